This is an optimization exercise on Yosys and OpenROAD, whose aim is small area and a short achievable clock period, not a production implementation.
Where RTL was checked, it was by simulation tests only, not by an equivalence proof against the original.
The runs stand in the order in which they began. Some may have run side by side, so a run need not build on the results above it, and the first need not be the original design.
Some runs may be left out. An edit can pass the tests and still lose a function that they never use.
For runs 3 to 7 and 11, only the layout was checked, not whether the RTL still works.
Power is estimated from default activity; no workload was simulated.

==> design/flow/design.v <==
package gp_imem_pkg;
  localparam int          BOOT_WORDS_DEF = 42;
  localparam logic [31:0] NOP_WORD_DEF   = 32'h0000_0000;
  localparam logic [BOOT_WORDS_DEF*32-1:0] BOOT_TABLE = {
    32'h00000000,
    32'h00000000,
    32'h00000000,
    32'h00000000,
    32'h00000000,
    32'h1000ffff,
    32'hac020000,
    32'h00431020,
    32'h24030002,
    32'h24020001,
    32'h00000000,
    32'h0bf00000,
    32'h00000000,
    32'h02000008,
    32'h26100300,
    32'h3c100000,
    32'h00000000,
    32'h11e0fffc,
    32'h31ef0001,
    32'h8d8f0004,
    32'h00000000,
    32'h15aefffe,
    32'h25ad0001,
    32'h240e0040,
    32'h240d0000,
    32'had8c0000,
    32'h358c0001,
    32'h3c0c2000,
    32'h00000000,
    32'h1540fffa,
    32'h254affff,
    32'h25290004,
    32'h25080004,
    32'had2b0000,
    32'h8d0b0000,
    32'h240a0010,
    32'h25290200,
    32'h3c090000,
    32'h25080100,
    32'h3c080000,
    32'h37bd0ff0,
    32'h3c1d1000
  };
  typedef enum logic {
    BOOT = 1'b0,
    RUN  = 1'b1
  } gp_state_e;
endpackage
module gp_imem_boot_rom #(
  parameter int                DATA_W     = 32,
  parameter int                IDX_W      = 6,
  parameter int                BOOT_WORDS = gp_imem_pkg::BOOT_WORDS_DEF,
  parameter logic [DATA_W-1:0] NOP_WORD   = DATA_W'(gp_imem_pkg::NOP_WORD_DEF)
) (
  input  logic [IDX_W-1:0]  idx,
  output logic [DATA_W-1:0] word
);
  always_comb begin
    word = NOP_WORD;
    if ((32'(idx) < BOOT_WORDS) && (32'(idx) < gp_imem_pkg::BOOT_WORDS_DEF))
      word = DATA_W'(gp_imem_pkg::BOOT_TABLE[32*idx +: 32]);
  end
endmodule
module gp_imem #(
  parameter int                ADDR_W     = 30,
  parameter int                DATA_W     = 32,
  parameter int                DEPTH      = 64,
  parameter int                BOOT_WORDS = gp_imem_pkg::BOOT_WORDS_DEF,
  parameter logic [DATA_W-1:0] NOP_WORD   = DATA_W'(gp_imem_pkg::NOP_WORD_DEF)
) (
  input  logic              clk,
  input  logic              rst,
  input  logic [ADDR_W-1:0] addr,
  input  logic              stall,
  output logic [DATA_W-1:0] inst,
  output logic              ready,
  input  logic              reload,
  input  logic              wr_en,
  input  logic [ADDR_W-1:0] wr_addr,
  input  logic [DATA_W-1:0] wr_data,
  output logic              wr_ack,
  output logic              wr_err,
  output logic              par_err
);
  localparam int IDX_W = (DEPTH > 1) ? $clog2(DEPTH) : 1;
  localparam int MEM_W = DATA_W;
  gp_imem_pkg::gp_state_e         state_q, state_d;
  logic [IDX_W-1:0]  boot_idx_q, boot_idx_d;
  logic [ADDR_W-1:0] addr_r;
  logic              wr_ack_q, wr_err_q;
  logic [MEM_W-1:0]  mem [DEPTH];
  logic [DATA_W-1:0] boot_word;
  logic              boot_we, wr_accept, wr_in_range, rd_in_range, rd_bad;
  logic [MEM_W-1:0]  boot_row, wr_row, rd_row;
  gp_imem_boot_rom #(
    .DATA_W     (DATA_W),
    .IDX_W      (IDX_W),
    .BOOT_WORDS (BOOT_WORDS),
    .NOP_WORD   (NOP_WORD)
  ) u_boot_rom (
    .idx  (boot_idx_q),
    .word (boot_word)
  );
  always_ff @(posedge clk or negedge rst) begin
    if (!rst) begin
      state_q    <= gp_imem_pkg::BOOT;
      boot_idx_q <= '0;
      addr_r     <= '0;
      wr_ack_q   <= 1'b0;
      wr_err_q   <= 1'b0;
    end else begin
      state_q    <= state_d;
      boot_idx_q <= boot_idx_d;
      if (!stall) addr_r <= addr;
      wr_ack_q   <= wr_accept;
      wr_err_q   <= wr_accept && !wr_in_range;
    end
  end
  always_comb begin
    state_d    = state_q;
    boot_idx_d = boot_idx_q;
    boot_we    = 1'b0;
    wr_accept  = 1'b0;
    case (state_q)
      gp_imem_pkg::BOOT: begin
        boot_we    = 1'b1;
        boot_idx_d = boot_idx_q + IDX_W'(1);
        if (boot_idx_q == IDX_W'(BOOT_WORDS - 1)) begin
          state_d    = gp_imem_pkg::RUN;
          boot_idx_d = '0;
        end
      end
      gp_imem_pkg::RUN: begin
        if (reload) begin
          state_d    = gp_imem_pkg::BOOT;
          boot_idx_d = '0;
        end else begin
          wr_accept = wr_en;
        end
      end
      default: state_d = gp_imem_pkg::BOOT;
    endcase
  end
  assign wr_in_range = (wr_addr < ADDR_W'(DEPTH));
  assign rd_in_range = (addr_r  < ADDR_W'(DEPTH));
  assign boot_row = boot_word;
  assign wr_row   = wr_data;
  always_ff @(posedge clk) begin
    if (boot_we)
      mem[boot_idx_q] <= boot_row;
    else if (wr_accept && wr_in_range)
      mem[wr_addr[IDX_W-1:0]] <= wr_row;
  end
  assign rd_row = mem[addr_r[IDX_W-1:0]];
  assign ready  = (state_q == gp_imem_pkg::RUN);
  assign rd_bad = 1'b0;
  assign inst    = (ready && rd_in_range && !rd_bad) ? rd_row[DATA_W-1:0] : NOP_WORD;
  assign par_err = rd_bad;
  assign wr_ack  = wr_ack_q;
  assign wr_err  = wr_err_q;
endmodule
==> design/flow/run.sh <==
#!/bin/bash
# synth_recipe.tcl (not shown) runs the flow's synth.tcl, then flattens the netlist and writes it again
# the make line also repeats each setting of config.mk as NAME=value (left out here)
make -C /OpenROAD-flow-scripts/flow DESIGN_CONFIG=/design/flow/config.mk WORK_HOME=/design/flow/orfs CLKGATE_MAP_FILE= SYNTH_SCRIPT=/design/flow/synth_recipe.tcl finish
==> design/flow/config.mk <==
export PLATFORM = sky130hd
export DESIGN_NAME = gp_imem
export DESIGN_NICKNAME = gp_imem
export VERILOG_FILES = /design/flow/design.v
export SDC_FILE = /design/flow/constraint.sdc
export NUM_CORES = 4
export LEC_CHECK = 0
export CAP_MARGIN = 20
export CORE_MARGIN = 2
export CORE_UTILIZATION = 40
export SETUP_SLACK_MARGIN = 1.5
export SLEW_MARGIN = 20
==> design/flow/constraint.sdc <==
create_clock -name core_clock -period 5.5 [get_ports {clk}]
set_input_delay 1.1000 -clock core_clock [delete_from_list [all_inputs] [get_ports {clk}]]
set_output_delay 1.1000 -clock core_clock [all_outputs]
set_load 0.01 [all_outputs]
==> results of run 1 <==
==> repair_timing <==
action / CTS / global route
setup endpoints to repair: 212 / 945
setup buffers: 130 / 57
pin swaps: 70 / 78
gates resized for setup: 416 / 127
cloned: 22 / 9
==> metal layers <==
metal / vias up / share of wire
met3: 395 / 0.089
met5: - / 0.000053
li1: 17700 / -
met2: 2398 / 0.47
met1: 24100 / 0.40
met4: 2 / 0.039
==> power breakdown <==
| group | switching (µW) | internal, µW | total [µW] |
|---|---|---|---|
| Clock | 5950 | 7810 | 13800 |
| Combinational | 1390 | 1390 | 2780 |
| Sequential | 41.4 | 17200 | 17300 |
==> cell families (layout without fill, tap and decap cells) <==
group | count (synthesis) | after routing | share of synthesized area
other cells | 1 | 3 | 0.0000457
simple gates | 390 | 391 | 0.0217
buf+inv | 255 | 1037 | 0.0184
mux | 686 | 686 | 0.156
compound gates | 475 | 478 | 0.0409
fa+ha+maj | 10 | 10 | 0.00153
flops | 2087 | 2087 | 0.762
xor+xnor | 1 | 1 | 0.000107
==> final cells by class <==
| class | instances | area [µm²] | area share |
|---|---|---|---|
| flip-flops and latches | 2087 | 62500 | 0.624 |
| multi-input cells | 1567 | 20100 | 0.200 |
| repair buffers | 634 | 7630 | 0.0761 |
| clock buffers | 257 | 5420 | 0.0541 |
| well taps | 2688 | 3360 | 0.0336 |
| clock inverters | 123 | 1110 | 0.0111 |
| inverters | 23 | 101 | 0.00101 |
| diodes | 2 | 5.00 | 0.0000499 |
==> Yosys cell counts (21+ instances only) <==
| cell type | n | area share |
|---|---|---|
| o22ai_1 | 27 | 0.0021 |
| a22oi_1 | 80 | 0.0073 |
| buf_6 | 36 | 0.0049 |
| nor2b_1 | 21 | 0.0016 |
| nor3_1 | 50 | 0.0031 |
| mux4_2 | 465 | 0.13 |
| o21ai_0 | 73 | 0.0045 |
| clkbuf_1 | 104 | 0.0048 |
| mux2_2 | 57 | 0.0078 |
| mux2i_1 | 164 | 0.020 |
| edfxtp_1 | 2048 | 0.75 |
| a221o_1 | 32 | 0.0039 |
| a21oi_1 | 88 | 0.0054 |
| a221oi_1 | 40 | 0.0043 |
| inv_1 | 21 | 0.00096 |
| buf_2 | 44 | 0.0027 |
| dfrtp_1 | 39 | 0.012 |
| nor2_1 | 122 | 0.0056 |
| nand2_1 | 116 | 0.0053 |
==> stage by stage <==
stage | instance area [µm²] | hold WS, ns | instances | utilization
2_1_floorplan | 82500 | 0.480 | 3905 | -
3_3_place_gp | 89200 | 0.489 | 6772 | 0.437
3_5_place_dp | 89300 | 0.497 | 6779 | 0.438
4_1_cts | 99000 | 0.389 | 7311 | 0.485
5_1_grt | 100000 | 0.441 | 7380 | 0.491
6_report | 100000 | 0.416 | 7381 | 0.491
==> worst paths after layout <==
kind | depth (start not counted) | from | slack (ns) | endpoint
worst min-delay path | 1 | rst | 0.42 | wr_ack_q
max in group asynchronous | 1 | rst | 4.29 | addr_r[4]
worst max register to register | 9 | boot_idx_q[1] | 1.60 | mem[29][9]
worst min register to register | 1 | addr_r[11] | 0.51 | addr_r[11]
worst max-delay path | 14 | addr_r[0] | 0.66 | inst[25]
min in group core_clock | 1 | addr_r[11] | 0.51 | addr_r[11]
==> flip-flops by register name, indices dropped and copies added (netlist names) <==
signal,cells
boot_idx_q,6
state_q,1
addr_r,30
mem,2048
wr_err_q,1
wr_ack_q,1
==> run notes, run 1 <==
clock skew=0.0323 ns; hold crit path type=in2async; initial DRC count=5,548; GRT Total Usage=0.231; Core ar.=204,000 µm²; Setup CP Type=reg2out; sequential fraction of the synthesis area=0.762; P&R area growth vs syn=22.2%; final setup TNS=0 ns; Routed WL=246,000 µm; maximum VDD drop=0.340 mV; final antenna-violating net count=0; MaxCap Viol Count=0; Slew Viols, Final=0; Hold Buf Count CTS=0; final net count=4,624; Post-DP HPWL=132,000 µm; global-route wire length before repair=339,000 µm; Cell Area, Synth=82,000 µm²; number of fill cells=16,400; RSZ-0062 raised after global routing=true; count of cell types in the netlist=68; vias=44,700; status=finished clean; power per cell area=337 nW/µm²; CTS root buf=clkbuf_16; fmax=207 MHz; die width=457 µm; Final min period=4.84 ns; synthesized flop and latch total=2,087; largest net degree at the start of global routing=65; clk buf depth=3; crit share post-route=0.880; Setup violations, final=0; Vias/cell=6.05; Clock transition at path regs=0.06 ns; H-tree level count=4; LEAKAGE=0.0323 µW; most common cell after layout, fill and taps aside=edfxtp_1; required time worst endpoint=4.40 ns; Syn Inst Count=3,905; Routed WL per cell=33.3 µm; crit path max fanout=8; TritonCTS sink count=2,087; Port Buf Inserts=131; DRC Markers=0; CP most frequent cell=buf_6; global-route track usage on met1=0.326; CTS tree=done; CP max-delay cell=dfrtp_4; Most used DFF post-synth=edfxtp_1; met3 Use GR=0.0380; Top-Level Pins=133; Ys Warns=2; Overall Power=33,800 µW; antenna violations before repair=4; DIE HEIGHT=457 µm; Post-synth EDFFs=2,048; number of global-route vias before repair=43,900; share of layout cells above drive strength 1=0.347; Initial Utilization=0.402; commonest non-fill, non-tap cells in the layout=edfxtp_1, mux4_2, buf_4; worst endpoint data arrival time=3.74 ns; number of buffers and inverters on the critical path=9; crit-path cells=buf_6, buf_12, buf_16, buf_4, buf_6, buf_8, buf_16, mux4_2, nor2_2, o22ai_2, a32oi_1, buf_4, o22ai_4, buf_6; drt pass-1 iters=6; GPL Wtd Cong=0.840; global route total overflow=0; asr flop ratio synth=0.0187; Worst-Skew Late Latency=0.85 ns; Final Hold Vio Count=0; Critical Path Source Type=register; DIE AREA=209,000 µm²; final worst slack=0.661 ns; Crit. End Element=output pin; Max-slew headroom=0.245; GRT busiest layer=met2; mean post-synth cell area=21.0 µm²; met2 Use GR=0.366; largest stage delay on the critical path=0.58 ns; CTS Buf Count=204; pre-CTS setup slack=0.213 ns; num rows=166; Largest delay share family, worst path=buffers and inverters; Worst-Margin Slew=1.13 ns
==> run 2, diff against run 1 <==
==> design/flow/design.v (replaced) <==
package gp_imem_pkg;
  localparam int          BOOT_WORDS_DEF = 42;
  localparam logic [31:0] NOP_WORD_DEF   = 32'h0000_0000;
  localparam logic [BOOT_WORDS_DEF*32-1:0] BOOT_TABLE = {
    32'h00000000,
    32'h00000000,
    32'h00000000,
    32'h00000000,
    32'h00000000,
    32'h1000ffff,
    32'hac020000,
    32'h00431020,
    32'h24030002,
    32'h24020001,
    32'h00000000,
    32'h0bf00000,
    32'h00000000,
    32'h02000008,
    32'h26100300,
    32'h3c100000,
    32'h00000000,
    32'h11e0fffc,
    32'h31ef0001,
    32'h8d8f0004,
    32'h00000000,
    32'h15aefffe,
    32'h25ad0001,
    32'h240e0040,
    32'h240d0000,
    32'had8c0000,
    32'h358c0001,
    32'h3c0c2000,
    32'h00000000,
    32'h1540fffa,
    32'h254affff,
    32'h25290004,
    32'h25080004,
    32'had2b0000,
    32'h8d0b0000,
    32'h240a0010,
    32'h25290200,
    32'h3c090000,
    32'h25080100,
    32'h3c080000,
    32'h37bd0ff0,
    32'h3c1d1000
  };
  typedef enum logic {
    BOOT = 1'b0,
    RUN  = 1'b1
  } gp_state_e;
endpackage
module gp_imem_boot_rom #(
  parameter int                DATA_W     = 32,
  parameter int                IDX_W      = 6,
  parameter int                BOOT_WORDS = gp_imem_pkg::BOOT_WORDS_DEF,
  parameter logic [DATA_W-1:0] NOP_WORD   = DATA_W'(gp_imem_pkg::NOP_WORD_DEF)
) (
  input  logic [IDX_W-1:0]  idx,
  output logic [DATA_W-1:0] word
);
  always_comb begin
    word = NOP_WORD;
    if ((32'(idx) < BOOT_WORDS) && (32'(idx) < gp_imem_pkg::BOOT_WORDS_DEF))
      word = DATA_W'(gp_imem_pkg::BOOT_TABLE[32*idx +: 32]);
  end
endmodule
module gp_imem (
  input  logic        clk,
  input  logic        rst,
  input  logic [29:0] addr,
  input  logic        stall,
  output logic [31:0] inst,
  output logic        ready,
  input  logic        reload,
  input  logic        wr_en,
  input  logic [29:0] wr_addr,
  input  logic [31:0] wr_data,
  output logic        wr_ack,
  output logic        wr_err,
  output logic        par_err
);
  localparam int DEPTH = 64;
  localparam int BOOT_WORDS = gp_imem_pkg::BOOT_WORDS_DEF;
  logic        run_q;           
  logic [5:0]  boot_idx_q;      
  logic [5:0]  ra_q;            
  logic        ra_hi_q;         
  logic [31:0] inst_q;
  logic        wr_ack_q, wr_err_q;
  logic [31:0] mem [DEPTH];
  logic [31:0] boot_word;
  logic        boot_last, wr_accept, wr_hi, wen, run_d, ra_hi_d, rd_en, hit;
  logic [5:0]  waddr, ra_d;
  logic [31:0] wdata, rd;
  logic [DEPTH-1:0] we, rsel;
  gp_imem_boot_rom u_boot_rom (
    .idx  (boot_idx_q),
    .word (boot_word)
  );
  assign boot_last = (boot_idx_q == 6'(BOOT_WORDS - 1));
  assign wr_accept = run_q & ~reload & wr_en;
  assign wr_hi     = |wr_addr[29:6];
  assign run_d     = run_q ? ~reload : boot_last;
  assign ra_d      = stall ? ra_q : addr[5:0];
  assign ra_hi_d   = stall ? ra_hi_q : |addr[29:6];
  assign wen   = ~run_q | (wr_accept & ~wr_hi);
  assign waddr = run_q ? wr_addr[5:0] : boot_idx_q;
  assign wdata = run_q ? wr_data : boot_word;
  assign rd_en = run_d & ~ra_hi_d;
  for (genvar i = 0; i < DEPTH; i++) begin : g_dec
    assign we[i]   = wen && (waddr == 6'(i));
    assign rsel[i] = rd_en && (ra_d == 6'(i)) && !we[i];
  end
  assign hit = rd_en && wen && (waddr == ra_d);
  always_comb begin
    rd = {32{hit}} & wdata;
    for (int i = 0; i < DEPTH; i++) rd = rd | ({32{rsel[i]}} & mem[i]);
  end
  always_ff @(posedge clk or negedge rst) begin
    if (!rst) begin
      run_q      <= 1'b0;
      boot_idx_q <= '0;
      ra_q       <= '0;
      ra_hi_q    <= 1'b0;
      inst_q     <= '0;
      wr_ack_q   <= 1'b0;
      wr_err_q   <= 1'b0;
    end else begin
      run_q      <= run_d;
      if (!run_q) boot_idx_q <= boot_last ? 6'd0 : boot_idx_q + 6'd1;
      ra_q       <= ra_d;
      ra_hi_q    <= ra_hi_d;
      inst_q     <= rd;
      wr_ack_q   <= wr_accept;
      wr_err_q   <= wr_accept & wr_hi;
    end
  end
  for (genvar i = 0; i < DEPTH; i++) begin : g_word
    always_ff @(posedge clk) begin
      if (we[i]) mem[i] <= wdata;
    end
  end
  assign ready   = run_q;
  assign inst    = inst_q;
  assign par_err = 1'b0;
  assign wr_ack  = wr_ack_q;
  assign wr_err  = wr_err_q;
endmodule
==> run 2 against run 1 <==
  * Still clean
  * Largest power group unchanged
  * Area after synthesis down 5.7%
  * Setup slack improved by 0.74 ns
  * First-iteration DRC count is 83% higher
  * Critical path depth decreased by 2
  * Largest cell class unchanged
==> run notes, run 2 <==
hold crit path type=in2async; Synth top cells by count=edfxtp_1, a22oi_1, a22o_1; final setup TNS=0 ns (unchanged); Setup violations, final=0 (unchanged); DIE HEIGHT=444 µm (-2.9%); reg2reg path depth=16 (+7); Ys Warns=3 (+1); top flop regs=mem x2048, inst_q x32; Vias/cell=6.91 (+14%); share of layout cells above drive strength 1=0.213 (-0.135); DIE AREA=197,000 µm² (-5.7%); asr flop ratio synth=0.0229 (+0.00421); Crit. End Element=register; global route total overflow=0 (unchanged); CTS Buf Count=196 (-3.9%); top cell type's share of synthesized area=0.795 (+0.0454); GRT Total Usage=0.328 (+0.0967); most numerous cell in the Yosys netlist=edfxtp_1; Routed WL per cell=43.8 µm (+31%); Final min period=4.10 ns (-0.740 ns); clock skew=0.0464 ns (+0.0141 ns); power per cell area=402 nW/µm² (+19%); Clock transition at path regs=0.07 ns (about the same); non-filler cells, final=7,514 (+1.8%); initial DRC count=10,100 (+83%); synth top area cells=edfxtp_1, a22oi_1, a22o_1, a221oi_1, dfrtp_1; required time worst endpoint=6.24 ns (+1.84 ns); MaxCap Viol Count=0 (unchanged); Worst-Margin Slew=1.16 ns (+0.0326 ns); mean post-synth cell area=18.2 µm² (-13%); area leader, netlist=edfxtp_1; number of global-route vias before repair=47,600 (+8.4%); Setup CP Type=in2reg; global-route wire length before repair=434,000 µm (+28%); synthesized flop and latch total=2,096 (+0.43%); Initial Utilization=0.402 (about the same); Placed Area=86,300 µm² (-3.5%); CTS root buf=clkbuf_16; vias=51,900 (+16%); TritonCTS sink count=2,096 (+0.43%); clk buf depth=3 (unchanged); Top reg by flops=mem; count of cell types in the netlist=70 (+2.9%); worst r2r src=boot_idx_q[5]; Cells after DPL=7,078 (+4.4%); Post-DP HPWL=195,000 µm (+48%); status=finished clean; antenna violations before repair=23 (+19); Worst-Skew Late Latency=0.89 ns (+0.04 ns); RSZ-0062 raised after global routing=true; die width=444 µm (-2.9%); max FFs per register=2,048 (unchanged); Reg2Reg Setup Slack=1.50 ns (-0.10 ns); P&R area growth vs syn=21.8%; post-route cell area=94,200 µm² (-6.0%); LEAKAGE=0.0304 µW (-5.8%); Critical Path Source Type=primary input; CTS tree=done; Top-Level Pins=133 (unchanged); sequential fraction of the synthesis area=0.811 (+0.0491); final worst slack=1.40 ns (+0.740 ns); worst endpoint data arrival time=4.84 ns (+1.10 ns); final net count=4,921 (+6.4%); Core ar.=192,000 µm² (-5.8%); crit path max fanout=7 (-1); num rows=161 (-3.0%); largest net degree at the start of global routing=65 (unchanged); Port Buf Inserts=131 (unchanged); R2R Path End=inst_q[2]; pre-CTS setup slack=-0.0547 ns (-0.268 ns); most common cell after layout, fill and taps aside=edfxtp_1; Final Hold Vio Count=0 (unchanged); drt pass-1 iters=6 (unchanged); maximum VDD drop=0.367 mV (+7.9%); fmax=244 MHz (+18%); crit share post-route=0.745 (-0.134); DRC Markers=0 (unchanged); Most used DFF post-synth=edfxtp_1; Max-slew headroom=0.226 (-0.0182); Slew Viols, Final=0 (unchanged); Routed WL=329,000 µm (+34%); final antenna-violating net count=0 (unchanged); WHS=0.291 ns (-0.125 ns); Syn Inst Count=4,242 (+8.6%); Hold Buf Count CTS=0 (unchanged); H-tree level count=4 (unchanged); GPL Wtd Cong=0.983 (+17%); commonest non-fill, non-tap cells in the layout=edfxtp_1, a22oi_1, buf_4; Cell Area, Synth=77,300 µm² (-5.7%); Post-synth EDFFs=2,048 (unchanged)
-- run 2: layout make-up --
type                            instances  area (µm²)
Fill cell                           15600       98200
Sequential cell                      2096       62700
Multi-Input combinational cell       1857       15500
Timing Repair Buffer                  629        6390
Clock buffer                          273        5400
Tap cell                             2526        3160
Clock inverter                         90         890
Inverter                               32         124
Antenna cell                           11        27.5
-- run 2: logic make-up after synthesis --
kind of cell	count (synthesis)	synth area share
DFF	2096	0.811
muxes	14	0.00183
xor gates and xnor gates	9	0.00102
buffers and inverters	289	0.0159
and+or+nand+nor	622	0.0417
other	1	0.0000485
adders and majority gates	12	0.00194
AOI/OAI and AO/OA	1199	0.127
-- run 2: how the worst max path moves through the flow --
stage / from / endpoint / slack [ns] / cells after the start
after CTS: boot_idx_q[1] / inst_q[11] / 1.48 / 12
final: wr_addr[10] / inst_q[24] / 1.40 / 12
after detailed placement: wr_addr[11] / inst_q[8] / -0.05 / 13
after floorplan: wr_addr[25] / inst_q[21] / 0.28 / 9
after global routing: wr_addr[13] / inst_q[10] / 1.42 / 13
after global placement: wr_addr[10] / inst_q[8] / -0.16 / 13
-- run 2: power by group --
group          total (µW)  internal, µW  switching, µW
registers           19800         19700           97.1
clock network       13500          7440           6030
logic                4510           658           3850
-- run 2: what timing repair did --
item	in CTS	in global routing
pin swaps	29	42
hold endpoints to repair	0	0
gates resized for setup	147	82
setup buffers	40	17
setup endpoints to repair	96	160
cloned	2	1
-- run 2: per-stage QoR --
step / power [µW] / util
after floorplan: 22000 / -
after global placement: 24300 / 0.448
after detailed placement: 24400 / 0.448
after CTS: 37600 / 0.487
after global routing: 38600 / 0.489
final: 37800 / 0.490
-- run 2: routing by layer --
metal / share of wire / routed length, µm / up-vias / GRT usage
li1: - / - / 19300 / -
met1: 0.34 / 113000 / 26700 / 0.421
met2: 0.43 / 142000 / 4857 / 0.484
met3: 0.16 / 51400 / 1036 / 0.114
met4: 0.070 / 22900 / 28 / 0.186
met5: 0.00053 / 174 / - / 0
-- run 2: worst max-delay path, cell delays in order --
cell and delay, ns:
buf_6 0.10, or4_4 0.52, or4_4 0.58, o21ai_4 0.24, buf_12 0.19, a2111oi_4 0.08
buf_6 0.16, buf_4 0.17, buf_4 0.20, a222oi_1 0.48, nand4_1 0.46, or4_1 0.54
==> run 3, diff against run 2 <==
--- a/design/flow/design.v
+++ b/design/flow/design.v
@@ -92,7 +92,7 @@
   logic [31:0] boot_word;
   logic        boot_last, wr_accept, wr_hi, wen, run_d, ra_hi_d, rd_en, hit;
   logic [5:0]  waddr, ra_d;
-  logic [31:0] wdata, rd;
+  logic [31:0] wdata, rd, inst_d;
   logic [DEPTH-1:0] we, rsel;
   gp_imem_boot_rom u_boot_rom (
     .idx  (boot_idx_q),
@@ -107,16 +107,17 @@
   assign wen   = ~run_q | (wr_accept & ~wr_hi);
   assign waddr = run_q ? wr_addr[5:0] : boot_idx_q;
   assign wdata = run_q ? wr_data : boot_word;
-  assign rd_en = run_d & ~ra_hi_d;
   for (genvar i = 0; i < DEPTH; i++) begin : g_dec
     assign we[i]   = wen && (waddr == 6'(i));
-    assign rsel[i] = rd_en && (ra_d == 6'(i)) && !we[i];
+    assign rsel[i] = (ra_d == 6'(i));
   end
-  assign hit = rd_en && wen && (waddr == ra_d);
+  assign rd_en = run_d & ~ra_hi_d;
+  assign hit   = wen && (waddr == ra_d);
   always_comb begin
-    rd = {32{hit}} & wdata;
+    rd = '0;
     for (int i = 0; i < DEPTH; i++) rd = rd | ({32{rsel[i]}} & mem[i]);
   end
+  assign inst_d = rd_en ? (hit ? wdata : rd) : 32'h0;
   always_ff @(posedge clk or negedge rst) begin
     if (!rst) begin
       run_q      <= 1'b0;
@@ -131,7 +132,7 @@
       if (!run_q) boot_idx_q <= boot_last ? 6'd0 : boot_idx_q + 6'd1;
       ra_q       <= ra_d;
       ra_hi_q    <= ra_hi_d;
-      inst_q     <= rd;
+      inst_q     <= inst_d;
       wr_ack_q   <= wr_accept;
       wr_err_q   <= wr_accept & wr_hi;
     end
--- a/design/flow/config.mk
+++ b/design/flow/config.mk
@@ -7,6 +7,7 @@
 export LEC_CHECK = 0
 export CAP_MARGIN = 20
 export CORE_MARGIN = 2
-export CORE_UTILIZATION = 40
-export SETUP_SLACK_MARGIN = 1.5
+export CORE_UTILIZATION = 60
+export PLACE_DENSITY = 0.7
+export SETUP_SLACK_MARGIN = 3.0
 export SLEW_MARGIN = 20
==> run 3 against run 2 <==
  * The run now fails in 5_1_grt
  * Synthesized cell count grew 6.9%
  * Area after synthesis grew 2.2%
==> run notes, run 3 <==
status=stopped before the end; stopping stage=5_1_grt; Tool Error=[ERROR GRT-0232] Routing congestion too high. Check the congestion heatmap in the GUI.; TritonCTS sink count=2,096 (unchanged); DIE HEIGHT=367 µm (-17%); Synth top cells by count=edfxtp_1, a22oi_1, nand2_1; top cell type's share of synthesized area=0.778 (-0.0171); die width=367 µm (-17%); pre-CTS setup slack=0.532 ns (+0.586 ns); Post-synth EDFFs=2,048 (unchanged); CTS root buf=clkbuf_16; largest net degree at the start of global routing=66; asr flop ratio synth=0.0229 (unchanged); synth top area cells=edfxtp_1, a22oi_1, a22o_1, dfrtp_1, a221oi_1; Placed Area=86,300 µm² (about the same); Syn Inst Count=4,536 (+6.9%); Initial Utilization=0.603 (+0.201); Port Buf Inserts=131 (unchanged); Hold Buf Count CTS=0 (unchanged); most numerous cell in the Yosys netlist=edfxtp_1; clk buf depth=3 (unchanged); Most used DFF post-synth=edfxtp_1; synthesized flop and latch total=2,096 (unchanged); GRT Total Usage=0.778; area leader, netlist=edfxtp_1; sequential fraction of the synthesis area=0.793 (-0.0174); Cell Area, Synth=79,000 µm² (+2.2%); CTS Buf Count=196 (unchanged); Ys Warns=3 (unchanged); Top-Level Pins=133 (unchanged); num rows=133 (-17%); GPL Wtd Cong=0.990 (+0.70%); Post-DP HPWL=204,000 µm (+4.7%); H-tree level count=4 (unchanged); global route total overflow=99; mean post-synth cell area=17.4 µm² (-4.4%); count of cell types in the netlist=84 (+20%)
## run 3: cell count changes after synthesis, sizes merged, moves of 28 or more
cell	before	now
o21ai	36	115
nor2	83	123
and3	37	9
buf	118	161
o22ai	8	55
a221oi	256	133
a2111oi	62	14
nand2	92	168
a22o	264	159
a2bb2oi	2	48
nand3	154	68
a22oi	414	612
nor3	84	43
## run 3: kinds of logic after synthesis
logic type | count (synthesis) | synth area share
xor gates and xnor gates | 9 | 0.000998
buffers and inverters | 327 | 0.0188
adders and majority gates | 12 | 0.00187
AOI/OAI and AO/OA | 1418 | 0.139
and+or+nand+nor | 652 | 0.0429
other | 1 | 0.0000475
DFF | 2096 | 0.793
muxes | 21 | 0.00279
## run 3: per-stage QoR
step	cells	hold slack, ns
global placement	6484	0.495
detailed placement	6485	0.492
CTS	7520	0.224
floorplan	4536	0.450
## run 3: power groups by stage
stage	clock (µW)	combinational, µW	sequential (µW)
after global placement	0	9630	23700
after CTS	13300	15700	23300
after floorplan	0	4820	23600
after detailed placement	0	9880	23800
## run 3: what timing repair did
action	in CTS
endpoints found under the hold margin	0
cloned	131
setup buffers	535
endpoints found under the setup margin	4126
resized for setup	1100
pin swaps	214
## run 3: metal layers
layer  GRT usage  GRT overflow
met5       0.497             0
met4       0.720            52
met3       0.696             0
met2       0.877            46
met1       0.796             1
## run 3: worst max path at each step
stage	start	endpoint	slack, ns	cells after the start
floorplan	stall	inst_q[16]	2.16	12
global placement	addr[1]	inst_q[11]	0.35	10
detailed placement	addr[2]	inst_q[17]	0.53	8
CTS	stall	inst_q[28]	2.59	14
==> run 4, diff against run 3 <==
--- a/design/flow/config.mk
+++ b/design/flow/config.mk
@@ -8,6 +8,8 @@
 export CAP_MARGIN = 20
 export CORE_MARGIN = 2
 export CORE_UTILIZATION = 60
+export CTS_CLUSTER_DIAMETER = 100
+export CTS_CLUSTER_SIZE = 30
 export PLACE_DENSITY = 0.7
-export SETUP_SLACK_MARGIN = 3.0
+export SETUP_SLACK_MARGIN = 1.5
 export SLEW_MARGIN = 20
==> run 4 against run 3 <==
  * Now clean on timing, DRC and antenna
  * Area after synthesis is the same
  * Synthesized cell count is the same
==> run notes, run 4 <==
final antenna-violating net count=0; Initial Utilization=0.603 (unchanged); worst r2r src=boot_idx_q[3]; max FFs per register=2,048; Setup violations, final=0; TritonCTS sink count=2,096 (unchanged); Final Hold Vio Count=0; sequential fraction of the synthesis area=0.793 (unchanged); DIE HEIGHT=367 µm (unchanged); Final min period=4.19 ns; number of buffers and inverters on the critical path=2; Critical Path Source Type=primary input; final net count=4,959; Vias/cell=8.45; GRT Total Usage=0.522; Post-synth EDFFs=2,048 (unchanged); fmax=239 MHz; clk buf depth=3 (unchanged); number of global-route vias before repair=50,300; P&R area growth vs syn=12.5%; Overall Power=41,800 µW; maximum VDD drop=1.15 mV; Port Buf Inserts=131 (unchanged); worst endpoint data arrival time=4.77 ns; required time worst endpoint=6.08 ns; top cell type's share of synthesized area=0.778 (unchanged); global route total overflow=0; MaxCap Viol Count=0; reg2reg path depth=8; count of cell types in the netlist=84 (unchanged); final core utilization=0.678; crit path max fanout=19; initial DRC count=13,900; Slew Viols, Final=0; drt pass-1 iters=12; DIE AREA=135,000 µm²; Clock transition at path regs=0.11 ns; Crit. path cell count=8; CTS tree=done; Most used DFF post-synth=edfxtp_1; commonest non-fill, non-tap cells in the layout=edfxtp_1, a22oi_1, buf_4; Setup CP Type=in2reg; top flop regs=mem x2048, inst_q x32; CTS Buf Count=81 (-59%); status=finished clean; crit-path cells=clkdlybuf4s50_1, or3b_1, nand2_2, buf_4, nand2_1, o22ai_1, nor3_1, a31oi_1; hold crit path type=in2async; Cell Area, Synth=79,000 µm² (unchanged); share of layout cells above drive strength 1=0.137; Core ar.=131,000 µm²; Top reg by flops=mem; vias=56,500; largest stage delay on the critical path=0.77 ns; area leader, netlist=edfxtp_1; Top-Level Pins=133 (unchanged); antenna violations before repair=13; die width=367 µm (unchanged); DRC Markers=0; power per cell area=470 nW/µm²; most common cell after layout, fill and taps aside=edfxtp_1; R2R Path End=inst_q[31]; Largest delay share family, worst path=simple AND/OR/NAND/NOR gates; synthesized flop and latch total=2,096 (unchanged); Ys Warns=3 (unchanged); Reg2Reg Setup Slack=1.46 ns; Crit. End Element=register; crit share post-route=0.762; num rows=133 (unchanged); Hold Buf Count CTS=0 (unchanged); most numerous cell in the Yosys netlist=edfxtp_1; H-tree level count=3 (-1); synth top area cells=edfxtp_1, a22oi_1, a22o_1, dfrtp_1, a221oi_1; Synth top cells by count=edfxtp_1, a22oi_1, nand2_1; mean post-synth cell area=17.4 µm² (unchanged); final setup TNS=0 ns; CP max-delay cell=nor3_1; LEAKAGE=0.0277 µW; largest net degree at the start of global routing=66; Syn Inst Count=4,536 (unchanged); RSZ-0062 raised after global routing=true; global-route wire length before repair=461,000 µm; Worst-Margin Slew=1.24 ns; Max-slew headroom=0.172; Worst-Skew Late Latency=0.75 ns; clock skew=0.0346 ns; GPL Wtd Cong=1.01 (+1.8%); Post-DP HPWL=206,000 µm (+0.89%); Routed WL per cell=53.0 µm; asr flop ratio synth=0.0229 (unchanged); CTS root buf=clkbuf_16; Routed WL=354,000 µm
## run 4: area by class of cell
class,instances,area (µm²)
antenna,28,70.1
clock buffer,124,2290
clock inverter,8,115
fill,8693,42200
inverter,15,56.3
multi-input combinational,2113,15700
sequential,2096,62700
tap,1755,2200
timing repair buffer,544,5800
## run 4: layer usage
metal  track usage  wire [µm]  vias to the layer above
met5       0.00178         80                        -
met4         0.393      37200                       12
met3         0.249      71300                     1915
met2         0.707     140000                     7149
met1         0.652     105000                    27700
li1              -          -                    19800
## run 4: worst max-delay path by stage
stage,startpoint,to,slack [ns]
CTS,addr[2],inst_q[20],1.40
global placement,addr[3],inst_q[31],-0.03
global route,addr[5],inst_q[20],1.41
detailed placement,addr[2],inst_q[20],0.32
finish,addr[5],inst_q[2],1.31
floorplan,boot_idx_q[0],mem[0][23],0.55
## run 4: through the flow
step	worst slack (ns)	instance area, µm²	hold WS, ns	instances
after floorplan	0.545	79000	0.450	4536
after global placement	-0.0293	86100	0.474	6506
after detailed placement	0.323	86200	0.487	6510
after CTS	1.40	88600	0.222	6647
after global routing	1.41	88800	0.241	6655
final	1.31	88900	0.210	6683
## run 4: cell families (layout without fill, tap and decap cells)
kind of cell,after synthesis,after routing,synth area share
muxes,21,21,0.00279
and+or+nand+nor,652,652,0.0429
xor gates and xnor gates,9,9,0.000998
other,1,29,0.0000475
buffers and inverters,327,691,0.0188
adders and majority gates,12,12,0.00187
DFF,2096,2096,0.793
AOI/OAI and AO/OA,1418,1418,0.139
## run 4: report_power, final
part / switching, µW / leakage [µW] / total (µW) / internal [µW]
Clock: 4760 / 0.00116 / 7770 / 3010
Sequential: 406 / 0.0194 / 23400 / 23000
Combinational: 8800 / 0.00711 / 10600 / 1840
Total: 14000 / 0.0277 / 41800 / 27800
## run 4: timing repair
item	4_1_cts	5_1_grt
setup buffers	5	7
pin swaps	4	5
endpoints found under the setup margin	19	341
resized for setup	6	19
hold endpoints to repair	0	0
## run 4: worst register-to-register path: stages (launching register included)
cell and delay, ns:
dfrtp_1 0.94, mux2i_1 0.30, xnor2_1 0.19, or4_1 0.59
or3_2 0.67, buf_4 0.37, o2111ai_1 0.24, nor3_1 0.20
a21oi_2 0.39
==> run 5, diff against run 4 <==
--- a/design/flow/design.v
+++ b/design/flow/design.v
@@ -108,14 +108,24 @@
   assign waddr = run_q ? wr_addr[5:0] : boot_idx_q;
   assign wdata = run_q ? wr_data : boot_word;
   for (genvar i = 0; i < DEPTH; i++) begin : g_dec
-    assign we[i]   = wen && (waddr == 6'(i));
-    assign rsel[i] = (ra_d == 6'(i));
+    assign we[i] = wen && (waddr == 6'(i));
   end
   assign rd_en = run_d & ~ra_hi_d;
   assign hit   = wen && (waddr == ra_d);
-  always_comb begin
-    rd = '0;
-    for (int i = 0; i < DEPTH; i++) rd = rd | ({32{rsel[i]}} & mem[i]);
+  gp_imem_dec u_rsel (
+    .a   (ra_d),
+    .sel (rsel)
+  );
+  for (genvar b = 0; b < 32; b++) begin : g_rd
+    logic [DEPTH-1:0] col;
+    for (genvar i = 0; i < DEPTH; i++) begin : g_col
+      assign col[i] = mem[i][b];
+    end
+    gp_imem_rdbit u_rdbit (
+      .sel (rsel),
+      .d   (col),
+      .y   (rd[b])
+    );
   end
   assign inst_d = rd_en ? (hit ? wdata : rd) : 32'h0;
   always_ff @(posedge clk or negedge rst) begin
@@ -148,3 +158,34 @@
   assign wr_ack  = wr_ack_q;
   assign wr_err  = wr_err_q;
 endmodule
+module gp_imem_dec (
+  input  logic [5:0]  a,
+  output logic [63:0] sel
+);
+  for (genvar i = 0; i < 64; i++) begin : g_sel
+    assign sel[i] = (a == 6'(i));
+  end
+endmodule
+module gp_imem_rdbit (
+  input  logic [63:0] sel,
+  input  logic [63:0] d,
+  output logic        y
+);
+  logic [21:0] t;    
+  for (genvar g = 0; g < 21; g++) begin : g_grp
+    gp_imem_aoi222 u_aoi (
+      .a0 (sel[3*g]),   .b0 (d[3*g]),
+      .a1 (sel[3*g+1]), .b1 (d[3*g+1]),
+      .a2 (sel[3*g+2]), .b2 (d[3*g+2]),
+      .y  (t[g])
+    );
+  end
+  assign t[21] = ~(sel[63] & d[63]);
+  assign y = ~&t;
+endmodule
+module gp_imem_aoi222 (
+  input  logic a0, b0, a1, b1, a2, b2,
+  output logic y
+);
+  assign y = ~((a0 & b0) | (a1 & b1) | (a2 & b2));
+endmodule
==> design/flow/flow/run.sh (new file) <==
#!/bin/bash
# Standard layout, with buf_4 as the port buffer instead of the cell buffer_ports picks by itself
# (a delay cell that repair_timing cannot resize out of its footprint).
set -euo pipefail
export BUFFER_PORTS_ARGS="-buffer_cell sky130_fd_sc_hd__buf_4"
bash standard.sh > standard.log 2>&1
==> design/flow/standard.sh (new file) <==
#!/bin/bash
# synth_recipe.tcl (not shown) runs the flow's synth.tcl, then flattens the netlist and writes it again
# the make line also repeats each setting of config.mk as NAME=value (left out here)
make -C /OpenROAD-flow-scripts/flow DESIGN_CONFIG=/design/flow/config.mk WORK_HOME=/design/flow/orfs CLKGATE_MAP_FILE= SYNTH_SCRIPT=/design/flow/synth_recipe.tcl "${@:-finish}"
==> design/flow/config.mk (replaced) <==
export PLATFORM = sky130hd
export DESIGN_NAME = gp_imem
export DESIGN_NICKNAME = gp_imem
export VERILOG_FILES = /design/flow/design.v
export SDC_FILE = /design/flow/constraint.sdc
export NUM_CORES = 4
export LEC_CHECK = 0
export CAP_MARGIN = 20
export CORE_MARGIN = 2
export CORE_UTILIZATION = 40
export SETUP_SLACK_MARGIN = 1.5
export SLEW_MARGIN = 20
export SYNTH_HIERARCHICAL = 1
removed: design/flow/run.sh
==> run 5 against run 4 <==
  * Global-route usage is 28 points lower
  * Clock skew grew 0.0095 ns
  * Count of clock-buffer cells in the layout grew 124
  * Sequential power is essentially flat
  * Register-to-register slack improved by 0.12 ns
  * Clock power increased by 76%
  * Fmax increased by 3.5%
  * Non-clock buffer count fell by 124
  * Combinational power is 9.8% lower
  * Final area up 0.25%
  * Critical path type unchanged
  * Critical endpoint is now inst_q[5]
==> run notes, run 5 <==
status=finished clean; worst r2r src=boot_idx_q[0]; Critical Path Source Type=primary input; Final Hold Vio Count=0 (unchanged); antenna violations before repair=7 (-6); Top-Level Pins=133 (unchanged); Clock transition at path regs=0.06 ns (-0.05 ns); global-route wire length before repair=333,000 µm (-28%); final antenna-violating net count=0 (unchanged); clock skew=0.0440 ns (+0.00946 ns); Top reg by flops=mem; Crit. End Element=register; R2R Path End=mem[49][15]; Routed WL=243,000 µm (-31%); fmax=247 MHz (+3.5%); sequential fraction of the synthesis area=0.837 (+0.0433); multi-input logic area=13,100 µm² (-16%); Reg2Reg Setup Slack=1.58 ns (+0.12 ns); num rows=158 (+19%); top cell type's share of synthesized area=0.821 (+0.0425); power per cell area=520 nW/µm² (+11%); Post-synth EDFFs=2,048 (unchanged); hold crit path type=in2async; Placed Area=82,100 µm² (-4.7%); Slew Viols, Final=0 (unchanged); LEAKAGE=0.0283 µW (+2.3%); pre-CTS setup slack=-0.252 ns (-0.576 ns); Cells after DPL=6,490 (-0.31%); drt pass-1 iters=9 (-3); CTS root buf=clkbuf_16; WHS=0.330 ns (+0.120 ns); RSZ-0062 raised after global routing=true; vias=44,800 (-21%); TritonCTS sink count=2,096 (unchanged); top flop regs=mem x2048, inst_q x32; MaxCap Viol Count=0 (unchanged); Cell Area, Synth=74,900 µm² (-5.2%); Ys Warns=9 (+6); global route total overflow=0 (unchanged); crit path max fanout=18 (-1); Worst-Margin Slew=1.19 ns (-0.0500 ns); DIE HEIGHT=437 µm (+19%); Vias/cell=6.51 (-23%); Post-DP HPWL=144,000 µm (-30%); mean post-synth cell area=20.3 µm² (+17%); clk buf depth=3 (unchanged); final net count=4,341 (-12%); DIE AREA=191,000 µm² (+42%); Routed WL per cell=35.2 µm (-34%); number of fill cells=15,400 (+77%); commonest non-fill, non-tap cells in the layout=edfxtp_1, a222oi_1, buf_4; initial DRC count=7,907 (-43%); share of layout cells above drive strength 1=0.214 (+0.0768); Setup violations, final=0 (unchanged); Final min period=4.05 ns (-0.143 ns); reg2reg path depth=8 (unchanged); die width=437 µm (+19%); Most used DFF post-synth=edfxtp_1; CTS tree=done; post-route cell area=89,100 µm² (+0.25%); Core ar.=186,000 µm² (+42%); required time worst endpoint=6.25 ns (+0.17 ns); Max-slew headroom=0.206 (+0.0333); final worst slack=1.45 ns (+0.143 ns); count of cell types in the netlist=65 (-23%); largest net degree at the start of global routing=66 (unchanged); synth top area cells=edfxtp_1, a222oi_1, dfrtp_1, nand4_1, nor2_1; number of global-route vias before repair=42,800 (-15%); DRC Markers=0 (unchanged); asr flop ratio synth=0.0229 (unchanged); GPL Wtd Cong=0.915 (-9.2%); most numerous cell in the Yosys netlist=edfxtp_1; GRT Total Usage=0.247 (-0.275); Hold Buf Count CTS=0 (unchanged); synthesized flop and latch total=2,096 (unchanged); area leader, netlist=edfxtp_1; Worst-Skew Late Latency=0.85 ns (+0.10 ns); final setup TNS=0 ns (unchanged); Synth top cells by count=edfxtp_1, a222oi_1, nor2_1; CTS Buf Count=200 (+150%); Syn Inst Count=3,685 (-19%); Register Area=62,700 µm² (about the same); non-filler cells, final=6,888 (+3.1%); Initial Utilization=0.403 (-0.199); max FFs per register=2,048 (unchanged); worst endpoint data arrival time=4.79 ns (+0.02 ns); P&R area growth vs syn=19.0%; Setup CP Type=in2reg; most common cell after layout, fill and taps aside=edfxtp_1; H-tree level count=4 (+1); crit share post-route=0.736 (-0.0260); Port Buf Inserts=131 (unchanged); maximum VDD drop=0.380 mV (-67%)
run 5: cell types whose count changed in the layout (fill, tap and decap cells not counted), moves of 56 or more:
cell | before | now
a221oi_1 | 132 | 2
a222oi_1 | 91 | 672
a22o_1 | 146 | 2
a22oi_1 | 609 | 2
buf_12 | 107 | 33
buf_4 | 299 | 386
clkbuf_16 | 86 | 202
clkdlybuf4s50_1 | 129 | 0
nand2_1 | 152 | 86
nor2_4 | 64 | 120
o21ai_0 | 107 | 16
run 5: worst max path at each step:
stage	depth (start not counted)	to	slack, ns	startpoint
floorplan	7	mem[20][0]	1.20	wr_addr[10]
finish	12	inst_q[5]	1.45	stall
global route	12	inst_q[5]	1.37	stall
detailed placement	12	inst_q[5]	-0.25	stall
global placement	12	inst_q[13]	-0.36	stall
CTS	11	inst_q[5]	1.36	stall
run 5: Yosys stat by module (local to each module, per instance):
| module | cells | area [µm²] | flip-flops and latches |
|---|---|---|---|
| gp_imem | 2440 | 64900 | 2096 |
| gp_imem_aoi222 | 1 | 10.0 | 0 |
| gp_imem_boot_rom | 190 | 1170 | 0 |
| gp_imem_dec | 95 | 465 | 0 |
| gp_imem_rdbit | 9 | 51.3 | 0 |
run 5: worst max-delay path, stage by stage:
cell      delay (ns)
buf_4           0.18
mux2_4          0.43
or4b_4          0.65
nor2_4          0.54
buf_4           0.25
buf_4           0.17
a222oi_1        0.10
nand4_1         0.73
nor4_4          0.14
nand2_1         0.11
a31oi_1         0.05
a311oi_1        0.30
run 5: repair_timing:
action	in CTS	in global routing
setup buffers	2	17
endpoints found under the hold margin	0	0
endpoints found under the setup margin	146	242
resized for setup	22	20
pin swaps	10	8
gates cloned	0	2
run 5: cell type report:
type | instances | area share
Multi-Input combinational cell | 1502 | 0.147
Inverter | 14 | 0.000590
Timing Repair Buffer | 420 | 0.0402
Clock buffer | 248 | 0.0594
Antenna cell | 6 | 0.000168
Sequential cell | 2096 | 0.704
Clock inverter | 122 | 0.0139
Tap cell | 2480 | 0.0348
run 5: logic make-up (layout without fill, tap and decap cells):
family,count (synthesis),in the layout,synth area share
other,2,8,0.000100
XOR/XNOR,8,8,0.000935
AND/OR/NAND/NOR,576,577,0.0395
adder cells (fa/ha/maj),11,11,0.00180
flip-flops,2096,2096,0.837
multiplexers,49,50,0.00736
buffers and inverters,89,804,0.00559
AO/OA/AOI/OAI,854,854,0.108
run 5: per-layer routing:
metal  vias up  GRT usage  routed length [µm]
met3       520     0.0550               28300
li1      18000          -                   -
met4         2      0.138               14200
met2      3124      0.386              112000
met1     23200      0.321               88000
met5         -          0                  12
run 5: where the power goes:
part           leakage [µW]  total (µW)  switching [µW]  internal (µW)
clock               0.00320       13700            5950           7790
combinational       0.00574        9560            7920           1630
sequential           0.0194       23100             440          22600
total                0.0283       46400           14300          32100
run 5: stage by stage:
step           utilization  power [µW]
2_1_floorplan            -       27300
3_3_place_gp         0.442       32300
3_5_place_dp         0.442       32700
4_1_cts              0.478       46200
5_1_grt              0.480       47500
6_report             0.480       46400
==> run 6, diff against run 5 <==
--- a/design/flow/design.v
+++ b/design/flow/design.v
@@ -89,10 +89,10 @@
   logic [31:0] inst_q;
   logic        wr_ack_q, wr_err_q;
   logic [31:0] mem [DEPTH];
-  logic [31:0] boot_word;
-  logic        boot_last, wr_accept, wr_hi, wen, run_d, ra_hi_d, rd_en, hit;
-  logic [5:0]  waddr, ra_d;
-  logic [31:0] wdata, rd, inst_d;
+  logic [31:0] boot_word, wdata, inst_d;
+  logic        boot_last, wr_accept, wr_hi, host_wen, run_d, ra_hi_d, rd_en;
+  logic        hit, boot_hit, host_hit, kill, take;
+  logic [5:0]  ra_d;
   logic [DEPTH-1:0] we, rsel;
   gp_imem_boot_rom u_boot_rom (
     .idx  (boot_idx_q),
@@ -101,17 +101,20 @@
   assign boot_last = (boot_idx_q == 6'(BOOT_WORDS - 1));
   assign wr_accept = run_q & ~reload & wr_en;
   assign wr_hi     = |wr_addr[29:6];
+  assign host_wen  = wr_accept & ~wr_hi;
   assign run_d     = run_q ? ~reload : boot_last;
   assign ra_d      = stall ? ra_q : addr[5:0];
   assign ra_hi_d   = stall ? ra_hi_q : |addr[29:6];
-  assign wen   = ~run_q | (wr_accept & ~wr_hi);
-  assign waddr = run_q ? wr_addr[5:0] : boot_idx_q;
   assign wdata = run_q ? wr_data : boot_word;
-  for (genvar i = 0; i < DEPTH; i++) begin : g_dec
-    assign we[i] = wen && (waddr == 6'(i));
-  end
-  assign rd_en = run_d & ~ra_hi_d;
-  assign hit   = wen && (waddr == ra_d);
+  for (genvar i = 0; i < DEPTH; i++) begin : g_we
+    assign we[i] = (~run_q && boot_idx_q == 6'(i)) || (host_wen && wr_addr[5:0] == 6'(i));
+  end
+  assign rd_en    = run_d & ~ra_hi_d;
+  assign boot_hit = ~run_q && (boot_idx_q == ra_d);
+  assign host_hit = host_wen && (wr_addr[5:0] == ra_d);
+  assign hit      = boot_hit | host_hit;
+  assign take     = rd_en & hit;
+  assign kill     = rd_en & ~hit;
   gp_imem_dec u_rsel (
     .a   (ra_d),
     .sel (rsel)
@@ -122,12 +125,14 @@
       assign col[i] = mem[i][b];
     end
     gp_imem_rdbit u_rdbit (
-      .sel (rsel),
-      .d   (col),
-      .y   (rd[b])
-    );
-  end
-  assign inst_d = rd_en ? (hit ? wdata : rd) : 32'h0;
+      .sel  (rsel),
+      .d    (col),
+      .kill (kill),
+      .take (take),
+      .w    (wdata[b]),
+      .y    (inst_d[b])
+    );
+  end
   always_ff @(posedge clk or negedge rst) begin
     if (!rst) begin
       run_q      <= 1'b0;
@@ -162,16 +167,32 @@
   input  logic [5:0]  a,
   output logic [63:0] sel
 );
+  logic [5:0] an;
+  logic [7:0] lo_n, hi_n;
+  assign an = ~a;
+  for (genvar j = 0; j < 8; j++) begin : g_pre
+    gp_imem_nand3 u_lo (
+      .a (j[0] ? a[0] : an[0]), .b (j[1] ? a[1] : an[1]), .c (j[2] ? a[2] : an[2]), .y (lo_n[j])
+    );
+    gp_imem_nand3 u_hi (
+      .a (j[0] ? a[3] : an[3]), .b (j[1] ? a[4] : an[4]), .c (j[2] ? a[5] : an[5]), .y (hi_n[j])
+    );
+  end
   for (genvar i = 0; i < 64; i++) begin : g_sel
-    assign sel[i] = (a == 6'(i));
+    gp_imem_nor2 u_sel (.a (lo_n[i % 8]), .b (hi_n[i / 8]), .y (sel[i]));
   end
 endmodule
 module gp_imem_rdbit (
   input  logic [63:0] sel,
   input  logic [63:0] d,
+  input  logic        kill,
+  input  logic        take,
+  input  logic        w,
   output logic        y
 );
-  logic [21:0] t;    
+  logic [23:0] t;    
+  logic [5:0]  u;    
+  logic [1:0]  v;    
   for (genvar g = 0; g < 21; g++) begin : g_grp
     gp_imem_aoi222 u_aoi (
       .a0 (sel[3*g]),   .b0 (d[3*g]),
@@ -180,8 +201,20 @@
       .y  (t[g])
     );
   end
-  assign t[21] = ~(sel[63] & d[63]);
-  assign y = ~&t;
+  gp_imem_nand2 u_last (.a (sel[63]), .b (d[63]), .y (t[21]));
+  assign t[23:22] = 2'b11;
+  for (genvar k = 0; k < 6; k++) begin : g_n4
+    gp_imem_nand4 u_n4 (.a (t[4*k]), .b (t[4*k+1]), .c (t[4*k+2]), .d (t[4*k+3]), .y (u[k]));
+  end
+  gp_imem_nor3 u_v0 (.a (u[0]), .b (u[1]), .c (u[2]), .y (v[0]));
+  gp_imem_nor3 u_v1 (.a (u[3]), .b (u[4]), .c (u[5]), .y (v[1]));
+  gp_imem_rdout u_out (.v0 (v[0]), .v1 (v[1]), .kill (kill), .take (take), .w (w), .y (y));
+endmodule
+module gp_imem_rdout (
+  input  logic v0, v1, kill, take, w,
+  output logic y
+);
+  assign y = (~(v0 & v1) & kill) | (w & take);
 endmodule
 module gp_imem_aoi222 (
   input  logic a0, b0, a1, b1, a2, b2,
@@ -189,3 +222,33 @@
 );
   assign y = ~((a0 & b0) | (a1 & b1) | (a2 & b2));
 endmodule
+module gp_imem_nand2 (
+  input  logic a, b,
+  output logic y
+);
+  assign y = ~(a & b);
+endmodule
+module gp_imem_nand3 (
+  input  logic a, b, c,
+  output logic y
+);
+  assign y = ~(a & b & c);
+endmodule
+module gp_imem_nand4 (
+  input  logic a, b, c, d,
+  output logic y
+);
+  assign y = ~(a & b & c & d);
+endmodule
+module gp_imem_nor2 (
+  input  logic a, b,
+  output logic y
+);
+  assign y = ~(a | b);
+endmodule
+module gp_imem_nor3 (
+  input  logic a, b, c,
+  output logic y
+);
+  assign y = ~(a | b | c);
+endmodule
--- a/design/flow/config.mk
+++ b/design/flow/config.mk
@@ -8,6 +8,8 @@
 export CAP_MARGIN = 20
 export CORE_MARGIN = 2
 export CORE_UTILIZATION = 40
+export CTS_CLUSTER_DIAMETER = 80
+export CTS_CLUSTER_SIZE = 20
 export SETUP_SLACK_MARGIN = 1.5
 export SLEW_MARGIN = 20
 export SYNTH_HIERARCHICAL = 1
==> run 6 against run 5 <==
  * Die area increased by 0.63%
  * Sequential share of layout area grew 2.5 points
  * First-iteration DRC count rose by 17%
  * Count of clock-buffer cells in the layout is 79 lower
  * Clock power down 34%
  * Global-route usage down 0.47 points
==> run notes, run 6 <==
status=finished clean; Hold Buf Count CTS=0 (unchanged); sequential share of power=0.559 (+0.061); most numerous cell in the Yosys netlist=edfxtp_1; DIE HEIGHT=438 µm (+0.32%); Port Buf Inserts=131 (unchanged); GRT Total Usage=0.243 (-0.00470); synthesized flop and latch total=2,096 (unchanged); Logic pwr share=0.221 (+0.015); DRC Markers=0 (unchanged); clock skew=0.0667 ns (+0.0227 ns); CTS tree=done; P&R area growth vs syn=14.2%; XOR/XNOR Fraction of Synth Area=0.00197 (+0.00104); Synth top cells by count=edfxtp_1, a222oi_1, nand4_1; simple-gate share of the synthesized area=0.0469 (+0.00735); crit share post-route=0.746 (+0.0104); Ys Warns=9 (unchanged); Slew Viols, Final=0 (unchanged); most common cell after layout, fill and taps aside=edfxtp_1; WHS=0.288 ns (-0.0420 ns); Crit. End Element=register; mux cell area share after synthesis=0.00597 (-0.00139); Initial Utilization=0.402 (-0.00126); Most used DFF post-synth=edfxtp_1; asr flop ratio synth=0.0229 (unchanged); vias=44,200 (-1.4%); drt pass-1 iters=10 (+1); Net Sw Frac=0.316 (+0.00708); post-route cell area=86,100 µm² (-3.4%); final worst slack=1.40 ns (-0.0572 ns); antenna violations before repair=8 (+1); Critical Path Source Type=primary input; Cell Int Power=28,000 µW (-13%); global-route wire length before repair=330,000 µm (-1.1%); Worst-Margin Slew=1.13 ns (-0.0639 ns); Syn Inst Count=3,753 (+1.8%); DIE AREA=192,000 µm² (+0.63%); worst endpoint data arrival time=4.75 ns (-0.04 ns); worst r2r src=boot_idx_q[1]; Compound-Gate Fraction of Synth Area=0.105 (-0.00277); Vias/cell=6.50 (about the same); clk buf depth=3 (unchanged); count of cell types in the netlist=72 (+11%); crit path max fanout=21 (+3); hold crit path type=in2async; synth top area cells=edfxtp_1, a222oi_1, nand4_1, dfrtp_1, nor3_2; TritonCTS sink count=2,096 (unchanged); die width=438 µm (+0.32%); sequential fraction of the synthesis area=0.831 (-0.00530); clock network power share=0.220 (-0.076); Worst-Skew Late Latency=0.81 ns (-0.04 ns); Setup CP Type=in2reg; commonest non-fill, non-tap cells in the layout=edfxtp_1, a222oi_1, buf_4; num rows=159 (+0.63%); Core ar.=188,000 µm² (+0.95%); final antenna-violating net count=0 (unchanged); Placed Area=82,500 µm² (+0.51%); mean post-synth cell area=20.1 µm² (-1.2%); Cell Area, Synth=75,400 µm² (+0.64%); Post-synth EDFFs=2,048 (unchanged); Routed WL=240,000 µm (-1.2%); Max-slew headroom=0.248 (+0.0426); initial DRC count=9,272 (+17%); largest family of logic cells by synthesized area=compound AO/OA/AOI/OAI gates; Post-DP HPWL=144,000 µm (-0.13%); CTS root buf=clkbuf_16; Setup violations, final=0 (unchanged); global route total overflow=0 (unchanged); maximum VDD drop=0.382 mV (+0.56%); GPL Wtd Cong=0.935 (+2.2%); reg2reg path depth=10 (+2); Routed WL per cell=35.3 µm (+0.13%); Top-Level Pins=133 (unchanged); power per cell area=475 nW/µm² (-8.7%); adder-cell share of the synthesized area=0.00212 (+0.000320); number of global-route vias before repair=41,300 (-3.5%); required time worst endpoint=6.15 ns (-0.10 ns); top flop regs=mem x2048, inst_q x32; Top reg by flops=mem; Clock transition at path regs=0.08 ns (+0.02 ns); MaxCap Viol Count=0 (unchanged); area leader, netlist=edfxtp_1; share of layout cells above drive strength 1=0.179 (-0.0347); R2R Path End=inst_q[16]; top cell type's share of synthesized area=0.816 (-0.00520); Final Hold Vio Count=0 (unchanged); switching power=12,900 µW (-9.8%); max FFs per register=2,048 (unchanged); Final min period=4.10 ns (+0.0572 ns); final setup TNS=0 ns (unchanged); final net count=4,343 (+0.046%); LEAKAGE=0.0267 µW (-5.7%); largest net degree at the start of global routing=66 (unchanged); pre-CTS setup slack=0.181 ns (+0.434 ns); fmax=244 MHz (-1.4%); RSZ-0062 raised after global routing=true; H-tree level count=3 (-1); CTS Buf Count=117 (-42%); Reg2Reg Setup Slack=1.54 ns (-0.04 ns)
-- run 6: worst max-delay path: stages --
cell	delay, ns
buf_4	0.18
mux2i_2	0.20
inv_1	0.21
inv_1	0.17
nand3_2	0.26
buf_6	0.26
nor2_4	0.19
buf_4	0.22
a222oi_1	0.58
nand4_1	0.36
nor3_4	0.50
nand2_1	0.23
a22o_1	0.25
-- run 6: what timing repair did --
item | in CTS | in global routing
gates resized for setup | 13 | 28
gates cloned | 1 | 1
setup endpoints to repair | 73 | 187
pin swaps | 3 | 17
setup buffers | 0 | 3
-- run 6: worst max path at each step --
| stage | from | end | slack, ns | cells past startpoint |
|---|---|---|---|---|
| finish | stall | inst_q[3] | 1.40 | 13 |
| global route | stall | inst_q[16] | 1.40 | 14 |
| CTS | stall | inst_q[19] | 1.46 | 13 |
| detailed placement | stall | inst_q[27] | 0.18 | 12 |
| global placement | stall | inst_q[27] | 0.21 | 12 |
| floorplan | wr_addr[18] | mem[21][0] | 1.40 | 5 |
-- run 6: area by class of cell --
| class | count | area (µm²) |
|---|---|---|
| antenna | 4 | 10.0 |
| clock buffer | 169 | 3140 |
| clock inverter | 11 | 161 |
| fill | 15600 | 101000 |
| inverter | 25 | 93.8 |
| multi-input combinational | 1620 | 13800 |
| sequential | 2096 | 62700 |
| tap | 2495 | 3120 |
| timing repair buffer | 374 | 3030 |
-- run 6: stage by stage --
| stage | instances | utilization | total power (µW) |
|---|---|---|---|
| 6_report | 6794 | 0.459 | 40900 |
| 5_1_grt | 6791 | 0.459 | 42000 |
| 4_1_cts | 6785 | 0.458 | 40900 |
| 3_5_place_dp | 6604 | 0.440 | 32100 |
| 3_3_place_gp | 6602 | 0.440 | 31800 |
| 2_1_floorplan | 3785 | - | 27000 |
-- run 6: cell families (layout without fill, tap and decap cells) --
group,count (synthesis),count (layout)
flops,2096,2096
buf+inv,71,579
mux,41,41
simple gates,624,626
other cells,34,70
xor+xnor,17,17
fa+ha+maj,13,13
compound gates,857,857
-- run 6: layer usage --
metal,share of wire,GRT usage
met5,0.000050,0
met3,0.11,0.0408
met2,0.46,0.375
met4,0.043,0.0993
met1,0.39,0.342
-- run 6: per-module statistics from Yosys (local to each module, per instance) --
module / cells inside / flops+latches / times used
gp_imem_nand3: 1 / 0 / 16
gp_imem_rdbit: 1 / 0 / 32
gp_imem_nor3: 1 / 0 / 64
gp_imem_dec: 6 / 0 / 1
gp_imem_boot_rom: 200 / 0 / 1
gp_imem: 2411 / 2096 / 1
gp_imem_aoi222: 1 / 0 / 672
gp_imem_nand2: 1 / 0 / 32
gp_imem_rdout: 2 / 0 / 32
gp_imem_nand4: 1 / 0 / 192
gp_imem_nor2: 1 / 0 / 64
-- run 6: power by group through the flow --
stage	registers, µW	logic [µW]	clock network (µW)
finish	22900	9020	9000
global route	23000	9370	9630
CTS	22900	8860	9110
detailed placement	23300	8840	0
global placement	23200	8610	0
floorplan	23200	3820	0
==> run 7, diff against run 6 <==
--- a/design/flow/config.mk
+++ b/design/flow/config.mk
@@ -7,9 +7,9 @@
 export LEC_CHECK = 0
 export CAP_MARGIN = 20
 export CORE_MARGIN = 2
-export CORE_UTILIZATION = 40
+export CORE_UTILIZATION = 45
 export CTS_CLUSTER_DIAMETER = 80
 export CTS_CLUSTER_SIZE = 20
-export SETUP_SLACK_MARGIN = 1.5
+export SETUP_SLACK_MARGIN = 2.8
 export SLEW_MARGIN = 20
 export SYNTH_HIERARCHICAL = 1
==> run 7 against run 6 <==
  * Clock skew shrank 0.022 ns
  * Sequential power is essentially flat
  * Hold slack gained 0.11 ns
  * Register-to-register slack gained 0.48 ns
  * Critical path depth grew 1
  * Core utilization grew 9.8 points
  * Clock power grew 2.2%
==> run notes, run 7 <==
DIE AREA=171,000 µm² (-11%); Cells after DPL=6,323 (-4.3%); Core ar.=167,000 µm² (-11%); CP max-delay cell=nor3_4; top flop regs=mem x2048, inst_q x32; Syn Inst Count=3,753 (unchanged); number of fill cells=12,600 (-19%); Largest delay share family, worst path=simple AND/OR/NAND/NOR gates; Ys Warns=9 (unchanged); adder-cell share of the synthesized area=0.00212 (unchanged); simple-gate share of the synthesized area=0.0469 (unchanged); global route total overflow=0 (unchanged); power per cell area=485 nW/µm² (+2.1%); GPL Wtd Cong=0.966 (+3.3%); CP most frequent cell=buf_4; Top-Level Pins=133 (unchanged); Post-DP HPWL=144,000 µm (+0.19%); CTS Buf Count=118 (+0.85%); maximum VDD drop=0.424 mV (+11%); number of buffers and inverters on the critical path=6 (+1); LEAKAGE=0.0298 µW (+12%); vias=48,100 (+8.8%); Crit. End Element=register; worst endpoint data arrival time=4.32 ns (-0.43 ns); Slew Viols, Final=0 (unchanged); Worst-Margin Slew=0.980 ns (-0.147 ns); MaxCap Viol Count=0 (unchanged); crit share post-route=0.661 (-0.0852); CTS root buf=clkbuf_16; H-tree level count=3 (unchanged); commonest non-fill, non-tap cells in the layout=edfxtp_1, a222oi_1, buf_4; Final min period=3.63 ns (-0.468 ns); final setup TNS=0 ns (unchanged); asr flop ratio synth=0.0229 (unchanged); DIE HEIGHT=413 µm (-5.7%); count of cell types in the netlist=72 (unchanged); num rows=150 (-5.7%); GRT Total Usage=0.288 (+0.0455); Most used DFF post-synth=edfxtp_1; Setup violations, final=0 (unchanged); synthesized flop and latch total=2,096 (unchanged); initial DRC count=10,600 (+15%); Routed WL=271,000 µm (+13%); final net count=4,776 (+10%); largest stage delay on the critical path=0.54 ns (-0.04 ns); Max-slew headroom=0.347 (+0.0982); die width=413 µm (-5.7%); Clock transition at path regs=0.09 ns (about the same); Compound-Gate Fraction of Synth Area=0.105 (unchanged); crit path max fanout=12 (-43%); P&R area growth vs syn=23.2%; TritonCTS sink count=2,096 (unchanged); largest net degree at the start of global routing=66 (unchanged); required time worst endpoint=6.18 ns (+0.03 ns); antenna violations before repair=14 (+6); Port Buf Inserts=131 (unchanged); area leader, netlist=edfxtp_1; Setup CP Type=in2reg; most common cell after layout, fill and taps aside=edfxtp_1; hold crit path type=in2async; Critical Path Source Type=primary input; sequential fraction of the synthesis area=0.831 (unchanged); Worst-Skew Late Latency=0.82 ns (about the same); Final Hold Vio Count=0 (unchanged); DRC Markers=0 (unchanged); clk buf depth=3 (unchanged); global-route wire length before repair=342,000 µm (+3.7%); fmax=275 MHz (+13%); mean post-synth cell area=20.1 µm² (unchanged); Top reg by flops=mem; Synth top cells by count=edfxtp_1, a222oi_1, nand4_1; non-filler cells, final=6,957 (+2.4%); status=finished clean; final core utilization=0.557 (+0.0977); RSZ-0062 raised after global routing=true; Routed WL per cell=39.0 µm (+11%); final antenna-violating net count=0 (unchanged); top cell type's share of synthesized area=0.816 (unchanged); Post-synth EDFFs=2,048 (unchanged); Vias/cell=6.91 (+6.3%); Overall Power=45,100 µW (+10%); clock skew=0.0446 ns (-0.0221 ns); largest family of logic cells by synthesized area=compound AO/OA/AOI/OAI gates; WHS=0.399 ns (+0.111 ns); max FFs per register=2,048 (unchanged); synth top area cells=edfxtp_1, a222oi_1, nand4_1, dfrtp_1, nor3_2; Initial Utilization=0.452 (+0.0500); most numerous cell in the Yosys netlist=edfxtp_1; drt pass-1 iters=10 (unchanged); CTS tree=done; number of global-route vias before repair=42,400 (+2.8%); XOR/XNOR Fraction of Synth Area=0.00197 (unchanged); crit-path cells=buf_16, mux2i_4, inv_4, buf_4, buf_4, buf_4, nand3_4, buf_4, nor2_4, a222oi_1, nand4_1, nor3_4, nand2_1, a22o_1; Cell Area, Synth=75,400 µm² (unchanged); mux cell area share after synthesis=0.00597 (unchanged); share of layout cells above drive strength 1=0.278 (+0.0986)
==> run 7: changes by cell type in the layout (fill, tap and decap cells not counted), moves of 14 or more <==
cell,change
buf_12,+90
buf_4,+115
buf_6,+107
buf_8,+38
clkbuf_16,+14
dfrtp_1,-18
dfrtp_2,+14
inv_1,-14
mux2_4,+28
nand3_4,+15
nor2_4,+22
nor3_2,-18
nor3_4,+20
==> run 7: worst register-to-register path, stage by stage, from the launching register on <==
cell and delay (ns):
dfrtp_1 0.40, mux2i_4 0.22, inv_4 0.09, buf_4 0.15, buf_4 0.12, buf_4 0.13, nand3_4 0.22, buf_4 0.20
nor2_4 0.09, a222oi_1 0.44, nand4_1 0.45, nor3_4 0.54, nand2_1 0.10, a22o_1 0.22
==> run 7: path summary, 6_finish.rpt <==
| check | start | end | slack [ns] | depth (start not counted) |
|---|---|---|---|---|
| setup / recovery | stall | inst_q[5] | 1.87 | 14 |
| hold / removal | rst | wr_ack_q | 0.40 | 1 |
| setup reg to reg | ra_q[3] | inst_q[5] | 2.02 | 13 |
| hold reg to reg | ra_hi_q | ra_hi_q | 0.50 | 2 |
| max in group asynchronous | rst | boot_idx_q[5] | 4.32 | 1 |
| min in group core_clock | ra_hi_q | ra_hi_q | 0.50 | 2 |
==> run 7: area by class of cell <==
class | count | area (µm²) | share of cell area
clock inverter | 19 | 298 | 0.00321
inverter | 25 | 144 | 0.00155
clock buffer | 171 | 3160 | 0.0340
sequential | 2096 | 62700 | 0.675
tap | 2204 | 2760 | 0.0297
timing repair buffer | 757 | 8240 | 0.0887
antenna | 16 | 40.0 | 0.000431
multi-input combinational | 1669 | 15500 | 0.167
==> run 7: routing by layer <==
metal,vias up,track usage,part of all wire
li1,18800,-,-
met1,24900,0.406,0.36
met2,3811,0.441,0.44
met3,591,0.0587,0.13
met4,12,0.117,0.064
met5,-,0,0.00029
==> run 7: stage by stage <==
stage / area (µm²) / setup slack [ns]
after floorplan: 76400 / 1.66
after global placement: 82300 / 0.249
after detailed placement: 82300 / 0.207
after CTS: 89100 / 2.12
after global routing: 92800 / 1.91
final: 92900 / 1.87
==> run 7: cells by family (layout without fill, tap and decap cells) <==
| logic type | count (synthesis) | after routing |
|---|---|---|
| mux | 41 | 74 |
| buf+inv | 71 | 972 |
| simple gates | 624 | 642 |
| xor+xnor | 17 | 17 |
| compound gates | 857 | 857 |
| fa+ha+maj | 13 | 13 |
| other cells | 34 | 82 |
| flops | 2096 | 2096 |
==> run 7: where the power goes <==
| part | internal (µW) | switching (µW) | total (µW) |
|---|---|---|---|
| combinational | 3510 | 9490 | 13000 |
| sequential | 22500 | 360 | 22900 |
| clock | 4130 | 5070 | 9200 |
==> run 7: what timing repair did <==
action                                 in CTS  in global routing
gates resized for setup                   350                316
setup buffers                             157                192
hold buffers                                0                  0
cloned                                     32                 47
endpoints found under the hold margin       0                  0
pin swaps                                 222                212
setup endpoints to repair                4029               3287
==> run 7: Yosys stat by module, one instance, submodules excluded <==
module	cells	flip-flops and latches	area [µm²]
gp_imem	2411	2096	64600
gp_imem_boot_rom	200	0	1270
gp_imem_dec	6	0	22.5
gp_imem_rdout	2	0	12.5
gp_imem_aoi222	1	0	10.0
gp_imem_nor3	1	0	10.0
gp_imem_nand4	1	0	6.26
gp_imem_nand3	1	0	5.00
gp_imem_nand2	1	0	3.75
gp_imem_nor2	1	0	3.75
gp_imem_rdbit	1	0	3.75
==> run 8, diff against run 7 <==
--- a/design/flow/design.v
+++ b/design/flow/design.v
@@ -89,11 +89,12 @@
   logic [31:0] inst_q;
   logic        wr_ack_q, wr_err_q;
   logic [31:0] mem [DEPTH];
+  logic [31:0] mem_d [DEPTH];
   logic [31:0] boot_word, wdata, inst_d;
   logic        boot_last, wr_accept, wr_hi, host_wen, run_d, ra_hi_d, rd_en;
   logic        hit, boot_hit, host_hit, kill, take;
   logic [5:0]  ra_d;
-  logic [DEPTH-1:0] we, rsel;
+  logic [DEPTH-1:0] we, keep, rsel_a, rsel_b;
   gp_imem_boot_rom u_boot_rom (
     .idx  (boot_idx_q),
     .word (boot_word)
@@ -106,8 +107,21 @@
   assign ra_d      = stall ? ra_q : addr[5:0];
   assign ra_hi_d   = stall ? ra_hi_q : |addr[29:6];
   assign wdata = run_q ? wr_data : boot_word;
-  for (genvar i = 0; i < DEPTH; i++) begin : g_we
-    assign we[i] = (~run_q && boot_idx_q == 6'(i)) || (host_wen && wr_addr[5:0] == 6'(i));
+  gp_imem_wdec u_wdec (
+    .boot_idx (boot_idx_q),
+    .boot     (~run_q),
+    .host_idx (wr_addr[5:0]),
+    .host     (host_wen),
+    .we       (we),
+    .keep     (keep)
+  );
+  for (genvar i = 0; i < DEPTH; i++) begin : g_word
+    for (genvar b = 0; b < 32; b++) begin : g_bit
+      gp_imem_ao22 u_cell (
+        .a1 (mem[i][b]), .a2 (keep[i]), .b1 (wdata[b]), .b2 (we[i]), .y (mem_d[i][b])
+      );
+    end
+    always_ff @(posedge clk) mem[i] <= mem_d[i];
   end
   assign rd_en    = run_d & ~ra_hi_d;
   assign boot_hit = ~run_q && (boot_idx_q == ra_d);
@@ -115,17 +129,15 @@
   assign hit      = boot_hit | host_hit;
   assign take     = rd_en & hit;
   assign kill     = rd_en & ~hit;
-  gp_imem_dec u_rsel (
-    .a   (ra_d),
-    .sel (rsel)
-  );
+  gp_imem_rdec u_rdec_a (.addr (addr[5:0]), .held (ra_q), .stall (stall), .sel (rsel_a));
+  gp_imem_rdec u_rdec_b (.addr (addr[5:0]), .held (ra_q), .stall (stall), .sel (rsel_b));
   for (genvar b = 0; b < 32; b++) begin : g_rd
     logic [DEPTH-1:0] col;
     for (genvar i = 0; i < DEPTH; i++) begin : g_col
       assign col[i] = mem[i][b];
     end
     gp_imem_rdbit u_rdbit (
-      .sel  (rsel),
+      .sel  (b < 16 ? rsel_a : rsel_b),
       .d    (col),
       .kill (kill),
       .take (take),
@@ -152,30 +164,69 @@
       wr_err_q   <= wr_accept & wr_hi;
     end
   end
-  for (genvar i = 0; i < DEPTH; i++) begin : g_word
-    always_ff @(posedge clk) begin
-      if (we[i]) mem[i] <= wdata;
-    end
-  end
   assign ready   = run_q;
   assign inst    = inst_q;
   assign par_err = 1'b0;
   assign wr_ack  = wr_ack_q;
   assign wr_err  = wr_err_q;
 endmodule
-module gp_imem_dec (
-  input  logic [5:0]  a,
+module gp_imem_wdec (
+  input  logic [5:0]  boot_idx,
+  input  logic        boot,
+  input  logic [5:0]  host_idx,
+  input  logic        host,
+  output logic [63:0] we,
+  output logic [63:0] keep
+);
+  logic [5:0] bn, hn;
+  logic [7:0] blo, bhi, hlo, hhi;
+  assign bn = ~boot_idx;
+  assign hn = ~host_idx;
+  for (genvar j = 0; j < 8; j++) begin : g_pre
+    gp_imem_and3 u_blo (
+      .a (j[0] ? boot_idx[0] : bn[0]), .b (j[1] ? boot_idx[1] : bn[1]),
+      .c (j[2] ? boot_idx[2] : bn[2]), .y (blo[j])
+    );
+    gp_imem_and4 u_bhi (
+      .a (j[0] ? boot_idx[3] : bn[3]), .b (j[1] ? boot_idx[4] : bn[4]),
+      .c (j[2] ? boot_idx[5] : bn[5]), .d (boot), .y (bhi[j])
+    );
+    gp_imem_and3 u_hlo (
+      .a (j[0] ? host_idx[0] : hn[0]), .b (j[1] ? host_idx[1] : hn[1]),
+      .c (j[2] ? host_idx[2] : hn[2]), .y (hlo[j])
+    );
+    gp_imem_and4 u_hhi (
+      .a (j[0] ? host_idx[3] : hn[3]), .b (j[1] ? host_idx[4] : hn[4]),
+      .c (j[2] ? host_idx[5] : hn[5]), .d (host), .y (hhi[j])
+    );
+  end
+  for (genvar i = 0; i < 64; i++) begin : g_w
+    gp_imem_ao22 u_we (
+      .a1 (blo[i % 8]), .a2 (bhi[i / 8]), .b1 (hlo[i % 8]), .b2 (hhi[i / 8]), .y (we[i])
+    );
+    gp_imem_aoi22 u_keep (
+      .a1 (blo[i % 8]), .a2 (bhi[i / 8]), .b1 (hlo[i % 8]), .b2 (hhi[i / 8]), .y (keep[i])
+    );
+  end
+endmodule
+module gp_imem_rdec (
+  input  logic [5:0]  addr,
+  input  logic [5:0]  held,
+  input  logic        stall,
   output logic [63:0] sel
 );
-  logic [5:0] an;
+  logic [5:0] at, an;
   logic [7:0] lo_n, hi_n;
-  assign an = ~a;
+  for (genvar k = 0; k < 6; k++) begin : g_bit
+    gp_imem_mux2  u_t (.a (addr[k]), .b (held[k]), .s (stall), .y (at[k]));
+    gp_imem_mux2i u_n (.a (addr[k]), .b (held[k]), .s (stall), .y (an[k]));
+  end
   for (genvar j = 0; j < 8; j++) begin : g_pre
     gp_imem_nand3 u_lo (
-      .a (j[0] ? a[0] : an[0]), .b (j[1] ? a[1] : an[1]), .c (j[2] ? a[2] : an[2]), .y (lo_n[j])
+      .a (j[0] ? at[0] : an[0]), .b (j[1] ? at[1] : an[1]), .c (j[2] ? at[2] : an[2]), .y (lo_n[j])
     );
     gp_imem_nand3 u_hi (
-      .a (j[0] ? a[3] : an[3]), .b (j[1] ? a[4] : an[4]), .c (j[2] ? a[5] : an[5]), .y (hi_n[j])
+      .a (j[0] ? at[3] : an[3]), .b (j[1] ? at[4] : an[4]), .c (j[2] ? at[5] : an[5]), .y (hi_n[j])
     );
   end
   for (genvar i = 0; i < 64; i++) begin : g_sel
@@ -190,7 +241,7 @@
   input  logic        w,
   output logic        y
 );
-  logic [23:0] t;    
+  logic [21:0] t;    
   logic [5:0]  u;    
   logic [1:0]  v;    
   for (genvar g = 0; g < 21; g++) begin : g_grp
@@ -202,10 +253,10 @@
     );
   end
   gp_imem_nand2 u_last (.a (sel[63]), .b (d[63]), .y (t[21]));
-  assign t[23:22] = 2'b11;
-  for (genvar k = 0; k < 6; k++) begin : g_n4
+  for (genvar k = 0; k < 5; k++) begin : g_n4
     gp_imem_nand4 u_n4 (.a (t[4*k]), .b (t[4*k+1]), .c (t[4*k+2]), .d (t[4*k+3]), .y (u[k]));
   end
+  gp_imem_nand2 u_n2 (.a (t[20]), .b (t[21]), .y (u[5]));
   gp_imem_nor3 u_v0 (.a (u[0]), .b (u[1]), .c (u[2]), .y (v[0]));
   gp_imem_nor3 u_v1 (.a (u[3]), .b (u[4]), .c (u[5]), .y (v[1]));
   gp_imem_rdout u_out (.v0 (v[0]), .v1 (v[1]), .kill (kill), .take (take), .w (w), .y (y));
@@ -222,6 +273,42 @@
 );
   assign y = ~((a0 & b0) | (a1 & b1) | (a2 & b2));
 endmodule
+module gp_imem_ao22 (
+  input  logic a1, a2, b1, b2,
+  output logic y
+);
+  assign y = (a1 & a2) | (b1 & b2);
+endmodule
+module gp_imem_aoi22 (
+  input  logic a1, a2, b1, b2,
+  output logic y
+);
+  assign y = ~((a1 & a2) | (b1 & b2));
+endmodule
+module gp_imem_mux2 (
+  input  logic a, b, s,
+  output logic y
+);
+  assign y = s ? b : a;
+endmodule
+module gp_imem_mux2i (
+  input  logic a, b, s,
+  output logic y
+);
+  assign y = ~(s ? b : a);
+endmodule
+module gp_imem_and3 (
+  input  logic a, b, c,
+  output logic y
+);
+  assign y = a & b & c;
+endmodule
+module gp_imem_and4 (
+  input  logic a, b, c, d,
+  output logic y
+);
+  assign y = a & b & c & d;
+endmodule
 module gp_imem_nand2 (
   input  logic a, b,
   output logic y
--- a/design/flow/config.mk
+++ b/design/flow/config.mk
@@ -10,6 +10,6 @@
 export CORE_UTILIZATION = 45
 export CTS_CLUSTER_DIAMETER = 80
 export CTS_CLUSTER_SIZE = 20
-export SETUP_SLACK_MARGIN = 2.8
+export SETUP_SLACK_MARGIN = 2.5
 export SLEW_MARGIN = 20
 export SYNTH_HIERARCHICAL = 1
==> run 8 against run 7 <==
  * Clock skew up 0.014 ns
  * Power decreased by 28%
  * Via count increased by 39%
  * Die area fell by 2.0%
  * Count of clock-buffer cells in the layout is 21 lower
  * Critical path depth shrank 4
  * Non-clock buffer count down 101
  * Fmax shrank 1.3%
  * Routed wire length is 24% higher
  * Flip-flop and latch count did not move
  * Hold slack worse by 0.0034 ns
==> run notes, run 8 <==
WHS=0.395 ns (-0.00337 ns); num rows=148 (-1.3%); Placed Area=79,700 µm² (-3.1%); clk buf depth=3 (unchanged); DIE HEIGHT=409 µm (-1.0%); Crit. path cell count=10 (-4); drt pass-1 iters=12 (+2); CTS root buf=clkbuf_16; WL met1=131,000 µm (+34%); mean post-synth cell area=12.7 µm² (-37%); required time worst endpoint=6.18 ns (about the same); initial DRC count=13,000 (+22%); global route total overflow=0 (unchanged); largest net degree at the start of global routing=66 (unchanged); Vias/cell=7.59 (+9.7%); sequential fraction of the synthesis area=0.571 (-0.260); global-route wire length before repair=458,000 µm (+34%); Final Hold Vio Count=0 (unchanged); most numerous cell in the Yosys netlist=a22o_1; count of cell types in the netlist=65 (-9.7%); Setup CP Type=reg2reg; number of global-route vias before repair=61,300 (+44%); area leader, netlist=dfxtp_1; vias=67,000 (+39%); Clock transition at path regs=0.09 ns (about the same); Critical Path Source Type=register; power per cell area=370 nW/µm² (-24%); Port Buf Inserts=131 (unchanged); status=finished clean; Most used DFF post-synth=dfxtp_1; share of layout cells above drive strength 1=0.184 (-0.0932); number of fill cells=13,800 (+9.6%); crit-path cells=mux2_4, nand3_4, buf_12, nor2_4, buf_8, a222oi_1, nand4_1, nor3_4, nand2_1, a22o_1; Top reg by flops=mem; reg2reg path depth=10 (-3); worst endpoint data arrival time=4.36 ns (+0.04 ns); CTS tree=done; MaxCap Viol Count=0 (unchanged); Cells after DPL=8,388 (+33%); final setup TNS=0 ns (unchanged); max FFs per register=2,048 (unchanged); Max-slew headroom=0.104 (-0.242); Routed WL=337,000 µm (+24%); non-filler cells, final=8,827 (+27%); antenna violations before repair=13 (-1); most common cell after layout, fill and taps aside=a22o_1; final net count=6,712 (+41%); GRT Total Usage=0.367 (+0.0795); Largest delay share family, worst path=simple AND/OR/NAND/NOR gates; Synth top cells by count=a22o_1, dfxtp_1, a222oi_1; final antenna-violating net count=0 (unchanged); Final min period=3.68 ns (+0.0494 ns); Ys Warns=11 (+2); maximum VDD drop=0.398 mV (-6.2%); top cell type's share of synthesized area=0.555 (-0.261); final core utilization=0.541 (-0.0155); synthesized flop and latch total=2,096 (unchanged); largest stage delay on the critical path=0.72 ns (+0.18 ns); DR WL met3=50,000 µm (+39%); clock skew=0.0581 ns (+0.0135 ns); Initial Utilization=0.453 (+0.00139); synth top area cells=dfxtp_1, a22o_1, a222oi_1, dfrtp_1, nand4_1; DRC Markers=0 (unchanged); Reg2Reg Setup Slack=1.82 ns (-0.20 ns); H-tree level count=3 (unchanged); Post-synth EDFFs=0 (-100%); Highest Signal Layer=met5; DIE AREA=167,000 µm² (-2.0%); hold crit path type=in2async; post-route cell area=88,200 µm² (-5.1%); Crit. End Element=register; CP max-delay cell=nor3_4; Worst-Margin Slew=1.34 ns (+0.364 ns); Setup violations, final=0 (unchanged); Syn Inst Count=5,835 (+55%); crit path max fanout=8 (-4); RSZ-0062 raised after global routing=true; Routed WL per cell=38.1 µm (-2.2%); number of buffers and inverters on the critical path=2 (-4); Met2 Wirelength=135,000 µm (+12%); fmax=271 MHz (-1.3%); Cell Area, Synth=73,900 µm² (-2.0%); GPL Wtd Cong=0.938 (-2.9%); TritonCTS sink count=2,096 (unchanged); LEAKAGE=0.0338 µW (+14%); Core ar.=163,000 µm² (-2.3%); Post-DP HPWL=187,000 µm (+30%); crit share post-route=0.670 (+0.00899); top flop regs=mem x2048, inst_q x32; commonest non-fill, non-tap cells in the layout=a22o_1, dfxtp_1, a222oi_1; die width=409 µm (-1.0%); asr flop ratio synth=0.0229 (unchanged); Top-Level Pins=133 (unchanged); Slew Viols, Final=0 (unchanged); CTS Buf Count=121 (+2.5%); Worst-Skew Late Latency=0.81 ns (about the same); P&R area growth vs syn=19.4%
==> run 8: path summary, 6_finish.rpt <==
path                              from          end
max                            ra_q[3]    inst_q[7]
min                                rst     wr_ack_q
max reg2reg                    ra_q[3]    inst_q[7]
min reg2reg                mem[55][11]  mem[55][11]
max in group asynchronous          rst      ra_q[4]
min in group core_clock    mem[55][11]  mem[55][11]
==> run 8: logic make-up (layout without fill, tap and decap cells) <==
group	count (synthesis)	in the layout	synth area share
xor gates and xnor gates	17	17	0.00202
AOI/OAI and AO/OA	2961	2961	0.363
muxes	66	87	0.0105
other	2	4	0.000102
adders and majority gates	11	11	0.00185
DFF	2096	2096	0.571
buffers and inverters	59	852	0.00422
and+or+nand+nor	623	624	0.0469
==> run 8: report_power, final <==
part	switching [µW]	internal, µW
logic	5400	1770
clock network	5300	4190
registers	306	15600
total	11000	21600
==> run 8: worst register-to-register path, delay by kind of cell, from the launching register on <==
kind / cells / cell delay (ns)
multiplexers: 1 / 0.34
flip-flops: 1 / 0.49
AND/OR/NAND/NOR: 5 / 1.61
AO/OA/AOI/OAI: 2 / 0.83
buffers and inverters: 2 / 0.31
==> run 8: area by class of cell <==
| type | instances | area (µm²) | share of cell area |
|---|---|---|---|
| timing repair buffer | 656 | 5820 | 0.0660 |
| antenna | 2 | 5.00 | 0.0000568 |
| clock inverter | 18 | 204 | 0.00231 |
| inverter | 28 | 109 | 0.00123 |
| multi-input combinational | 3702 | 33900 | 0.384 |
| tap | 2175 | 2720 | 0.0309 |
| sequential | 2096 | 42200 | 0.479 |
| clock buffer | 150 | 3220 | 0.0365 |
==> run 8: metal layers <==
metal	GRT usage	vias to the layer above
met5	0.00201	-
met4	0.180	16
met1	0.508	33700
met2	0.512	5252
li1	-	27100
met3	0.119	901
==> run 8: modules after synthesis (local to each module, per instance), excerpt <==
module	copies in the design	cells inside	area, µm²
gp_imem	1	2218	43200
gp_imem_mux2	12	1	15.0
gp_imem_aoi22	64	1	12.5
gp_imem_rdout	32	2	12.5
gp_imem_nor3	64	1	10.0
gp_imem_ao22	2112	1	8.76
gp_imem_and3	16	1	6.26
gp_imem_nand3	32	1	5.00
gp_imem_nand2	64	1	3.75
==> run 8: repair_timing <==
action                     in CTS  in global routing
setup buffers                 154                 84
gates cloned                   13                 18
pin swaps                     208                164
setup endpoints to repair    2081               1629
hold buffers                    0                  0
gates resized for setup       376                123
==> run 8: stage by stage <==
step | power [µW] | setup WS, ns
2_1_floorplan | 19000 | 2.51
3_3_place_gp | 21700 | -0.121
3_5_place_dp | 21800 | 0.137
4_1_cts | 31500 | 2.14
5_1_grt | 33100 | 1.89
6_report | 32600 | 1.82
==> run 9, diff against run 8 <==
--- a/design/flow/design.v
+++ b/design/flow/design.v
@@ -83,20 +83,22 @@
   localparam int DEPTH = 64;
   localparam int BOOT_WORDS = gp_imem_pkg::BOOT_WORDS_DEF;
   logic        run_q;           
+  logic        boot_q;          
+  logic [31:0] boot_word_q;     
   logic [5:0]  boot_idx_q;      
   logic [5:0]  ra_q;            
   logic        ra_hi_q;         
-  logic [31:0] inst_q;
+  logic [31:0] inst_a_q, inst_b_q;    
   logic        wr_ack_q, wr_err_q;
   logic [31:0] mem [DEPTH];
   logic [31:0] mem_d [DEPTH];
-  logic [31:0] boot_word, wdata, inst_d;
+  logic [31:0] boot_word, wdata, inst_a_d, inst_b_d;
   logic        boot_last, wr_accept, wr_hi, host_wen, run_d, ra_hi_d, rd_en;
   logic        hit, boot_hit, host_hit, kill, take;
-  logic [5:0]  ra_d;
+  logic [5:0]  ra_d, boot_idx_d;
   logic [DEPTH-1:0] we, keep, rsel_a, rsel_b;
   gp_imem_boot_rom u_boot_rom (
-    .idx  (boot_idx_q),
+    .idx  (boot_idx_d),
     .word (boot_word)
   );
   assign boot_last = (boot_idx_q == 6'(BOOT_WORDS - 1));
@@ -104,12 +106,13 @@
   assign wr_hi     = |wr_addr[29:6];
   assign host_wen  = wr_accept & ~wr_hi;
   assign run_d     = run_q ? ~reload : boot_last;
+  assign boot_idx_d = (boot_q && !boot_last) ? boot_idx_q + 6'd1 : 6'd0;
   assign ra_d      = stall ? ra_q : addr[5:0];
   assign ra_hi_d   = stall ? ra_hi_q : |addr[29:6];
-  assign wdata = run_q ? wr_data : boot_word;
+  assign wdata = boot_q ? boot_word_q : wr_data;
   gp_imem_wdec u_wdec (
     .boot_idx (boot_idx_q),
-    .boot     (~run_q),
+    .boot     (boot_q),
     .host_idx (wr_addr[5:0]),
     .host     (host_wen),
     .we       (we),
@@ -124,7 +127,7 @@
     always_ff @(posedge clk) mem[i] <= mem_d[i];
   end
   assign rd_en    = run_d & ~ra_hi_d;
-  assign boot_hit = ~run_q && (boot_idx_q == ra_d);
+  assign boot_hit = boot_q && (boot_idx_q == ra_d);
   assign host_hit = host_wen && (wr_addr[5:0] == ra_d);
   assign hit      = boot_hit | host_hit;
   assign take     = rd_en & hit;
@@ -136,36 +139,48 @@
     for (genvar i = 0; i < DEPTH; i++) begin : g_col
       assign col[i] = mem[i][b];
     end
-    gp_imem_rdbit u_rdbit (
-      .sel  (b < 16 ? rsel_a : rsel_b),
-      .d    (col),
+    gp_imem_rdhalf u_rd_a (
+      .sel  (b < 16 ? rsel_a[31:0] : rsel_b[31:0]),
+      .d    (col[31:0]),
       .kill (kill),
       .take (take),
       .w    (wdata[b]),
-      .y    (inst_d[b])
+      .y    (inst_a_d[b])
+    );
+    gp_imem_rdhalf_nb u_rd_b (
+      .sel  (b < 16 ? rsel_a[63:32] : rsel_b[63:32]),
+      .d    (col[63:32]),
+      .kill (kill),
+      .y    (inst_b_d[b])
     );
   end
   always_ff @(posedge clk or negedge rst) begin
     if (!rst) begin
       run_q      <= 1'b0;
+      boot_q     <= 1'b1;
+      boot_word_q <= gp_imem_pkg::BOOT_TABLE[31:0];
       boot_idx_q <= '0;
       ra_q       <= '0;
       ra_hi_q    <= 1'b0;
-      inst_q     <= '0;
+      inst_a_q   <= '0;
+      inst_b_q   <= '0;
       wr_ack_q   <= 1'b0;
       wr_err_q   <= 1'b0;
     end else begin
       run_q      <= run_d;
-      if (!run_q) boot_idx_q <= boot_last ? 6'd0 : boot_idx_q + 6'd1;
+      boot_q     <= ~run_d;
+      boot_word_q <= boot_word;
+      boot_idx_q <= boot_idx_d;
       ra_q       <= ra_d;
       ra_hi_q    <= ra_hi_d;
-      inst_q     <= inst_d;
+      inst_a_q   <= inst_a_d;
+      inst_b_q   <= inst_b_d;
       wr_ack_q   <= wr_accept;
       wr_err_q   <= wr_accept & wr_hi;
     end
   end
   assign ready   = run_q;
-  assign inst    = inst_q;
+  assign inst    = inst_a_q | inst_b_q;
   assign par_err = 1'b0;
   assign wr_ack  = wr_ack_q;
   assign wr_err  = wr_err_q;
@@ -233,18 +248,17 @@
     gp_imem_nor2 u_sel (.a (lo_n[i % 8]), .b (hi_n[i / 8]), .y (sel[i]));
   end
 endmodule
-module gp_imem_rdbit (
-  input  logic [63:0] sel,
-  input  logic [63:0] d,
+module gp_imem_rdhalf (
+  input  logic [31:0] sel,
+  input  logic [31:0] d,
   input  logic        kill,
   input  logic        take,
   input  logic        w,
   output logic        y
 );
-  logic [21:0] t;    
-  logic [5:0]  u;    
-  logic [1:0]  v;    
-  for (genvar g = 0; g < 21; g++) begin : g_grp
+  logic [10:0] t;    
+  logic [2:0]  u;    
+  for (genvar g = 0; g < 10; g++) begin : g_grp
     gp_imem_aoi222 u_aoi (
       .a0 (sel[3*g]),   .b0 (d[3*g]),
       .a1 (sel[3*g+1]), .b1 (d[3*g+1]),
@@ -252,20 +266,47 @@
       .y  (t[g])
     );
   end
-  gp_imem_nand2 u_last (.a (sel[63]), .b (d[63]), .y (t[21]));
-  for (genvar k = 0; k < 5; k++) begin : g_n4
-    gp_imem_nand4 u_n4 (.a (t[4*k]), .b (t[4*k+1]), .c (t[4*k+2]), .d (t[4*k+3]), .y (u[k]));
-  end
-  gp_imem_nand2 u_n2 (.a (t[20]), .b (t[21]), .y (u[5]));
-  gp_imem_nor3 u_v0 (.a (u[0]), .b (u[1]), .c (u[2]), .y (v[0]));
-  gp_imem_nor3 u_v1 (.a (u[3]), .b (u[4]), .c (u[5]), .y (v[1]));
-  gp_imem_rdout u_out (.v0 (v[0]), .v1 (v[1]), .kill (kill), .take (take), .w (w), .y (y));
+  gp_imem_aoi22 u_last (.a1 (sel[30]), .a2 (d[30]), .b1 (sel[31]), .b2 (d[31]), .y (t[10]));
+  gp_imem_nand4 u_n0 (.a (t[0]), .b (t[1]), .c (t[2]), .d (t[3]), .y (u[0]));
+  gp_imem_nand4 u_n1 (.a (t[4]), .b (t[5]), .c (t[6]), .d (t[7]), .y (u[1]));
+  gp_imem_nand3 u_n2 (.a (t[8]), .b (t[9]), .c (t[10]), .y (u[2]));
+  gp_imem_rdout u_out (.u (u), .kill (kill), .take (take), .w (w), .y (y));
+endmodule
+module gp_imem_rdhalf_nb (
+  input  logic [31:0] sel,
+  input  logic [31:0] d,
+  input  logic        kill,
+  output logic        y
+);
+  logic [10:0] t;    
+  logic [2:0]  u;    
+  for (genvar g = 0; g < 10; g++) begin : g_grp
+    gp_imem_aoi222 u_aoi (
+      .a0 (sel[3*g]),   .b0 (d[3*g]),
+      .a1 (sel[3*g+1]), .b1 (d[3*g+1]),
+      .a2 (sel[3*g+2]), .b2 (d[3*g+2]),
+      .y  (t[g])
+    );
+  end
+  gp_imem_aoi22 u_last (.a1 (sel[30]), .a2 (d[30]), .b1 (sel[31]), .b2 (d[31]), .y (t[10]));
+  gp_imem_nand4 u_n0 (.a (t[0]), .b (t[1]), .c (t[2]), .d (t[3]), .y (u[0]));
+  gp_imem_nand4 u_n1 (.a (t[4]), .b (t[5]), .c (t[6]), .d (t[7]), .y (u[1]));
+  gp_imem_nand3 u_n2 (.a (t[8]), .b (t[9]), .c (t[10]), .y (u[2]));
+  gp_imem_rdout_k u_out (.u (u), .kill (kill), .y (y));
 endmodule
 module gp_imem_rdout (
-  input  logic v0, v1, kill, take, w,
-  output logic y
+  input  logic [2:0] u,
+  input  logic       kill, take, w,
+  output logic       y
+);
+  assign y = (|u & kill) | (w & take);
+endmodule
+module gp_imem_rdout_k (
+  input  logic [2:0] u,
+  input  logic       kill,
+  output logic       y
 );
-  assign y = (~(v0 & v1) & kill) | (w & take);
+  assign y = |u & kill;
 endmodule
 module gp_imem_aoi222 (
   input  logic a0, b0, a1, b1, a2, b2,
==> run 9 against run 8 <==
  * Flip-flop and latch count up 65
  * Setup slack better by 0.40 ns
  * Power up 49%
  * Clock skew down 0.025 ns
  * Area after synthesis up 2.6%
  * Combinational power up 97%
  * Core utilization down 1.2 points
  * Hold slack worse by 0.079 ns
  * Count of clock-buffer cells in the layout up 29
  * Global-route usage down 1.0 points
  * Still clean
  * Non-clock buffer count down 93
  * Cell count up 0.44%
==> run notes, run 9 <==
clock skew=0.0332 ns (-0.0249 ns); Crit. End Element=register; Placed Area=81,400 µm² (+2.1%); Post-DP HPWL=192,000 µm (+2.7%); GRT Total Usage=0.357 (-0.0105); Register Area=43,900 µm² (+3.9%); synth top area cells=dfxtp_1, a22o_1, a222oi_1, dfrtp_1, a22oi_2; DIE HEIGHT=414 µm (+1.3%); Initial Utilization=0.453 (about the same); Vias/cell=7.45 (-1.8%); Most used DFF post-synth=dfxtp_1; die width=414 µm (+1.3%); final net count=6,701 (-0.16%); Setup violations, final=0 (unchanged); worst endpoint data arrival time=3.97 ns (-0.39 ns); GPL Wtd Cong=0.975 (+3.9%); Critical Path Source Type=primary input; Worst-Skew Late Latency=0.81 ns (about the same); final core utilization=0.529 (-0.0117); crit-path cells=buf_16, buf_12, buf_6, buf_6, mux2i_4, nand3_4, nor2_1, buf_6, a222oi_1, nand4_1, o31a_1; status=finished clean; required time worst endpoint=6.19 ns (about the same); final worst slack=2.22 ns (+0.402 ns); CTS root buf=clkbuf_16; antenna violations before repair=18 (+5); commonest non-fill, non-tap cells in the layout=a22o_1, dfxtp_1, a222oi_1; Core ar.=167,000 µm² (+2.6%); Post-synth EDFFs=0 (unchanged); num rows=150 (+1.4%); Cell Area, Synth=75,800 µm² (+2.6%); max FFs per register=2,048 (unchanged); final setup TNS=0 ns (unchanged); MaxCap Viol Count=0 (unchanged); Top reg by flops=mem; most numerous cell in the Yosys netlist=a22o_1; largest net degree at the start of global routing=114 (+73%); mean post-synth cell area=12.8 µm² (+0.97%); LEAKAGE=0.0343 µW (+1.5%); Routed WL=327,000 µm (-2.8%); Clock transition at path regs=0.09 ns (about the same); Final Hold Vio Count=0 (unchanged); crit path max fanout=16 (+8); pre-CTS setup slack=0.654 ns (+0.516 ns); Setup CP Type=in2reg; top cell type's share of synthesized area=0.541 (-0.0139); Worst-Margin Slew=1.25 ns (-0.0976 ns); asr flop ratio synth=0.0523 (+0.0294); Hold Buf Count CTS=0 (unchanged); CP most frequent cell=buf_6; share of layout cells above drive strength 1=0.175 (-0.00948); Ys Warns=11 (unchanged); DRC Markers=0 (unchanged); WHS=0.317 ns (-0.0785 ns); global-route wire length before repair=456,000 µm (-0.33%); CP max-delay cell=nand4_1; multi-input logic area=33,200 µm² (-1.9%); Max-slew headroom=0.169 (+0.0651); area leader, netlist=dfxtp_1; count of cell types in the netlist=65 (unchanged); final antenna-violating net count=0 (unchanged); maximum VDD drop=0.538 mV (+35%); drt pass-1 iters=11 (-1); H-tree level count=4 (+1); initial DRC count=12,000 (-7.9%); global route total overflow=0 (unchanged); Routed WL per cell=36.9 µm (-3.2%); RSZ-0062 raised after global routing=true; P&R area growth vs syn=16.8%; Slew Viols, Final=0 (unchanged); Port Buf Inserts=131 (unchanged); clk buf depth=3 (unchanged); vias=66,100 (-1.4%); Synth top cells by count=a22o_1, dfxtp_1, a222oi_1; Syn Inst Count=5,928 (+1.6%); power per cell area=548 nW/µm² (+48%); hold crit path type=in2async; CTS tree=done; fmax=305 MHz (+12%); number of global-route vias before repair=59,800 (-2.5%); synthesized flop and latch total=2,161 (+3.1%); crit share post-route=0.597 (-0.0731); DIE AREA=172,000 µm² (+2.6%); TritonCTS sink count=2,161 (+3.1%); CTS Buf Count=130 (+7.4%); Top-Level Pins=133 (unchanged); Final min period=3.28 ns (-0.402 ns); post-route cell area=88,500 µm² (+0.40%); number of fill cells=14,300 (+3.6%); largest stage delay on the critical path=0.45 ns (-0.27 ns); sequential fraction of the synthesis area=0.579 (+0.00728)
==> run 9: final timing paths <==
kind	from	slack, ns	to	depth (start not counted)
setup / recovery	stall	2.22	inst_b_q[0]	11
hold / removal	rst	0.32	boot_idx_q[3]	2
setup reg to reg	boot_q	2.30	mem[8][15]	3
hold reg to reg	mem[19][28]	0.49	mem[19][28]	1
max in group asynchronous	rst	4.29	inst_b_q[25]	2
min in group core_clock	mem[19][28]	0.49	mem[19][28]	1
==> run 9: cell families (layout without fill, tap and decap cells) <==
logic type / Yosys count / after routing / share of synthesized area
buf+inv: 58 / 785 / 0.00408
fa+ha+maj: 11 / 11 / 0.00180
flops: 2161 / 2161 / 0.579
xor+xnor: 18 / 18 / 0.00208
compound gates: 3022 / 3022 / 0.363
simple gates: 589 / 590 / 0.0397
mux: 67 / 67 / 0.0104
other cells: 2 / 8 / 0.0000991
==> run 9: stage by stage <==
stage                     std cells  total power (µW)
final                          8866             48500
after global routing           8860             50300
after CTS                      8689             47600
after detailed placement       8475             37500
after global placement         8473             37100
after floorplan                5928             32600
==> run 9: metal layers <==
| layer | track usage | share of wire |
|---|---|---|
| met1 | 0.492 | 0.40 |
| met5 | 0 | 0.00041 |
| met2 | 0.510 | 0.41 |
| met4 | 0.158 | 0.053 |
| met3 | 0.114 | 0.13 |
==> run 9: Yosys stat by module, one instance, submodules excluded, a selection <==
| module | times used | flops+latches | cell area [µm²] | cells |
|---|---|---|---|---|
| gp_imem | 1 | 2161 | 45000 | 2311 |
| gp_imem_and3 | 16 | 0 | 6.26 | 1 |
| gp_imem_ao22 | 2112 | 0 | 8.76 | 1 |
| gp_imem_aoi222 | 640 | 0 | 10.0 | 1 |
| gp_imem_nand3 | 96 | 0 | 5.00 | 1 |
| gp_imem_nand4 | 128 | 0 | 6.26 | 1 |
| gp_imem_nor2 | 128 | 0 | 3.75 | 1 |
| gp_imem_wdec | 1 | 0 | 45.0 | 12 |
==> run 9: worst max-delay path: cells and delay by family <==
kind	cells	cell delay (ns)
simple gates	3	1.01
compound gates	2	0.83
buf+inv	5	0.76
mux	1	0.23
==> run 9: where the power goes <==
part	leakage, µW	total, µW	internal (µW)	switching (µW)
clock network	0.00181	10100	4620	5480
registers	0.0182	24300	21200	3100
logic	0.0142	14100	6130	7990
==> run 9: repair_timing <==
action / CTS / global route
setup buffers: 18 / 161
gates cloned: 2 / 9
resized for setup: 118 / 224
pin swaps: 22 / 147
endpoints found under the setup margin: 2038 / 1448
==> run 9: layout make-up <==
type,count,area share
well taps,2204,0.0311
multi-input cells,3710,0.375
repair buffers,563,0.0543
inverters,28,0.00131
clock inverters,15,0.00208
diodes,6,0.000170
flip-flops and latches,2161,0.495
clock buffers,179,0.0402
==> run 10, diff against run 9 <==
--- a/design/flow/config.mk
+++ b/design/flow/config.mk
@@ -11,5 +11,5 @@
 export CTS_CLUSTER_DIAMETER = 80
 export CTS_CLUSTER_SIZE = 20
 export SETUP_SLACK_MARGIN = 2.5
-export SLEW_MARGIN = 20
+export SLEW_MARGIN = 65
 export SYNTH_HIERARCHICAL = 1
==> run 10 against run 9 <==
  * Area after synthesis unchanged
  * First-iteration DRC count down 4.6%
  * Global-route usage about the same
  * Setup slack better by 0.19 ns
  * Sequential share of layout area down 0.27 points
  * Count of clock-buffer cells in the layout down 11
  * Non-clock buffer count up 22
  * Combinational power up 3%
==> run notes, run 10 <==
DIE HEIGHT=414 µm (unchanged); asr flop ratio synth=0.0523 (unchanged); Top reg by flops=mem; mean post-synth cell area=12.8 µm² (unchanged); crit share post-route=0.561 (-0.0352); share of layout cells above drive strength 1=0.159 (-0.0156); LEAKAGE=0.0342 µW (-0.20%); Syn Inst Count=5,928 (unchanged); Slew Viols, Final=0 (unchanged); Final Hold Vio Count=0 (unchanged); final worst slack=2.41 ns (+0.194 ns); reg2reg path depth=9 (+6); Top-Level Pins=133 (unchanged); Routed WL=321,000 µm (-1.9%); antenna violations before repair=15 (-3); status=finished clean; hold crit path type=in2async; Setup violations, final=0 (unchanged); global-route wire length before repair=458,000 µm (+0.40%); synthesized flop and latch total=2,161 (unchanged); Most used DFF post-synth=dfxtp_1; GPL Wtd Cong=0.975 (unchanged); power per cell area=544 nW/µm² (-0.67%); Synth top cells by count=a22o_1, dfxtp_1, a222oi_1; fmax=324 MHz (+6.3%); sequential fraction of the synthesis area=0.579 (unchanged); Crit. End Element=register; Post-DP HPWL=206,000 µm (+7.3%); TritonCTS sink count=2,161 (unchanged); DIE AREA=172,000 µm² (unchanged); Compound-Gate Fraction of Synth Area=0.363 (unchanged); worst r2r src=ra_q[2]; die width=414 µm (unchanged); simple-gate share of the synthesized area=0.0397 (unchanged); Reg2Reg Setup Slack=2.43 ns (+0.13 ns); RSZ-0062 raised after global routing=true; GRT Total Usage=0.357 (about the same); required time worst endpoint=6.20 ns (about the same); Clock transition at path regs=0.09 ns (about the same); mux cell area share after synthesis=0.0104 (unchanged); vias=65,700 (-0.56%); Worst-Margin Slew=0.591 ns (-0.656 ns); Ys Warns=11 (unchanged); area leader, netlist=dfxtp_1; P&R area growth vs syn=17.5%; commonest non-fill, non-tap cells in the layout=a22o_1, dfxtp_1, a222oi_1; final net count=6,713 (+0.18%); clock skew=0.0388 ns (+0.00557 ns); maximum VDD drop=0.394 mV (-27%); Core ar.=167,000 µm² (unchanged); pre-CTS setup slack=1.24 ns (+0.587 ns); Cell Area, Synth=75,800 µm² (unchanged); max FFs per register=2,048 (unchanged); final setup TNS=0 ns (unchanged); Max-slew headroom=0.606 (+0.437); clk buf depth=3 (unchanged); DRC Markers=0 (unchanged); CTS Buf Count=121 (-6.9%); MaxCap Viol Count=0 (unchanged); Initial Utilization=0.453 (unchanged); largest net degree at the start of global routing=45 (-61%); worst endpoint data arrival time=3.79 ns (-0.18 ns); Port Buf Inserts=131 (unchanged); number of global-route vias before repair=60,800 (+1.6%); CTS tree=done; Final min period=3.09 ns (-0.194 ns); Vias/cell=7.41 (-0.60%); Overall Power=48,400 µW (-0.13%); num rows=150 (unchanged); global route total overflow=0 (unchanged); H-tree level count=3 (-1); final antenna-violating net count=0 (unchanged); Critical Path Source Type=primary input; count of cell types in the netlist=65 (unchanged); Hold Buf Count CTS=0 (unchanged); top cell type's share of synthesized area=0.541 (unchanged); largest family of logic cells by synthesized area=compound AO/OA/AOI/OAI gates; most numerous cell in the Yosys netlist=a22o_1; Post-synth EDFFs=0 (unchanged); crit path max fanout=16 (unchanged); CTS root buf=clkbuf_16; drt pass-1 iters=12 (+1); XOR/XNOR Fraction of Synth Area=0.00208 (unchanged); initial DRC count=11,400 (-4.6%); R2R Path End=inst_a_q[9]; Setup CP Type=in2reg; Worst-Skew Late Latency=0.81 ns (about the same); adder-cell share of the synthesized area=0.00180 (unchanged); Routed WL per cell=36.2 µm (-1.9%); synth top area cells=dfxtp_1, a22o_1, a222oi_1, dfrtp_1, a22oi_2
-- run 10: cell counts after synthesis --
Identical to the previous run, type by type.
-- run 10: timing repair --
item,in CTS,in global routing
pin swaps,19,24
cloned,0,1
setup buffers,6,14
gates resized for setup,51,20
setup endpoints to repair,141,602
hold endpoints to repair,0,0
-- run 10: cell type report --
class	instances	area [µm²]
flip-flops and latches	2161	43900
inverters	28	105
multi-input cells	3709	33300
well taps	2204	2760
diodes	3	7.51
clock buffers	168	3320
repair buffers	585	5490
clock inverters	12	173
fillers	14300	78200
-- run 10: through the flow --
stage	util	instance area (µm²)	std cells	hold slack, ns
after floorplan	-	75900	5928	0.451
after global placement	0.487	81400	8473	0.465
after detailed placement	0.504	84400	8628	0.469
after CTS	0.527	88100	8814	0.225
after global routing	0.532	89000	8867	0.261
final	0.532	89000	8870	0.257
-- run 10: per-module statistics from Yosys, one instance, submodules excluded, excerpt --
module	cells	cell area (µm²)	flip-flops and latches	copies in the design
gp_imem_nand4	1	6.26	0	128
gp_imem_nand3	1	5.00	0	96
gp_imem_rdout	3	15.0	0	32
gp_imem	2311	45000	2161	1
gp_imem_and3	1	6.26	0	16
gp_imem_nor2	1	3.75	0	128
gp_imem_rdout_k	1	8.76	0	32
gp_imem_and4	1	8.76	0	16
gp_imem_aoi222	1	10.0	0	640
gp_imem_mux2i	1	10.0	0	12
gp_imem_wdec	12	45.0	0	1
gp_imem_boot_rom	189	1190	0	1
gp_imem_ao22	1	8.76	0	2112
gp_imem_aoi22	1	12.5	0	128
gp_imem_mux2	1	15.0	0	12
-- run 10: worst max-delay path by stage --
| stage | from | end | cells after the start |
|---|---|---|---|
| 2_1_floorplan | wr_addr[18] | mem[32][0] | 6 |
| 5_1_grt | ra_q[5] | inst_a_q[15] | 8 |
| 3_5_place_dp | stall | inst_a_q[9] | 10 |
| 4_1_cts | stall | inst_b_q[0] | 9 |
| 6_report | stall | inst_a_q[9] | 10 |
| 3_3_place_gp | stall | inst_a_q[24] | 8 |
-- run 10: metal layers --
| metal | vias up | track usage | wire (µm) |
|---|---|---|---|
| met5 | - | 0 | 164 |
| met4 | 22 | 0.163 | 17000 |
| met3 | 755 | 0.102 | 40100 |
| met2 | 4420 | 0.510 | 134000 |
| met1 | 33400 | 0.496 | 130000 |
| li1 | 27100 | - | - |
-- run 10: cell families (layout without fill, tap and decap cells) --
logic type / after synthesis / after routing
flops: 2161 / 2161
buf+inv: 58 / 793
xor+xnor: 18 / 18
simple gates: 589 / 589
other cells: 2 / 5
fa+ha+maj: 11 / 11
compound gates: 3022 / 3022
mux: 67 / 67
-- run 10: power by group --
| part | internal (µW) | switching [µW] | total, µW |
|---|---|---|---|
| Clock | 4260 | 5360 | 9620 |
| Combinational | 6570 | 7950 | 14500 |
| Sequential | 21200 | 3110 | 24300 |
-- run 10: critical path, cell delays in order --
cell,delay [ns]
buf_16,0.17
mux2_4,0.37
nand3_4,0.21
buf_4,0.24
nor2_4,0.09
buf_4,0.21
a222oi_1,0.34
nand4_1,0.53
o31ai_2,0.40
nand2_1,0.09
==> run 11, diff against run 10 <==
--- a/design/flow/design.v
+++ b/design/flow/design.v
@@ -88,15 +88,16 @@
   logic [5:0]  boot_idx_q;      
   logic [5:0]  ra_q;            
   logic        ra_hi_q;         
-  logic [31:0] inst_a_q, inst_b_q;    
+  logic [31:0] inst_a_qn, inst_b_qn;  
   logic        wr_ack_q, wr_err_q;
   logic [31:0] mem [DEPTH];
   logic [31:0] mem_d [DEPTH];
-  logic [31:0] boot_word, wdata, inst_a_d, inst_b_d;
+  logic [31:0] boot_word, wdata, inst_a_dn, inst_b_dn;
   logic        boot_last, wr_accept, wr_hi, host_wen, run_d, ra_hi_d, rd_en;
   logic        hit, boot_hit, host_hit, kill, take;
   logic [5:0]  ra_d, boot_idx_d;
-  logic [DEPTH-1:0] we, keep, rsel_a, rsel_b;
+  logic [DEPTH-1:0] we, keep;
+  logic [DEPTH-1:0] rsel [4];
   gp_imem_boot_rom u_boot_rom (
     .idx  (boot_idx_d),
     .word (boot_word)
@@ -132,26 +133,27 @@
   assign hit      = boot_hit | host_hit;
   assign take     = rd_en & hit;
   assign kill     = rd_en & ~hit;
-  gp_imem_rdec u_rdec_a (.addr (addr[5:0]), .held (ra_q), .stall (stall), .sel (rsel_a));
-  gp_imem_rdec u_rdec_b (.addr (addr[5:0]), .held (ra_q), .stall (stall), .sel (rsel_b));
+  for (genvar c = 0; c < 4; c++) begin : g_rdec
+    gp_imem_rdec u_rdec (.addr (addr[5:0]), .held (ra_q), .stall (stall), .sel (rsel[c]));
+  end
   for (genvar b = 0; b < 32; b++) begin : g_rd
     logic [DEPTH-1:0] col;
     for (genvar i = 0; i < DEPTH; i++) begin : g_col
       assign col[i] = mem[i][b];
     end
     gp_imem_rdhalf u_rd_a (
-      .sel  (b < 16 ? rsel_a[31:0] : rsel_b[31:0]),
+      .sel  (rsel[b / 8][31:0]),
       .d    (col[31:0]),
       .kill (kill),
       .take (take),
       .w    (wdata[b]),
-      .y    (inst_a_d[b])
+      .yn   (inst_a_dn[b])
     );
     gp_imem_rdhalf_nb u_rd_b (
-      .sel  (b < 16 ? rsel_a[63:32] : rsel_b[63:32]),
+      .sel  (rsel[b / 8][63:32]),
       .d    (col[63:32]),
       .kill (kill),
-      .y    (inst_b_d[b])
+      .yn   (inst_b_dn[b])
     );
   end
   always_ff @(posedge clk or negedge rst) begin
@@ -162,8 +164,8 @@
       boot_idx_q <= '0;
       ra_q       <= '0;
       ra_hi_q    <= 1'b0;
-      inst_a_q   <= '0;
-      inst_b_q   <= '0;
+      inst_a_qn  <= '1;
+      inst_b_qn  <= '1;
       wr_ack_q   <= 1'b0;
       wr_err_q   <= 1'b0;
     end else begin
@@ -173,14 +175,14 @@
       boot_idx_q <= boot_idx_d;
       ra_q       <= ra_d;
       ra_hi_q    <= ra_hi_d;
-      inst_a_q   <= inst_a_d;
-      inst_b_q   <= inst_b_d;
+      inst_a_qn  <= inst_a_dn;
+      inst_b_qn  <= inst_b_dn;
       wr_ack_q   <= wr_accept;
       wr_err_q   <= wr_accept & wr_hi;
     end
   end
   assign ready   = run_q;
-  assign inst    = inst_a_q | inst_b_q;
+  assign inst    = ~(inst_a_qn & inst_b_qn);
   assign par_err = 1'b0;
   assign wr_ack  = wr_ack_q;
   assign wr_err  = wr_err_q;
@@ -210,17 +212,19 @@
       .a (j[0] ? host_idx[0] : hn[0]), .b (j[1] ? host_idx[1] : hn[1]),
       .c (j[2] ? host_idx[2] : hn[2]), .y (hlo[j])
     );
-    gp_imem_and4 u_hhi (
+    gp_imem_and3 u_hhi (
       .a (j[0] ? host_idx[3] : hn[3]), .b (j[1] ? host_idx[4] : hn[4]),
-      .c (j[2] ? host_idx[5] : hn[5]), .d (host), .y (hhi[j])
+      .c (j[2] ? host_idx[5] : hn[5]), .y (hhi[j])
     );
   end
   for (genvar i = 0; i < 64; i++) begin : g_w
-    gp_imem_ao22 u_we (
-      .a1 (blo[i % 8]), .a2 (bhi[i / 8]), .b1 (hlo[i % 8]), .b2 (hhi[i / 8]), .y (we[i])
-    );
-    gp_imem_aoi22 u_keep (
-      .a1 (blo[i % 8]), .a2 (bhi[i / 8]), .b1 (hlo[i % 8]), .b2 (hhi[i / 8]), .y (keep[i])
+    gp_imem_ao32 u_we (
+      .a1 (hlo[i % 8]), .a2 (hhi[i / 8]), .a3 (host), .b1 (blo[i % 8]), .b2 (bhi[i / 8]),
+      .y (we[i])
+    );
+    gp_imem_aoi32 u_keep (
+      .a1 (hlo[i % 8]), .a2 (hhi[i / 8]), .a3 (host), .b1 (blo[i % 8]), .b2 (bhi[i / 8]),
+      .y (keep[i])
     );
   end
 endmodule
@@ -230,10 +234,12 @@
   input  logic        stall,
   output logic [63:0] sel
 );
-  logic [5:0] at, an;
+  logic [5:0] at, an, addr_n, held_n;
   logic [7:0] lo_n, hi_n;
+  assign addr_n = ~addr;
+  assign held_n = ~held;
   for (genvar k = 0; k < 6; k++) begin : g_bit
-    gp_imem_mux2  u_t (.a (addr[k]), .b (held[k]), .s (stall), .y (at[k]));
+    gp_imem_mux2i u_t (.a (addr_n[k]), .b (held_n[k]), .s (stall), .y (at[k]));
     gp_imem_mux2i u_n (.a (addr[k]), .b (held[k]), .s (stall), .y (an[k]));
   end
   for (genvar j = 0; j < 8; j++) begin : g_pre
@@ -254,7 +260,7 @@
   input  logic        kill,
   input  logic        take,
   input  logic        w,
-  output logic        y
+  output logic        yn
 );
   logic [10:0] t;    
   logic [2:0]  u;    
@@ -270,13 +276,13 @@
   gp_imem_nand4 u_n0 (.a (t[0]), .b (t[1]), .c (t[2]), .d (t[3]), .y (u[0]));
   gp_imem_nand4 u_n1 (.a (t[4]), .b (t[5]), .c (t[6]), .d (t[7]), .y (u[1]));
   gp_imem_nand3 u_n2 (.a (t[8]), .b (t[9]), .c (t[10]), .y (u[2]));
-  gp_imem_rdout u_out (.u (u), .kill (kill), .take (take), .w (w), .y (y));
+  gp_imem_rdout u_out (.u (u), .kill (kill), .take (take), .w (w), .yn (yn));
 endmodule
 module gp_imem_rdhalf_nb (
   input  logic [31:0] sel,
   input  logic [31:0] d,
   input  logic        kill,
-  output logic        y
+  output logic        yn
 );
   logic [10:0] t;    
   logic [2:0]  u;    
@@ -292,21 +298,21 @@
   gp_imem_nand4 u_n0 (.a (t[0]), .b (t[1]), .c (t[2]), .d (t[3]), .y (u[0]));
   gp_imem_nand4 u_n1 (.a (t[4]), .b (t[5]), .c (t[6]), .d (t[7]), .y (u[1]));
   gp_imem_nand3 u_n2 (.a (t[8]), .b (t[9]), .c (t[10]), .y (u[2]));
-  gp_imem_rdout_k u_out (.u (u), .kill (kill), .y (y));
+  gp_imem_rdout_k u_out (.u (u), .kill (kill), .yn (yn));
 endmodule
 module gp_imem_rdout (
   input  logic [2:0] u,
   input  logic       kill, take, w,
-  output logic       y
+  output logic       yn
 );
-  assign y = (|u & kill) | (w & take);
+  assign yn = ~((|u & kill) | (w & take));
 endmodule
 module gp_imem_rdout_k (
   input  logic [2:0] u,
   input  logic       kill,
-  output logic       y
+  output logic       yn
 );
-  assign y = |u & kill;
+  assign yn = ~(|u & kill);
 endmodule
 module gp_imem_aoi222 (
   input  logic a0, b0, a1, b1, a2, b2,
@@ -320,6 +326,18 @@
 );
   assign y = (a1 & a2) | (b1 & b2);
 endmodule
+module gp_imem_ao32 (
+  input  logic a1, a2, a3, b1, b2,
+  output logic y
+);
+  assign y = (a1 & a2 & a3) | (b1 & b2);
+endmodule
+module gp_imem_aoi32 (
+  input  logic a1, a2, a3, b1, b2,
+  output logic y
+);
+  assign y = ~((a1 & a2 & a3) | (b1 & b2));
+endmodule
 module gp_imem_aoi22 (
   input  logic a1, a2, b1, b2,
   output logic y
==> run 11 against run 10 <==
  * Still clean on timing, DRC and antenna
  * Combinational power about the same
  * Cell count rose by 2.0%
  * Setup slack lost 0.027 ns
  * Critical path depth grew 2
  * Via count grew 2.2%
  * Count of clock-buffer cells in the layout is 4 lower
  * Global-route usage grew 0.067 points
  * Largest cell class unchanged
  * Clock power decreased by 1%
  * Final area up 2.4%
  * Critical path type unchanged
  * Flip-flop and latch count unchanged
  * Die area is 1.3% higher
  * Sequential share of layout area fell by 1.1 points
==> run notes, run 11 <==
status=finished clean; WL met1=127,000 µm (-2.2%); power per cell area=535 nW/µm² (-1.7%); Worst-Skew Late Latency=0.82 ns (about the same); CTS tree=done; Syn Inst Count=6,127 (+3.4%); Setup violations, final=0 (unchanged); MaxCap Viol Count=0 (unchanged); worst endpoint data arrival time=3.85 ns (+0.06 ns); Vias/cell=7.42 (+0.22%); clock skew=0.0356 ns (-0.00324 ns); Cell Area, Synth=76,800 µm² (+1.4%); GPL Wtd Cong=0.966 (-1.0%); Port Buf Inserts=131 (unchanged); share of layout cells above drive strength 1=0.196 (+0.0364); crit-path cells=buf_16, buf_16, buf_8, mux2i_4, nand3_4, buf_12, buf_12, nor2_2, a222oi_1, nand4_1, o31a_1, a21oi_2; Routed WL per cell=36.0 µm (-0.55%); Met2 Wirelength=140,000 µm (+4.6%); Core ar.=169,000 µm² (+1.3%); Routed WL=326,000 µm (+1.4%); required time worst endpoint=6.24 ns (+0.04 ns); DIE HEIGHT=417 µm (+0.67%); crit path max fanout=8 (-8); global route total overflow=0 (unchanged); area leader, netlist=dfxtp_1; Hold Buf Count CTS=0 (unchanged); antenna violations before repair=9 (-6); final net count=6,884 (+2.5%); number of fill cells=14,200 (-0.39%); crit share post-route=0.566 (+0.00490); num rows=151 (+0.67%); die width=417 µm (+0.67%); final setup TNS=0 ns (unchanged); Post-synth EDFFs=0 (unchanged); CTS Buf Count=120 (-0.83%); H-tree level count=3 (unchanged); P&R area growth vs syn=18.7%; Highest Signal Layer=met5; Clock transition at path regs=0.09 ns (about the same); Top reg by flops=mem; DR WL met3=32,500 µm (-19%); count of cell types in the netlist=68 (+4.6%); Top-Level Pins=133 (unchanged); CTS root buf=clkbuf_16; top cell type's share of synthesized area=0.534 (-0.00721); pre-CTS setup slack=1.33 ns (+0.0862 ns); R2R Path End=inst_a_qn[4]; Slew Viols, Final=0 (unchanged); clk buf depth=3 (unchanged); asr flop ratio synth=0.0523 (unchanged); mean post-synth cell area=12.5 µm² (-1.9%); Final Hold Vio Count=0 (unchanged); fmax=321 MHz (-0.87%); DRC Markers=0 (unchanged); GRT Total Usage=0.357 (+0.000671); sequential fraction of the synthesis area=0.572 (-0.00667); global-route wire length before repair=463,000 µm (+1.0%); initial DRC count=11,600 (+1.0%); Crit. End Element=register; vias=67,200 (+2.2%); Ys Warns=12 (+1); drt pass-1 iters=10 (-2); largest net degree at the start of global routing=43 (-4.4%); Final min period=3.11 ns (+0.0270 ns); worst r2r src=ra_q[2]; final antenna-violating net count=0 (unchanged); RSZ-0062 raised after global routing=true; max FFs per register=2,048 (unchanged); TritonCTS sink count=2,161 (unchanged); Critical Path Source Type=primary input; final worst slack=2.39 ns (-0.0270 ns); synth top area cells=dfxtp_1, a22o_1, a222oi_1, dfstp_2, nor2_1; DIE AREA=174,000 µm² (+1.3%); largest stage delay on the critical path=0.49 ns (-0.04 ns); Max-slew headroom=0.586 (-0.0201); number of global-route vias before repair=63,000 (+3.7%); Reg2Reg Setup Slack=2.39 ns (-0.04 ns); maximum VDD drop=0.353 mV (-10%); Initial Utilization=0.453 (about the same); commonest non-fill, non-tap cells in the layout=a22o_1, dfxtp_1, a222oi_1; hold crit path type=in2async; Synth top cells by count=a22o_1, dfxtp_1, a222oi_1; CP max-delay cell=nand4_1; Overall Power=48,700 µW (+0.63%); Worst-Margin Slew=0.609 ns (+0.0181 ns); reg2reg path depth=8 (-1); Worst Setup SP=stall; Post-DP HPWL=209,000 µm (+1.3%); LEAKAGE=0.0344 µW (+0.43%); synthesized flop and latch total=2,161 (unchanged); Most used DFF post-synth=dfxtp_1; Setup CP Type=in2reg
## run 11: changes by cell type after synthesis, moves of 48 or more
cell,change
a22o_1,-64
a22oi_2,-64
a32o_1,+64
a32oi_1,+64
dfrtp_1,-64
dfstp_2,+64
inv_1,+48
nor2_1,+127
## run 11: cell type report
| cell class | count | area (µm²) | area share |
|---|---|---|---|
| Sequential cell | 2161 | 43900 | 0.482 |
| Clock buffer | 164 | 3290 | 0.0361 |
| Tap cell | 2218 | 2780 | 0.0304 |
| Antenna cell | 2 | 5.00 | 0.0000549 |
| Clock inverter | 9 | 110 | 0.00121 |
| Timing Repair Buffer | 558 | 5620 | 0.0617 |
| Multi-Input combinational cell | 3860 | 35100 | 0.385 |
| Inverter | 76 | 293 | 0.00321 |
## run 11: through the flow
step | area, µm² | hold slack, ns | instances | utilization
floorplan | 76800 | 0.448 | 6127 | -
global placement | 82900 | 0.465 | 8701 | 0.489
detailed placement | 85700 | 0.469 | 8784 | 0.506
CTS | 89700 | 0.0931 | 8977 | 0.529
global route | 91200 | 0.0877 | 9048 | 0.538
finish | 91200 | 0.108 | 9048 | 0.538
## run 11: routing by layer
layer  global-route usage  vias up
met3               0.0870      957
met2                0.529     4279
met4                0.243        6
li1                     -    27900
met5                    0        -
met1                0.460    34100
## run 11: power by group
group	switching, µW	leakage (µW)	internal (µW)	total [µW]
registers	3220	0.0180	21200	24400
logic	8090	0.0147	6720	14800
clock network	5300	0.00166	4210	9510
## run 11: timing repair
action                     in CTS  in global routing
gates resized for setup        90                 59
setup endpoints to repair     637                572
gates cloned                    1                  2
setup buffers                  19                 37
pin swaps                      29                 35
## run 11: cells by family after synthesis
logic type,count (synthesis),share of synthesized area
DFF,2161,0.572
adders and majority gates,11,0.00178
buffers and inverters,106,0.00635
muxes,91,0.0128
and+or+nand+nor,684,0.0430
other,2,0.0000978
AOI/OAI and AO/OA,3054,0.362
xor gates and xnor gates,18,0.00205
## run 11: Yosys stat by module, one instance, submodules excluded, a selection
module           copies in the design  cells
gp_imem_aoi32                      64      1
gp_imem_and3                       24      1
gp_imem_aoi222                    640      1
gp_imem_ao22                     2048      1
gp_imem                             1   2310
gp_imem_aoi22                      64      1
gp_imem_rdout_k                    32      1
## run 11: how the worst max path moves through the flow
stage | end | cells after the start
after floorplan | mem[0][0] | 5
after global placement | inst_a_qn[16] | 8
final | inst_a_qn[9] | 12
after CTS | inst_a_qn[7] | 9
after detailed placement | inst_b_qn[31] | 9
after global routing | inst_a_qn[7] | 8
## run 11: critical path: cells and delay by family
family	cells	cell delay, ns
AOI/OAI and AO/OA	3	1.00
and+or+nand+nor	3	0.74
buffers and inverters	5	0.72
muxes	1	0.25
==> run 12, diff against run 11 <==
--- a/design/flow/design.v
+++ b/design/flow/design.v
@@ -96,8 +96,7 @@
   logic        boot_last, wr_accept, wr_hi, host_wen, run_d, ra_hi_d, rd_en;
   logic        hit, boot_hit, host_hit, kill, take;
   logic [5:0]  ra_d, boot_idx_d;
-  logic [DEPTH-1:0] we, keep;
-  logic [DEPTH-1:0] rsel [4];
+  logic [DEPTH-1:0] we, keep, rsel_a, rsel_b;
   gp_imem_boot_rom u_boot_rom (
     .idx  (boot_idx_d),
     .word (boot_word)
@@ -133,16 +132,15 @@
   assign hit      = boot_hit | host_hit;
   assign take     = rd_en & hit;
   assign kill     = rd_en & ~hit;
-  for (genvar c = 0; c < 4; c++) begin : g_rdec
-    gp_imem_rdec u_rdec (.addr (addr[5:0]), .held (ra_q), .stall (stall), .sel (rsel[c]));
-  end
+  gp_imem_rdec u_rdec_a (.addr (addr[5:0]), .held (ra_q), .stall (stall), .sel (rsel_a));
+  gp_imem_rdec u_rdec_b (.addr (addr[5:0]), .held (ra_q), .stall (stall), .sel (rsel_b));
   for (genvar b = 0; b < 32; b++) begin : g_rd
     logic [DEPTH-1:0] col;
     for (genvar i = 0; i < DEPTH; i++) begin : g_col
       assign col[i] = mem[i][b];
     end
     gp_imem_rdhalf u_rd_a (
-      .sel  (rsel[b / 8][31:0]),
+      .sel  (b < 16 ? rsel_a[31:0] : rsel_b[31:0]),
       .d    (col[31:0]),
       .kill (kill),
       .take (take),
@@ -150,7 +148,7 @@
       .yn   (inst_a_dn[b])
     );
     gp_imem_rdhalf_nb u_rd_b (
-      .sel  (rsel[b / 8][63:32]),
+      .sel  (b < 16 ? rsel_a[63:32] : rsel_b[63:32]),
       .d    (col[63:32]),
       .kill (kill),
       .yn   (inst_b_dn[b])
@@ -212,19 +210,17 @@
       .a (j[0] ? host_idx[0] : hn[0]), .b (j[1] ? host_idx[1] : hn[1]),
       .c (j[2] ? host_idx[2] : hn[2]), .y (hlo[j])
     );
-    gp_imem_and3 u_hhi (
+    gp_imem_and4 u_hhi (
       .a (j[0] ? host_idx[3] : hn[3]), .b (j[1] ? host_idx[4] : hn[4]),
-      .c (j[2] ? host_idx[5] : hn[5]), .y (hhi[j])
+      .c (j[2] ? host_idx[5] : hn[5]), .d (host), .y (hhi[j])
     );
   end
   for (genvar i = 0; i < 64; i++) begin : g_w
-    gp_imem_ao32 u_we (
-      .a1 (hlo[i % 8]), .a2 (hhi[i / 8]), .a3 (host), .b1 (blo[i % 8]), .b2 (bhi[i / 8]),
-      .y (we[i])
-    );
-    gp_imem_aoi32 u_keep (
-      .a1 (hlo[i % 8]), .a2 (hhi[i / 8]), .a3 (host), .b1 (blo[i % 8]), .b2 (bhi[i / 8]),
-      .y (keep[i])
+    gp_imem_ao22 u_we (
+      .a1 (blo[i % 8]), .a2 (bhi[i / 8]), .b1 (hlo[i % 8]), .b2 (hhi[i / 8]), .y (we[i])
+    );
+    gp_imem_aoi22 u_keep (
+      .a1 (blo[i % 8]), .a2 (bhi[i / 8]), .b1 (hlo[i % 8]), .b2 (hhi[i / 8]), .y (keep[i])
     );
   end
 endmodule
@@ -234,12 +230,10 @@
   input  logic        stall,
   output logic [63:0] sel
 );
-  logic [5:0] at, an, addr_n, held_n;
+  logic [5:0] at, an;
   logic [7:0] lo_n, hi_n;
-  assign addr_n = ~addr;
-  assign held_n = ~held;
   for (genvar k = 0; k < 6; k++) begin : g_bit
-    gp_imem_mux2i u_t (.a (addr_n[k]), .b (held_n[k]), .s (stall), .y (at[k]));
+    gp_imem_mux2  u_t (.a (addr[k]), .b (held[k]), .s (stall), .y (at[k]));
     gp_imem_mux2i u_n (.a (addr[k]), .b (held[k]), .s (stall), .y (an[k]));
   end
   for (genvar j = 0; j < 8; j++) begin : g_pre
@@ -326,18 +320,6 @@
 );
   assign y = (a1 & a2) | (b1 & b2);
 endmodule
-module gp_imem_ao32 (
-  input  logic a1, a2, a3, b1, b2,
-  output logic y
-);
-  assign y = (a1 & a2 & a3) | (b1 & b2);
-endmodule
-module gp_imem_aoi32 (
-  input  logic a1, a2, a3, b1, b2,
-  output logic y
-);
-  assign y = ~((a1 & a2 & a3) | (b1 & b2));
-endmodule
 module gp_imem_aoi22 (
   input  logic a1, a2, b1, b2,
   output logic y
--- a/design/flow/config.mk
+++ b/design/flow/config.mk
@@ -7,9 +7,10 @@
 export LEC_CHECK = 0
 export CAP_MARGIN = 20
 export CORE_MARGIN = 2
-export CORE_UTILIZATION = 45
+export CORE_UTILIZATION = 52
 export CTS_CLUSTER_DIAMETER = 80
 export CTS_CLUSTER_SIZE = 20
+export PLACE_DENSITY = 0.65
 export SETUP_SLACK_MARGIN = 2.5
 export SLEW_MARGIN = 65
 export SYNTH_HIERARCHICAL = 1
==> run 12 against run 11 <==
  * Still clean on timing, DRC and antenna
  * Critical path depth shrank 2
  * Hold slack worse by 0.030 ns
  * Count of clock-buffer cells in the layout up 13
  * Cell count down 5.4%
  * Core utilization increased by 7.4 points
  * Register-to-register slack got worse by 0.03 ns
  * Power increased by 0.51%
  * Critical path type is now reg2reg
  * Critical endpoint is now inst_a_qn[21]
  * Largest power group unchanged
  * Highest routed layer unchanged
==> run notes, run 12 <==
Final Hold Vio Count=0 (unchanged); Cell Int Power=32,500 µW (+1.0%); num rows=140 (-7.3%); final antenna-violating net count=0 (unchanged); Worst-Margin Slew=0.658 ns (+0.0497 ns); largest family of logic cells by synthesized area=compound AO/OA/AOI/OAI gates; vias=65,800 (-2.1%); GPL Wtd Cong=0.955 (-1.0%); number of global-route vias before repair=61,100 (-3.1%); Setup violations, final=0 (unchanged); global-route wire length before repair=441,000 µm (-4.8%); largest net degree at the start of global routing=57 (+33%); final setup TNS=0 ns (unchanged); final net count=6,684 (-2.9%); Synth top cells by count=a22o_1, dfxtp_1, a222oi_1; sequential share of power=0.498 (-0.003); CP max-delay cell=nand4_1; hold crit path type=in2async; Top-Level Pins=133 (unchanged); Setup CP Type=reg2reg; status=finished clean; DIE HEIGHT=386 µm (-7.4%); Top reg by flops=mem; GRT Total Usage=0.397 (+0.0396); Post-synth EDFFs=0 (unchanged); Port Buf Inserts=131 (unchanged); count of cell types in the netlist=68 (unchanged); Slew Viols, Final=0 (unchanged); CTS tree=done; crit path to=inst_a_qn[21]; clock skew=0.0404 ns (+0.00483 ns); DRC Markers=0 (unchanged); R2R Path End=inst_a_qn[21]; synthesized flop and latch total=2,161 (unchanged); Clock transition at path regs=0.08 ns (about the same); Routed WL=308,000 µm (-5.4%); DIE AREA=149,000 µm² (-14%); Most used DFF post-synth=dfxtp_1; Post-DP HPWL=195,000 µm (-6.5%); Crit. End Element=register; asr flop ratio synth=0.0523 (unchanged); Reg2Reg Setup Slack=2.35 ns (-0.03 ns); Cell Area, Synth=76,000 µm² (-1.1%); crit path max fanout=8 (unchanged); Final min period=3.15 ns (+0.0326 ns); Worst Setup SP=ra_q[0]; Net Sw Frac=0.337 (-0.00348); Core ar.=145,000 µm² (-14%); Syn Inst Count=5,895 (-3.8%); synth top area cells=dfxtp_1, a22o_1, a222oi_1, dfstp_2, a22oi_2; Logic pwr share=0.296 (-0.008); crit share post-route=0.572 (+0.00593); mean post-synth cell area=12.9 µm² (+2.8%); Placed Area=83,700 µm² (-2.4%); initial DRC count=11,400 (-1.6%); most numerous cell in the Yosys netlist=a22o_1; Routed WL per cell=36.0 µm (about the same); fmax=318 MHz (-1.0%); CTS root buf=clkbuf_16; die width=386 µm (-7.4%); TritonCTS sink count=2,161 (unchanged); Max-slew headroom=0.560 (-0.0264); P&R area growth vs syn=17.0%; drt pass-1 iters=14 (+4); required time worst endpoint=6.23 ns (about the same); Initial Utilization=0.523 (+0.0694); share of layout cells above drive strength 1=0.179 (-0.0163); XOR/XNOR Fraction of Synth Area=0.00207 (+0.0000222); Ys Warns=11 (-1); LEAKAGE=0.0337 µW (-2.0%); maximum VDD drop=0.468 mV (+33%); top cell type's share of synthesized area=0.540 (+0.00577); H-tree level count=4 (+1); post-route cell area=88,900 µm² (-2.5%); CP most frequent cell=buf_6; max FFs per register=2,048 (unchanged); global route total overflow=0 (unchanged); commonest non-fill, non-tap cells in the layout=a22o_1, dfxtp_1, a222oi_1; adder-cell share of the synthesized area=0.00179 (+0.0000192); area leader, netlist=dfxtp_1; Worst-Skew Late Latency=0.81 ns (about the same); reg2reg path depth=10 (+2); mux cell area share after synthesis=0.0106 (-0.00223); sequential fraction of the synthesis area=0.578 (+0.00618); clock network power share=0.206 (+0.011); Compound-Gate Fraction of Synth Area=0.368 (+0.00602); RSZ-0062 raised after global routing=true; CTS Buf Count=130 (+8.3%); simple-gate share of the synthesized area=0.0353 (-0.00770); Critical Path Source Type=register; worst endpoint data arrival time=3.88 ns (+0.03 ns); clk buf depth=3 (unchanged); Overall Power=49,000 µW (+0.51%); antenna violations before repair=16 (+7); worst r2r src=ra_q[0]; MaxCap Viol Count=0 (unchanged); switching power=16,500 µW (-0.52%); largest stage delay on the critical path=0.57 ns (+0.08 ns); crit-path cells=mux2_4, buf_4, nand3_4, buf_6, nor2_2, buf_6, a222oi_1, nand4_1, o31a_1, a21oi_2; power per cell area=551 nW/µm² (+3.0%); Vias/cell=7.68 (+3.5%)
-- run 12: area by class of cell --
cell class                 count  area (µm²)
multi-input combinational   3676       33600
timing repair buffer         580        5120
inverter                      28         113
sequential                  2161       43900
antenna                        7        17.5
fill                       11600       56500
clock inverter                14         173
clock buffer                 177        3600
tap                         1917        2400
-- run 12: critical path: cells and delay by family (launching register included) --
family / cells / cell delay [ns]
flip-flops: 1 / 0.49
AO/OA/AOI/OAI: 3 / 1.01
buffers and inverters: 3 / 0.44
AND/OR/NAND/NOR: 3 / 0.78
multiplexers: 1 / 0.32
-- run 12: per-module statistics from Yosys (local to each module, per instance), a selection --
module / cells inside / copies in the design / area [µm²]
gp_imem: 2310 / 1 / 45000
gp_imem_boot_rom: 189 / 1 / 1190
gp_imem_wdec: 12 / 1 / 45.0
gp_imem_rdout: 2 / 32 / 17.5
gp_imem_mux2: 1 / 12 / 15.0
gp_imem_aoi22: 1 / 128 / 12.5
gp_imem_rdout_k: 1 / 32 / 12.5
gp_imem_mux2i: 1 / 12 / 10.0
gp_imem_aoi222: 1 / 640 / 10.0
gp_imem_ao22: 1 / 2112 / 8.76
gp_imem_and4: 1 / 16 / 8.76
gp_imem_and3: 1 / 16 / 6.26
gp_imem_nand4: 1 / 128 / 6.26
gp_imem_nor2: 1 / 128 / 3.75
-- run 12: worst min-delay path by stage --
stage,from,to,slack (ns),cells after the start
detailed placement,mem[59][29],mem[59][29],0.47,1
global placement,mem[32][18],mem[32][18],0.46,1
floorplan,ra_hi_q,ra_hi_q,0.45,2
CTS,rst,boot_word_q[30],0.05,1
finish,rst,boot_word_q[30],0.08,1
global route,rst,boot_word_q[30],0.06,1
-- run 12: kinds of logic (layout without fill, tap and decap cells) --
family	after synthesis	in the layout
AOI/OAI and AO/OA	3054	3054
xor gates and xnor gates	18	18
adders and majority gates	11	11
buffers and inverters	58	799
DFF	2161	2161
muxes	67	67
other	2	9
and+or+nand+nor	524	524
-- run 12: power groups by stage --
stage | logic, µW | registers (µW) | clock network, µW
floorplan | 9100 | 23500 | 0
global placement | 12600 | 24400 | 0
detailed placement | 13700 | 24500 | 0
CTS | 13800 | 24200 | 10100
global route | 15100 | 24900 | 10700
finish | 14500 | 24400 | 10100
-- run 12: layer usage --
layer,track usage,part of all wire,vias to the layer above
li1,-,-,27100
met2,0.583,0.43,4696
met1,0.528,0.39,33100
met5,0,0.00030,-
met3,0.134,0.13,901
met4,0.178,0.051,16
-- run 12: per-stage QoR --
stage               worst slack [ns]  cells  hold WS (ns)   util
floorplan                       2.34   5895         0.448      -
global placement               0.566   8153         0.465  0.559
detailed placement             0.955   8283         0.469  0.575
CTS                             2.42   8479        0.0474  0.603
global route                    2.41   8554        0.0583  0.612
finish                          2.35   8560        0.0782  0.612
-- run 12: what timing repair did --
| action | CTS | global route |
|---|---|---|
| gates resized for setup | 48 | 60 |
| pin swaps | 30 | 31 |
| setup buffers | 4 | 39 |
| hold buffers | 0 | 0 |
| setup endpoints to repair | 84 | 62 |
| cloned | 1 | 2 |
==> run 13, diff against run 12 <==
--- a/design/flow/config.mk
+++ b/design/flow/config.mk
@@ -7,10 +7,9 @@
 export LEC_CHECK = 0
 export CAP_MARGIN = 20
 export CORE_MARGIN = 2
-export CORE_UTILIZATION = 52
+export CORE_UTILIZATION = 45
 export CTS_CLUSTER_DIAMETER = 80
 export CTS_CLUSTER_SIZE = 20
-export PLACE_DENSITY = 0.65
 export SETUP_SLACK_MARGIN = 2.5
 export SLEW_MARGIN = 65
 export SYNTH_HIERARCHICAL = 1
==> run 13 against run 12 <==
  * Still clean
  * Register-to-register slack better by 0.11 ns
  * Clock skew is 0.0064 ns higher
  * First-iteration DRC count is 10% lower
  * Critical endpoint is now inst_a_qn[20]
  * Largest power group unchanged
==> run notes, run 13 <==
Worst-Margin Slew=0.657 ns (-0.00134 ns); Vias/cell=7.30 (-5.0%); Final Hold Vio Count=0 (unchanged); antenna violations before repair=7 (-9); DRC Markers=0 (unchanged); drt pass-1 iters=9 (-5); CTS Buf Count=130 (unchanged); RSZ-0062 raised after global routing=true; Synth top cells by count=a22o_1, dfxtp_1, a222oi_1; GRT Total Usage=0.342 (-0.0545); top cell type's share of synthesized area=0.540 (unchanged); final worst slack=2.42 ns (+0.0700 ns); H-tree level count=4 (unchanged); Most used DFF post-synth=dfxtp_1; final net count=6,665 (-0.28%); hold crit path type=in2async; CTS root buf=clkbuf_16; MaxCap Viol Count=0 (unchanged); Critical Path Source Type=primary input; post-route cell area=89,100 µm² (+0.15%); asr flop ratio synth=0.0523 (unchanged); Final min period=3.08 ns (-0.0700 ns); TritonCTS sink count=2,161 (unchanged); DIE AREA=172,000 µm² (+15%); synth top area cells=dfxtp_1, a22o_1, a222oi_1, dfstp_2, a22oi_2; Worst Setup SP=stall; number of global-route vias before repair=60,500 (-0.87%); Setup violations, final=0 (unchanged); Syn Inst Count=5,895 (unchanged); Port Buf Inserts=131 (unchanged); Crit. End Element=register; global route total overflow=0 (unchanged); synthesized flop and latch total=2,161 (unchanged); Ys Warns=11 (unchanged); Placed Area=84,200 µm² (+0.67%); Routed WL=308,000 µm (about the same); Core ar.=167,000 µm² (+15%); initial DRC count=10,200 (-10%); Post-DP HPWL=194,000 µm (-0.57%); worst endpoint data arrival time=3.81 ns (-0.07 ns); sequential fraction of the synthesis area=0.578 (unchanged); final antenna-violating net count=0 (unchanged); P&R area growth vs syn=17.2%; Post-synth EDFFs=0 (unchanged); required time worst endpoint=6.23 ns (about the same); DIE HEIGHT=415 µm (+7.4%); GPL Wtd Cong=0.907 (-5.1%); power per cell area=546 nW/µm² (-0.97%); max FFs per register=2,048 (unchanged); status=finished clean; Routed WL per cell=35.0 µm (-2.9%); vias=64,400 (-2.1%); count of cell types in the netlist=68 (unchanged); WHS=0.235 ns (+0.157 ns); clock skew=0.0468 ns (+0.00644 ns); Slew Viols, Final=0 (unchanged); maximum VDD drop=0.348 mV (-26%); most numerous cell in the Yosys netlist=a22o_1; Clock transition at path regs=0.09 ns (about the same); share of layout cells above drive strength 1=0.169 (-0.0100); number of fill cells=14,200 (+22%); Cells after DPL=8,567 (+3.4%); CTS tree=done; crit share post-route=0.559 (-0.0127); crit path max fanout=16 (+8); Top reg by flops=mem; final setup TNS=0 ns (unchanged); largest net degree at the start of global routing=43 (-25%); Top-Level Pins=133 (unchanged); Cell Area, Synth=76,000 µm² (unchanged); die width=415 µm (+7.4%); global-route wire length before repair=443,000 µm (+0.50%); Hold Buf Count CTS=0 (unchanged); Max-slew headroom=0.553 (-0.00647); clk buf depth=3 (unchanged); worst r2r src=ra_q[3]; non-filler cells, final=8,822 (+3.1%); fmax=325 MHz (+2.3%); area leader, netlist=dfxtp_1; LEAKAGE=0.0335 µW (-0.52%); num rows=150 (+7.1%); Worst-Skew Late Latency=0.81 ns (about the same); commonest non-fill, non-tap cells in the layout=a22o_1, dfxtp_1, a222oi_1; Setup CP Type=in2reg; pre-CTS setup slack=1.08 ns (+0.124 ns); mean post-synth cell area=12.9 µm² (unchanged); Initial Utilization=0.454 (-0.0687)
==> run 13: cell counts after synthesis <==
Identical to the previous run, type by type.
==> run 13: path summary, 6_finish.rpt <==
path	end	slack, ns	depth (start not counted)
min reg2reg	mem[14][12]	0.49	1
max reg2reg	inst_b_qn[19]	2.46	7
max in group asynchronous	inst_b_qn[30]	4.27	3
min in group core_clock	mem[14][12]	0.49	1
max	inst_a_qn[20]	2.42	11
min	boot_word_q[15]	0.23	1
==> run 13: timing repair <==
item | 4_1_cts | 5_1_grt
cloned | 1 | 0
hold endpoints to repair | 0 | 0
setup buffers | 2 | 26
gates resized for setup | 24 | 29
endpoints found under the setup margin | 75 | 86
pin swaps | 10 | 25
==> run 13: routing by layer <==
metal | track usage | wire length [µm]
met2 | 0.512 | 135000
met1 | 0.462 | 124000
met3 | 0.0591 | 28400
met4 | 0.210 | 21400
met5 | 0 | 34
==> run 13: kinds of logic (layout without fill, tap and decap cells) <==
kind of cell             count (synthesis)  in the layout  synth area share
other                                    2              4         0.0000988
buffers and inverters                   58            779           0.00405
AO/OA/AOI/OAI                         3054           3054             0.368
XOR/XNOR                                18             18           0.00207
multiplexers                            67             67            0.0106
adder cells (fa/ha/maj)                 11             11           0.00179
flip-flops                            2161           2161             0.578
AND/OR/NAND/NOR                        524            524            0.0353
==> run 13: critical path: stages <==
cell	delay, ns
bufbuf_16	0.30
mux2i_4	0.26
nand3_4	0.14
buf_6	0.13
nor2_1	0.05
buf_6	0.17
a222oi_1	0.37
buf_1	0.24
nand4_1	0.47
o31a_1	0.44
a21oi_2	0.10
==> run 13: area by class of cell <==
cell class	count	area, µm²	area share
antenna	2	5.00	0.0000562
clock buffer	177	3600	0.0404
clock inverter	13	141	0.00159
inverter	28	105	0.00118
multi-input combinational	3676	33400	0.375
sequential	2161	43900	0.493
tap	2204	2760	0.0310
timing repair buffer	561	5100	0.0572
==> run 13: power by group <==
part           internal, µW  switching, µW
combinational          6550           7680
sequential            21200           3100
clock                  4630           5440
==> run 13: modules after synthesis, one instance, submodules excluded, excerpt <==
module / cell area (µm²) / flip-flops and latches
gp_imem: 45000 / 2161
gp_imem_and3: 6.26 / 0
gp_imem_and4: 8.76 / 0
gp_imem_aoi22: 12.5 / 0
gp_imem_boot_rom: 1190 / 0
gp_imem_nand3: 5.00 / 0
gp_imem_nand4: 6.26 / 0
gp_imem_nor2: 3.75 / 0
==> run 13: metrics by stage <==
stage	utilization	total power, µW
detailed placement	0.503	38100
floorplan	-	32600
global route	0.532	50400
global placement	0.487	36900
finish	0.532	48600
CTS	0.526	48100
==> run 14, diff against run 13 <==
--- a/design/flow/config.mk
+++ b/design/flow/config.mk
@@ -8,8 +8,9 @@
 export CAP_MARGIN = 20
 export CORE_MARGIN = 2
 export CORE_UTILIZATION = 45
-export CTS_CLUSTER_DIAMETER = 80
-export CTS_CLUSTER_SIZE = 20
+export CTS_BUF_LIST = sky130_fd_sc_hd__clkbuf_8
+export CTS_CLUSTER_DIAMETER = 60
+export CTS_CLUSTER_SIZE = 15
 export SETUP_SLACK_MARGIN = 2.5
 export SLEW_MARGIN = 65
 export SYNTH_HIERARCHICAL = 1
==> run 14 against run 13 <==
  * Critical path type is now reg2out
  * Fmax decreased by 0.27%
  * Sequential power about the same
  * Die area unchanged
  * Routed wire length increased by 0.17%
  * Highest routed layer unchanged
  * Count of clock-buffer cells in the layout increased by 4
==> run notes, run 14 <==
reg2reg path depth=8 (+1); vias=64,700 (+0.50%); Critical Path Source Type=register; mean post-synth cell area=12.9 µm² (unchanged); final antenna-violating net count=0 (unchanged); maximum VDD drop=0.308 mV (-11%); DRC Markers=0 (unchanged); Top reg by flops=mem; RSZ-0062 raised after global routing=true; MaxCap Viol Count=0 (unchanged); Initial Utilization=0.454 (unchanged); asr flop ratio synth=0.0523 (unchanged); area leader, netlist=dfxtp_1; most numerous cell in the Yosys netlist=a22o_1; synth top area cells=dfxtp_1, a22o_1, a222oi_1, dfstp_2, a22oi_2; CTS root buf=clkbuf_8; drt pass-1 iters=10 (+1); final worst slack=2.41 ns (-0.00819 ns); required time worst endpoint=4.40 ns (-1.83 ns); Cell Area, Synth=76,000 µm² (unchanged); Max-slew headroom=0.580 (+0.0266); final setup TNS=0 ns (unchanged); top cell type's share of synthesized area=0.540 (unchanged); final net count=6,695 (+0.45%); Setup violations, final=0 (unchanged); clk buf depth=3 (unchanged); Top-Level Pins=133 (unchanged); Post-synth EDFFs=0 (unchanged); GRT Total Usage=0.343 (+0.000640); share of layout cells above drive strength 1=0.179 (+0.00937); crit share post-route=0.561 (+0.00149); Cells on Worst Hold Path=3; Slew Viols, Final=0 (unchanged); Final min period=3.09 ns (+0.00819 ns); TritonCTS sink count=2,161 (unchanged); die width=415 µm (unchanged); crit path max fanout=1 (-15); LEAKAGE=0.0333 µW (-0.45%); clock skew=0.0567 ns (+0.00992 ns); synthesized flop and latch total=2,161 (unchanged); count of cell types in the netlist=68 (unchanged); pre-CTS setup slack=1.08 ns (unchanged); largest net degree at the start of global routing=43 (unchanged); sequential fraction of the synthesis area=0.578 (unchanged); Core ar.=167,000 µm² (unchanged); P&R area growth vs syn=16.5%; global-route wire length before repair=443,000 µm (about the same); CTS Buf Count=171 (+32%); DIE AREA=172,000 µm² (unchanged); post-route cell area=88,500 µm² (-0.63%); Setup CP Type=reg2out; Crit. End Element=output pin; Clock transition at path regs=0.11 ns (+0.02 ns); Placed Area=84,200 µm² (unchanged); Syn Inst Count=5,895 (unchanged); Vias/cell=7.29 (-0.14%); num rows=150 (unchanged); status=finished clean; H-tree level count=4 (unchanged); Worst-Margin Slew=0.613 ns (-0.0444 ns); Ys Warns=11 (unchanged); power per cell area=532 nW/µm² (-2.4%); CTS tree=done; global route total overflow=0 (unchanged); Routed WL per cell=34.8 µm (-0.47%); max FFs per register=2,048 (unchanged); Port Buf Inserts=131 (unchanged); Routed WL=309,000 µm (+0.17%); Most used DFF post-synth=dfxtp_1; hold crit path type=in2reg; fmax=324 MHz (-0.27%); GPL Wtd Cong=0.907 (unchanged); Final Hold Vio Count=0 (unchanged); worst endpoint data arrival time=1.99 ns (-1.82 ns); DIE HEIGHT=415 µm (unchanged); Worst-Skew Late Latency=0.99 ns (+0.18 ns); Synth top cells by count=a22o_1, dfxtp_1, a222oi_1; commonest non-fill, non-tap cells in the layout=a22o_1, dfxtp_1, a222oi_1; number of global-route vias before repair=61,100 (+0.88%); WHS=0.473 ns (+0.238 ns); initial DRC count=10,100 (-1.4%); Post-DP HPWL=194,000 µm (unchanged); antenna violations before repair=7 (unchanged)
[run 14: cell counts after synthesis]
Identical to the previous run, type by type.
[run 14: logic make-up (layout without fill, tap and decap cells)]
| group | after synthesis | count (layout) | synth area share |
|---|---|---|---|
| adder cells (fa/ha/maj) | 11 | 11 | 0.00179 |
| multiplexers | 67 | 67 | 0.0106 |
| AND/OR/NAND/NOR | 524 | 524 | 0.0353 |
| buffers and inverters | 58 | 835 | 0.00405 |
| AO/OA/AOI/OAI | 3054 | 3054 | 0.368 |
| XOR/XNOR | 18 | 18 | 0.00207 |
| other | 2 | 5 | 0.0000988 |
| flip-flops | 2161 | 2161 | 0.578 |
[run 14: worst paths after layout]
kind	from	endpoint	slack, ns
min in group asynchronous	rst	boot_word_q[17]	0.63
worst min-delay path	addr[2]	ra_q[2]	0.47
max in group asynchronous	rst	inst_b_qn[30]	3.87
worst min register to register	mem[42][5]	mem[42][5]	0.49
worst max-delay path	inst_b_qn[19]	inst[19]	2.41
worst max register to register	ra_q[5]	inst_b_qn[8]	2.45
[run 14: timing repair]
action | CTS | global route
pin swaps | 31 | 20
endpoints found under the hold margin | 1 | 0
gates resized for setup | 89 | 21
setup buffers | 1 | 15
endpoints found under the setup margin | 74 | 59
gates cloned | 0 | 0
hold buffers | 1 | 0
[run 14: critical path: stages (launching register included)]
cell	delay, ns
dfstp_2	0.70
nand2_8	0.14
buf_6	0.16
[run 14: layout make-up]
cell class                      instances  area [µm²]
Antenna cell                            3        7.51
Clock inverter                         76         463
Sequential cell                      2161       43900
Timing Repair Buffer                  550        5180
Tap cell                             2204        2760
Multi-Input combinational cell       3676       33600
Fill cell                           14300       78900
Clock buffer                          181        2490
Inverter                               28         109
[run 14: where the power goes]
group | total, µW | switching [µW] | internal [µW]
Clock | 8560 | 5430 | 3120
Combinational | 14300 | 7700 | 6570
Sequential | 24300 | 3100 | 21200
[run 14: metrics by stage]
step / utilization / power, µW / cells
4_1_cts: 0.523 / 46500 / 8826
6_report: 0.529 / 47100 / 8879
3_3_place_gp: 0.487 / 36900 / 8420
3_5_place_dp: 0.503 / 38100 / 8567
5_1_grt: 0.529 / 49000 / 8878
2_1_floorplan: - / 32600 / 5895
[run 14: layer usage]
| layer | GRT usage | up-vias | share of wire | wire length, µm |
|---|---|---|---|---|
| met5 | 0 | - | 0.000042 | 13 |
| met4 | 0.220 | 2 | 0.072 | 22200 |
| met3 | 0.0604 | 750 | 0.093 | 28700 |
| met2 | 0.510 | 3976 | 0.43 | 134000 |
| met1 | 0.460 | 32900 | 0.40 | 124000 |
| li1 | - | 27100 | - | - |
[run 14: per-module statistics from Yosys, one instance, submodules excluded, a selection]
| module | cells inside | times used | cell area [µm²] | flip-flops and latches |
|---|---|---|---|---|
| gp_imem | 2310 | 1 | 45000 | 2161 |
| gp_imem_boot_rom | 189 | 1 | 1190 | 0 |
| gp_imem_wdec | 12 | 1 | 45.0 | 0 |
| gp_imem_aoi222 | 1 | 640 | 10.0 | 0 |
| gp_imem_mux2i | 1 | 12 | 10.0 | 0 |
| gp_imem_and4 | 1 | 16 | 8.76 | 0 |
| gp_imem_nand4 | 1 | 128 | 6.26 | 0 |
| gp_imem_nand3 | 1 | 96 | 5.00 | 0 |
==> run 15, diff against run 14 <==
--- a/design/flow/config.mk
+++ b/design/flow/config.mk
@@ -12,5 +12,5 @@
 export CTS_CLUSTER_DIAMETER = 60
 export CTS_CLUSTER_SIZE = 15
 export SETUP_SLACK_MARGIN = 2.5
-export SLEW_MARGIN = 65
+export SLEW_MARGIN = 75
 export SYNTH_HIERARCHICAL = 1
==> run 15 against run 14 <==
  * Still clean
  * Clock skew increased by 0.0030 ns
  * Critical path depth increased by 10
  * Sequential power about the same
  * Die area unchanged
  * Fmax decreased by 0.55%
  * Largest cell class unchanged
==> run notes, run 15 <==
Post-DP HPWL=207,000 µm (+6.4%); Crit. path cell count=12 (+10); Critical Path Source Type=primary input; Final Hold Vio Count=0 (unchanged); asr flop ratio synth=0.0523 (unchanged); Routed WL per cell=33.7 µm (-3.1%); number of buffers and inverters on the critical path=6 (+5); crit-path cells=buf_8, buf_16, buf_16, mux2i_4, buf_2, nand3_4, nor2_1, buf_4, a222oi_1, clkdlybuf4s50_1, nand3_1, o31ai_2; CTS root buf=clkbuf_8; initial DRC count=10,200 (+1.5%); Slew Viols, Final=0 (unchanged); num rows=150 (unchanged); Initial Utilization=0.454 (unchanged); final setup TNS=0 ns (unchanged); fmax=322 MHz (-0.55%); number of fill cells=13,900 (-2.7%); MaxCap Viol Count=0 (unchanged); Clock transition at path regs=0.10 ns (about the same); DRC Markers=0 (unchanged); Cell Area, Synth=76,000 µm² (unchanged); Setup violations, final=0 (unchanged); RSZ-0062 raised after global routing=true; Syn Inst Count=5,895 (unchanged); Ys Warns=11 (unchanged); Core ar.=167,000 µm² (unchanged); final antenna-violating net count=0 (unchanged); reg2reg path depth=10 (+2); CTS Buf Count=172 (+0.58%); Vias/cell=7.21 (-1.2%); status=finished clean; clk buf depth=3 (unchanged); area leader, netlist=dfxtp_1; Worst-Skew Late Latency=1.01 ns (+0.02 ns); most numerous cell in the Yosys netlist=a22o_1; mean post-synth cell area=12.9 µm² (unchanged); Setup CP Type=in2reg; max FFs per register=2,048 (unchanged); maximum VDD drop=0.359 mV (+16%); GPL Wtd Cong=0.907 (unchanged); Crit. End Element=register; global-route wire length before repair=451,000 µm (+1.8%); worst r2r src=ra_q[2]; CP most frequent cell=buf_16; H-tree level count=4 (unchanged); Post-synth EDFFs=0 (unchanged); Top-Level Pins=133 (unchanged); Most used DFF post-synth=dfxtp_1; LEAKAGE=0.0356 µW (+6.9%); number of global-route vias before repair=63,300 (+3.7%); Port Buf Inserts=131 (unchanged); synth top area cells=dfxtp_1, a22o_1, a222oi_1, dfstp_2, a22oi_2; worst endpoint data arrival time=4.02 ns (+2.03 ns); antenna violations before repair=3 (-4); required time worst endpoint=6.41 ns (+2.01 ns); clock skew=0.0597 ns (+0.00296 ns); Overall Power=48,400 µW (+2.8%); largest net degree at the start of global routing=36 (-16%); final net count=7,091 (+5.9%); count of cell types in the netlist=68 (unchanged); share of layout cells above drive strength 1=0.202 (+0.0238); Synth top cells by count=a22o_1, dfxtp_1, a222oi_1; Final min period=3.10 ns (+0.0171 ns); drt pass-1 iters=12 (+2); Largest delay share family, worst path=buffers and inverters; R2R Path End=inst_b_qn[14]; TritonCTS sink count=2,161 (unchanged); sequential fraction of the synthesis area=0.578 (unchanged); global route total overflow=0 (unchanged); hold crit path type=in2reg; WHS=0.390 ns (-0.0824 ns); Routed WL=313,000 µm (+1.3%); Top reg by flops=mem; CP max-delay cell=clkdlybuf4s50_1; commonest non-fill, non-tap cells in the layout=a22o_1, dfxtp_1, a222oi_1; DIE AREA=172,000 µm² (unchanged); top cell type's share of synthesized area=0.540 (unchanged); P&R area growth vs syn=23.1%; largest stage delay on the critical path=0.61 ns (-0.09 ns); CTS tree=done; crit share post-route=0.564 (+0.00310); Reg2Reg Setup Slack=2.47 ns (+0.02 ns); power per cell area=518 nW/µm² (-2.7%); crit path max fanout=16 (+15); post-route cell area=93,500 µm² (+5.7%); Worst Setup SP=stall; vias=66,900 (+3.3%); Placed Area=88,800 µm² (+5.4%); crit path to=inst_b_qn[14]; synthesized flop and latch total=2,161 (unchanged); DIE HEIGHT=415 µm (unchanged); GRT Total Usage=0.348 (+0.00444); die width=415 µm (unchanged)
## run 15: routing by layer
metal	vias up	global-route usage	wire length, µm
met4	0	0.212	22100
li1	27900	-	-
met3	814	0.0633	30100
met5	-	0	0
met1	34000	0.461	124000
met2	4205	0.526	137000
## run 15: cell families (layout without fill, tap and decap cells)
logic type	after synthesis	after routing	share of synthesized area
adder cells (fa/ha/maj)	11	11	0.00179
XOR/XNOR	18	18	0.00207
AND/OR/NAND/NOR	524	524	0.0353
multiplexers	67	67	0.0106
buffers and inverters	58	1241	0.00405
AO/OA/AOI/OAI	3054	3054	0.368
flip-flops	2161	2161	0.578
other	2	4	0.0000988
## run 15: layout make-up
cell class / count / area (µm²) / share of cell area
Inverter: 28 / 110 / 0.00118
Clock inverter: 78 / 618 / 0.00661
Multi-Input combinational cell: 3676 / 33800 / 0.362
Timing Repair Buffer: 945 / 9660 / 0.103
Antenna cell: 2 / 5.00 / 0.0000535
Tap cell: 2204 / 2760 / 0.0295
Clock buffer: 190 / 2620 / 0.0280
Sequential cell: 2161 / 43900 / 0.470
## run 15: how the worst min path moves through the flow
| stage | cells after the start | from | to | slack (ns) |
|---|---|---|---|---|
| 6_report | 2 | reload | run_q | 0.39 |
| 5_1_grt | 2 | reload | run_q | 0.34 |
| 4_1_cts | 2 | reload | run_q | 0.32 |
| 3_5_place_dp | 1 | mem[53][0] | mem[53][0] | 0.47 |
| 3_3_place_gp | 1 | mem[6][30] | mem[6][30] | 0.46 |
| 2_1_floorplan | 2 | ra_hi_q | ra_hi_q | 0.45 |
## run 15: power breakdown
group          total [µW]  internal, µW  switching (µW)  leakage (µW)
clock                9000          3530            5460       0.00181
sequential          24300         21200            3120        0.0180
combinational       15100          7210            7910        0.0158
## run 15: metrics by stage
stage,setup WS [ns],cells,util
2_1_floorplan,2.34,5895,-
3_3_place_gp,0.481,8420,0.487
3_5_place_dp,0.958,8937,0.530
4_1_cts,2.37,9235,0.553
5_1_grt,2.37,9283,0.559
6_report,2.40,9284,0.559
## run 15: timing repair
item	4_1_cts	5_1_grt
pin swaps	41	49
gates cloned	0	1
hold buffers	1	0
hold endpoints to repair	13	0
setup buffers	29	16
resized for setup	140	87
setup endpoints to repair	92	76
## run 15: per-module statistics from Yosys (local to each module, per instance), a selection
module            area (µm²)  flip-flops and latches  copies in the design
gp_imem_and4            8.76                       0                    16
gp_imem_nand4           6.26                       0                   128
gp_imem_aoi22           12.5                       0                   128
gp_imem_ao22            8.76                       0                  2112
gp_imem                45000                    2161                     1
gp_imem_mux2            15.0                       0                    12
gp_imem_rdout_k         12.5                       0                    32
gp_imem_rdout           17.5                       0                    32
gp_imem_mux2i           10.0                       0                    12
gp_imem_and3            6.26                       0                    16
gp_imem_wdec            45.0                       0                     1
gp_imem_nand3           5.00                       0                    96
gp_imem_boot_rom        1190                       0                     1
gp_imem_aoi222          10.0                       0                   640
gp_imem_nor2            3.75                       0                   128
==> run 16, diff against run 15 <==
--- a/design/flow/config.mk
+++ b/design/flow/config.mk
@@ -11,6 +11,6 @@
 export CTS_BUF_LIST = sky130_fd_sc_hd__clkbuf_8
 export CTS_CLUSTER_DIAMETER = 60
 export CTS_CLUSTER_SIZE = 15
-export SETUP_SLACK_MARGIN = 2.5
-export SLEW_MARGIN = 75
+export SETUP_SLACK_MARGIN = 2.7
+export SLEW_MARGIN = 65
 export SYNTH_HIERARCHICAL = 1
==> run 16 against run 15 <==
  * Via count decreased by 2.5%
  * Still clean on timing, DRC and antenna
  * Synthesized cell count stayed put
  * Die area did not move
  * Largest cell class unchanged
  * Clock power is essentially flat
  * First-iteration DRC count rose by 0.89%
==> run notes, run 16 <==
status=finished clean; required time worst endpoint=4.40 ns (-2.01 ns); global route total overflow=0 (unchanged); clock network power share=0.189 (+0.003); Cell Int Power=31,500 µW (-1.4%); MaxCap Viol Count=0 (unchanged); hold crit path type=in2reg; Cell Area, Synth=76,000 µm² (unchanged); Placed Area=84,300 µm² (-5.0%); die width=415 µm (unchanged); Worst-Margin Slew=0.553 ns; Slew Viols, Final=0 (unchanged); count of cell types in the netlist=68 (unchanged); worst endpoint data arrival time=1.95 ns (-2.07 ns); switching power=16,300 µW (-1.2%); GRT Total Usage=0.340 (-0.00733); multi-input logic area=33,800 µm² (about the same); DIE HEIGHT=415 µm (unchanged); top cell type's share of synthesized area=0.540 (unchanged); Crit. End Element=output pin; Synth top cells by count=a22o_1, dfxtp_1, a222oi_1; Net Sw Frac=0.341 (+0.000439); CTS root buf=clkbuf_8; crit path max fanout=1 (-15); Core ar.=167,000 µm² (unchanged); reg2reg path depth=7 (-3); Routed WL=308,000 µm (-1.6%); Critical Path Source Type=register; CTS Buf Count=173 (+0.58%); Setup violations, final=0 (unchanged); DIE AREA=172,000 µm² (unchanged); drt pass-1 iters=10 (-2); clock skew=0.0632 ns (+0.00346 ns); commonest non-fill, non-tap cells in the layout=a22o_1, dfxtp_1, a222oi_1; LEAKAGE=0.0342 µW (-4.1%); Setup CP Type=reg2out; worst r2r src=ra_q[0]; antenna violations before repair=5 (+2); crit share post-route=0.555 (-0.00872); GPL Wtd Cong=0.930 (+2.5%); synth top area cells=dfxtp_1, a22o_1, a222oi_1, dfstp_2, a22oi_2; Clock transition at path regs=0.10 ns (about the same); Syn Inst Count=5,895 (unchanged); Most used DFF post-synth=dfxtp_1; Post-synth EDFFs=0 (unchanged); mean post-synth cell area=12.9 µm² (unchanged); Ys Warns=11 (unchanged); Routed WL per cell=34.3 µm (+1.6%); initial DRC count=10,300 (+0.89%); global-route wire length before repair=442,000 µm (-2.1%); number of fill cells=14,200 (+1.9%); H-tree level count=4 (unchanged); max FFs per register=2,048 (unchanged); fmax=327 MHz (+1.6%); number of global-route vias before repair=61,400 (-3.1%); Top-Level Pins=133 (unchanged); hold endpoint=run_q; TritonCTS sink count=2,161 (unchanged); Reg2Reg Setup Slack=2.57 ns (+0.10 ns); Register Area=43,900 µm² (about the same); Logic pwr share=0.303 (-0.009); sequential share of power=0.509 (+0.007); Port Buf Inserts=131 (unchanged); share of layout cells above drive strength 1=0.201 (-0.00131); num rows=150 (unchanged); post-route cell area=90,300 µm² (-3.5%); Top reg by flops=mem; RSZ-0062 raised after global routing=true; Vias/cell=7.25 (+0.64%); final antenna-violating net count=0 (unchanged); P&R area growth vs syn=18.8%; Initial Utilization=0.454 (unchanged); Final min period=3.05 ns (-0.0479 ns); Final Hold Vio Count=0 (unchanged); Cells on Worst Hold Path=2 (unchanged); asr flop ratio synth=0.0523 (unchanged); Max-slew headroom=0.624; most numerous cell in the Yosys netlist=a22o_1; CTS tree=done; R2R Path End=inst_b_qn[17]; sequential fraction of the synthesis area=0.578 (unchanged); clk buf depth=3 (unchanged); DRC Markers=0 (unchanged); Post-DP HPWL=194,000 µm (-6.2%); hold path startpoint=reload; Worst-Skew Late Latency=1.01 ns (about the same); synthesized flop and latch total=2,161 (unchanged); vias=65,200 (-2.5%); area leader, netlist=dfxtp_1; largest net degree at the start of global routing=51 (+42%); power per cell area=529 nW/µm² (+2.2%); final setup TNS=0 ns (unchanged); final net count=6,799 (-4.1%); maximum VDD drop=0.339 mV (-5.6%)
[run 16: how the worst max path moves through the flow]
stage,start,endpoint,slack [ns],cells past startpoint
6_report,inst_b_qn[12],inst[12],2.45,2
5_1_grt,inst_a_qn[6],inst[6],2.43,2
4_1_cts,inst_b_qn[12],inst[12],2.40,2
3_5_place_dp,stall,inst_a_qn[21],1.17,10
3_3_place_gp,stall,inst_a_qn[17],0.50,9
2_1_floorplan,stall,inst_a_qn[0],2.34,7
[run 16: layout make-up]
class	instances	area share
tap	2204	0.0305
clock buffer	188	0.0287
timing repair buffer	652	0.0712
multi-input combinational	3676	0.374
antenna	6	0.000166
clock inverter	76	0.00711
inverter	28	0.00122
sequential	2161	0.487
[run 16: critical path: stages, from the launching register on]
cell     delay, ns
dfstp_2       0.67
nand2_2       0.13
buf_6         0.14
[run 16: what timing repair did]
action,CTS,global route
pin swaps,72,78
gates resized for setup,150,78
gates cloned,0,4
setup endpoints to repair,122,373
setup buffers,32,88
hold buffers,1,0
endpoints found under the hold margin,21,0
[run 16: power groups by stage]
stage	logic [µW]	registers, µW	clock network (µW)
finish	14500	24300	9010
floorplan	9110	23500	0
global route	15200	24800	9680
detailed placement	13700	24400	0
global placement	12500	24300	0
CTS	13900	24200	9080
[run 16: logic make-up after synthesis]
kind of cell / count (synthesis) / share of synthesized area
AOI/OAI and AO/OA: 3054 / 0.368
muxes: 67 / 0.0106
DFF: 2161 / 0.578
adders and majority gates: 11 / 0.00179
and+or+nand+nor: 524 / 0.0353
xor gates and xnor gates: 18 / 0.00207
buffers and inverters: 58 / 0.00405
other: 2 / 0.0000988
[run 16: modules after synthesis, one instance, submodules excluded, excerpt]
| module | flops+latches | times used |
|---|---|---|
| gp_imem_nor2 | 0 | 128 |
| gp_imem_and4 | 0 | 16 |
| gp_imem_and3 | 0 | 16 |
| gp_imem_mux2i | 0 | 12 |
| gp_imem_wdec | 0 | 1 |
| gp_imem_boot_rom | 0 | 1 |
| gp_imem_aoi222 | 0 | 640 |
| gp_imem | 2161 | 1 |
| gp_imem_nand4 | 0 | 128 |
| gp_imem_rdout_k | 0 | 32 |
| gp_imem_aoi22 | 0 | 128 |
| gp_imem_mux2 | 0 | 12 |
| gp_imem_ao22 | 0 | 2112 |
| gp_imem_nand3 | 0 | 96 |
| gp_imem_rdout | 0 | 32 |
[run 16: stage by stage]
| stage | utilization | std cells | worst slack (ns) | hold WS, ns | total power (µW) |
|---|---|---|---|---|---|
| final | 0.539 | 8991 | 2.45 | 0.385 | 47800 |
| after global routing | 0.539 | 8990 | 2.43 | 0.336 | 49700 |
| after CTS | 0.528 | 8859 | 2.40 | 0.316 | 47100 |
| after detailed placement | 0.504 | 8562 | 1.17 | 0.469 | 38100 |
| after global placement | 0.486 | 8412 | 0.503 | 0.464 | 36800 |
| after floorplan | - | 5895 | 2.34 | 0.455 | 32700 |
[run 16: routing by layer]
metal	part of all wire	GRT usage	vias up
li1	-	-	27300
met1	0.40	0.451	33100
met2	0.44	0.512	4065
met3	0.10	0.0689	767
met4	0.067	0.203	0
met5	0	0	-
==> run 17, diff against run 16 <==
--- a/design/flow/config.mk
+++ b/design/flow/config.mk
@@ -11,6 +11,6 @@
 export CTS_BUF_LIST = sky130_fd_sc_hd__clkbuf_8
 export CTS_CLUSTER_DIAMETER = 60
 export CTS_CLUSTER_SIZE = 15
-export SETUP_SLACK_MARGIN = 2.7
-export SLEW_MARGIN = 65
+export SETUP_SLACK_MARGIN = 2.5
+export SLEW_MARGIN = 55
 export SYNTH_HIERARCHICAL = 1
==> run 17 against run 16 <==
  * Global-route usage about the same
  * Setup slack got worse by 0.094 ns
  * Sequential power barely moved
  * Sequential share of layout area grew 1.9 points
  * Non-clock buffer count down 231
  * Area after synthesis is the same
  * Combinational power is 6% lower
  * Critical path type is now reg2reg
  * Largest cell class unchanged
==> run notes, run 17 <==
LEAKAGE=0.0327 µW (-4.3%); power per cell area=538 nW/µm² (+1.6%); Post-DP HPWL=183,000 µm (-5.5%); Crit. End Element=register; area leader, netlist=dfxtp_1; GRT Total Usage=0.340 (about the same); final net count=6,568 (-3.4%); H-tree level count=4 (unchanged); most numerous cell in the Yosys netlist=a22o_1; Clock transition at path regs=0.10 ns (about the same); Ys Warns=11 (unchanged); maximum VDD drop=0.317 mV (-6.5%); mean post-synth cell area=12.9 µm² (unchanged); MaxCap Viol Count=0 (unchanged); Max-slew headroom=0.503 (-0.122); max FFs per register=2,048 (unchanged); Top-Level Pins=133 (unchanged); asr flop ratio synth=0.0523 (unchanged); RSZ-0062 raised after global routing=true; CTS root buf=clkbuf_8; clk buf depth=3 (unchanged); CP max-delay cell=a222oi_1; Setup CP Type=reg2reg; worst endpoint data arrival time=4.05 ns (+2.10 ns); synth top area cells=dfxtp_1, a22o_1, a222oi_1, dfstp_2, a22oi_2; Syn Inst Count=5,895 (unchanged); Routed WL per cell=35.1 µm (+2.4%); Worst-Skew Late Latency=1.00 ns (about the same); number of global-route vias before repair=60,500 (-1.5%); Worst-Margin Slew=0.746 ns (+0.194 ns); Largest delay share family, worst path=compound AO/OA/AOI/OAI gates; Core ar.=167,000 µm² (unchanged); drt pass-1 iters=13 (+3); Routed WL=308,000 µm (-0.19%); clock skew=0.0607 ns (-0.00246 ns); pre-CTS setup slack=0.889 ns (-0.277 ns); num rows=150 (unchanged); largest stage delay on the critical path=0.71 ns (+0.04 ns); Top reg by flops=mem; Cell Area, Synth=76,000 µm² (unchanged); Critical Path Source Type=register; CTS tree=done; global-route wire length before repair=440,000 µm (-0.48%); P&R area growth vs syn=14.2%; final antenna-violating net count=0 (unchanged); crit path max fanout=16 (+15); GPL Wtd Cong=0.907 (-2.5%); crit share post-route=0.572 (+0.0170); Final min period=3.15 ns (+0.0937 ns); required time worst endpoint=6.40 ns (+2.00 ns); commonest non-fill, non-tap cells in the layout=a22o_1, dfxtp_1, a222oi_1; sequential fraction of the synthesis area=0.578 (unchanged); DRC Markers=0 (unchanged); CTS Buf Count=173 (unchanged); largest net degree at the start of global routing=66 (+29%); Synth top cells by count=a22o_1, dfxtp_1, a222oi_1; Port Buf Inserts=131 (unchanged); Vias/cell=7.30 (+0.70%); Initial Utilization=0.454 (unchanged); share of layout cells above drive strength 1=0.174 (-0.0271); initial DRC count=10,100 (-1.7%); crit-path cells=mux2_4, nand3_2, nor2_1, buf_4, a222oi_1, nand4_1, o31ai_2; status=finished clean; global route total overflow=0 (unchanged); DIE AREA=172,000 µm² (unchanged); Final Hold Vio Count=0 (unchanged); count of cell types in the netlist=68 (unchanged); antenna violations before repair=3 (-2); die width=415 µm (unchanged); TritonCTS sink count=2,161 (unchanged); synthesized flop and latch total=2,161 (unchanged); Slew Viols, Final=0 (unchanged); final worst slack=2.35 ns (-0.0937 ns); top cell type's share of synthesized area=0.540 (unchanged); Most used DFF post-synth=dfxtp_1; vias=64,000 (-1.9%); Post-synth EDFFs=0 (unchanged); DIE HEIGHT=415 µm (unchanged); number of buffers and inverters on the critical path=1 (unchanged); fmax=318 MHz (-3.0%); Setup violations, final=0 (unchanged); final setup TNS=0 ns (unchanged); hold crit path type=in2async
run 17: cell counts after synthesis:
No cell type changed its count.
run 17: path summary, 6_finish.rpt:
check / slack (ns) / cells after the start / endpoint / startpoint
hold / removal: 0.06 / 1 / wr_err_q / rst
hold reg to reg: 0.49 / 2 / ra_hi_q / ra_hi_q
max in group asynchronous: 4.42 / 2 / inst_a_qn[28] / rst
setup reg to reg: 2.35 / 7 / inst_b_qn[8] / ra_q[5]
setup / recovery: 2.35 / 7 / inst_b_qn[8] / ra_q[5]
min in group core_clock: 0.47 / 3 / ra_q[3] / addr[3]
run 17: logic make-up after synthesis:
group,count (synthesis),share of synthesized area
AO/OA/AOI/OAI,3054,0.368
flip-flops,2161,0.578
AND/OR/NAND/NOR,524,0.0353
multiplexers,67,0.0106
buffers and inverters,58,0.00405
XOR/XNOR,18,0.00207
adder cells (fa/ha/maj),11,0.00179
other,2,0.0000988
run 17: layout make-up:
cell class | count | area, µm²
flip-flops and latches | 2161 | 43900
repair buffers | 421 | 3520
multi-input cells | 3676 | 33400
well taps | 2204 | 2760
inverters | 28 | 105
clock buffers | 181 | 2490
fillers | 14400 | 80600
diodes | 6 | 15.0
clock inverters | 83 | 541
run 17: power breakdown:
group          switching (µW)  leakage [µW]  internal, µW  total [µW]
Clock                    5430       0.00172          3260        8680
Sequential               3090        0.0180         21200       24300
Combinational            7560        0.0130          6140       13700
Total                   16100        0.0327         30600       46700
run 17: repair_timing:
action,CTS,global route
setup endpoints to repair,179,84
gates resized for setup,117,24
cloned,0,1
hold buffers,0,0
pin swaps,41,28
setup buffers,5,32
run 17: stage by stage:
step / std cells / util / cell area, µm² / power, µW / hold slack (ns)
5_1_grt: 8756 / 0.518 / 86800 / 48600 / 0.0415
2_1_floorplan: 5895 / - / 76100 / 32600 / 0.448
3_3_place_gp: 8420 / 0.487 / 81500 / 36900 / 0.465
6_report: 8760 / 0.518 / 86800 / 46700 / 0.0581
3_5_place_dp: 8438 / 0.493 / 82500 / 37500 / 0.469
4_1_cts: 8707 / 0.514 / 86100 / 46100 / 0.0117
run 17: per-layer routing:
metal  GRT usage  up-vias  wire, µm
met5           0        -        13
met4       0.218        2     22300
met3      0.0680      740     29700
met2       0.506     3822    133000
met1       0.450    32600    123000
li1            -    26800         -
run 17: modules after synthesis, one instance, submodules excluded, excerpt:
module / cells inside / area (µm²) / flip-flops and latches / times used
gp_imem_and3: 1 / 6.26 / 0 / 16
gp_imem_rdout_k: 1 / 12.5 / 0 / 32
gp_imem_nor2: 1 / 3.75 / 0 / 128
gp_imem_aoi22: 1 / 12.5 / 0 / 128
gp_imem_nand3: 1 / 5.00 / 0 / 96
gp_imem_rdout: 2 / 17.5 / 0 / 32
gp_imem_ao22: 1 / 8.76 / 0 / 2112
gp_imem_boot_rom: 189 / 1190 / 0 / 1
gp_imem_aoi222: 1 / 10.0 / 0 / 640
gp_imem_mux2: 1 / 15.0 / 0 / 12
==> run 18, diff against run 17 <==
==> design/flow/flow/run.sh (replaced) <==
#!/bin/bash
# Standard layout, with buf_2 as the port buffer instead of the cell buffer_ports picks by itself
# (a delay cell that repair_timing cannot resize out of its footprint).
set -euo pipefail
export BUFFER_PORTS_ARGS="-buffer_cell sky130_fd_sc_hd__buf_2"
bash standard.sh > standard.log 2>&1
--- a/design/flow/config.mk
+++ b/design/flow/config.mk
@@ -12,5 +12,5 @@
 export CTS_CLUSTER_DIAMETER = 60
 export CTS_CLUSTER_SIZE = 15
 export SETUP_SLACK_MARGIN = 2.5
-export SLEW_MARGIN = 55
+export SLEW_MARGIN = 65
 export SYNTH_HIERARCHICAL = 1
==> run 18 against run 17 <==
  * Fmax grew 3.0%
  * Area after synthesis unchanged
  * Routed wire length decreased by 0.13%
  * Clock skew down 0.015 ns
  * Final area rose by 1.2%
  * Largest cell class unchanged
==> run notes, run 18 <==
status=finished clean; largest net degree at the start of global routing=66 (unchanged); Max-slew headroom=0.604 (+0.102); Worst-Skew Late Latency=0.97 ns (-0.03 ns); top cell type's share of synthesized area=0.540 (unchanged); DRC Markers=0 (unchanged); Top-Level Pins=133 (unchanged); Setup violations, final=0 (unchanged); Synth top cells by count=a22o_1, dfxtp_1, a222oi_1; area leader, netlist=dfxtp_1; Critical Path Source Type=primary input; final core utilization=0.525 (+0.00637); global route total overflow=0 (unchanged); GRT Total Usage=0.341 (+0.000429); asr flop ratio synth=0.0523 (unchanged); final antenna-violating net count=0 (unchanged); TritonCTS sink count=2,161 (unchanged); maximum VDD drop=0.320 mV (+1.1%); Cell Area, Synth=76,000 µm² (unchanged); Crit. End Element=register; commonest non-fill, non-tap cells in the layout=a22o_1, dfxtp_1, a222oi_1; MaxCap Viol Count=0 (unchanged); simple-gate share of the synthesized area=0.0353 (unchanged); CTS root buf=clkbuf_8; Ys Warns=11 (unchanged); worst endpoint data arrival time=3.95 ns (-0.10 ns); clk buf depth=3 (unchanged); Largest delay share family, worst path=compound AO/OA/AOI/OAI gates; Port Buf Inserts=131 (unchanged); count of cell types in the netlist=68 (unchanged); share of layout cells above drive strength 1=0.179 (+0.00468); non-filler cells, final=8,884 (+1.4%); XOR/XNOR Fraction of Synth Area=0.00207 (unchanged); crit share post-route=0.556 (-0.0165); crit-path cells=buf_6, mux2_4, nand3_2, nor2_1, buf_4, a222oi_1, nand4_1, o31a_1, a21oi_2; final net count=6,694 (+1.9%); Final min period=3.06 ns (-0.0908 ns); largest stage delay on the critical path=0.49 ns (-0.22 ns); Top reg by flops=mem; CP max-delay cell=a222oi_1; number of buffers and inverters on the critical path=2 (+1); DIE HEIGHT=415 µm (unchanged); max FFs per register=2,048 (unchanged); Slew Viols, Final=0 (unchanged); number of global-route vias before repair=61,100 (+1.0%); Final Hold Vio Count=0 (unchanged); CTS tree=done; RSZ-0062 raised after global routing=true; H-tree level count=4 (unchanged); Reg2Reg Setup Slack=2.47 ns (+0.12 ns); required time worst endpoint=6.39 ns (about the same); Register Area=43,900 µm² (about the same); Syn Inst Count=5,895 (unchanged); worst r2r src=ra_q[1]; final setup TNS=0 ns (unchanged); Post-DP HPWL=193,000 µm (+5.2%); adder-cell share of the synthesized area=0.00179 (unchanged); Cells after DPL=8,572 (+1.6%); drt pass-1 iters=10 (-3); mean post-synth cell area=12.9 µm² (unchanged); P&R area growth vs syn=15.6%; power per cell area=536 nW/µm² (-0.22%); clock skew=0.0460 ns (-0.0147 ns); Post-synth EDFFs=0 (unchanged); vias=64,600 (+1.0%); synth top area cells=dfxtp_1, a22o_1, a222oi_1, dfstp_2, a22oi_2; die width=415 µm (unchanged); fmax=327 MHz (+3.0%); largest family of logic cells by synthesized area=compound AO/OA/AOI/OAI gates; GPL Wtd Cong=0.930 (+2.6%); Worst-Margin Slew=0.593 ns (-0.153 ns); DIE AREA=172,000 µm² (unchanged); antenna violations before repair=6 (+3); num rows=150 (unchanged); LEAKAGE=0.0332 µW (+1.4%); crit path max fanout=25 (+9); mux cell area share after synthesis=0.0106 (unchanged); Initial Utilization=0.454 (unchanged); Routed WL=307,000 µm (-0.13%); Clock transition at path regs=0.10 ns (about the same); R2R Path End=inst_a_qn[25]; Vias/cell=7.27 (-0.41%); CTS Buf Count=173 (unchanged); Core ar.=167,000 µm² (unchanged); initial DRC count=10,700 (+6.1%); Routed WL per cell=34.6 µm (-1.5%); sequential fraction of the synthesis area=0.578 (unchanged); multi-input logic area=33,400 µm² (-0.15%); most numerous cell in the Yosys netlist=a22o_1; reg2reg path depth=8 (+1); synthesized flop and latch total=2,161 (unchanged); hold crit path type=in2async; Compound-Gate Fraction of Synth Area=0.368 (unchanged); Setup CP Type=in2reg; global-route wire length before repair=442,000 µm (+0.64%); number of fill cells=14,500 (+0.55%); Most used DFF post-synth=dfxtp_1
run 18: cell counts after synthesis:
Identical to the previous run, type by type.
run 18: power breakdown:
part | switching, µW | leakage [µW] | total, µW | internal, µW
sequential | 3120 | 0.0180 | 24300 | 21200
combinational | 7610 | 0.0135 | 14100 | 6490
clock | 5420 | 0.00172 | 8720 | 3300
run 18: layer usage:
layer / part of all wire / track usage / up-vias
met3: 0.094 / 0.0662 / 740
met5: 0.000026 / 0 / -
met4: 0.064 / 0.199 / 2
met1: 0.40 / 0.450 / 32900
met2: 0.44 / 0.518 / 3904
li1: - / - / 27100
run 18: stage by stage:
step	worst slack (ns)	cell area (µm²)	total power, µW	hold WS, ns
finish	2.44	87900	47100	0.101
detailed placement	1.17	83600	38000	0.469
floorplan	2.34	76100	32600	0.448
global route	2.42	87900	49000	0.0749
CTS	2.37	87100	46500	0.0283
global placement	0.715	81300	36900	0.465
run 18: cells by family (layout without fill, tap and decap cells):
group | count (synthesis) | count (layout)
flip-flops | 2161 | 2161
adder cells (fa/ha/maj) | 11 | 11
XOR/XNOR | 18 | 18
AO/OA/AOI/OAI | 3054 | 3054
buffers and inverters | 58 | 838
multiplexers | 67 | 67
AND/OR/NAND/NOR | 524 | 524
other | 2 | 7
run 18: final cells by class:
type | count | area share
Multi-Input combinational cell | 3676 | 0.380
Timing Repair Buffer | 547 | 0.0523
Inverter | 28 | 0.00128
Tap cell | 2204 | 0.0314
Clock buffer | 191 | 0.0299
Clock inverter | 72 | 0.00517
Antenna cell | 5 | 0.000142
Sequential cell | 2161 | 0.500
run 18: what timing repair did:
| item | CTS | global route |
|---|---|---|
| setup buffers | 1 | 11 |
| hold buffers | 0 | 0 |
| pin swaps | 30 | 15 |
| endpoints found under the setup margin | 90 | 50 |
| gates resized for setup | 90 | 24 |
run 18: worst max-delay path by stage:
stage             startpoint             to  cells after the start
3_5_place_dp           stall   inst_b_qn[1]                      9
4_1_cts        inst_b_qn[27]       inst[27]                      2
3_3_place_gp           stall  inst_b_qn[19]                      8
5_1_grt        inst_b_qn[31]       inst[31]                      2
6_report               stall  inst_a_qn[25]                      9
2_1_floorplan          stall   inst_a_qn[0]                      7
run 18: modules after synthesis (local to each module, per instance), a selection:
module            times used  flip-flops and latches
gp_imem_wdec               1                       0
gp_imem_and3              16                       0
gp_imem_boot_rom           1                       0
gp_imem_rdout_k           32                       0
gp_imem                    1                    2161
gp_imem_nor2             128                       0
gp_imem_mux2              12                       0
run 18: worst reg2reg max path, cell delays in order, from the launching register on:
cell and delay, ns:
dfrtp_2 0.50, mux2_4 0.35, nand3_2 0.37, nor2_1 0.10
buf_4 0.23, a222oi_1 0.50, nand4_1 0.42, o31a_1 0.42
a21oi_2 0.10
==> run 19, diff against run 18 <==
--- a/design/flow/config.mk
+++ b/design/flow/config.mk
@@ -11,6 +11,6 @@
 export CTS_BUF_LIST = sky130_fd_sc_hd__clkbuf_8
 export CTS_CLUSTER_DIAMETER = 60
 export CTS_CLUSTER_SIZE = 15
-export SETUP_SLACK_MARGIN = 2.5
-export SLEW_MARGIN = 65
+export SETUP_SLACK_MARGIN = 2.7
+export SLEW_MARGIN = 55
 export SYNTH_HIERARCHICAL = 1
==> run 19 against run 18 <==
  * Largest power group unchanged
  * Highest routed layer unchanged
  * Power increased by 0.30%
  * Still clean
  * Fmax decreased by 1.6%
  * Global-route usage rose by 0.30 points
  * Count of clock-buffer cells in the layout is 2 lower
  * Synthesized cell count is the same
  * Combinational power hardly changed
==> run notes, run 19 <==
final antenna-violating net count=0 (unchanged); RSZ-0062 raised after global routing=true; Post-synth EDFFs=0 (unchanged); Top-Level Pins=133 (unchanged); antenna violations before repair=10 (+4); LEAKAGE=0.0336 µW (+1.3%); GPL Wtd Cong=0.954 (+2.5%); reg2reg path depth=10 (+2); Clock transition at path regs=0.10 ns (about the same); vias=65,000 (+0.65%); final core utilization=0.530 (+0.00556); CTS tree=done; H-tree level count=4 (unchanged); XOR/XNOR Fraction of Synth Area=0.00207 (unchanged); Slew Viols, Final=0 (unchanged); required time worst endpoint=4.40 ns (-1.99 ns); Compound-Gate Fraction of Synth Area=0.368 (unchanged); sequential fraction of the synthesis area=0.578 (unchanged); DRC Markers=0 (unchanged); P&R area growth vs syn=16.9%; Worst-Margin Slew=0.710 ns (+0.117 ns); Synth top cells by count=a22o_1, dfxtp_1, a222oi_1; Core ar.=167,000 µm² (unchanged); CTS Buf Count=174 (+0.58%); Worst-Skew Late Latency=1.00 ns (+0.03 ns); clk buf depth=3 (unchanged); final setup TNS=0 ns (unchanged); share of layout cells above drive strength 1=0.202 (+0.0229); drt pass-1 iters=8 (-2); num rows=150 (unchanged); worst r2r src=ra_q[2]; Routed WL per cell=35.0 µm (+1.4%); Initial Utilization=0.454 (unchanged); Register Area=43,900 µm² (about the same); initial DRC count=10,600 (-0.93%); Post-DP HPWL=182,000 µm (-5.5%); fmax=322 MHz (-1.6%); mux cell area share after synthesis=0.0106 (unchanged); Reg2Reg Setup Slack=2.47 ns (about the same); MaxCap Viol Count=0 (unchanged); synth top area cells=dfxtp_1, a22o_1, a222oi_1, dfstp_2, a22oi_2; GRT Total Usage=0.343 (+0.00296); top cell type's share of synthesized area=0.540 (unchanged); final net count=6,713 (+0.28%); Final Hold Vio Count=0 (unchanged); maximum VDD drop=0.380 mV (+19%); Most used DFF post-synth=dfxtp_1; crit share post-route=0.565 (+0.00901); crit path max fanout=1 (-96%); Hold Buf Count CTS=0 (unchanged); max FFs per register=2,048 (unchanged); number of fill cells=14,300 (-1.2%); R2R Path End=inst_a_qn[21]; mean post-synth cell area=12.9 µm² (unchanged); Syn Inst Count=5,895 (unchanged); die width=415 µm (unchanged); largest net degree at the start of global routing=66 (unchanged); hold crit path type=in2async; Setup violations, final=0 (unchanged); clock skew=0.0676 ns (+0.0216 ns); Routed WL=312,000 µm (+1.7%); simple-gate share of the synthesized area=0.0353 (unchanged); Ys Warns=11 (unchanged); Critical Path Source Type=register; Crit. End Element=output pin; global-route wire length before repair=445,000 µm (+0.54%); multi-input logic area=33,800 µm² (+1.4%); Top reg by flops=mem; asr flop ratio synth=0.0523 (unchanged); Vias/cell=7.29 (+0.27%); count of cell types in the netlist=68 (unchanged); synthesized flop and latch total=2,161 (unchanged); Setup CP Type=reg2out; DIE HEIGHT=415 µm (unchanged); CTS root buf=clkbuf_8; commonest non-fill, non-tap cells in the layout=a22o_1, dfxtp_1, a222oi_1; global route total overflow=0 (unchanged); DIE AREA=172,000 µm² (unchanged); Cell Area, Synth=76,000 µm² (unchanged); Port Buf Inserts=131 (unchanged); Max-slew headroom=0.526 (-0.0780); number of global-route vias before repair=61,600 (+0.89%); area leader, netlist=dfxtp_1; Final min period=3.11 ns (+0.0496 ns); most numerous cell in the Yosys netlist=a22o_1; power per cell area=532 nW/µm² (-0.75%); worst endpoint data arrival time=2.01 ns (-1.94 ns); TritonCTS sink count=2,161 (unchanged); adder-cell share of the synthesized area=0.00179 (unchanged); largest family of logic cells by synthesized area=compound AO/OA/AOI/OAI gates; status=finished clean
-- run 19: cell counts after synthesis --
No cell type changed its count.
-- run 19: power breakdown --
group          total [µW]  switching, µW  internal [µW]
logic               13900           7660           6270
clock network        9060           5490           3580
registers           24300           3090          21200
-- run 19: per-stage QoR --
step	setup slack (ns)	power (µW)	instance area [µm²]	std cells	hold slack (ns)
final	2.39	47300	88800	8917	0.181
after global routing	2.39	49100	88800	8909	0.209
after CTS	2.37	46500	87100	8795	0.159
after detailed placement	0.926	37500	82200	8439	0.469
after global placement	0.456	36800	81200	8426	0.464
after floorplan	2.34	32700	76200	5895	0.455
-- run 19: worst max-delay path: stages, from the launching register on --
cell     delay [ns]
dfstp_2        0.71
nand2_4        0.15
buf_6          0.15
-- run 19: per-module statistics from Yosys (local to each module, per instance), excerpt --
module	area (µm²)	flops+latches	copies in the design
gp_imem_boot_rom	1190	0	1
gp_imem	45000	2161	1
gp_imem_ao22	8.76	0	2112
gp_imem_rdout_k	12.5	0	32
gp_imem_aoi222	10.0	0	640
gp_imem_nand4	6.26	0	128
gp_imem_mux2	15.0	0	12
-- run 19: cell families after synthesis --
kind of cell	after synthesis
muxes	67
other	2
DFF	2161
and+or+nand+nor	524
xor gates and xnor gates	18
buffers and inverters	58
adders and majority gates	11
AOI/OAI and AO/OA	3054
-- run 19: what timing repair did --
action	in CTS	in global routing
setup buffers	80	82
gates cloned	4	7
resized for setup	215	144
pin swaps	110	177
setup endpoints to repair	206	1947
-- run 19: layer usage --
metal,share of wire,track usage
met4,0.072,0.221
met3,0.10,0.0820
met2,0.43,0.503
met1,0.39,0.454
met5,0.00043,0
-- run 19: how the worst max path moves through the flow --
stage,start,to,slack [ns],cells past startpoint
after CTS,inst_b_qn[28],inst[28],2.37,2
after global placement,stall,inst_a_qn[5],0.46,8
final,inst_b_qn[28],inst[28],2.39,2
after floorplan,stall,inst_a_qn[0],2.34,7
after detailed placement,stall,inst_a_qn[16],0.93,10
after global routing,inst_b_qn[28],inst[28],2.39,2
-- run 19: area by class of cell --
| class | count | share of cell area |
|---|---|---|
| clock inverter | 83 | 0.00767 |
| sequential | 2161 | 0.495 |
| clock buffer | 189 | 0.0293 |
| multi-input combinational | 3676 | 0.381 |
| timing repair buffer | 565 | 0.0545 |
| tap | 2204 | 0.0311 |
| inverter | 28 | 0.00131 |
| antenna | 11 | 0.000310 |
==> run 20, diff against run 19 <==
--- a/design/flow/config.mk
+++ b/design/flow/config.mk
@@ -11,6 +11,6 @@
 export CTS_BUF_LIST = sky130_fd_sc_hd__clkbuf_8
 export CTS_CLUSTER_DIAMETER = 60
 export CTS_CLUSTER_SIZE = 15
-export SETUP_SLACK_MARGIN = 2.7
+export SETUP_SLACK_MARGIN = 2.9
 export SLEW_MARGIN = 55
 export SYNTH_HIERARCHICAL = 1
==> run 20 against run 19 <==
  * Synthesized cell count is the same
  * Clock skew shrank 0.0064 ns
  * Hold slack lost 0.13 ns
  * Critical endpoint is now inst[11]
  * Highest routed layer unchanged
==> run notes, run 20 <==
status=finished clean; Core ar.=167,000 µm² (unchanged); synth top area cells=dfxtp_1, a22o_1, a222oi_1, dfstp_2, a22oi_2; Crit. End Element=output pin; sequential share of power=0.509 (-0.005); hold crit path type=in2async; worst endpoint data arrival time=2.00 ns (about the same); Slew Viols, Final=0 (unchanged); number of global-route vias before repair=62,000 (+0.58%); Vias/cell=7.41 (+1.6%); Reg2Reg Setup Slack=2.44 ns (-0.03 ns); global-route wire length before repair=462,000 µm (+3.8%); non-filler cells, final=9,076 (+1.8%); clock network power share=0.188 (-0.004); most numerous cell in the Yosys netlist=a22o_1; mean post-synth cell area=12.9 µm² (unchanged); GRT Total Usage=0.359 (+0.0159); Routed WL=332,000 µm (+6.2%); fmax=323 MHz (+0.35%); commonest non-fill, non-tap cells in the layout=a22o_1, dfxtp_1, a222oi_1; vias=67,200 (+3.4%); worst r2r src=ra_q[3]; CTS root buf=clkbuf_8; Hold Buf Count CTS=0 (unchanged); Worst-Margin Slew=0.732 ns (+0.0212 ns); final setup TNS=0 ns (unchanged); Routed WL per cell=36.5 µm (+4.3%); Clock transition at path regs=0.10 ns (about the same); post-route cell area=91,100 µm² (+2.5%); GPL Wtd Cong=0.920 (-3.5%); clk buf depth=3 (unchanged); Worst-Skew Late Latency=1.00 ns (about the same); top cell type's share of synthesized area=0.540 (unchanged); global route total overflow=0 (unchanged); Top-Level Pins=133 (unchanged); Setup CP Type=reg2out; final worst slack=2.40 ns (+0.0109 ns); area leader, netlist=dfxtp_1; CTS Buf Count=175 (+0.57%); pre-CTS setup slack=0.988 ns (+0.0620 ns); Setup violations, final=0 (unchanged); clock skew=0.0612 ns (-0.00638 ns); Cell Int Power=31,100 µW (+0.24%); Final min period=3.10 ns (-0.0109 ns); Post-synth EDFFs=0 (unchanged); die width=415 µm (unchanged); Port Buf Inserts=131 (unchanged); final antenna-violating net count=0 (unchanged); Most used DFF post-synth=dfxtp_1; DRC Markers=0 (unchanged); maximum VDD drop=0.378 mV (-0.53%); H-tree level count=4 (unchanged); max FFs per register=2,048 (unchanged); asr flop ratio synth=0.0523 (unchanged); Synth top cells by count=a22o_1, dfxtp_1, a222oi_1; Critical Path Source Type=register; reg2reg path depth=9 (-1); Cells after DPL=8,485 (+0.55%); CTS tree=done; Max-slew headroom=0.512 (-0.0141); Cell Area, Synth=76,000 µm² (unchanged); synthesized flop and latch total=2,161 (unchanged); TritonCTS sink count=2,161 (unchanged); Initial Utilization=0.454 (unchanged); Logic pwr share=0.303 (+0.008); sequential fraction of the synthesis area=0.578 (unchanged); count of cell types in the netlist=68 (unchanged); MaxCap Viol Count=0 (unchanged); switching power=16,800 µW (+3.5%); initial DRC count=12,200 (+15%); final net count=6,879 (+2.5%); Syn Inst Count=5,895 (unchanged); Overall Power=47,900 µW (+1.4%); LEAKAGE=0.0348 µW (+3.5%); DIE HEIGHT=415 µm (unchanged); crit share post-route=0.563 (-0.00198); largest net degree at the start of global routing=66 (unchanged); Net Sw Frac=0.351 (+0.00731); Post-DP HPWL=193,000 µm (+5.8%); R2R Path End=inst_b_qn[4]; share of layout cells above drive strength 1=0.227 (+0.0255); required time worst endpoint=4.40 ns (about the same); antenna violations before repair=9 (-1); P&R area growth vs syn=19.8%; DIE AREA=172,000 µm² (unchanged); Placed Area=82,600 µm² (+0.47%); RSZ-0062 raised after global routing=true; Final Hold Vio Count=0 (unchanged); power per cell area=526 nW/µm² (-1.1%); crit path max fanout=1 (unchanged); num rows=150 (unchanged); drt pass-1 iters=13 (+5); Top reg by flops=mem; Ys Warns=11 (unchanged)
run 20: cells by family after synthesis:
kind of cell,share of synthesized area
AOI/OAI and AO/OA,0.368
xor gates and xnor gates,0.00207
adders and majority gates,0.00179
buffers and inverters,0.00405
DFF,0.578
muxes,0.0106
other,0.0000988
and+or+nand+nor,0.0353
run 20: critical path: stages, from the launching register on:
cell,delay (ns)
dfstp_2,0.68
nand2_4,0.14
buf_6,0.15
run 20: power groups by stage:
| stage | combinational (µW) | clock, µW | sequential [µW] |
|---|---|---|---|
| 4_1_cts | 13700 | 9050 | 24200 |
| 5_1_grt | 15100 | 9630 | 24900 |
| 3_3_place_gp | 12700 | 0 | 24500 |
| 2_1_floorplan | 9110 | 0 | 23500 |
| 3_5_place_dp | 13300 | 0 | 24500 |
| 6_report | 14500 | 8990 | 24400 |
run 20: through the flow:
stage	utilization	hold slack, ns
2_1_floorplan	-	0.455
3_3_place_gp	0.486	0.465
3_5_place_dp	0.493	0.469
4_1_cts	0.534	0.0126
5_1_grt	0.544	0.0330
6_report	0.544	0.0467
run 20: area by class of cell:
cell class / instances / area, µm²
Multi-Input combinational cell: 3690 / 34200
Clock inverter: 81 / 626
Tap cell: 2204 / 2760
Antenna cell: 7 / 17.5
Clock buffer: 189 / 2600
Inverter: 28 / 113
Fill cell: 14200 / 76400
Timing Repair Buffer: 716 / 6770
Sequential cell: 2161 / 43900
run 20: what timing repair did:
action | 4_1_cts | 5_1_grt
cloned | 17 | 20
setup buffers | 175 | 84
pin swaps | 347 | 219
hold endpoints to repair | 0 | 0
resized for setup | 425 | 140
setup endpoints to repair | 751 | 922
run 20: how the worst max path moves through the flow:
stage,from,to,slack [ns],cells past startpoint
after floorplan,stall,inst_a_qn[0],2.34,7
after global placement,stall,inst_b_qn[24],0.22,7
after detailed placement,stall,inst_b_qn[7],0.99,9
after CTS,inst_a_qn[11],inst[11],2.37,2
after global routing,inst_a_qn[11],inst[11],2.40,2
final,inst_a_qn[11],inst[11],2.40,2
run 20: metal layers:
layer,track usage,routed length [µm],vias to the layer above,part of all wire
li1,-,-,27500,-
met3,0.0763,36900,987,0.11
met1,0.478,129000,33900,0.39
met2,0.530,141000,4797,0.42
met4,0.229,25100,10,0.076
met5,0,110,-,0.00033
run 20: Yosys stat by module, one instance, submodules excluded, excerpt:
module / copies in the design / area [µm²] / flops+latches / cells
gp_imem_wdec: 1 / 45.0 / 0 / 12
gp_imem_aoi222: 640 / 10.0 / 0 / 1
gp_imem: 1 / 45000 / 2161 / 2310
gp_imem_boot_rom: 1 / 1190 / 0 / 189
gp_imem_rdout_k: 32 / 12.5 / 0 / 1
gp_imem_nand3: 96 / 5.00 / 0 / 1
gp_imem_aoi22: 128 / 12.5 / 0 / 1
gp_imem_ao22: 2112 / 8.76 / 0 / 1
gp_imem_mux2i: 12 / 10.0 / 0 / 1
gp_imem_rdout: 32 / 17.5 / 0 / 2
gp_imem_and4: 16 / 8.76 / 0 / 1
gp_imem_mux2: 12 / 15.0 / 0 / 1
==> run 21, diff against run 20 <==
--- a/design/flow/design.v
+++ b/design/flow/design.v
@@ -210,17 +210,19 @@
       .a (j[0] ? host_idx[0] : hn[0]), .b (j[1] ? host_idx[1] : hn[1]),
       .c (j[2] ? host_idx[2] : hn[2]), .y (hlo[j])
     );
-    gp_imem_and4 u_hhi (
+    gp_imem_and3 u_hhi (
       .a (j[0] ? host_idx[3] : hn[3]), .b (j[1] ? host_idx[4] : hn[4]),
-      .c (j[2] ? host_idx[5] : hn[5]), .d (host), .y (hhi[j])
+      .c (j[2] ? host_idx[5] : hn[5]), .y (hhi[j])
     );
   end
   for (genvar i = 0; i < 64; i++) begin : g_w
-    gp_imem_ao22 u_we (
-      .a1 (blo[i % 8]), .a2 (bhi[i / 8]), .b1 (hlo[i % 8]), .b2 (hhi[i / 8]), .y (we[i])
-    );
-    gp_imem_aoi22 u_keep (
-      .a1 (blo[i % 8]), .a2 (bhi[i / 8]), .b1 (hlo[i % 8]), .b2 (hhi[i / 8]), .y (keep[i])
+    gp_imem_ao32 u_we (
+      .a1 (hlo[i % 8]), .a2 (hhi[i / 8]), .a3 (host), .b1 (blo[i % 8]), .b2 (bhi[i / 8]),
+      .y (we[i])
+    );
+    gp_imem_aoi32 u_keep (
+      .a1 (hlo[i % 8]), .a2 (hhi[i / 8]), .a3 (host), .b1 (blo[i % 8]), .b2 (bhi[i / 8]),
+      .y (keep[i])
     );
   end
 endmodule
@@ -320,6 +322,18 @@
 );
   assign y = (a1 & a2) | (b1 & b2);
 endmodule
+module gp_imem_ao32 (
+  input  logic a1, a2, a3, b1, b2,
+  output logic y
+);
+  assign y = (a1 & a2 & a3) | (b1 & b2);
+endmodule
+module gp_imem_aoi32 (
+  input  logic a1, a2, a3, b1, b2,
+  output logic y
+);
+  assign y = ~((a1 & a2 & a3) | (b1 & b2));
+endmodule
 module gp_imem_aoi22 (
   input  logic a1, a2, b1, b2,
   output logic y
--- a/design/flow/config.mk
+++ b/design/flow/config.mk
@@ -11,6 +11,6 @@
 export CTS_BUF_LIST = sky130_fd_sc_hd__clkbuf_8
 export CTS_CLUSTER_DIAMETER = 60
 export CTS_CLUSTER_SIZE = 15
-export SETUP_SLACK_MARGIN = 2.9
+export SETUP_SLACK_MARGIN = 2.7
 export SLEW_MARGIN = 55
 export SYNTH_HIERARCHICAL = 1
==> run 21 against run 20 <==
  * Largest power group unchanged
  * Hold slack improved by 0.36 ns
  * First-iteration DRC count decreased by 8.4%
  * Die area fell by 0.24%
  * Core utilization down 0.80 points
  * Largest cell class unchanged
  * Sequential power about the same
  * Setup slack improved by 0.066 ns
==> run notes, run 21 <==
top cell type's share of synthesized area=0.541 (+0.00128); Most used DFF post-synth=dfxtp_1; Crit. End Element=output pin; Final Hold Vio Count=0 (unchanged); CP max-delay cell=dfstp_4; Port Buf Inserts=131 (unchanged); clock skew=0.0534 ns (-0.00782 ns); vias=66,400 (-1.2%); Setup violations, final=0 (unchanged); GPL Wtd Cong=0.936 (+1.7%); maximum VDD drop=0.387 mV (+2.3%); R2R Path End=inst_a_qn[28]; hold crit path type=in2reg; asr flop ratio synth=0.0523 (unchanged); Cell Int Power=30,900 µW (-0.83%); commonest non-fill, non-tap cells in the layout=a22o_1, dfxtp_1, a222oi_1; count of cell types in the netlist=69 (+1.5%); initial DRC count=11,200 (-8.4%); area leader, netlist=dfxtp_1; worst endpoint data arrival time=1.93 ns (-0.07 ns); clock network power share=0.188 (about the same); CTS tree=done; Slew Viols, Final=0 (unchanged); Top reg by flops=mem; Reg2Reg Setup Slack=2.51 ns (+0.07 ns); number of buffers and inverters on the critical path=1 (unchanged); Max-slew headroom=0.518 (+0.00558); Logic pwr share=0.300 (-0.003); Net Sw Frac=0.348 (-0.00219); RSZ-0062 raised after global routing=true; Top-Level Pins=133 (unchanged); Syn Inst Count=5,895 (unchanged); Routed WL=319,000 µm (-3.7%); number of global-route vias before repair=61,900 (-0.14%); global route total overflow=0 (unchanged); final net count=6,824 (-0.80%); Worst-Margin Slew=0.723 ns (-0.00836 ns); largest net degree at the start of global routing=66 (unchanged); Ys Warns=11 (unchanged); multi-input logic area=33,600 µm² (-1.9%); worst r2r src=ra_q[1]; Vias/cell=7.36 (-0.66%); crit share post-route=0.551 (-0.0119); CTS root buf=clkbuf_8; drt pass-1 iters=10 (-3); antenna violations before repair=11 (+2); crit path max fanout=1 (unchanged); reg2reg path depth=9 (unchanged); Post-synth EDFFs=0 (unchanged); Initial Utilization=0.453 (-0.000568); GRT Total Usage=0.349 (-0.0104); Crit. path cell count=2 (unchanged); num rows=150 (unchanged); WHS=0.410 ns (+0.363 ns); pre-CTS setup slack=1.06 ns (+0.0706 ns); Register Area=43,900 µm² (about the same); die width=414 µm (-0.12%); largest stage delay on the critical path=0.73 ns (+0.05 ns); DIE HEIGHT=414 µm (-0.12%); clk buf depth=3 (unchanged); Worst-Skew Late Latency=1.01 ns (about the same); sequential share of power=0.513 (+0.004); synth top area cells=dfxtp_1, a22o_1, a222oi_1, dfstp_2, dfrtp_1; Largest delay share family, worst path=flip-flops; Worst Setup SP=inst_a_qn[23]; LEAKAGE=0.0345 µW (-0.87%); Critical Path Source Type=register; share of layout cells above drive strength 1=0.206 (-0.0213); number of fill cells=14,100 (-0.18%); CTS Buf Count=175 (unchanged); Post-DP HPWL=184,000 µm (-4.3%); Clock transition at path regs=0.10 ns (about the same); crit path to=inst[23]; P&R area growth vs syn=18.2%; Cell Area, Synth=75,800 µm² (-0.24%); switching power=16,500 µW (-1.8%); required time worst endpoint=4.40 ns (about the same); power per cell area=528 nW/µm² (+0.43%); mean post-synth cell area=12.9 µm² (-0.24%); max FFs per register=2,048 (unchanged); H-tree level count=4 (unchanged); Setup CP Type=reg2out; fmax=330 MHz (+2.2%); DRC Markers=0 (unchanged); sequential fraction of the synthesis area=0.579 (+0.00137); Core ar.=167,000 µm² (-0.11%); crit-path cells=nand2_4, buf_6; MaxCap Viol Count=0 (unchanged); status=finished clean; global-route wire length before repair=451,000 µm (-2.4%); final antenna-violating net count=0 (unchanged); DIE AREA=172,000 µm² (-0.24%); Routed WL per cell=35.4 µm (-3.2%); synthesized flop and latch total=2,161 (unchanged); Synth top cells by count=a22o_1, dfxtp_1, a222oi_1; Final min period=3.03 ns (-0.0655 ns); final worst slack=2.47 ns (+0.0655 ns); TritonCTS sink count=2,161 (unchanged)
## run 21: cells by family (layout without fill, tap and decap cells)
kind of cell             Yosys count  after routing  synth area share
flip-flops                      2161           2161             0.579
multiplexers                      67             67            0.0106
other                              2             14         0.0000991
adder cells (fa/ha/maj)           11             11           0.00180
AO/OA/AOI/OAI                   3054           3054             0.367
buffers and inverters             58            974           0.00406
XOR/XNOR                          18             18           0.00208
AND/OR/NAND/NOR                  524            525            0.0351
## run 21: repair_timing
action,4_1_cts,5_1_grt
gates cloned,4,15
pin swaps,113,170
endpoints found under the setup margin,760,1280
setup buffers,73,93
hold buffers,1,0
endpoints found under the hold margin,17,0
resized for setup,238,171
## run 21: cell type report
cell class | count | share of cell area
Antenna cell | 12 | 0.000335
Tap cell | 2204 | 0.0308
Inverter | 28 | 0.00126
Clock buffer | 182 | 0.0280
Clock inverter | 90 | 0.00726
Sequential cell | 2161 | 0.490
Timing Repair Buffer | 674 | 0.0673
Multi-Input combinational cell | 3677 | 0.375
## run 21: worst min-delay path by stage
stage                      from  depth (start not counted)  slack [ns]           to
finish                   reload                          2        0.41        run_q
global route             reload                          2        0.37        run_q
CTS                      reload                          2        0.32        run_q
detailed placement  mem[38][14]                          1        0.47  mem[38][14]
global placement    mem[21][20]                          1        0.46  mem[21][20]
floorplan               ra_hi_q                          2        0.45      ra_hi_q
## run 21: per-module statistics from Yosys, one instance, submodules excluded, a selection
module	cells	times used	area [µm²]
gp_imem_mux2i	1	12	10.0
gp_imem_rdout	2	32	17.5
gp_imem	2310	1	45000
gp_imem_aoi32	1	64	8.76
gp_imem_mux2	1	12	15.0
gp_imem_nor2	1	128	3.75
gp_imem_aoi222	1	640	10.0
gp_imem_and4	1	8	8.76
gp_imem_and3	1	24	6.26
gp_imem_ao22	1	2048	8.76
gp_imem_wdec	12	1	45.0
gp_imem_rdout_k	1	32	12.5
gp_imem_aoi22	1	64	12.5
gp_imem_nand3	1	96	5.00
## run 21: worst reg2reg max path, cell delays in order (launching register included)
cell	delay, ns
dfrtp_2	0.48
mux2_4	0.34
nand3_4	0.08
buf_4	0.11
nor2_1	0.04
buf_6	0.17
a222oi_1	0.61
nand4_1	0.52
o31a_1	0.45
a21oi_2	0.10
## run 21: power groups by stage
stage	combinational [µW]	sequential, µW	clock, µW
floorplan	9010	23500	0
global placement	12800	24300	0
detailed placement	13300	24400	0
CTS	13500	24100	8970
global route	14800	24800	9520
finish	14200	24300	8900
## run 21: through the flow
step           cells  instance area [µm²]  power [µW]  utilization  setup TNS, ns
3_3_place_gp    8518                82100       37100        0.491              0
6_report        9028                89600       47400        0.536              0
2_1_floorplan   5895                75800       32600            -         -82.73
3_5_place_dp    8538                82800       37600        0.495              0
4_1_cts         8888                87700       46500        0.525              0
5_1_grt         9025                89600       49100        0.536              0
## run 21: layer usage
metal  track usage  wire length, µm  share of wire  vias to the layer above
li1              -                -              -                    27500
met5             0              104        0.00033                        -
met2         0.505           135000           0.42                     4349
met4         0.199            20000          0.063                        4
met1         0.481           129000           0.40                    33900
met3        0.0753            35500           0.11                      730
==> run 22, diff against run 21 <==
--- a/design/flow/config.mk
+++ b/design/flow/config.mk
@@ -11,6 +11,6 @@
 export CTS_BUF_LIST = sky130_fd_sc_hd__clkbuf_8
 export CTS_CLUSTER_DIAMETER = 60
 export CTS_CLUSTER_SIZE = 15
-export SETUP_SLACK_MARGIN = 2.7
-export SLEW_MARGIN = 55
+export SETUP_SLACK_MARGIN = 2.6
+export SLEW_MARGIN = 60
 export SYNTH_HIERARCHICAL = 1
==> run 22 against run 21 <==
  * Hold slack gained 0.025 ns
  * Flip-flop and latch count is the same
  * Die area is the same
  * Global-route usage shrank 0.26 points
  * Non-clock buffer count shrank 107
  * Synthesized cell count is the same
  * Largest cell class unchanged
  * Via count shrank 1.1%
  * Core utilization shrank 0.82 points
  * Critical path type is now reg2reg
  * Final area shrank 1.5%
  * Highest routed layer is now met4
  * Sequential power is essentially flat
  * Power grew 0.37%
==> run notes, run 22 <==
post-route cell area=88,200 µm² (-1.5%); Initial Utilization=0.453 (unchanged); Routed WL=313,000 µm (-1.9%); Port Buf Inserts=131 (unchanged); clock skew=0.0482 ns (-0.00513 ns); required time worst endpoint=6.44 ns (+2.04 ns); WHS=0.435 ns (+0.0253 ns); die width=414 µm (unchanged); TritonCTS sink count=2,161 (unchanged); CTS root buf=clkbuf_8; H-tree level count=4 (unchanged); crit path max fanout=16 (+15); global-route wire length before repair=448,000 µm (-0.64%); CTS Buf Count=175 (unchanged); GRT Total Usage=0.346 (-0.00257); GPL Wtd Cong=0.936 (unchanged); Setup CP Type=reg2reg; non-filler cells, final=8,922 (-1.2%); Routed WL per cell=35.1 µm (-0.77%); fmax=323 MHz (-2.0%); DRC Markers=0 (unchanged); MaxCap Viol Count=0 (unchanged); Ys Warns=11 (unchanged); synth top area cells=dfxtp_1, a22o_1, a222oi_1, dfstp_2, dfrtp_1; Synth top cells by count=a22o_1, dfxtp_1, a222oi_1; Cells after DPL=8,582 (+0.52%); P&R area growth vs syn=16.4%; Critical Path Source Type=register; CTS tree=done; number of global-route vias before repair=61,900 (+0.0081%); Vias/cell=7.37 (+0.12%); DIE HEIGHT=414 µm (unchanged); LEAKAGE=0.0338 µW (-2.0%); Top-Level Pins=133 (unchanged); Crit. End Element=register; Clock transition at path regs=0.11 ns (about the same); Max-slew headroom=0.542 (+0.0242); multi-input logic area=33,200 µm² (-1.0%); Top reg by flops=mem; maximum VDD drop=0.299 mV (-23%); commonest non-fill, non-tap cells in the layout=a22o_1, dfxtp_1, a222oi_1; Cell Area, Synth=75,800 µm² (unchanged); asr flop ratio synth=0.0523 (unchanged); Placed Area=83,500 µm² (+0.83%); area leader, netlist=dfxtp_1; Final min period=3.09 ns (+0.0632 ns); top cell type's share of synthesized area=0.541 (unchanged); Reg2Reg Setup Slack=2.41 ns (-0.10 ns); final setup TNS=0 ns (unchanged); final antenna-violating net count=0 (unchanged); crit share post-route=0.562 (+0.0115); hold crit path type=in2reg; initial DRC count=10,800 (-3.7%); max FFs per register=2,048 (unchanged); largest net degree at the start of global routing=66 (unchanged); Post-DP HPWL=191,000 µm (+3.4%); num rows=150 (unchanged); mean post-synth cell area=12.9 µm² (unchanged); Core ar.=167,000 µm² (unchanged); DIE AREA=172,000 µm² (unchanged); antenna violations before repair=11 (unchanged); clk buf depth=3 (unchanged); worst endpoint data arrival time=4.03 ns (+2.10 ns); Setup violations, final=0 (unchanged); Register Area=43,900 µm² (about the same); Syn Inst Count=5,895 (unchanged); RSZ-0062 raised after global routing=true; count of cell types in the netlist=69 (unchanged); sequential fraction of the synthesis area=0.579 (unchanged); Final Hold Vio Count=0 (unchanged); status=finished clean; Most used DFF post-synth=dfxtp_1; power per cell area=539 nW/µm² (+1.9%); Post-synth EDFFs=0 (unchanged); share of layout cells above drive strength 1=0.184 (-0.0220); Worst-Skew Late Latency=0.99 ns (-0.02 ns); vias=65,700 (-1.1%); Slew Viols, Final=0 (unchanged); global route total overflow=0 (unchanged); final net count=6,716 (-1.6%); drt pass-1 iters=10 (unchanged); number of fill cells=14,300 (+1.5%); synthesized flop and latch total=2,161 (unchanged); Worst-Margin Slew=0.668 ns (-0.0554 ns)
[run 22: cell counts after synthesis]
No cell type changed its count.
[run 22: per-layer routing]
metal	routed length (µm)	global-route usage	up-vias
met4	20900	0.211	0
li1	-	-	27200
met2	132000	0.500	4301
met5	0	0	-
met3	33400	0.0780	726
met1	127000	0.471	33500
[run 22: metrics by stage]
stage | total power (µW) | utilization | worst slack (ns)
floorplan | 32600 | - | -0.0404
global placement | 37100 | 0.491 | 0.423
detailed placement | 38000 | 0.499 | 1.12
CTS | 46900 | 0.523 | 2.43
global route | 49300 | 0.528 | 2.44
finish | 47500 | 0.528 | 2.41
[run 22: path summary, 6_finish.rpt]
check                            start       endpoint  depth (start not counted)
max in group asynchronous          rst  inst_b_qn[25]                          4
setup / recovery               ra_q[3]   inst_a_qn[5]                          8
setup reg to reg               ra_q[3]   inst_a_qn[5]                          8
min in group asynchronous          rst       wr_err_q                          3
hold reg to reg            mem[16][13]    mem[16][13]                          1
hold / removal                  reload          run_q                          2
[run 22: critical path, stage by stage, from the launching register on]
cell and delay [ns]:
dfrtp_1 0.47, mux2_4 0.33, nand3_4 0.23, nor2_1 0.09
buf_4 0.21, a222oi_1 0.61, nand4_1 0.56, o31a_1 0.44
a21oi_2 0.11
[run 22: timing repair]
item                                    4_1_cts  5_1_grt
setup buffers                                21       12
hold buffers                                  1        0
pin swaps                                    70       45
endpoints found under the setup margin      653      761
hold endpoints to repair                      7        0
resized for setup                           140       60
[run 22: cells by family (layout without fill, tap and decap cells)]
logic type / count (synthesis) / after routing / synth area share
and+or+nand+nor: 524 / 524 / 0.0351
AOI/OAI and AO/OA: 3054 / 3054 / 0.367
xor gates and xnor gates: 18 / 18 / 0.00208
buffers and inverters: 58 / 865 / 0.00406
DFF: 2161 / 2161 / 0.579
muxes: 67 / 67 / 0.0106
other: 2 / 18 / 0.0000991
adders and majority gates: 11 / 11 / 0.00180
[run 22: per-module statistics from Yosys (local to each module, per instance), excerpt]
module           cell area (µm²)  flip-flops and latches  cells inside
gp_imem_aoi22               12.5                       0             1
gp_imem_and3                6.26                       0             1
gp_imem_nand4               6.26                       0             1
gp_imem_rdout_k             12.5                       0             1
gp_imem_wdec                45.0                       0            12
gp_imem_ao22                8.76                       0             1
[run 22: power breakdown]
group	internal [µW]	switching [µW]	total (µW)
sequential	21200	3090	24300
clock	3510	5510	9020
combinational	6410	7820	14200
total	31100	16400	47500
[run 22: layout make-up]
cell class | instances | share of cell area
antenna | 16 | 0.000454
clock buffer | 190 | 0.0296
clock inverter | 80 | 0.00713
inverter | 28 | 0.00119
multi-input combinational | 3676 | 0.377
sequential | 2161 | 0.498
tap | 2204 | 0.0313
timing repair buffer | 567 | 0.0558

==> port drivers added, routing unchanged <==
No port has a modelled driver above. Below, the same layouts with a new extraction and two added sets of constraints. Step 1, drivers: a clkbuf_16 drives clk and a buf_2 each remaining input, both assumed. Step 2 moves the port delays by t, midway between the first and last clock arrival at a register: inputs arrive t later, outputs are due t later. That takes back most of the time a late clock gives input paths. Slacks: no drivers / after step 1 / after step 2; pairs: no drivers / after step 1.
run | shift t [ns] | slack for setup (ns) | hold slack, ns | latest minus earliest clock arrival (ns)
run 1 | 0.919 | 0.661 / 0.578 / 0.722 | 0.416 / 0.356 / 0.508 | 0.039 / 0.039
run 2 | 0.958 | 1.400 / 1.457 / 0.499 | 0.291 / 0.224 / 0.494 | 0.051 / 0.052
run 4 | 0.824 | 1.311 / 1.370 / 0.546 | 0.210 / 0.143 / 0.510 | 0.038 / 0.038
run 5 | 0.916 | 1.455 / 1.517 / 0.601 | 0.330 / 0.270 / 0.519 | 0.044 / 0.044
run 6 | 0.863 | 1.397 / 1.459 / 0.597 | 0.288 / 0.223 / 0.497 | 0.067 / 0.067
run 7 | 0.861 | 1.866 / 1.846 / 0.986 | 0.399 / 0.361 / 0.498 | 0.049 / 0.049
run 8 | 0.865 | 1.816 / 1.599 / 0.734 | 0.395 / 0.330 / 0.489 | 0.063 / 0.063
run 9 | 0.880 | 2.219 / 2.031 / 1.151 | 0.317 / 0.275 / 0.489 | 0.038 / 0.038
run 10 | 0.882 | 2.412 / 2.245 / 1.363 | 0.257 / 0.210 / 0.488 | 0.054 / 0.054
run 11 | 0.894 | 2.385 / 2.346 / 1.452 | 0.108 / 0.068 / 0.488 | 0.036 / 0.036
run 12 | 0.867 | 2.353 / 2.131 / 1.264 | 0.078 / 0.045 / 0.488 | 0.043 / 0.043
run 13 | 0.885 | 2.423 / 2.306 / 1.422 | 0.235 / 0.183 / 0.488 | 0.058 / 0.057
run 14 | 1.047 | 2.415 / 2.331 / 1.404 | 0.473 / 0.428 / 0.489 | 0.061 / 0.061
run 15 | 1.053 | 2.398 / 2.324 / 1.358 | 0.390 / 0.346 / 0.485 | 0.074 / 0.074
run 16 | 1.079 | 2.446 / 2.350 / 1.464 | 0.385 / 0.366 / 0.491 | 0.069 / 0.069
run 17 | 1.057 | 2.352 / 2.275 / 1.218 | 0.058 / 0.018 / 0.489 | 0.074 / 0.074
run 18 | 1.026 | 2.443 / 2.367 / 1.351 | 0.101 / 0.052 / 0.487 | 0.056 / 0.057
run 19 | 1.046 | 2.393 / 2.315 / 1.354 | 0.181 / 0.131 / 0.490 | 0.080 / 0.080
run 20 | 1.054 | 2.404 / 2.329 / 1.481 | 0.047 / 0.029 / 0.488 | 0.071 / 0.071
run 21 | 1.060 | 2.470 / 2.388 / 1.498 | 0.410 / 0.354 / 0.486 | 0.054 / 0.053
run 22 | 1.051 | 2.406 / 2.389 / 1.402 | 0.435 / 0.376 / 0.489 | 0.063 / 0.063
After both steps setup and hold are still met in every run listed. The setup slack of run 17, which loses most, moves by -0.077 ns with the drivers and by -1.134 ns with both steps.
